Background: an optimization exercise with open tools, aiming at small area. Do not read the settings as production practice. In this exercise RTL edits were held to simulation tests only and were not proved equivalent to the original. Order is by start time. A run may have started before the one above it ended, and the first run may already hold edits. The series may have gaps, and a smaller design here may also do less where the tests do not look.

--- flow/config.mk ---
export PLATFORM = sky130hd
export DESIGN_NAME = synth_top
export DESIGN_NICKNAME = synth_top
export VERILOG_FILES = /design/flow/design.v
export SDC_FILE = /design/flow/constraint.sdc
export NUM_CORES = 4
export LEC_CHECK = 0
export ABC_AREA = 1
export CAP_MARGIN = 20
export CORE_MARGIN = 2
export CORE_UTILIZATION = 40
export SLEW_MARGIN = 20
--- flow/constraint.sdc ---
create_clock -name core_clock -period 40.0 [get_ports {Clk}]
set_input_delay 8.0000 -clock core_clock [delete_from_list [all_inputs] [get_ports {Clk}]]
set_output_delay 8.0000 -clock core_clock [all_outputs]
set_load 0.01 [all_outputs]
--- flow/design.v ---
`timescale 1ns/1ps
module midi_uart_rx (
  input logic Clk,
  input logic reset,
  input logic midi_in,
  output logic [7:0] rx_byte,
  output logic rx_valid
);
  localparam logic [9:0] HALF_BIT = 10'd353;  
  localparam logic [9:0] FULL_BIT = 10'd357;  
  localparam logic [9:0] BAUD_END = 10'd190;
  localparam logic [3:0] IDLE = 4'd10;
  logic [1:0] sync;  
  logic line_d;
  logic [9:0] baud;
  logic [3:0] bit_cnt;  
  logic [3:0] bit_inc;
  logic idle;
  logic sample_now;
  logic [7:0] shift;
  assign idle = bit_cnt[3] & bit_cnt[1];  
  assign sample_now = !idle && (baud == BAUD_END);
  assign rx_valid = sample_now && bit_cnt[3] && bit_cnt[0] && sync[1];  
  assign rx_byte = shift;
  assign bit_inc = {bit_cnt[3] ^ (bit_cnt[2] & bit_cnt[1] & bit_cnt[0]),
                    bit_cnt[2] ^ (bit_cnt[1] & bit_cnt[0]),
                    bit_cnt[1] ^ bit_cnt[0],
                    ~bit_cnt[0]};
  always_ff @(posedge Clk) begin
    if (reset) begin
      sync <= 2'b11;
      line_d <= 1'b1;
      bit_cnt <= IDLE;
    end else begin
      sync <= {sync[0], midi_in};
      line_d <= sync[1];
      if (idle) begin
        if (line_d && !sync[1]) bit_cnt <= '0;  
      end else if (sample_now) begin
        if (bit_cnt == 4'd0 && sync[1]) bit_cnt <= IDLE;  
        else bit_cnt <= bit_inc;  
      end
    end
  end
  always_ff @(posedge Clk) begin
    if (idle) baud <= HALF_BIT;
    else if (sample_now) baud <= FULL_BIT;
    else baud <= {baud[8:0], baud[9] ^ baud[6]};
  end
  always_ff @(posedge Clk) begin
    if (sample_now && !(bit_cnt[3] && bit_cnt[0])) begin
      shift <= {sync[1], shift[7:1]};
    end
  end
endmodule
`timescale 1ns/1ps
module midi_parser (
  input logic Clk,
  input logic reset,
  input logic [7:0] rx_byte,
  input logic rx_valid,
  output logic ev_valid,
  output logic ev_cmd,  
  output logic [6:0] ev_note
);
  localparam logic [1:0] WAIT_STATUS = 2'd0;
  localparam logic [1:0] WAIT_NOTE = 2'd1;
  localparam logic [1:0] WAIT_VEL = 2'd2;
  logic [1:0] state;
  logic run_on;  
  logic is_status;
  logic is_system;
  logic is_note;
  assign is_status = rx_byte[7];
  assign is_system = (rx_byte[7:4] == 4'hF);
  assign is_note = (rx_byte[7:5] == 3'b100);
  assign ev_cmd = !(run_on && (rx_byte[6:0] != 7'd0));  
  always_ff @(posedge Clk) begin
    if (reset) begin
      state <= WAIT_STATUS;
      ev_valid <= 1'b0;
    end else begin
      ev_valid <= rx_valid && !is_status && (state == WAIT_VEL);
      if (rx_valid) begin
        if (is_status) begin
          if (!is_system) begin
            state <= is_note ? WAIT_NOTE : WAIT_STATUS;
          end
        end else begin
          case (state)
            WAIT_NOTE: state <= WAIT_VEL;
            WAIT_VEL: state <= WAIT_NOTE;
            default: state <= WAIT_STATUS;
          endcase
        end
      end
    end
  end
  always_ff @(posedge Clk) begin
    if (rx_valid && is_status && is_note) begin
      run_on <= rx_byte[4];
    end
    if (rx_valid && !is_status && state == WAIT_NOTE) begin
      ev_note <= rx_byte[6:0];
    end
  end
endmodule
`timescale 1ns/1ps
module voice_alloc (
  input logic Clk,
  input logic reset,
  input logic ev_valid,
  input logic ev_cmd,  
  input logic [6:0] ev_note,
  input logic [1:0] vis,
  input logic [4*7-1:0] ring_note,  
  output logic [4-1:0] voice_active,
  output logic [1:0] wr_slot,
  output logic wr_pend
);
  localparam logic NOTE_ON = 1'b0;
  localparam logic NOTE_OFF = 1'b1;
  localparam logic [1:0] SCAN_IDLE = 2'd0;
  localparam logic [1:0] SCAN_MATCH = 2'd1;
  localparam logic [1:0] SCAN_FREE = 2'd2;
  localparam logic [1:0] SCAN_START = 2'd3;  
  logic [1:0] state;
  logic [1:0] idx;
  logic [1:0] pos;
  logic [6:0] idx_note;
  logic hit;
  logic slot_free;
  logic at_last;
  assign pos = idx - vis;
  assign wr_slot = idx;
  always_comb begin
    idx_note = '0;
    for (int i = 0; i < 4; i++) begin
      if (pos == 2'(i)) idx_note = ring_note[7*i +: 7];
    end
  end
  assign hit = voice_active[idx] && (idx_note == ev_note);
  assign slot_free = !voice_active[idx];
  assign at_last = (idx == 2'd3);
  always_ff @(posedge Clk) begin
    if (reset) begin
      state <= SCAN_IDLE;
      idx <= '0;
      voice_active <= '0;
      wr_pend <= 1'b0;
    end else begin
      if (wr_pend && vis == idx) wr_pend <= 1'b0;
      case (state)
        SCAN_IDLE: begin
          if (ev_valid) state <= SCAN_START;
        end
        SCAN_START: begin
          state <= SCAN_MATCH;
          idx <= '0;
        end
        SCAN_MATCH: begin
          if (hit) begin
            if (ev_cmd == NOTE_OFF) voice_active[idx] <= 1'b0;
            state <= SCAN_IDLE;
          end else if (!at_last) begin
            idx <= idx + 1'b1;
          end else if (ev_cmd == NOTE_ON) begin
            state <= SCAN_FREE;
            idx <= '0;
          end else begin
            state <= SCAN_IDLE;
          end
        end
        SCAN_FREE: begin
          if (slot_free) begin
            voice_active[idx] <= 1'b1;
            wr_pend <= 1'b1;
            state <= SCAN_IDLE;
          end else if (!at_last) begin
            idx <= idx + 1'b1;
          end else begin
            state <= SCAN_IDLE;
          end
        end
      endcase
    end
  end
endmodule
`timescale 1ns/1ps
module voice_osc (
  input logic Clk,
  input logic reset,
  input logic [4-1:0] voice_active,
  input logic [6:0] new_note,
  input logic [1:0] wr_slot,
  input logic wr_pend,
  output logic [1:0] vis,
  output logic [4*7-1:0] ring_note,
  output logic signed [18-1:0] mix_sample,
  output logic mix_valid,
  output logic signed [18-1:0] held
);
  function automatic logic [13:0] note_inc(input logic [6:0] n);
    case (n)
      7'd0: note_inc = 14'd5;
      7'd1: note_inc = 14'd5;
      7'd2: note_inc = 14'd6;
      7'd3: note_inc = 14'd6;
      7'd4: note_inc = 14'd6;
      7'd5: note_inc = 14'd7;
      7'd6: note_inc = 14'd7;
      7'd7: note_inc = 14'd8;
      7'd8: note_inc = 14'd8;
      7'd9: note_inc = 14'd9;
      7'd10: note_inc = 14'd9;
      7'd11: note_inc = 14'd10;
      7'd12: note_inc = 14'd10;
      7'd13: note_inc = 14'd11;
      7'd14: note_inc = 14'd12;
      7'd15: note_inc = 14'd13;
      7'd16: note_inc = 14'd13;
      7'd17: note_inc = 14'd14;
      7'd18: note_inc = 14'd15;
      7'd19: note_inc = 14'd16;
      7'd20: note_inc = 14'd17;
      7'd21: note_inc = 14'd18;
      7'd22: note_inc = 14'd19;
      7'd23: note_inc = 14'd20;
      7'd24: note_inc = 14'd21;
      7'd25: note_inc = 14'd23;
      7'd26: note_inc = 14'd24;
      7'd27: note_inc = 14'd26;
      7'd28: note_inc = 14'd27;
      7'd29: note_inc = 14'd29;
      7'd30: note_inc = 14'd31;
      7'd31: note_inc = 14'd32;
      7'd32: note_inc = 14'd34;
      7'd33: note_inc = 14'd36;
      7'd34: note_inc = 14'd39;
      7'd35: note_inc = 14'd41;
      7'd36: note_inc = 14'd43;
      7'd37: note_inc = 14'd46;
      7'd38: note_inc = 14'd49;
      7'd39: note_inc = 14'd52;
      7'd40: note_inc = 14'd55;
      7'd41: note_inc = 14'd58;
      7'd42: note_inc = 14'd62;
      7'd43: note_inc = 14'd65;
      7'd44: note_inc = 14'd69;
      7'd45: note_inc = 14'd73;
      7'd46: note_inc = 14'd78;
      7'd47: note_inc = 14'd82;
      7'd48: note_inc = 14'd87;
      7'd49: note_inc = 14'd93;
      7'd50: note_inc = 14'd98;
      7'd51: note_inc = 14'd104;
      7'd52: note_inc = 14'd110;
      7'd53: note_inc = 14'd117;
      7'd54: note_inc = 14'd124;
      7'd55: note_inc = 14'd131;
      7'd56: note_inc = 14'd139;
      7'd57: note_inc = 14'd147;
      7'd58: note_inc = 14'd156;
      7'd59: note_inc = 14'd165;
      7'd60: note_inc = 14'd175;
      7'd61: note_inc = 14'd186;
      7'd62: note_inc = 14'd197;
      7'd63: note_inc = 14'd208;
      7'd64: note_inc = 14'd221;
      7'd65: note_inc = 14'd234;
      7'd66: note_inc = 14'd248;
      7'd67: note_inc = 14'd263;
      7'd68: note_inc = 14'd278;
      7'd69: note_inc = 14'd295;
      7'd70: note_inc = 14'd312;
      7'd71: note_inc = 14'd331;
      7'd72: note_inc = 14'd351;
      7'd73: note_inc = 14'd372;
      7'd74: note_inc = 14'd394;
      7'd75: note_inc = 14'd417;
      7'd76: note_inc = 14'd442;
      7'd77: note_inc = 14'd468;
      7'd78: note_inc = 14'd496;
      7'd79: note_inc = 14'd526;
      7'd80: note_inc = 14'd557;
      7'd81: note_inc = 14'd590;
      7'd82: note_inc = 14'd625;
      7'd83: note_inc = 14'd662;
      7'd84: note_inc = 14'd702;
      7'd85: note_inc = 14'd744;
      7'd86: note_inc = 14'd788;
      7'd87: note_inc = 14'd835;
      7'd88: note_inc = 14'd884;
      7'd89: note_inc = 14'd937;
      7'd90: note_inc = 14'd993;
      7'd91: note_inc = 14'd1052;
      7'd92: note_inc = 14'd1114;
      7'd93: note_inc = 14'd1181;
      7'd94: note_inc = 14'd1251;
      7'd95: note_inc = 14'd1325;
      7'd96: note_inc = 14'd1404;
      7'd97: note_inc = 14'd1488;
      7'd98: note_inc = 14'd1576;
      7'd99: note_inc = 14'd1670;
      7'd100: note_inc = 14'd1769;
      7'd101: note_inc = 14'd1875;
      7'd102: note_inc = 14'd1986;
      7'd103: note_inc = 14'd2104;
      7'd104: note_inc = 14'd2229;
      7'd105: note_inc = 14'd2362;
      7'd106: note_inc = 14'd2502;
      7'd107: note_inc = 14'd2651;
      7'd108: note_inc = 14'd2809;
      7'd109: note_inc = 14'd2976;
      7'd110: note_inc = 14'd3153;
      7'd111: note_inc = 14'd3340;
      7'd112: note_inc = 14'd3539;
      7'd113: note_inc = 14'd3750;
      7'd114: note_inc = 14'd3973;
      7'd115: note_inc = 14'd4209;
      7'd116: note_inc = 14'd4459;
      7'd117: note_inc = 14'd4724;
      7'd118: note_inc = 14'd5005;
      7'd119: note_inc = 14'd5303;
      7'd120: note_inc = 14'd5618;
      7'd121: note_inc = 14'd5952;
      7'd122: note_inc = 14'd6306;
      7'd123: note_inc = 14'd6681;
      7'd124: note_inc = 14'd7079;
      7'd125: note_inc = 14'd7500;
      7'd126: note_inc = 14'd7946;
      7'd127: note_inc = 14'd8418;
      default: note_inc = 14'd0;
    endcase
  endfunction
  function automatic logic [14:0] qsin(input logic [6:0] j);
    case (j)
      7'd0: qsin = 15'h0000;
      7'd1: qsin = 15'h0332;
      7'd2: qsin = 15'h0661;
      7'd3: qsin = 15'h098d;
      7'd4: qsin = 15'h0cb5;
      7'd5: qsin = 15'h0fda;
      7'd6: qsin = 15'h12fa;
      7'd7: qsin = 15'h1616;
      7'd8: qsin = 15'h192e;
      7'd9: qsin = 15'h1c40;
      7'd10: qsin = 15'h1f4d;
      7'd11: qsin = 15'h2255;
      7'd12: qsin = 15'h2556;
      7'd13: qsin = 15'h2851;
      7'd14: qsin = 15'h2b45;
      7'd15: qsin = 15'h2e32;
      7'd16: qsin = 15'h3118;
      7'd17: qsin = 15'h33f6;
      7'd18: qsin = 15'h36cc;
      7'd19: qsin = 15'h3999;
      7'd20: qsin = 15'h3c5d;
      7'd21: qsin = 15'h3f19;
      7'd22: qsin = 15'h41ca;
      7'd23: qsin = 15'h4472;
      7'd24: qsin = 15'h470f;
      7'd25: qsin = 15'h49a1;
      7'd26: qsin = 15'h4c29;
      7'd27: qsin = 15'h4ea5;
      7'd28: qsin = 15'h5115;
      7'd29: qsin = 15'h537a;
      7'd30: qsin = 15'h55d1;
      7'd31: qsin = 15'h581c;
      7'd32: qsin = 15'h5a5a;
      7'd33: qsin = 15'h5c8a;
      7'd34: qsin = 15'h5eac;
      7'd35: qsin = 15'h60c0;
      7'd36: qsin = 15'h62c5;
      7'd37: qsin = 15'h64bc;
      7'd38: qsin = 15'h66a3;
      7'd39: qsin = 15'h687b;
      7'd40: qsin = 15'h6a43;
      7'd41: qsin = 15'h6bfb;
      7'd42: qsin = 15'h6da2;
      7'd43: qsin = 15'h6f39;
      7'd44: qsin = 15'h70be;
      7'd45: qsin = 15'h7233;
      7'd46: qsin = 15'h7396;
      7'd47: qsin = 15'h74e7;
      7'd48: qsin = 15'h7626;
      7'd49: qsin = 15'h7754;
      7'd50: qsin = 15'h786e;
      7'd51: qsin = 15'h7976;
      7'd52: qsin = 15'h7a6c;
      7'd53: qsin = 15'h7b4e;
      7'd54: qsin = 15'h7c1d;
      7'd55: qsin = 15'h7cd9;
      7'd56: qsin = 15'h7d82;
      7'd57: qsin = 15'h7e16;
      7'd58: qsin = 15'h7e98;
      7'd59: qsin = 15'h7f05;
      7'd60: qsin = 15'h7f5f;
      7'd61: qsin = 15'h7fa5;
      7'd62: qsin = 15'h7fd7;
      7'd63: qsin = 15'h7ff5;
      7'd64: qsin = 15'h7fff;
      default: qsin = 15'h0000;
    endcase
  endfunction
  logic [24-1:0] ph0, ph1, ph2, ph3;  
  logic [6:0] nt0, nt1, nt2, nt3;  
  logic first;  
  logic [6:0] cur_note;
  logic cur_active;
  logic [24-1:0] inc;
  logic [24-1:0] psum;
  logic [24:0] pc;
  logic [24-1:0] next_phase;
  logic [7:0] addr;
  logic [6:0] qidx;
  logic [14:0] qmag;
  logic neg;
  logic [18-1:0] addend;
  logic [18-1:0] part;
  logic [18:0] fc;
  logic [18-1:0] fsum;
  logic signed [18-1:0] frame;
  assign ring_note = {nt3, nt2, nt1, nt0};
  assign cur_note = (wr_pend && wr_slot == vis) ? new_note : nt0;
  assign cur_active = voice_active[vis];
  assign inc = 24'(note_inc(cur_note));
  always_comb begin
    pc[0] = 1'b0;
    for (int i = 0; i < 24; i++) begin
      psum[i] = ph0[i] ^ inc[i] ^ pc[i];
      pc[i+1] = (ph0[i] & inc[i]) | (pc[i] & (ph0[i] ^ inc[i]));
    end
  end
  assign next_phase = cur_active ? psum : '0;  
  always_ff @(posedge Clk) begin
    ph0 <= ph1;
    ph1 <= ph2;
    ph2 <= ph3;
    ph3 <= next_phase;
    nt0 <= nt1;
    nt1 <= nt2;
    nt2 <= nt3;
    nt3 <= cur_note;
  end
  assign addr = ph2[24-1 -: 8];
  assign neg = addr[7];
  assign qidx = addr[6] ? (7'd0 - addr[6:0]) : addr[6:0];
  assign qmag = qsin(qidx);
  assign addend = {{3{neg}}, qmag ^ {15{neg}}};  
  assign mix_valid = (vis == 2'd2) && !first;
  assign part = (vis == 2'd2) ? '0 : frame;  
  always_comb begin
    fc[0] = neg;
    for (int i = 0; i < 18; i++) begin
      fsum[i] = part[i] ^ addend[i] ^ fc[i];
      fc[i+1] = (part[i] & addend[i]) | (fc[i] & (part[i] ^ addend[i]));
    end
  end
  assign mix_sample = mix_valid ? frame : held;
  always_ff @(posedge Clk) begin
    if (reset) begin
      vis <= '0;
      first <= 1'b1;
      frame <= '0;
      held <= '0;
    end else begin
      vis <= vis + 1'b1;
      if (vis == 2'd2) first <= 1'b0;
      frame <= first ? '0 : fsum;
      if (mix_valid) held <= frame;
    end
  end
endmodule
`timescale 1ns/1ps
module sigma_delta_dac (
  input logic Clk,
  input logic reset,
  input logic signed [18-1:0] held,  
  output logic pdm_out
);
  logic [18-1:0] acc;
  logic [18-1:0] level;
  logic [18:0] c;
  logic [18-1:0] sum;
  assign level = {~held[18-1], held[18-2:0]};  
  always_comb begin
    c[0] = 1'b0;
    for (int i = 0; i < 18; i++) begin
      sum[i] = acc[i] ^ level[i] ^ c[i];
      c[i+1] = (acc[i] & level[i]) | (c[i] & (acc[i] ^ level[i]));
    end
  end
  always_ff @(posedge Clk) begin
    if (reset) begin
      acc <= '0;
      pdm_out <= 1'b0;
    end else begin
      acc <= sum;
      pdm_out <= c[18];
    end
  end
endmodule
`timescale 1ns/1ps
module synth_top (
  input logic Clk,
  input logic reset,
  input logic midi_in,
  output logic pdm_out,
  output logic [4-1:0] voice_active,
  output logic signed [18-1:0] mix_sample,
  output logic mix_valid
);
  logic [7:0] rx_byte;
  logic rx_valid;
  logic ev_valid;
  logic ev_cmd;
  logic [6:0] ev_note;
  logic [1:0] vis;
  logic [4*7-1:0] ring_note;
  logic [1:0] wr_slot;
  logic wr_pend;
  logic signed [18-1:0] held;
  midi_uart_rx u_rx (
    .Clk(Clk),
    .reset(reset),
    .midi_in(midi_in),
    .rx_byte(rx_byte),
    .rx_valid(rx_valid)
  );
  midi_parser u_parser (
    .Clk(Clk),
    .reset(reset),
    .rx_byte(rx_byte),
    .rx_valid(rx_valid),
    .ev_valid(ev_valid),
    .ev_cmd(ev_cmd),
    .ev_note(ev_note)
  );
  voice_alloc u_alloc (
    .Clk(Clk),
    .reset(reset),
    .ev_valid(ev_valid),
    .ev_cmd(ev_cmd),
    .ev_note(ev_note),
    .vis(vis),
    .ring_note(ring_note),
    .voice_active(voice_active),
    .wr_slot(wr_slot),
    .wr_pend(wr_pend)
  );
  voice_osc u_osc (
    .Clk(Clk),
    .reset(reset),
    .voice_active(voice_active),
    .new_note(ev_note),
    .wr_slot(wr_slot),
    .wr_pend(wr_pend),
    .vis(vis),
    .ring_note(ring_note),
    .mix_sample(mix_sample),
    .mix_valid(mix_valid),
    .held(held)
  );
  sigma_delta_dac u_dac (
    .Clk(Clk),
    .reset(reset),
    .held(held),
    .pdm_out(pdm_out)
  );
endmodule
--- flow/run.sh ---
#!/bin/bash
# synth_recipe.tcl (not shown) runs the flow's synth.tcl, then flattens the netlist and writes it again
# the make line also repeats each setting of config.mk as NAME=value (left out here)
make -C /OpenROAD-flow-scripts/flow DESIGN_CONFIG=/design/flow/config.mk WORK_HOME=/design/flow/orfs CLKGATE_MAP_FILE= SYNTH_SCRIPT=/design/flow/synth_recipe.tcl finish
==> results.sh, run 1 <==
export IMPL_clock_skew_ns=0.0256
export IMPL_maxSlewViolCount=0
export IMPL_clk_pin_slew_worst_paths_ns=0.06
export IMPL_grt_max_degree=49
export IMPL_grt_pass1_vias=8366
export IMPL_cts_setup_buffers=0
export IMPL_drive_gt1_share_pct=8.42
export IMPL_drv_cap=0
export IMPL_nets=1486
export IMPL_drtPass1Iterations=8
export IMPL_setup_worst_path_start_class="flop"
export IMPL_wire_per_inst_um=13.6
export IMPL_ctsResizeCount=0
export IMPL_period_minus_slack_ns=11.28
export IMPL_coreArea_um2=27100
export IMPL_synth_most_common_cell="nand2_1"
export IMPL_ys_seq_area_share_pct=42.4
export IMPL_cts_sinks=227
export IMPL_max_slew_margin_pct=43.8
export IMPL_synth_edf_count=16
export IMPL_insertion_delay_ns=0.52
export IMPL_synth_top_area_share_pct=38.1
export IMPL_cts_tree="built"
export IMPL_cts_root_buf="clkbuf_16"
export IMPL_ys_types=50
export IMPL_fin_crit_sh_pct=28.2
export IMPL_grt_setup_unrepaired="no"
export IMPL_antenna_found_initial=0
export IMPL_grt_overflow=0
export IMPL_n_antenna_cell=0
export IMPL_portBuffers=26
export IMPL_syn_nets=1472
export IMPL_outcome="no timing/DRC/antenna violations"
export IMPL_pin_count=27
export IMPL_die_area_um2=29100
export IMPL_ctsHoldBuffers=0
export IMPL_async_reset_ff_share_pct=0
export IMPL_die_x_um=170
export IMPL_holdPathStages=0
export IMPL_worst_slew_pin_slew_ns=0.844
export IMPL_yosys_area_top_type="dfxtp_1"
export IMPL_drc=0
export IMPL_synthesis_instances=1383
export IMPL_grt_pass1_wl_um=40800
export IMPL_cp_arrival_ns=3.28
export IMPL_wirelength_um=24300
export IMPL_die_h_um=170
export IMPL_critical_path_class="reg -> out"
export IMPL_ys_ff_latch=227
export IMPL_ys_top_cells_by_area="dfxtp_1, nand2_1, fa_1, inv_1, nor2_1"
export IMPL_cp_end_kind="output port"
export IMPL_track_usage_pct=17.1
export IMPL_row_count=60
export IMPL_cts_max_level=1
export IMPL_drt_initial_drc_count=683
export IMPL_synthTopCellsByCount="nand2_1, dfxtp_1, inv_1"
export IMPL_synthFlopType="dfxtp_1"
export IMPL_hold_viol_final=0
export IMPL_max_freq_mhz=88.7
export IMPL_setup_viol=0
export IMPL_syn_to_final_growth_pct=12.6
export IMPL_cts_buffers_inserted=25
export IMPL_clock_path_buffers=3
export IMPL_gp_congestion=0.891
export IMPL_crit_fanout=20
export IMPL_via_per_inst=4.84
export IMPL_postRouteAntennaNets=0
export IMPL_critPathRequiredTime_ns=32.00
export IMPL_dp_hpwl_um=17400
export IMPL_finalSetupTns_ns=0
export IMPL_start_util_pct=40.9
export IMPL_yosys_warnings=5
export IMPL_netlist_area_um2=11100
export IMPL_hp_class="reg -> reg"
export IMPL_vias=8638
export IMPL_r2r_cells=34
export IMPL_post_synth_cell_area_avg_um2=8.02
-- metal layers --
| metal | global-route usage (%) | up-vias | part of all wire, % |
|---|---|---|---|
| li1 | - | 4413 | - |
| met3 | 2.07 | 48 | 5.0 |
| met2 | 27.2 | 220 | 45 |
| met4 | 5.91 | 0 | 2.7 |
| met5 | 0 | - | 0 |
| met1 | 24.2 | 3957 | 48 |
-- critical path, stage by stage (launching register included) --
cell and delay, ns:
dfxtp_1 0.40, ha_1 0.62, inv_1 0.20, nor2_1 0.13, buf_4 0.23, inv_1 0.27, o21ai_0 0.33, inv_1 0.07
clkdlybuf4s50_1 0.51
-- through the flow --
step / util (%) / cell area, um2 / hold slack [ns] / std cells / setup WS [ns]
after floorplan: - / 11100 / 0.310 / 1383 / 30.26
after detailed placement: 43.0 / 11600 / 0.312 / 1742 / 29.20
after CTS: 46.1 / 12500 / 0.301 / 1785 / 28.61
after global routing: 46.1 / 12500 / 0.316 / 1785 / 28.36
after global placement: 43.0 / 11600 / 0.310 / 1742 / 29.31
final: 46.1 / 12500 / 0.301 / 1785 / 28.72
-- cell type report --
cell class | count | area [um2]
clock buffers | 30 | 674
repair buffers | 35 | 323
clock inverters | 13 | 170
multi-input cells | 890 | 5330
inverters | 218 | 818
flip-flops and latches | 227 | 4700
fillers | 2636 | 14600
well taps | 372 | 465
-- registers in the layout, indices dropped and copies added (netlist names), 2 cells and up, named ones only --
| register | flops |
|---|---|
| u_osc.vis | 2 |
| u_rx.bit_cnt | 4 |
| u_osc.nt1 | 7 |
| u_rx.shift | 8 |
| u_parser.ev_note | 7 |
| u_alloc.idx | 2 |
| u_osc.held | 18 |
| u_osc.frame | 18 |
| u_osc.ph0 | 24 |
| u_osc.nt0 | 7 |
| u_rx.sync | 2 |
| u_alloc.state | 2 |
| u_osc.ph3 | 24 |
| u_osc.ph1 | 24 |
| u_osc.nt2 | 7 |
| u_dac.acc | 18 |
| u_osc.ph2 | 24 |
| u_parser.state | 2 |
| u_osc.nt3 | 7 |
| u_rx.baud | 10 |
-- cells in the final DEF (no fill, tap or decap), types with 19 or more instances in the layout --
cell type        synthesis  final
o21ai_0                 85     85
nor2_1                 163    163
dfxtp_1                211    211
clkdlybuf4s50_1          0     25
o21ai_1                 28     27
a21oi_1                 49     48
nand3_1                 61     61
inv_1                  202    202
fa_1                    46     46
nand2_1                254    254
ha_1                    40     40
clkbuf_16                0     25
or2_2                   25     25
o211ai_1                19     19
-- cells by family (layout without fill, tap and decap cells) --
family / Yosys count / in the layout / synth area share (%)
multiplexers: 1 / 1 / 0.0903
XOR/XNOR: 19 / 19 / 1.50
flip-flops: 227 / 227 / 42.4
adder cells (fa/ha/maj): 86 / 86 / 12.8
AO/OA/AOI/OAI: 230 / 230 / 12.2
AND/OR/NAND/NOR: 554 / 554 / 21.4
buffers and inverters: 266 / 296 / 9.54
-- path summary, 6_finish.rpt --
kind              slack (ns)                         end                     from
setup / recovery       28.72              mix_sample[10]  u_osc.vis[1]$_SDFF_PP0_
hold reg to reg         0.30       u_osc.ph0[11]$_DFF_P_    u_osc.ph1[11]$_DFF_P_
setup reg to reg       29.85  u_osc.frame[17]$_SDFF_PP0_    u_osc.ph2[16]$_DFF_P_
hold / removal          0.30       u_osc.ph0[11]$_DFF_P_    u_osc.ph1[11]$_DFF_P_
Power of run 1 is not shown: the default activity estimate is doubtful for this run.
==> run 2: changes to the inputs <==
--- a/flow/config.mk
+++ b/flow/config.mk
@@ -10,3 +10,5 @@
 export CORE_MARGIN = 2
 export CORE_UTILIZATION = 40
+export CTS_BUF_LIST = sky130_fd_sc_hd__clkbuf_2
+export CTS_CLUSTER_SIZE = 20
 export SLEW_MARGIN = 20
==> results.sh, run 2 <==
export IMPL_max_slew_margin_pct=42.8
export IMPL_critical_path_class="reg -> out"
export IMPL_synthFlopType="dfxtp_1"
export IMPL_worst_slew_pin_slew_ns=0.859
export IMPL_cts_buffers_inserted=60
export IMPL_finalSetupTns_ns=0
export IMPL_nets=1521
export IMPL_synth_edf_count=16
export IMPL_dp_cells=1742
export IMPL_synthTopCellsByCount="nand2_1, dfxtp_1, inv_1"
export IMPL_clock_path_buffers=3
export IMPL_setup_viol=0
export IMPL_start_util_pct=40.9
export IMPL_fin_crit_sh_pct=29.0
export IMPL_multiInputGateArea_um2=5330
export IMPL_ff_latch_area_um2=4700
export IMPL_antenna_found_initial=1
export IMPL_wire_per_inst_um=13.2
export IMPL_maxSlewViolCount=0
export IMPL_syn_nets=1472
export IMPL_yosys_area_top_type="dfxtp_1"
export IMPL_cts_sinks=227
export IMPL_drt_initial_drc_count=605
export IMPL_grt_max_degree=49
export IMPL_fin_ws_ns=28.40
export IMPL_synth_top_area_share_pct=38.1
export IMPL_yosys_warnings=5
export IMPL_ys_seq_area_share_pct=42.4
export IMPL_grt_pass1_vias=8633
export IMPL_grt_pass1_wl_um=41300
export IMPL_r2r_start="u_osc.ph2[16]$_DFF_P_"
export IMPL_fin_cells=1848
export IMPL_die_h_um=170
export IMPL_post_synth_cell_area_avg_um2=8.02
export IMPL_grt_setup_unrepaired="no"
export IMPL_ctsResizeCount=0
export IMPL_ys_top_cells_by_area="dfxtp_1, nand2_1, fa_1, inv_1, nor2_1"
export IMPL_r2r_cells=34
export IMPL_hold_viol_final=0
export IMPL_mostFrequentLayoutCell="nand2_1"
export IMPL_insertion_delay_ns=0.85
export IMPL_setup_worst_path_start_class="flop"
export IMPL_coreArea_um2=27100
export IMPL_cp_end_kind="output port"
export IMPL_preCtsSetupSlack_ns=29.20
export IMPL_die_area_um2=29100
export IMPL_outcome="no timing/DRC/antenna violations"
export IMPL_final_cell_mix="nand2_1, dfxtp_1, inv_1"
export IMPL_portBuffers=26
export IMPL_cp_startpoint="u_osc.vis[0]$_SDFF_PP0_"
export IMPL_wirelength_um=24400
export IMPL_ys_ff_latch=227
export IMPL_cts_root_buf="clkbuf_2"
export IMPL_cts_tree="built"
export IMPL_gp_congestion=0.891
export IMPL_track_usage_pct=17.4
export IMPL_hp_class="reg -> reg"
export IMPL_row_count=60
export IMPL_reg2reg_to="u_osc.frame[17]$_SDFF_PP0_"
export IMPL_drive_gt1_share_pct=11.7
export IMPL_syn_to_final_growth_pct=9.90
export IMPL_cp_endpoint="mix_sample[10]"
export IMPL_post_route_cell_area_um2=12200
export IMPL_drv_cap=0
export IMPL_dpl_instance_area_um2=11600
export IMPL_cts_setup_buffers=0
export IMPL_period_minus_slack_ns=11.60
export IMPL_cp_arrival_ns=3.60
export IMPL_via_per_inst=4.81
export IMPL_vias=8884
export IMPL_async_reset_ff_share_pct=0
export IMPL_crit_fanout=20
export IMPL_dp_hpwl_um=17400
export IMPL_pin_count=27
export IMPL_synth_most_common_cell="nand2_1"
export IMPL_cts_max_level=2
export IMPL_drc=0
export IMPL_nFillCells=2718
export IMPL_synthesis_instances=1383
export IMPL_drtPass1Iterations=7
export IMPL_postRouteAntennaNets=0
export IMPL_grt_overflow=0
export IMPL_critPathRequiredTime_ns=32.00
export IMPL_ys_types=50
export IMPL_clock_skew_ns=0.0634
export IMPL_clk_pin_slew_worst_paths_ns=0.10
export IMPL_reg2reg_slack_ns=29.88
export IMPL_netlist_area_um2=11100
export IMPL_ctsHoldBuffers=0
export IMPL_die_x_um=170
export IMPL_max_freq_mhz=86.2
==> run 2: cell counts after synthesis <==
No cell type changed its count.
==> run 2: worst min-delay path by stage <==
| stage | from | end | depth (start not counted) |
|---|---|---|---|
| 2_1_floorplan | u_osc.ph1[0]$_DFF_P_ | u_osc.ph0[0]$_DFF_P_ | 0 |
| 6_report | u_osc.ph3[20]$_SDFF_PN0_ | u_osc.ph2[20]$_DFF_P_ | 0 |
| 4_1_cts | u_osc.ph1[22]$_DFF_P_ | u_osc.ph0[22]$_DFF_P_ | 0 |
| 5_1_grt | u_osc.ph1[22]$_DFF_P_ | u_osc.ph0[22]$_DFF_P_ | 0 |
| 3_5_place_dp | u_osc.ph1[9]$_DFF_P_ | u_osc.ph0[9]$_DFF_P_ | 0 |
| 3_3_place_gp | u_osc.ph2[2]$_DFF_P_ | u_osc.ph1[2]$_DFF_P_ | 0 |
==> run 2: critical path: stages, from the launching register on <==
cell and delay [ns]:
dfxtp_1 0.38, inv_1 0.08, ha_1 0.60, inv_1 0.20, nor2_1 0.13, buf_4 0.23
inv_1 0.27, o21ai_0 0.34, inv_1 0.07, clkdlybuf4s50_1 0.50
==> run 2: cell families (layout without fill, tap and decap cells) <==
family,after synthesis,count (layout),synth area share [%]
buffers and inverters,266,358,9.54
multiplexers,1,1,0.0903
other,0,1,0
AND/OR/NAND/NOR,554,554,21.4
adder cells (fa/ha/maj),86,86,12.8
flip-flops,227,227,42.4
XOR/XNOR,19,19,1.50
AO/OA/AOI/OAI,230,230,12.2
==> run 2: cell type report <==
| cell class | count | area share [%] |
|---|---|---|
| inverter | 218 | 6.72 |
| antenna | 1 | 0.0205 |
| clock buffer | 84 | 3.45 |
| timing repair buffer | 35 | 2.65 |
| sequential | 227 | 38.6 |
| multi-input combinational | 890 | 43.8 |
| clock inverter | 21 | 0.965 |
| tap | 372 | 3.82 |
==> run 2: layer usage <==
layer	share of wire (%)	GRT usage, %
met1	48	23.9
met2	45	27.3
met3	4.8	2.98
met4	2.1	6.76
met5	0	0
==> run 2: metrics by stage <==
stage | utilization (%) | hold WS, ns
after detailed placement | 43.0 | 0.312
after global routing | 45.0 | 0.269
after global placement | 43.0 | 0.310
after CTS | 44.9 | 0.279
after floorplan | - | 0.310
final | 45.0 | 0.281
Power of run 2 is not shown: the default activity estimate is doubtful for this run.
==> run 3: changes to the inputs <==
--- a/flow/config.mk
+++ b/flow/config.mk
@@ -10,5 +10,5 @@
 export CORE_MARGIN = 2
 export CORE_UTILIZATION = 40
-export CTS_BUF_LIST = sky130_fd_sc_hd__clkbuf_2
-export CTS_CLUSTER_SIZE = 20
+export CTS_BUF_LIST = sky130_fd_sc_hd__clkbuf_4
+export CTS_CLUSTER_SIZE = 30
 export SLEW_MARGIN = 20
==> results.sh, run 3 <==
export IMPL_nFillCells=2686
export IMPL_final_cell_mix="nand2_1, dfxtp_1, inv_1"
export IMPL_post_synth_cell_area_avg_um2=8.02
export IMPL_crit_fanout=20
export IMPL_r2r_start="u_osc.ph2[16]$_DFF_P_"
export IMPL_ff_latch_area_um2=4700
export IMPL_setup_worst_path_start_class="flop"
export IMPL_grt_overflow=0
export IMPL_wirelength_um=24500
export IMPL_clock_path_buffers=3
export IMPL_critical_path_buf_inv_count=6
export IMPL_outcome="no timing/DRC/antenna violations"
export IMPL_cts_setup_buffers=0
export IMPL_synthTopCellsByCount="nand2_1, dfxtp_1, inv_1"
export IMPL_path_delay_family="buffers and inverters"
export IMPL_max_slew_margin_pct=44.6
export IMPL_async_reset_ff_share_pct=0
export IMPL_cp_arrival_ns=3.43
export IMPL_ys_types=50
export IMPL_drive_gt1_share_pct=11.8
export IMPL_fin_ws_ns=28.57
export IMPL_gp_congestion=0.891
export IMPL_grt_max_degree=49
export IMPL_cp_startpoint="u_osc.vis[0]$_SDFF_PP0_"
export IMPL_drv_cap=0
export IMPL_reg2reg_slack_ns=29.88
export IMPL_reg2reg_to="u_osc.frame[17]$_SDFF_PP0_"
export IMPL_mostFrequentLayoutCell="nand2_1"
export IMPL_cpMaxStageDelayCell="ha_1"
export IMPL_cts_tree="built"
export IMPL_maxSlewViolCount=0
export IMPL_wire_per_inst_um=13.2
export IMPL_synth_top_area_share_pct=38.1
export IMPL_nets=1521
export IMPL_clock_skew_ns=0.0455
export IMPL_clk_pin_slew_worst_paths_ns=0.07
export IMPL_drtPass1Iterations=5
export IMPL_ys_ff_latch=227
export IMPL_max_freq_mhz=87.5
export IMPL_yosys_warnings=5
export IMPL_via_per_inst=4.79
export IMPL_antenna_found_initial=1
export IMPL_cpPeakStageDelay_ns=0.59
export IMPL_vias=8867
export IMPL_fin_crit_sh_pct=28.6
export IMPL_drt_initial_drc_count=639
export IMPL_syn_to_final_growth_pct=11.8
export IMPL_ctsHoldBuffers=0
export IMPL_preCtsSetupSlack_ns=29.20
export IMPL_synth_edf_count=16
export IMPL_critical_path_class="reg -> out"
export IMPL_setup_viol=0
export IMPL_yosys_area_top_type="dfxtp_1"
export IMPL_ctsResizeCount=0
export IMPL_fin_util_pct=45.7
export IMPL_synthFlopType="dfxtp_1"
export IMPL_hold_viol_final=0
export IMPL_ys_seq_area_share_pct=42.4
export IMPL_start_util_pct=40.9
export IMPL_syn_nets=1472
export IMPL_cts_sinks=227
export IMPL_cts_buffers_inserted=60
export IMPL_die_x_um=170
export IMPL_cts_max_level=2
export IMPL_pin_count=27
export IMPL_cts_root_buf="clkbuf_4"
export IMPL_insertion_delay_ns=0.71
export IMPL_grt_pass1_vias=8666
export IMPL_period_minus_slack_ns=11.43
export IMPL_netlist_area_um2=11100
export IMPL_row_count=60
export IMPL_die_h_um=170
export IMPL_finalSetupTns_ns=0
export IMPL_cp_end_kind="output port"
export IMPL_coreArea_um2=27100
export IMPL_synthesis_instances=1383
export IMPL_grt_pass1_wl_um=41700
export IMPL_hp_class="reg -> reg"
export IMPL_path_cells="inv_1, ha_1, inv_1, nor2_1, buf_4, inv_1, o21ai_0, inv_1, clkdlybuf4s50_1"
export IMPL_r2r_cells=34
export IMPL_drc=0
export IMPL_critical_path_depth=9
export IMPL_grt_setup_unrepaired="no"
export IMPL_multiInputGateArea_um2=5330
export IMPL_portBuffers=26
export IMPL_postRouteAntennaNets=0
export IMPL_synth_most_common_cell="nand2_1"
export IMPL_worst_slew_pin_slew_ns=0.830
export IMPL_crit_top_cell="inv_1"
export IMPL_critPathRequiredTime_ns=32.00
export IMPL_cp_endpoint="mix_sample[10]"
export IMPL_ys_top_cells_by_area="dfxtp_1, nand2_1, fa_1, inv_1, nor2_1"
export IMPL_die_area_um2=29100
export IMPL_dp_hpwl_um=17400
export IMPL_track_usage_pct=17.6
[run 3: worst min-delay path by stage]
stage                             startpoint                    end  depth (start not counted)
finish                 u_osc.ph1[19]$_DFF_P_  u_osc.ph0[19]$_DFF_P_                          0
global route        u_osc.ph3[20]$_SDFF_PN0_  u_osc.ph2[20]$_DFF_P_                          0
CTS                 u_osc.ph3[20]$_SDFF_PN0_  u_osc.ph2[20]$_DFF_P_                          0
detailed placement      u_osc.ph1[9]$_DFF_P_   u_osc.ph0[9]$_DFF_P_                          0
global placement        u_osc.ph2[2]$_DFF_P_   u_osc.ph1[2]$_DFF_P_                          0
floorplan               u_osc.ph1[0]$_DFF_P_   u_osc.ph0[0]$_DFF_P_                          0
[run 3: stage by stage]
stage	instance area, um2	instances	hold slack [ns]
2_1_floorplan	11100	1383	0.310
3_3_place_gp	11600	1742	0.310
3_5_place_dp	11600	1742	0.312
4_1_cts	12400	1849	0.295
5_1_grt	12400	1850	0.289
6_report	12400	1850	0.302
[run 3: logic make-up (layout without fill, tap and decap cells)]
family                   count (synthesis)  count (layout)  synth area share [%]
AO/OA/AOI/OAI                          230             230                  12.2
XOR/XNOR                                19              19                  1.50
adder cells (fa/ha/maj)                 86              86                  12.8
buffers and inverters                  266             360                  9.54
flip-flops                             227             227                  42.4
multiplexers                             1               1                0.0903
other                                    0               1                     0
AND/OR/NAND/NOR                        554             554                  21.4
[run 3: layer usage]
metal / vias up / share of wire, % / GRT usage (%)
met3: 50 / 4.9 / 3.49
li1: 4516 / - / -
met1: 4073 / 47 / 24.0
met4: 0 / 2.3 / 6.99
met2: 228 / 45 / 27.5
met5: - / 0 / 0
[run 3: area by class of cell]
cell class	instances	area share [%]
antenna	1	0.0202
clock buffer	87	5.27
clock inverter	20	0.737
inverter	218	6.60
multi-input combinational	890	43.0
sequential	227	38.0
tap	372	3.76
timing repair buffer	35	2.61
Power of run 3 is not shown: the default activity estimate is doubtful for this run.
==> run 4: changes to the inputs <==
--- a/flow/config.mk
+++ b/flow/config.mk
@@ -11,4 +11,5 @@
 export CORE_UTILIZATION = 40
 export CTS_BUF_LIST = sky130_fd_sc_hd__clkbuf_4
-export CTS_CLUSTER_SIZE = 30
+export CTS_CLUSTER_DIAMETER = 50
+export CTS_CLUSTER_SIZE = 8
 export SLEW_MARGIN = 20
==> results.sh, run 4 <==
export IMPL_outcome="no timing/DRC/antenna violations"
export IMPL_insertion_delay_ns=0.61
export IMPL_synth_top_area_share_pct=38.1
export IMPL_ys_ff_latch=227
export IMPL_vias=8676
export IMPL_clock_skew_ns=0.0409
export IMPL_post_synth_cell_area_avg_um2=8.02
export IMPL_r2r_cells=34
export IMPL_nFillCells=2700
export IMPL_synth_most_common_cell="nand2_1"
export IMPL_postRouteAntennaNets=0
export IMPL_yosys_warnings=5
export IMPL_yosys_area_top_type="dfxtp_1"
export IMPL_cts_root_buf="clkbuf_4"
export IMPL_setup_worst_path_start_class="flop"
export IMPL_cp_end_kind="output port"
export IMPL_crit_fanout=20
export IMPL_grt_pass1_wl_um=41200
export IMPL_clock_path_buffers=3
export IMPL_period_minus_slack_ns=11.36
export IMPL_drv_cap=0
export IMPL_via_per_inst=4.84
export IMPL_mostFrequentLayoutCell="nand2_1"
export IMPL_grt_setup_unrepaired="no"
export IMPL_synthesis_instances=1383
export IMPL_setup_viol=0
export IMPL_worst_slew_pin_slew_ns=0.851
export IMPL_drive_gt1_share_pct=9.17
export IMPL_reg2reg_to="u_osc.frame[17]$_SDFF_PP0_"
export IMPL_max_freq_mhz=88.0
export IMPL_coreArea_um2=27100
export IMPL_wire_per_inst_um=13.5
export IMPL_final_cell_mix="nand2_1, dfxtp_1, inv_1"
export IMPL_die_x_um=170
export IMPL_async_reset_ff_share_pct=0
export IMPL_portBuffers=26
export IMPL_cts_buffers_inserted=36
export IMPL_row_count=60
export IMPL_drc=0
export IMPL_multiInputGateArea_um2=5330
export IMPL_critPathRequiredTime_ns=32.00
export IMPL_ys_types=50
export IMPL_max_slew_margin_pct=43.3
export IMPL_ys_top_cells_by_area="dfxtp_1, nand2_1, fa_1, inv_1, nor2_1"
export IMPL_fin_crit_sh_pct=28.4
export IMPL_reg2reg_slack_ns=29.90
export IMPL_ctsResizeCount=0
export IMPL_whs_ns=0.315
export IMPL_gp_congestion=0.891
export IMPL_finalSetupTns_ns=0
export IMPL_cts_sinks=227
export IMPL_dp_hpwl_um=17400
export IMPL_syn_to_final_growth_pct=8.44
export IMPL_fin_cells=1791
export IMPL_maxSlewViolCount=0
export IMPL_grt_pass1_vias=8423
export IMPL_cts_max_level=2
export IMPL_synth_edf_count=16
export IMPL_die_area_um2=29100
export IMPL_dp_cells=1742
export IMPL_grt_max_degree=49
export IMPL_synthFlopType="dfxtp_1"
export IMPL_start_util_pct=40.9
export IMPL_critical_path_class="reg -> out"
export IMPL_hold_viol_final=0
export IMPL_nets=1497
export IMPL_antenna_found_initial=1
export IMPL_syn_nets=1472
export IMPL_pin_count=27
export IMPL_holdPathStages=0
export IMPL_hp_class="reg -> reg"
export IMPL_cp_arrival_ns=3.36
export IMPL_track_usage_pct=17.4
export IMPL_ys_seq_area_share_pct=42.4
export IMPL_drt_initial_drc_count=646
export IMPL_synthTopCellsByCount="nand2_1, dfxtp_1, inv_1"
export IMPL_die_h_um=170
export IMPL_grt_overflow=0
export IMPL_ff_latch_area_um2=4700
export IMPL_hold_start="u_osc.ph1[18]$_DFF_P_"
export IMPL_hold_end="u_osc.ph0[18]$_DFF_P_"
export IMPL_r2r_start="u_osc.ph2[16]$_DFF_P_"
export IMPL_clk_pin_slew_worst_paths_ns=0.08
export IMPL_cts_setup_buffers=0
export IMPL_ctsHoldBuffers=0
export IMPL_netlist_area_um2=11100
export IMPL_cts_tree="built"
export IMPL_drtPass1Iterations=7
export IMPL_wirelength_um=24300
[run 4: cell count changes in the layout (fill, tap and decap cells not counted)]
cell and change:
clkinv_2 +1, inv_6 -2, clkinv_4 +1, clkinv_1 -15, bufinv_16 +1, clkbuf_4 -44, clkinvlp_4 -1
[run 4: layer usage]
| layer | GRT usage (%) | vias up | part of all wire [%] |
|---|---|---|---|
| li1 | - | 4433 | - |
| met1 | 24.3 | 3988 | 48 |
| met2 | 27.6 | 203 | 45 |
| met3 | 2.81 | 52 | 4.6 |
| met4 | 5.46 | 0 | 2.1 |
| met5 | 0 | - | 0 |
[run 4: worst max-delay path by stage]
stage                           to                     from  slack, ns  depth (start not counted)
finish              mix_sample[10]  u_osc.vis[0]$_SDFF_PP0_      28.64                          9
global route        mix_sample[15]  u_osc.vis[0]$_SDFF_PP0_      28.22                          9
CTS                 mix_sample[10]  u_osc.vis[1]$_SDFF_PP0_      28.52                          8
detailed placement  mix_sample[10]  u_osc.vis[0]$_SDFF_PP0_      29.20                          9
global placement    mix_sample[10]  u_osc.vis[0]$_SDFF_PP0_      29.31                          9
floorplan           mix_sample[13]  u_osc.vis[1]$_SDFF_PP0_      30.26                          8
[run 4: cell families after synthesis]
group	synth area share (%)
flops	42.4
mux	0.0903
simple gates	21.4
xor+xnor	1.50
compound gates	12.2
fa+ha+maj	12.8
buf+inv	9.54
[run 4: area by class of cell]
cell class                 count  share of cell area [%]
clock inverter                 5                   0.448
timing repair buffer          35                    2.69
antenna                        1                  0.0208
sequential                   227                    39.1
tap                          372                    3.87
inverter                     218                    6.81
multi-input combinational    890                    44.3
clock buffer                  43                    2.69
[run 4: critical path: stages (launching register included)]
cell	delay, ns
dfxtp_1	0.37
inv_1	0.08
ha_1	0.60
inv_1	0.20
nor2_1	0.13
buf_4	0.22
inv_1	0.27
o21ai_0	0.33
inv_1	0.07
clkdlybuf4s50_1	0.50
[run 4: stage by stage]
stage	utilization (%)	instance area (um2)	worst slack (ns)
6_report	44.4	12000	28.64
3_5_place_dp	43.0	11600	29.20
2_1_floorplan	-	11100	30.26
3_3_place_gp	43.0	11600	29.31
4_1_cts	44.3	12000	28.52
5_1_grt	44.4	12000	28.22
Power of run 4 is not shown: the default activity estimate is doubtful for this run.
==> run 5: changes to the inputs <==
--- a/flow/config.mk
+++ b/flow/config.mk
@@ -10,6 +10,6 @@
 export CORE_MARGIN = 2
 export CORE_UTILIZATION = 40
-export CTS_BUF_LIST = sky130_fd_sc_hd__clkbuf_4
-export CTS_CLUSTER_DIAMETER = 50
-export CTS_CLUSTER_SIZE = 8
+export CTS_BUF_LIST = sky130_fd_sc_hd__clkbuf_8
+export CTS_CLUSTER_DIAMETER = 60
+export CTS_CLUSTER_SIZE = 14
 export SLEW_MARGIN = 20
==> results.sh, run 5 <==
export IMPL_preCtsSetupSlack_ns=29.20
export IMPL_cts_tree="built"
export IMPL_cts_max_level=1
export IMPL_period_minus_slack_ns=11.30
export IMPL_critical_path_buf_inv_count=6
export IMPL_max_slew_margin_pct=43.6
export IMPL_grt_pass1_wl_um=40500
export IMPL_row_count=60
export IMPL_clock_path_buffers=3
export IMPL_synthesis_instances=1383
export IMPL_cpPeakStageDelay_ns=0.59
export IMPL_nets=1482
export IMPL_ys_seq_area_share_pct=42.4
export IMPL_track_usage_pct=17.0
export IMPL_cts_root_buf="clkbuf_8"
export IMPL_yosys_area_top_type="dfxtp_1"
export IMPL_dp_hpwl_um=17400
export IMPL_dp_cells=1742
export IMPL_drv_cap=0
export IMPL_cts_sinks=227
export IMPL_critical_path_depth=9
export IMPL_worst_slew_pin_slew_ns=0.847
export IMPL_critical_path_class="reg -> out"
export IMPL_maxSlewViolCount=0
export IMPL_fin_cells=1773
export IMPL_netlist_area_um2=11100
export IMPL_pin_count=27
export IMPL_coreArea_um2=27100
export IMPL_cp_arrival_ns=3.30
export IMPL_yosys_warnings=5
export IMPL_hold_start="u_osc.ph1[11]$_DFF_P_"
export IMPL_nFillCells=2679
export IMPL_hp_class="reg -> reg"
export IMPL_drive_gt1_share_pct=7.85
export IMPL_post_route_cell_area_um2=12100
export IMPL_cts_buffers_inserted=21
export IMPL_drt_initial_drc_count=654
export IMPL_cp_endpoint="mix_sample[10]"
export IMPL_fin_crit_sh_pct=28.3
export IMPL_outcome="no timing/DRC/antenna violations"
export IMPL_via_per_inst=4.86
export IMPL_die_area_um2=29100
export IMPL_wirelength_um=24000
export IMPL_critPathRequiredTime_ns=32.00
export IMPL_mostFrequentLayoutCell="nand2_1"
export IMPL_ctsHoldBuffers=0
export IMPL_grt_setup_unrepaired="no"
export IMPL_synthFlopType="dfxtp_1"
export IMPL_r2r_cells=32
export IMPL_setup_viol=0
export IMPL_cpMaxStageDelayCell="ha_1"
export IMPL_die_x_um=170
export IMPL_post_synth_cell_area_avg_um2=8.02
export IMPL_ys_types=50
export IMPL_start_util_pct=40.9
export IMPL_cts_setup_buffers=0
export IMPL_syn_nets=1472
export IMPL_fin_ws_ns=28.70
export IMPL_synthTopCellsByCount="nand2_1, dfxtp_1, inv_1"
export IMPL_final_cell_mix="nand2_1, dfxtp_1, inv_1"
export IMPL_syn_to_final_growth_pct=8.77
export IMPL_drtPass1Iterations=6
export IMPL_grt_pass1_vias=8276
export IMPL_setup_worst_path_start_class="flop"
export IMPL_r2r_start="u_osc.ph2[16]$_DFF_P_"
export IMPL_vias=8613
export IMPL_grt_overflow=0
export IMPL_ys_top_cells_by_area="dfxtp_1, nand2_1, fa_1, inv_1, nor2_1"
export IMPL_clk_pin_slew_worst_paths_ns=0.09
export IMPL_hold_viol_final=0
export IMPL_wire_per_inst_um=13.5
export IMPL_reg2reg_slack_ns=29.86
export IMPL_crit_fanout=20
export IMPL_insertion_delay_ns=0.52
export IMPL_grt_max_degree=49
export IMPL_synth_top_area_share_pct=38.1
export IMPL_finalSetupTns_ns=0
export IMPL_dpl_instance_area_um2=11600
export IMPL_ys_ff_latch=227
export IMPL_gp_congestion=0.891
export IMPL_synth_edf_count=16
export IMPL_clock_skew_ns=0.0230
export IMPL_path_delay_family="buffers and inverters"
export IMPL_antenna_found_initial=0
export IMPL_async_reset_ff_share_pct=0
export IMPL_drc=0
export IMPL_synth_most_common_cell="nand2_1"
export IMPL_n_antenna_cell=0
export IMPL_reg2reg_to="u_osc.frame[17]$_SDFF_PP0_"
export IMPL_postRouteAntennaNets=0
export IMPL_cp_end_kind="output port"
export IMPL_path_cells="inv_1, ha_1, inv_1, nor2_1, buf_4, inv_1, o21ai_0, inv_1, clkdlybuf4s50_1"
export IMPL_cp_startpoint="u_osc.vis[0]$_SDFF_PP0_"
export IMPL_crit_top_cell="inv_1"
export IMPL_die_h_um=170
export IMPL_portBuffers=26
export IMPL_ctsResizeCount=0
export IMPL_max_freq_mhz=88.5
## run 5: cell counts after synthesis
Identical to the previous run, type by type.
## run 5: cell families after synthesis
group                      after synthesis  synth area share, %
AOI/OAI and AO/OA                      230                 12.2
muxes                                    1               0.0903
DFF                                    227                 42.4
buffers and inverters                  266                 9.54
xor gates and xnor gates                19                 1.50
and+or+nand+nor                        554                 21.4
adders and majority gates               86                 12.8
## run 5: worst reg2reg max path: cells and delay by family (launching register included)
| kind | cells | cell delay, ns |
|---|---|---|
| AOI/OAI and AO/OA | 1 | 0.53 |
| xor gates and xnor gates | 2 | 0.33 |
| adders and majority gates | 17 | 6.73 |
| buffers and inverters | 4 | 0.90 |
| DFF | 1 | 0.59 |
| and+or+nand+nor | 8 | 0.91 |
## run 5: area by class of cell
cell class                      count  area (um2)  share of cell area [%]
Timing Repair Buffer               35         323                    2.68
Multi-Input combinational cell    890        5330                    44.2
Inverter                          218         818                    6.79
Clock buffer                       24         330                    2.74
Tap cell                          372         465                    3.86
Clock inverter                      7        85.1                   0.706
Sequential cell                   227        4700                    39.0
## run 5: per-layer routing
| metal | wire, um | track usage [%] | up-vias |
|---|---|---|---|
| li1 | - | - | 4390 |
| met1 | 11700 | 24.3 | 3975 |
| met2 | 10700 | 26.9 | 204 |
| met3 | 1120 | 2.05 | 44 |
| met4 | 550 | 5.43 | 0 |
| met5 | 0 | 0 | - |
## run 5: per-stage QoR
| stage | util, % | hold WS, ns |
|---|---|---|
| 2_1_floorplan | - | 0.310 |
| 4_1_cts | 44.5 | 0.318 |
| 5_1_grt | 44.5 | 0.326 |
| 6_report | 44.5 | 0.315 |
| 3_5_place_dp | 43.0 | 0.312 |
| 3_3_place_gp | 43.0 | 0.310 |
## run 5: worst min path at each step
stage	depth (start not counted)	to	slack, ns
after detailed placement	0	u_osc.ph0[9]$_DFF_P_	0.31
after CTS	0	u_osc.ph0[11]$_DFF_P_	0.32
after global routing	0	u_osc.ph0[16]$_DFF_P_	0.33
after global placement	0	u_osc.ph1[2]$_DFF_P_	0.31
after floorplan	0	u_osc.ph0[0]$_DFF_P_	0.31
final	0	u_osc.ph0[11]$_DFF_P_	0.32
Power of run 5 is not shown: the default activity estimate is doubtful for this run.
==> run 6: changes to the inputs <==
--- a/flow/design.v
+++ b/flow/design.v
@@ -201,207 +201,4 @@
   output logic signed [18-1:0] held
 );
-  function automatic logic [13:0] note_inc(input logic [6:0] n);
-    case (n)
-      7'd0: note_inc = 14'd5;
-      7'd1: note_inc = 14'd5;
-      7'd2: note_inc = 14'd6;
-      7'd3: note_inc = 14'd6;
-      7'd4: note_inc = 14'd6;
-      7'd5: note_inc = 14'd7;
-      7'd6: note_inc = 14'd7;
-      7'd7: note_inc = 14'd8;
-      7'd8: note_inc = 14'd8;
-      7'd9: note_inc = 14'd9;
-      7'd10: note_inc = 14'd9;
-      7'd11: note_inc = 14'd10;
-      7'd12: note_inc = 14'd10;
-      7'd13: note_inc = 14'd11;
-      7'd14: note_inc = 14'd12;
-      7'd15: note_inc = 14'd13;
-      7'd16: note_inc = 14'd13;
-      7'd17: note_inc = 14'd14;
-      7'd18: note_inc = 14'd15;
-      7'd19: note_inc = 14'd16;
-      7'd20: note_inc = 14'd17;
-      7'd21: note_inc = 14'd18;
-      7'd22: note_inc = 14'd19;
-      7'd23: note_inc = 14'd20;
-      7'd24: note_inc = 14'd21;
-      7'd25: note_inc = 14'd23;
-      7'd26: note_inc = 14'd24;
-      7'd27: note_inc = 14'd26;
-      7'd28: note_inc = 14'd27;
-      7'd29: note_inc = 14'd29;
-      7'd30: note_inc = 14'd31;
-      7'd31: note_inc = 14'd32;
-      7'd32: note_inc = 14'd34;
-      7'd33: note_inc = 14'd36;
-      7'd34: note_inc = 14'd39;
-      7'd35: note_inc = 14'd41;
-      7'd36: note_inc = 14'd43;
-      7'd37: note_inc = 14'd46;
-      7'd38: note_inc = 14'd49;
-      7'd39: note_inc = 14'd52;
-      7'd40: note_inc = 14'd55;
-      7'd41: note_inc = 14'd58;
-      7'd42: note_inc = 14'd62;
-      7'd43: note_inc = 14'd65;
-      7'd44: note_inc = 14'd69;
-      7'd45: note_inc = 14'd73;
-      7'd46: note_inc = 14'd78;
-      7'd47: note_inc = 14'd82;
-      7'd48: note_inc = 14'd87;
-      7'd49: note_inc = 14'd93;
-      7'd50: note_inc = 14'd98;
-      7'd51: note_inc = 14'd104;
-      7'd52: note_inc = 14'd110;
-      7'd53: note_inc = 14'd117;
-      7'd54: note_inc = 14'd124;
-      7'd55: note_inc = 14'd131;
-      7'd56: note_inc = 14'd139;
-      7'd57: note_inc = 14'd147;
-      7'd58: note_inc = 14'd156;
-      7'd59: note_inc = 14'd165;
-      7'd60: note_inc = 14'd175;
-      7'd61: note_inc = 14'd186;
-      7'd62: note_inc = 14'd197;
-      7'd63: note_inc = 14'd208;
-      7'd64: note_inc = 14'd221;
-      7'd65: note_inc = 14'd234;
-      7'd66: note_inc = 14'd248;
-      7'd67: note_inc = 14'd263;
-      7'd68: note_inc = 14'd278;
-      7'd69: note_inc = 14'd295;
-      7'd70: note_inc = 14'd312;
-      7'd71: note_inc = 14'd331;
-      7'd72: note_inc = 14'd351;
-      7'd73: note_inc = 14'd372;
-      7'd74: note_inc = 14'd394;
-      7'd75: note_inc = 14'd417;
-      7'd76: note_inc = 14'd442;
-      7'd77: note_inc = 14'd468;
-      7'd78: note_inc = 14'd496;
-      7'd79: note_inc = 14'd526;
-      7'd80: note_inc = 14'd557;
-      7'd81: note_inc = 14'd590;
-      7'd82: note_inc = 14'd625;
-      7'd83: note_inc = 14'd662;
-      7'd84: note_inc = 14'd702;
-      7'd85: note_inc = 14'd744;
-      7'd86: note_inc = 14'd788;
-      7'd87: note_inc = 14'd835;
-      7'd88: note_inc = 14'd884;
-      7'd89: note_inc = 14'd937;
-      7'd90: note_inc = 14'd993;
-      7'd91: note_inc = 14'd1052;
-      7'd92: note_inc = 14'd1114;
-      7'd93: note_inc = 14'd1181;
-      7'd94: note_inc = 14'd1251;
-      7'd95: note_inc = 14'd1325;
-      7'd96: note_inc = 14'd1404;
-      7'd97: note_inc = 14'd1488;
-      7'd98: note_inc = 14'd1576;
-      7'd99: note_inc = 14'd1670;
-      7'd100: note_inc = 14'd1769;
-      7'd101: note_inc = 14'd1875;
-      7'd102: note_inc = 14'd1986;
-      7'd103: note_inc = 14'd2104;
-      7'd104: note_inc = 14'd2229;
-      7'd105: note_inc = 14'd2362;
-      7'd106: note_inc = 14'd2502;
-      7'd107: note_inc = 14'd2651;
-      7'd108: note_inc = 14'd2809;
-      7'd109: note_inc = 14'd2976;
-      7'd110: note_inc = 14'd3153;
-      7'd111: note_inc = 14'd3340;
-      7'd112: note_inc = 14'd3539;
-      7'd113: note_inc = 14'd3750;
-      7'd114: note_inc = 14'd3973;
-      7'd115: note_inc = 14'd4209;
-      7'd116: note_inc = 14'd4459;
-      7'd117: note_inc = 14'd4724;
-      7'd118: note_inc = 14'd5005;
-      7'd119: note_inc = 14'd5303;
-      7'd120: note_inc = 14'd5618;
-      7'd121: note_inc = 14'd5952;
-      7'd122: note_inc = 14'd6306;
-      7'd123: note_inc = 14'd6681;
-      7'd124: note_inc = 14'd7079;
-      7'd125: note_inc = 14'd7500;
-      7'd126: note_inc = 14'd7946;
-      7'd127: note_inc = 14'd8418;
-      default: note_inc = 14'd0;
-    endcase
-  endfunction
-  function automatic logic [14:0] qsin(input logic [6:0] j);
-    case (j)
-      7'd0: qsin = 15'h0000;
-      7'd1: qsin = 15'h0332;
-      7'd2: qsin = 15'h0661;
-      7'd3: qsin = 15'h098d;
-      7'd4: qsin = 15'h0cb5;
-      7'd5: qsin = 15'h0fda;
-      7'd6: qsin = 15'h12fa;
-      7'd7: qsin = 15'h1616;
-      7'd8: qsin = 15'h192e;
-      7'd9: qsin = 15'h1c40;
-      7'd10: qsin = 15'h1f4d;
-      7'd11: qsin = 15'h2255;
-      7'd12: qsin = 15'h2556;
-      7'd13: qsin = 15'h2851;
-      7'd14: qsin = 15'h2b45;
-      7'd15: qsin = 15'h2e32;
-      7'd16: qsin = 15'h3118;
-      7'd17: qsin = 15'h33f6;
-      7'd18: qsin = 15'h36cc;
-      7'd19: qsin = 15'h3999;
-      7'd20: qsin = 15'h3c5d;
-      7'd21: qsin = 15'h3f19;
-      7'd22: qsin = 15'h41ca;
-      7'd23: qsin = 15'h4472;
-      7'd24: qsin = 15'h470f;
-      7'd25: qsin = 15'h49a1;
-      7'd26: qsin = 15'h4c29;
-      7'd27: qsin = 15'h4ea5;
-      7'd28: qsin = 15'h5115;
-      7'd29: qsin = 15'h537a;
-      7'd30: qsin = 15'h55d1;
-      7'd31: qsin = 15'h581c;
-      7'd32: qsin = 15'h5a5a;
-      7'd33: qsin = 15'h5c8a;
-      7'd34: qsin = 15'h5eac;
-      7'd35: qsin = 15'h60c0;
-      7'd36: qsin = 15'h62c5;
-      7'd37: qsin = 15'h64bc;
-      7'd38: qsin = 15'h66a3;
-      7'd39: qsin = 15'h687b;
-      7'd40: qsin = 15'h6a43;
-      7'd41: qsin = 15'h6bfb;
-      7'd42: qsin = 15'h6da2;
-      7'd43: qsin = 15'h6f39;
-      7'd44: qsin = 15'h70be;
-      7'd45: qsin = 15'h7233;
-      7'd46: qsin = 15'h7396;
-      7'd47: qsin = 15'h74e7;
-      7'd48: qsin = 15'h7626;
-      7'd49: qsin = 15'h7754;
-      7'd50: qsin = 15'h786e;
-      7'd51: qsin = 15'h7976;
-      7'd52: qsin = 15'h7a6c;
-      7'd53: qsin = 15'h7b4e;
-      7'd54: qsin = 15'h7c1d;
-      7'd55: qsin = 15'h7cd9;
-      7'd56: qsin = 15'h7d82;
-      7'd57: qsin = 15'h7e16;
-      7'd58: qsin = 15'h7e98;
-      7'd59: qsin = 15'h7f05;
-      7'd60: qsin = 15'h7f5f;
-      7'd61: qsin = 15'h7fa5;
-      7'd62: qsin = 15'h7fd7;
-      7'd63: qsin = 15'h7ff5;
-      7'd64: qsin = 15'h7fff;
-      default: qsin = 15'h0000;
-    endcase
-  endfunction
   logic [24-1:0] ph0, ph1, ph2, ph3;  
   logic [6:0] nt0, nt1, nt2, nt3;  
@@ -414,5 +211,4 @@
   logic [24-1:0] next_phase;
   logic [7:0] addr;
-  logic [6:0] qidx;
   logic [14:0] qmag;
   logic neg;
@@ -425,5 +221,7 @@
   assign cur_note = (wr_pend && wr_slot == vis) ? new_note : nt0;
   assign cur_active = voice_active[vis];
-  assign inc = 24'(note_inc(cur_note));
+  logic [13:0] inc14;
+  inc_net u_inc (.a(cur_note), .y(inc14));  
+  assign inc = 24'(inc14);
   always_comb begin
     pc[0] = 1'b0;
@@ -446,6 +244,5 @@
   assign addr = ph2[24-1 -: 8];
   assign neg = addr[7];
-  assign qidx = addr[6] ? (7'd0 - addr[6:0]) : addr[6:0];
-  assign qmag = qsin(qidx);
+  qsin_net u_sin (.u(addr[6:0]), .y(qmag));  
   assign addend = {{3{neg}}, qmag ^ {15{neg}}};  
   assign mix_valid = (vis == 2'd2) && !first;
@@ -473,4 +270,921 @@
   end
 endmodule
+module qsin_net (input logic [6:0] u, output logic [14:0] y);
+  logic n0;
+  logic n1;
+  logic n2;
+  logic n3;
+  logic n4;
+  logic n5;
+  logic n6;
+  logic n7;
+  logic n8;
+  logic n9;
+  logic n10;
+  logic n11;
+  logic n12;
+  logic n13;
+  logic n14;
+  logic n15;
+  logic n16;
+  logic n17;
+  logic n18;
+  logic n19;
+  logic n20;
+  logic n21;
+  logic n22;
+  logic n23;
+  logic n24;
+  logic n25;
+  logic n26;
+  logic n27;
+  logic n28;
+  logic n29;
+  logic n30;
+  logic n31;
+  logic n32;
+  logic n33;
+  logic n34;
+  logic n35;
+  logic n36;
+  logic n37;
+  logic n38;
+  logic n39;
+  logic n40;
+  logic n41;
+  logic n42;
+  logic n43;
+  logic n44;
+  logic n45;
+  logic n46;
+  logic n47;
+  logic n48;
+  logic n49;
+  logic n50;
+  logic n51;
+  logic n52;
+  logic n53;
+  logic n54;
+  logic n55;
+  logic n56;
+  logic n57;
+  logic n58;
+  logic n59;
+  logic n60;
+  logic n61;
+  logic n62;
+  logic n63;
+  logic n64;
+  logic n65;
+  logic n66;
+  logic n67;
+  logic n68;
+  logic n69;
+  logic n70;
+  logic n71;
+  logic n72;
+  logic n73;
+  logic n74;
+  logic n75;
+  logic n76;
+  logic n77;
+  logic n78;
+  logic n79;
+  logic n80;
+  logic n81;
+  logic n82;
+  logic n83;
+  logic n84;
+  logic n85;
+  logic n86;
+  logic n87;
+  logic n88;
+  logic n89;
+  logic n90;
+  logic n91;
+  logic n92;
+  logic n93;
+  logic n94;
+  logic n95;
+  logic n96;
+  logic n97;
+  logic n98;
+  logic n99;
+  logic n100;
+  logic n101;
+  logic n102;
+  logic n103;
+  logic n104;
+  logic n105;
+  logic n106;
+  logic n107;
+  logic n108;
+  logic n109;
+  logic n110;
+  logic n111;
+  logic n112;
+  logic n113;
+  logic n114;
+  logic n115;
+  logic n116;
+  logic n117;
+  logic n118;
+  logic n119;
+  logic n120;
+  logic n121;
+  logic n122;
+  logic n123;
+  logic n124;
+  logic n125;
+  logic n126;
+  logic n127;
+  logic n128;
+  logic n129;
+  logic n130;
+  logic n131;
+  logic n132;
+  logic n133;
+  logic n134;
+  logic n135;
+  logic n136;
+  logic n137;
+  logic n138;
+  logic n139;
+  logic n140;
+  logic n141;
+  logic n142;
+  logic n143;
+  logic n144;
+  logic n145;
+  logic n146;
+  logic n147;
+  logic n148;
+  logic n149;
+  logic n150;
+  logic n151;
+  logic n152;
+  logic n153;
+  logic n154;
+  logic n155;
+  logic n156;
+  logic n157;
+  logic n158;
+  logic n159;
+  logic n160;
+  logic n161;
+  logic n162;
+  logic n163;
+  logic n164;
+  logic n165;
+  logic n166;
+  logic n167;
+  logic n168;
+  logic n169;
+  logic n170;
+  logic n171;
+  logic n172;
+  logic n173;
+  logic n174;
+  logic n175;
+  logic n176;
+  logic n177;
+  logic n178;
+  logic n179;
+  logic n180;
+  logic n181;
+  logic n182;
+  logic n183;
+  logic n184;
+  logic n185;
+  logic n186;
+  logic n187;
+  logic n188;
+  logic n189;
+  logic n190;
+  logic n191;
+  logic n192;
+  logic n193;
+  logic n194;
+  logic n195;
+  logic n196;
+  logic n197;
+  logic n198;
+  logic n199;
+  logic n200;
+  logic n201;
+  logic n202;
+  logic n203;
+  logic n204;
+  logic n205;
+  logic n206;
+  logic n207;
+  logic n208;
+  logic n209;
+  logic n210;
+  logic n211;
+  logic n212;
+  logic n213;
+  logic n214;
+  logic n215;
+  logic n216;
+  logic n217;
+  logic n218;
+  logic n219;
+  logic n220;
+  logic n221;
+  logic n222;
+  logic n223;
+  logic n224;
+  logic n225;
+  logic n226;
+  logic n227;
+  logic n228;
+  logic n229;
+  logic n230;
+  logic n231;
+  logic n232;
+  logic n233;
+  logic n234;
+  logic n235;
+  logic n236;
+  logic n237;
+  logic n238;
+  logic n239;
+  logic n240;
+  logic n241;
+  logic n242;
+  logic n243;
+  logic n244;
+  logic n245;
+  logic n246;
+  logic n247;
+  logic n248;
+  logic n249;
+  logic n250;
+  logic n251;
+  logic n252;
+  logic n253;
+  logic n254;
+  logic n255;
+  logic n256;
+  logic n257;
+  logic n258;
+  logic n259;
+  assign n211 = n210 & n195;
+  assign n212 = ~(n211 | n208);
+  assign n213 = n212 & ~n185;
+  assign n214 = ~(n213 | n207);
+  assign n215 = n144 & ~u[4];
+  assign n216 = ~n215 & u[6];
+  assign n217 = ~(n216 | u[5]);
+  assign n218 = n216 & u[5];
+  assign n219 = ~(n218 | n217);
+  assign n220 = n205 & n195;
+  assign n221 = ~n220 & n219;
+  assign n222 = n217 & u[6];
+  assign n223 = ~(n222 | n221);
+  assign y[13] = ~n223 | n214;
+  assign n224 = ~(n199 | n195);
+  assign n225 = ~n224 & n185;
+  assign n226 = n225 & n221;
+  assign n227 = ~n224 & n212;
+  assign n228 = ~(n227 | n185);
+  assign n229 = n212 & n207;
+  assign n230 = ~(n229 | n219);
+  assign n231 = n230 & ~n228;
+  assign n232 = ~(n231 | n226);
+  assign y[12] = n232 | n222;
+  assign n233 = ~(n203 | n199);
+  assign n234 = n203 & n199;
+  assign n235 = ~(n234 | n233);
+  assign n236 = ~n235 & n195;
+  assign n237 = n236 & ~n185;
+  assign n238 = ~n237 & n219;
+  assign n239 = ~n199 & u[0];
+  assign n240 = n239 & n203;
+  assign n241 = ~n240 & n195;
+  assign n242 = n241 & ~n205;
+  assign n243 = ~n242 & n225;
+  assign n244 = ~(n243 | n213);
+  assign n245 = n244 & n238;
+  assign n246 = n199 & ~u[0];
+  assign n247 = ~(n246 | n195);
+  assign n248 = n247 & ~n240;
+  assign n249 = ~u[0] & u[1];
+  assign n250 = ~(n249 | n209);
+  assign n251 = n250 & n248;
+  assign n252 = ~n251 & n185;
+  assign n253 = ~(n199 | u[0]);
+  assign n254 = ~(n239 | n134);
+  assign n255 = ~(n254 | n203);
+  assign n256 = n255 & ~n195;
+  assign n257 = ~(n256 | n185);
+  assign n258 = n257 & ~n253;
+  assign n259 = ~(n258 | n252);
+  assign n0 = ~(n259 | n195);
+  assign n1 = ~(n212 | n205);
+  assign n2 = ~(n1 | n219);
+  assign n3 = n2 & ~n0;
+  assign n4 = ~(n3 | n245);
+  assign y[11] = n4 | n222;
+  assign n5 = n204 & n199;
+  assign n6 = ~(n5 | n255);
+  assign n7 = n6 & ~n195;
+  assign n8 = ~n249 & n195;
+  assign n9 = n8 & ~n239;
+  assign n10 = ~n9 & n185;
+  assign n11 = ~(n195 | u[0]);
+  assign n12 = n11 & n235;
+  assign n13 = ~n12 & n10;
+  assign n14 = n13 & n7;
+  assign n15 = ~n249 & n199;
+  assign n16 = ~(n15 | n212);
+  assign n17 = ~(n250 | n199);
+  assign n18 = ~(n17 | n15);
+  assign n19 = n18 & n195;
+  assign n20 = ~(n233 | n185);
+  assign n21 = ~(n239 | n195);
+  assign n22 = n21 & ~n209;
+  assign n23 = n22 & n20;
+  assign n24 = ~(n23 | n19);
+  assign n25 = n24 & ~n16;
+  assign n26 = n25 & ~n14;
+  assign n27 = ~(n26 | n219);
+  assign n28 = ~n250 & n195;
+  assign n29 = ~n28 & n185;
+  assign n30 = n203 & ~n195;
+  assign n31 = n30 & ~n253;
+  assign n32 = ~n31 & n29;
+  assign n33 = ~n32 & n238;
+  assign n34 = ~(n33 | n222);
+  assign y[10] = ~n34 | n27;
+  assign n35 = n195 & u[0];
+  assign n36 = n18 & ~n195;
+  assign n37 = ~(n36 | n35);
+  assign n38 = ~n37 & n185;
+  assign n39 = ~(n250 | n195);
+  assign n40 = ~(n39 | n185);
+  assign n41 = ~(n208 | n206);
+  assign n42 = n41 & n40;
+  assign n43 = ~(n42 | n38);
+  assign n44 = ~n43 & n219;
+  assign n45 = n6 & n212;
+  assign n46 = n250 & ~n212;
+  assign n47 = ~(n46 | n185);
+  assign n48 = n47 & ~n45;
+  assign n49 = ~(n222 | n219);
+  assign n50 = ~n234 & n185;
+  assign n51 = ~(n50 | n10);
+  assign n52 = ~(n35 | n203);
+  assign n53 = ~(n52 | n51);
+  assign n54 = ~n53 & n49;
+  assign n55 = n54 & ~n48;
+  assign y[9] = ~(n55 | n44);
+  assign n56 = ~(n239 | n123);
+  assign n57 = ~n242 & n185;
+  assign n58 = n57 & ~n28;
+  assign n59 = n58 & n56;
+  assign n60 = ~n212 & u[0];
+  assign n61 = ~(n256 | n206);
+  assign n62 = n61 & ~n60;
+  assign n63 = ~(n62 | n185);
+  assign n64 = ~(n63 | n59);
+  assign n65 = ~n64 & n219;
+  assign n66 = ~(n31 | n19);
+  assign n67 = ~(n66 | n185);
+  assign n68 = ~n11 & n185;
+  assign n69 = n68 & ~n60;
+  assign n70 = ~(n69 | n219);
+  assign n71 = n70 & ~n67;
+  assign n72 = ~(n71 | n222);
+  assign y[8] = ~n72 | n65;
+  assign n73 = n58 & ~n7;
+  assign n74 = ~n250 & n224;
+  assign n75 = ~n74 & n248;
+  assign n76 = ~(n75 | n241);
+  assign n77 = ~(n76 | n185);
+  assign n78 = ~n77 & n219;
+  assign n79 = n78 & ~n73;
+  assign n80 = n56 & ~n36;
+  assign n81 = ~(n80 | n185);
+  assign n82 = ~(n57 | n219);
+  assign n83 = n82 & ~n81;
+  assign n84 = ~(n83 | n222);
+  assign y[7] = ~n84 | n79;
+  assign n85 = n224 & ~n209;
+  assign n86 = ~(n85 | n16);
+  assign n87 = n86 & ~n35;
+  assign n88 = ~(n87 | n185);
+  assign n89 = ~(n75 | n250);
+  assign n90 = ~n89 & n252;
+  assign n91 = ~n90 & n219;
+  assign n92 = n91 & ~n88;
+  assign n93 = n6 & n195;
+  assign n94 = ~(n93 | n74);
+  assign n95 = ~(n94 | n185);
+  assign n96 = ~(n240 | n134);
+  assign n97 = n96 & n10;
+  assign n98 = ~(n97 | n219);
+  assign n99 = n98 & ~n95;
+  assign n100 = ~(n99 | n92);
+  assign y[6] = n100 | n222;
+  assign n101 = ~n254 & n195;
+  assign n102 = ~(n101 | n248);
+  assign n103 = n102 & ~n39;
+  assign n104 = n103 & ~n51;
+  assign n105 = ~(n185 | n123);
+  assign n106 = n105 & ~n242;
+  assign n107 = n106 & n86;
+  assign n108 = ~n107 & n49;
+  assign n109 = n108 & ~n104;
+  assign n110 = n93 & n235;
+  assign n111 = n60 & ~n199;
+  assign n112 = ~(n21 | n185);
+  assign n113 = n112 & ~n111;
+  assign n114 = n113 & ~n110;
+  assign n115 = ~n13 & n219;
+  assign n116 = n115 & ~n114;
+  assign y[5] = ~(n116 | n109);
+  assign n117 = ~(n224 | n185);
+  assign n118 = n117 & ~n8;
+  assign n119 = n80 & ~n195;
+  assign n120 = n119 & n210;
+  assign n121 = ~(n119 | n210);
+  assign n122 = ~n121 & n185;
+  assign n124 = n122 & ~n120;
+  assign n125 = ~(n124 | n118);
+  assign n126 = ~(n125 | n219);
+  assign n127 = n7 & ~n185;
+  assign n128 = ~n102 & n185;
+  assign n129 = ~n246 & n195;
+  assign n130 = n129 & n20;
+  assign n131 = ~n130 & n219;
+  assign n132 = n131 & ~n128;
+  assign n133 = n132 & ~n127;
+  assign n135 = ~(n133 | n126);
+  assign y[4] = n135 | n222;
+  assign n136 = ~n5 & n195;
+  assign n137 = n136 & ~n17;
+  assign n138 = ~(n137 | n247);
+  assign n139 = ~(n138 | n114);
+  assign n140 = ~(n139 | n219);
+  assign n141 = n136 & ~n253;
+  assign n142 = ~(n141 | n117);
+  assign n143 = n142 & ~n75;
+  assign n145 = n15 & ~n185;
+  assign n146 = ~n145 & n219;
+  assign n147 = n146 & ~n143;
+  assign n148 = ~(n147 | n222);
+  assign y[3] = ~n148 | n140;
+  assign n149 = ~(n228 | n199);
+  assign n150 = n46 & n199;
+  assign n151 = n40 & ~n17;
+  assign n152 = n151 & ~n150;
+  assign n153 = n152 & ~n149;
+  assign n155 = ~(n129 | n22);
+  assign n156 = ~n155 & n29;
+  assign n157 = ~n156 & n49;
+  assign n158 = n157 & ~n153;
+  assign n159 = n86 & ~n228;
+  assign n160 = n159 & n78;
+  assign y[2] = ~(n160 | n158);
+  assign n161 = ~(n5 | n236);
+  assign n162 = ~n161 & n185;
+  assign n163 = n21 & ~n234;
+  assign n165 = ~(n211 | n185);
+  assign n166 = n165 & ~n163;
+  assign n167 = n166 & ~n111;
+  assign n168 = ~(n167 | n162);
+  assign n169 = ~n168 & n219;
+  assign n170 = ~(n56 | n211);
+  assign n171 = n170 & n94;
+  assign n172 = ~n171 & n185;
+  assign n173 = ~(n172 | n257);
+  assign n174 = ~(n110 | n219);
+  assign n176 = n174 & ~n173;
+  assign n177 = ~(n176 | n169);
+  assign y[1] = n177 | n222;
+  assign n178 = ~(n253 | n212);
+  assign n179 = ~(n104 | n68);
+  assign n180 = ~(n179 | n178);
+  assign n181 = n213 & ~n205;
+  assign n182 = ~(n181 | n180);
+  assign n183 = ~n182 & n219;
+  assign n184 = n9 & n197;
+  assign n186 = ~n74 & n50;
+  assign n187 = n186 & ~n184;
+  assign n188 = n112 & ~n1;
+  assign n189 = ~(n188 | n219);
+  assign n190 = n189 & ~n187;
+  assign n191 = ~(n190 | n222);
+  assign y[0] = ~n191 | n183;
+  assign y[14] = ~n49 | n213;
+  assign n123 = ~(u[0] | u[1]);
+  assign n134 = n123 & ~u[2];
+  assign n144 = n134 & ~u[3];
+  assign n154 = ~n144 & u[6];
+  assign n164 = ~n154 & u[4];
+  assign n175 = n154 & ~u[4];
+  assign n185 = ~(n175 | n164);
+  assign n192 = ~n134 & u[6];
+  assign n193 = ~n192 & u[3];
+  assign n194 = n192 & ~u[3];
+  assign n195 = ~(n194 | n193);
+  assign n196 = ~n123 & u[6];
+  assign n197 = ~n196 & u[2];
+  assign n198 = n196 & ~u[2];
+  assign n199 = ~(n198 | n197);
+  assign n200 = u[0] & u[6];
+  assign n201 = ~(n200 | u[1]);
+  assign n202 = n200 & u[1];
+  assign n203 = ~(n202 | n201);
+  assign n204 = n203 & u[0];
+  assign n205 = ~n204 & n199;
+  assign n206 = ~(n205 | n195);
+  assign n207 = ~n206 & n185;
+  assign n208 = ~n203 & n195;
+  assign n209 = ~n203 & u[0];
+  assign n210 = ~n209 & n199;
+endmodule
+module inc_net (input logic [6:0] a, output logic [13:0] y);
+  logic n0;
+  logic n1;
+  logic n2;
+  logic n3;
+  logic n4;
+  logic n5;
+  logic n6;
+  logic n7;
+  logic n8;
+  logic n9;
+  logic n10;
+  logic n11;
+  logic n12;
+  logic n13;
+  logic n14;
+  logic n15;
+  logic n16;
+  logic n17;
+  logic n18;
+  logic n19;
+  logic n20;
+  logic n21;
+  logic n22;
+  logic n23;
+  logic n24;
+  logic n25;
+  logic n26;
+  logic n27;
+  logic n28;
+  logic n29;
+  logic n30;
+  logic n31;
+  logic n32;
+  logic n33;
+  logic n34;
+  logic n35;
+  logic n36;
+  logic n37;
+  logic n38;
+  logic n39;
+  logic n40;
+  logic n41;
+  logic n42;
+  logic n43;
+  logic n44;
+  logic n45;
+  logic n46;
+  logic n47;
+  logic n48;
+  logic n49;
+  logic n50;
+  logic n51;
+  logic n52;
+  logic n53;
+  logic n54;
+  logic n55;
+  logic n56;
+  logic n57;
+  logic n58;
+  logic n59;
+  logic n60;
+  logic n61;
+  logic n62;
+  logic n63;
+  logic n64;
+  logic n65;
+  logic n66;
+  logic n67;
+  logic n68;
+  logic n69;
+  logic n70;
+  logic n71;
+  logic n72;
+  logic n73;
+  logic n74;
+  logic n75;
+  logic n76;
+  logic n77;
+  logic n78;
+  logic n79;
+  logic n80;
+  logic n81;
+  logic n82;
+  logic n83;
+  logic n84;
+  logic n85;
+  logic n86;
+  logic n87;
+  logic n88;
+  logic n89;
+  logic n90;
+  logic n91;
+  logic n92;
+  logic n93;
+  logic n94;
+  logic n95;
+  logic n96;
+  logic n97;
+  logic n98;
+  logic n99;
+  logic n100;
+  logic n101;
+  logic n102;
+  logic n103;
+  logic n104;
+  logic n105;
+  logic n106;
+  logic n107;
+  logic n108;
+  logic n109;
+  logic n110;
+  logic n111;
+  logic n112;
+  logic n113;
+  logic n114;
+  logic n115;
+  logic n116;
+  logic n117;
+  logic n118;
+  logic n119;
+  logic n120;
+  logic n121;
+  logic n122;
+  logic n123;
+  logic n124;
+  logic n125;
+  logic n126;
+  logic n127;
+  logic n128;
+  logic n129;
+  logic n130;
+  logic n131;
+  logic n132;
+  logic n133;
+  logic n134;
+  logic n135;
+  logic n136;
+  logic n137;
+  logic n138;
+  logic n139;
+  logic n140;
+  logic n141;
+  logic n142;
+  logic n143;
+  logic n144;
+  logic n145;
+  logic n146;
+  logic n147;
+  logic n148;
+  logic n149;
+  logic n150;
+  logic n151;
+  logic n152;
+  logic n153;
+  logic n154;
+  logic n155;
+  logic n156;
+  logic n157;
+  logic n158;
+  logic n159;
+  logic n160;
+  logic n161;
+  logic n162;
+  logic n163;
+  logic n164;
+  logic n165;
+  logic n166;
+  logic n167;
+  logic n168;
+  logic n169;
+  logic n170;
+  logic n171;
+  logic n172;
+  logic n173;
+  logic n174;
+  logic n175;
+  logic n176;
+  logic n177;
+  logic n178;
+  logic n179;
+  logic n180;
+  logic n181;
+  assign n105 = a[6] & ~a[5];
+  assign n106 = ~a[6] & a[5];
+  assign n107 = n106 & a[4];
+  assign n108 = ~(n107 | n105);
+  assign n109 = ~n106 & a[4];
+  assign n110 = ~(n109 | n105);
+  assign n111 = ~n110 & a[3];
+  assign n112 = ~n105 & a[4];
+  assign n113 = ~(n106 | a[4]);
+  assign n114 = ~(n113 | n112);
+  assign n115 = ~(n114 | n111);
+  assign n116 = ~n114 & a[3];
+  assign n117 = n114 & ~a[3];
+  assign n118 = ~(n117 | n116);
+  assign n119 = ~(n118 | n111);
+  assign n120 = n119 & a[2];
+  assign n121 = n110 & ~a[3];
+  assign n122 = ~n121 & n118;
+  assign n123 = ~(n122 | n120);
+  assign n124 = ~n123 & n115;
+  assign n125 = n123 & ~n115;
+  assign n126 = ~(n125 | n124);
+  assign n127 = ~(n126 | n108);
+  assign n128 = ~n125 & n106;
+  assign n129 = ~(n128 | n127);
+  assign n130 = n129 & ~a[6];
+  assign n131 = a[0] & a[1];
+  assign n132 = ~n122 & a[2];
+  assign n133 = n122 & ~a[2];
+  assign n134 = ~(n133 | n132);
+  assign n135 = ~(n134 | n120);
+  assign n136 = n135 & n131;
+  assign n137 = ~(n119 | a[2]);
+  assign n138 = ~(n137 | n132);
+  assign n139 = ~(n138 | n136);
+  assign n140 = n125 & n108;
+  assign n141 = n140 & ~n139;
+  assign y[13] = n141 & ~n130;
+  assign n142 = ~(a[0] | a[1]);
+  assign n143 = ~(n138 | n135);
+  assign n144 = ~n143 & a[0];
+  assign n145 = n143 & ~a[0];
+  assign n146 = ~(n145 | n144);
+  assign n147 = ~n146 & a[1];
+  assign n148 = ~n135 & n131;
+  assign n149 = ~(n148 | n142);
+  assign n150 = ~n149 & n146;
+  assign n151 = ~(n150 | n147);
+  assign n152 = n151 & ~n135;
+  assign n153 = ~n138 & a[1];
+  assign n154 = ~(n153 | n152);
+  assign n155 = ~(n154 | n146);
+  assign n156 = ~(n155 | n142);
+  assign n157 = ~n156 & n123;
+  assign n158 = ~(n142 | n136);
+  assign n159 = ~(n158 | n138);
+  assign n160 = ~(n159 | n156);
+  assign n161 = ~n138 & n131;
+  assign n162 = ~(n161 | n160);
+  assign n163 = n162 & ~n123;
+  assign n164 = ~(n163 | n157);
+  assign n165 = ~n164 & n126;
+  assign n166 = ~(n135 | a[1]);
+  assign n167 = ~(n166 | n144);
+  assign n168 = ~(n167 | n123);
+  assign n169 = ~(n146 | n135);
+  assign n170 = ~(n169 | n159);
+  assign n171 = ~n170 & n123;
+  assign n172 = ~(n171 | n168);
+  assign n173 = ~(n172 | n126);
+  assign n174 = ~(n173 | n165);
+  assign n175 = n174 & ~n129;
+  assign n176 = n146 & n123;
+  assign n177 = n151 & ~n123;
+  assign n178 = ~(n177 | n176);
+  assign n179 = ~(n178 | n126);
+  assign n180 = n139 & ~n123;
+  assign n181 = ~(n166 | n136);
+  assign n0 = n181 & ~n152;
+  assign n1 = n0 & ~n122;
+  assign n2 = ~(n1 | n180);
+  assign n3 = ~n2 & n126;
+  assign n4 = ~(n3 | n179);
+  assign n5 = ~n4 & n129;
+  assign n6 = ~n139 & n123;
+  assign n7 = n6 & n105;
+  assign n8 = ~(n7 | n5);
+  assign n9 = n8 & n130;
+  assign n10 = ~n147 & a[0];
+  assign n11 = ~n10 & n123;
+  assign n12 = n154 & ~n123;
+  assign n13 = ~(n12 | n11);
+  assign n14 = ~(n13 | n126);
+  assign n15 = n143 & ~n131;
+  assign n16 = ~n15 & n158;
+  assign n17 = ~n16 & n123;
+  assign n18 = ~(n153 | a[0]);
+  assign n19 = ~(n18 | n161);
+  assign n20 = ~(n19 | n135);
+  assign n21 = ~(n20 | n123);
+  assign n22 = ~(n21 | n17);
+  assign n23 = n22 & n126;
+  assign n24 = n129 & a[6];
+  assign n25 = n24 & ~n23;
+  assign n26 = n25 & ~n14;
+  assign n27 = ~(n26 | n9);
+  assign y[1] = n27 & ~n175;
+  assign n28 = ~n167 & n123;
+  assign n29 = ~(n156 | n123);
+  assign n30 = ~(n29 | n28);
+  assign n31 = n30 & ~n126;
+  assign n32 = n146 & ~n123;
+  assign n33 = n162 & n123;
+  assign n34 = ~(n33 | n32);
+  assign n35 = n34 & n126;
+  assign n36 = ~(n35 | n31);
+  assign n37 = n36 & ~n129;
+  assign n38 = ~(n6 | n180);
+  assign n39 = n38 & n126;
+  assign n40 = ~n151 & n123;
+  assign n41 = ~(n0 | n123);
+  assign n42 = ~(n41 | n40);
+  assign n43 = n42 & ~n126;
+  assign n44 = ~(n43 | n39);
+  assign n45 = ~n44 & n130;
+  assign n46 = ~(n16 | n123);
+  assign n47 = ~n154 & n123;
+  assign n48 = ~(n47 | n46);
+  assign n49 = ~(n48 | n126);
+  assign n50 = n170 & ~n123;
+  assign n51 = ~n20 & n123;
+  assign n52 = ~(n51 | n50);
+  assign n53 = ~n52 & n126;
+  assign n54 = ~n127 & a[6];
+  assign n55 = n54 & ~n53;
+  assign n56 = n55 & ~n49;
+  assign n57 = ~(n56 | n45);
+  assign y[2] = ~n57 | n37;
+  assign n58 = n42 & n126;
+  assign n59 = ~(n34 | n126);
+  assign n60 = ~(n59 | n58);
+  assign n61 = ~n60 & n129;
+  assign n62 = n38 & n127;
+  assign n63 = ~(n62 | n61);
+  assign y[8] = ~(n63 | n130);
+  assign n64 = n4 & ~n129;
+  assign n65 = ~n174 & a[6];
+  assign n66 = ~n141 & n129;
+  assign n67 = n66 & ~n65;
+  assign y[5] = ~(n67 | n64);
+  assign y[10] = n54 & ~n44;
+  assign n68 = n6 & n126;
+  assign n69 = ~(n2 | n126);
+  assign n70 = ~(n69 | n68);
+  assign n71 = ~(n70 | n129);
+  assign n72 = ~n178 & n126;
+  assign n73 = ~(n164 | n126);
+  assign n74 = ~(n73 | n72);
+  assign n75 = ~n74 & n54;
+  assign y[7] = n75 | n71;
+  assign n76 = n63 & n130;
+  assign n77 = ~n30 & n126;
+  assign n78 = n52 & ~n126;
+  assign n79 = ~(n78 | n77);
+  assign n80 = n79 & ~n129;
+  assign n81 = n48 & n126;
+  assign n82 = ~n10 & n124;
+  assign n83 = ~n166 & n125;
+  assign n84 = n83 & ~n149;
+  assign n85 = ~n84 & n129;
+  assign n86 = n85 & ~n130;
+  assign n87 = n86 & ~n82;
+  assign n88 = n87 & ~n81;
+  assign n89 = ~(n88 | n80);
+  assign y[0] = n89 & ~n76;
+  assign n90 = ~(n60 | n129);
+  assign n91 = ~n79 & n54;
+  assign n92 = n130 & ~n126;
+  assign n93 = n92 & n38;
+  assign n94 = ~(n93 | n91);
+  assign y[4] = ~n94 | n90;
+  assign n95 = n54 & ~n126;
+  assign y[12] = n95 & n38;
+  assign y[9] = ~(n8 | n130);
+  assign n96 = ~(n44 | n129);
+  assign n97 = n54 & n36;
+  assign y[6] = n97 | n96;
+  assign n98 = ~(n74 | n129);
+  assign n99 = ~n70 & n130;
+  assign n100 = n172 & n126;
+  assign n101 = ~(n22 | n126);
+  assign n102 = ~n101 & n54;
+  assign n103 = n102 & ~n100;
+  assign n104 = ~(n103 | n99);
+  assign y[3] = ~n104 | n98;
+  assign y[11] = ~n70 & n54;
+endmodule
 `timescale 1ns/1ps
 module sigma_delta_dac (
--- a/flow/config.mk
+++ b/flow/config.mk
@@ -10,6 +10,6 @@
 export CORE_MARGIN = 2
 export CORE_UTILIZATION = 40
-export CTS_BUF_LIST = sky130_fd_sc_hd__clkbuf_8
-export CTS_CLUSTER_DIAMETER = 60
-export CTS_CLUSTER_SIZE = 14
+export CTS_BUF_LIST = sky130_fd_sc_hd__clkbuf_4
+export CTS_CLUSTER_DIAMETER = 50
+export CTS_CLUSTER_SIZE = 8
 export SLEW_MARGIN = 20
==> results.sh, run 6 <==
export IMPL_outcome="no timing/DRC/antenna violations"
export IMPL_cts_max_level=2
export IMPL_hold_viol_final=0
export IMPL_crit_top_cell="inv_1"
export IMPL_fin_crit_sh_pct=30.1
export IMPL_fin_ws_ns=27.98
export IMPL_die_x_um=164
export IMPL_max_freq_mhz=83.2
export IMPL_crit_fanout=20
export IMPL_drive_gt1_share_pct=10.2
export IMPL_wire_per_inst_um=13.1
export IMPL_dpl_instance_area_um2=10800
export IMPL_grt_overflow=0
export IMPL_cpMaxStageDelayCell="nor2_1"
export IMPL_cpPeakStageDelay_ns=0.88
export IMPL_grt_setup_unrepaired="no"
export IMPL_mostFrequentLayoutCell="dfxtp_1"
export IMPL_ys_seq_area_share_pct=45.9
export IMPL_maxSlewViolCount=0
export IMPL_path_cells="inv_1, ha_1, inv_1, nor2_1, inv_1, o21ai_0, inv_1, clkdlybuf4s50_1"
export IMPL_cp_end_kind="output port"
export IMPL_portBuffers=26
export IMPL_row_count=58
export IMPL_setup_viol=0
export IMPL_grt_pass1_wl_um=35500
export IMPL_syn_to_final_growth_pct=10.6
export IMPL_grt_max_degree=47
export IMPL_drc=0
export IMPL_finalSetupTns_ns=0
export IMPL_drv_cap=0
export IMPL_coreArea_um2=25200
export IMPL_post_synth_cell_area_avg_um2=8.48
export IMPL_drtPass1Iterations=7
export IMPL_nets=1329
export IMPL_vias=7653
export IMPL_clk_pin_slew_worst_paths_ns=0.09
export IMPL_postRouteAntennaNets=0
export IMPL_critical_path_class="reg -> out"
export IMPL_synthTopCellsByCount="dfxtp_1, nand2_1, inv_1"
export IMPL_critPathRequiredTime_ns=32.00
export IMPL_die_h_um=164
export IMPL_die_area_um2=26900
export IMPL_hp_class="reg -> reg"
export IMPL_cp_arrival_ns=4.02
export IMPL_track_usage_pct=16.2
export IMPL_netlist_area_um2=10200
export IMPL_via_per_inst=4.80
export IMPL_synth_most_common_cell="dfxtp_1"
export IMPL_pin_count=27
export IMPL_synthesis_instances=1208
export IMPL_cts_sinks=227
export IMPL_syn_nets=1289
export IMPL_ys_types=49
export IMPL_synth_top_area_share_pct=41.2
export IMPL_ctsHoldBuffers=0
export IMPL_start_util_pct=40.7
export IMPL_max_slew_margin_pct=29.1
export IMPL_gp_congestion=0.899
export IMPL_yosys_warnings=5
export IMPL_async_reset_ff_share_pct=0
export IMPL_worst_slew_pin_slew_ns=1.06
export IMPL_ctsResizeCount=0
export IMPL_antenna_found_initial=1
export IMPL_post_route_cell_area_um2=11300
export IMPL_cts_tree="built"
export IMPL_cts_root_buf="clkbuf_4"
export IMPL_period_minus_slack_ns=12.02
export IMPL_yosys_area_top_type="dfxtp_1"
export IMPL_cts_setup_buffers=0
export IMPL_setup_worst_path_start_class="flop"
export IMPL_ys_ff_latch=227
export IMPL_drt_initial_drc_count=409
export IMPL_synth_edf_count=16
export IMPL_final_cell_mix="dfxtp_1, nand2_1, inv_1"
export IMPL_ys_top_cells_by_area="dfxtp_1, fa_1, nand2_1, inv_1, nor2_1"
export IMPL_preCtsSetupSlack_ns=28.67
export IMPL_insertion_delay_ns=0.62
export IMPL_clock_skew_ns=0.0508
export IMPL_wirelength_um=20900
export IMPL_dp_hpwl_um=15200
export IMPL_cts_buffers_inserted=36
export IMPL_grt_pass1_vias=7440
export IMPL_clock_path_buffers=3
export IMPL_synthFlopType="dfxtp_1"
run 6: final cells by class:
type | count | area, um2
clock buffers | 44 | 330
flip-flops and latches | 227 | 4700
multi-input cells | 754 | 4680
diodes | 1 | 2.50
well taps | 330 | 413
inverters | 198 | 743
clock inverters | 9 | 169
fillers | 2459 | 13800
repair buffers | 31 | 298
run 6: kinds of logic (layout without fill, tap and decap cells):
| kind of cell | Yosys count | count (layout) | share of synthesized area (%) |
|---|---|---|---|
| buffers and inverters | 227 | 282 | 8.49 |
| adders and majority gates | 78 | 78 | 12.9 |
| other | 0 | 1 | 0 |
| AOI/OAI and AO/OA | 152 | 152 | 8.72 |
| xor gates and xnor gates | 24 | 24 | 2.12 |
| DFF | 227 | 227 | 45.9 |
| and+or+nand+nor | 500 | 500 | 21.9 |
run 6: critical path: cells and delay by family, from the launching register on:
family	cells	cell delay, ns
DFF	1	0.37
AOI/OAI and AO/OA	1	0.41
and+or+nand+nor	1	0.88
buffers and inverters	5	1.50
adders and majority gates	1	0.26
run 6: stage by stage:
step                util, %  hold WS (ns)  instances
global route           45.0         0.296       1594
detailed placement     43.0         0.312       1540
finish                 45.0         0.282       1594
CTS                    45.0         0.281       1593
floorplan                 -         0.310       1208
global placement       43.0         0.310       1540
run 6: path summary, 6_finish.rpt:
path                                from                       end  slack [ns]  cells past startpoint
max              u_osc.vis[0]$_SDFF_PP0_            mix_sample[10]       27.98                      8
min                u_osc.ph1[19]$_DFF_P_     u_osc.ph0[19]$_DFF_P_        0.28                      0
max reg2reg  u_alloc.idx[0]$_SDFFE_PP0P_  u_osc.ph3[23]$_SDFF_PN0_       28.84                     48
min reg2reg        u_osc.ph1[19]$_DFF_P_     u_osc.ph0[19]$_DFF_P_        0.28                      0
run 6: layer usage:
metal / vias up / wire length [um] / GRT usage (%)
met3: 33 / 895 / 2.83
met1: 3556 / 10200 / 22.4
met4: 0 / 397 / 5.02
met5: - / 0 / 0
met2: 170 / 9390 / 25.9
li1: 3894 / - / -
Power of run 6 is not shown: the default activity estimate is doubtful for this run.
==> run 7: changes to the inputs <==
==> flow/flow/run.sh (new file) <==
#!/bin/bash
# Standard synthesis, then the combinational logic is re-mapped with a
# stronger ABC script (registers untouched), then the standard layout steps,
# with no dummy clock loads and buf_1 port buffers.
set -euo pipefail
HERE=$(pwd)
RES=$HERE/orfs/results/$FLOW_PLATFORM/synth_top/base
YOSYS=${YOSYS_EXE:-$FLOW_HOME/../tools/install/yosys/bin/yosys}
[ -x "$YOSYS" ] || YOSYS=yosys
LIB=$FLOW_HOME/platforms/$FLOW_PLATFORM/lib/sky130_fd_sc_hd__tt_025C_1v80.lib

bash standard.sh synth > std_synth.log 2>&1

# liberty without the platform's dont-use cells, for ABC
DONT_USE=$(sed -n '/^export DONT_USE_CELLS += /,/^#/p' $FLOW_HOME/platforms/$FLOW_PLATFORM/config.mk | grep -oE "sky130_fd_sc_hd__[a-z0-9_]+" | tr '\n' ' ')
python3 flow/filtlib.py $LIB remap.lib $DONT_USE > filtlib.log 2>&1
# cells kept as they are: registers, adder cells and tie cells
KEEP='sky130_fd_sc_hd__df* sky130_fd_sc_hd__edf* sky130_fd_sc_hd__sdf* sky130_fd_sc_hd__sedf* sky130_fd_sc_hd__dl* sky130_fd_sc_hd__fa_* sky130_fd_sc_hd__fah* sky130_fd_sc_hd__ha_* sky130_fd_sc_hd__conb_*'
python3 flow/filtlib.py remap.lib remap_comb.lib $KEEP >> filtlib.log 2>&1
python3 flow/filtlib.py remap.lib remap_keep.lib --keep $KEEP >> filtlib.log 2>&1

cp $RES/1_2_yosys.v yosys_standard.v
REMAP_LIB=$HERE/remap.lib REMAP_COMB_LIB=$HERE/remap_comb.lib REMAP_KEEP_LIB=$HERE/remap_keep.lib REMAP_IN=$HERE/yosys_standard.v REMAP_OUT=$HERE/yosys_remap.v \
  $YOSYS -c flow/remap.tcl > remap.log 2>&1
cp yosys_remap.v $RES/1_2_yosys.v
rm -f $RES/1_synth.odb $RES/1_synth.sdc

bash standard.sh \
  "CTS_ARGS=-sink_clustering_enable -repair_clock_nets -dont_use_dummy_load -sink_clustering_size ${CTS_SIZE:-8} -sink_clustering_max_diameter ${CTS_DIAM:-50} -buf_list sky130_fd_sc_hd__clkbuf_4" \
  "BUFFER_PORTS_ARGS=-buffer_cell sky130_fd_sc_hd__buf_1" \
  finish > std_finish.log 2>&1
==> flow/flow/filtlib.py (new file) <==
#!/usr/bin/env python3
# filtlib.py in.lib out.lib [--keep] pattern... : drop the cells whose name matches
# (or, with --keep, every cell but those); a trailing * matches a prefix
import sys, re
src = open(sys.argv[1]).read()
pats = sys.argv[3:]
keep_only = bool(pats) and pats[0] == '--keep'
if keep_only:
    pats = pats[1:]
def match(n):
    return any(n.startswith(p[:-1]) if p.endswith('*') else n == p for p in pats)
def drop(n):
    return not match(n) if keep_only else match(n)
pos = 0; res = []
it = re.finditer(r'\n(\s*)cell\s*\(\s*"?([\w]+)"?\s*\)\s*\{', src)
for m in it:
    if m.start() < pos: continue
    # find matching brace
    depth = 0; j = m.end() - 1
    while True:
        c = src[j]
        if c == '{': depth += 1
        elif c == '}':
            depth -= 1
            if depth == 0: break
        j += 1
    if drop(m.group(2)):
        res.append(src[pos:m.start()]); pos = j + 1
res.append(src[pos:])
open(sys.argv[2], 'w').write(''.join(res))
==> flow/flow/remap.tcl (new file) <==
# Re-map the combinational logic of the standard synthesis netlist with a
# stronger ABC script. Registers, adder cells and tie cells stay exactly as
# the standard synthesis made them (same instances, names and cell types).
yosys -import
set lib $::env(REMAP_LIB)
# combinational cells as logic, kept cells as black boxes
read_liberty -ignore_miss_func $::env(REMAP_COMB_LIB)
read_liberty -lib $::env(REMAP_KEEP_LIB)
read_verilog $::env(REMAP_IN)
hierarchy -top $::env(FLOW_TOP)
flatten -noscopeinfo
opt_clean -purge
tee -o $::env(REMAP_OUT).pre_stat.txt stat -liberty $lib
abc -liberty $lib -script "+strash;&get,-n;&dch,-f;&nf,-R,1000;&put"
setundef -zero
splitnets
opt_clean -purge
hilomap -singleton -hicell sky130_fd_sc_hd__conb_1 HI -locell sky130_fd_sc_hd__conb_1 LO
insbuf -buf sky130_fd_sc_hd__buf_4 A X
opt_clean -purge
tee -o $::env(REMAP_OUT).stat.txt stat -liberty $lib
select $::env(FLOW_TOP)
write_verilog -noattr -nohex -nodec -selected $::env(REMAP_OUT)
# check the written netlist against the full library
design -reset
read_liberty -lib $lib
read_verilog $::env(REMAP_OUT)
hierarchy -check -top $::env(FLOW_TOP)
check -assert -mapped
==> flow/standard.sh (new file) <==
#!/bin/bash
# synth_recipe.tcl (not shown) runs the flow's synth.tcl, then flattens the netlist and writes it again
# the make line also repeats each setting of config.mk as NAME=value (left out here)
make -C /OpenROAD-flow-scripts/flow DESIGN_CONFIG=/design/flow/config.mk WORK_HOME=/design/flow/orfs CLKGATE_MAP_FILE= SYNTH_SCRIPT=/design/flow/synth_recipe.tcl "${@:-finish}"
removed: flow/run.sh
==> results.sh, run 7 <==
export IMPL_clock_path_buffers=3
export IMPL_mostFrequentLayoutCell="dfxtp_1"
export IMPL_path_delay_family="adder cells"
export IMPL_die_x_um=159
export IMPL_clk_pin_slew_worst_paths_ns=0.10
export IMPL_wirelength_um=19200
export IMPL_grt_max_degree=42
export IMPL_worst_slew_pin_slew_ns=1.02
export IMPL_hold_start="u_osc.ph1[22]$_DFF_P_"
export IMPL_r2r_cells=47
export IMPL_via_per_inst=5.10
export IMPL_setup_worst_path_start_class="flop"
export IMPL_crit_top_cell="fa_1"
export IMPL_critical_path_buf_inv_count=9
export IMPL_pin_count=27
export IMPL_setup_viol=0
export IMPL_r2r_start="u_alloc.idx[0]$_SDFFE_PP0P_"
export IMPL_grt_use_met3_pct=3.10
export IMPL_use_met2_pct=23.8
export IMPL_nets=1085
export IMPL_cpMaxStageDelayCell="ha_1"
export IMPL_max_slew_margin_pct=31.6
export IMPL_die_h_um=159
export IMPL_critPathRequiredTime_ns=40.52
export IMPL_cts_sinks=227
export IMPL_cts_max_level=2
export IMPL_grt_setup_unrepaired="no"
export IMPL_ctsHoldBuffers=0
export IMPL_grt_overflow=0
export IMPL_holdPathStages=0
export IMPL_cts_root_buf="clkbuf_4"
export IMPL_synthesis_instances=937
export IMPL_hp_class="reg -> reg"
export IMPL_antenna_found_initial=1
export IMPL_clock_skew_ns=0.0727
export IMPL_cpPeakStageDelay_ns=0.69
export IMPL_drt_initial_drc_count=581
export IMPL_outcome="no timing/DRC/antenna violations"
export IMPL_hold_viol_final=0
export IMPL_portBuffers=26
export IMPL_crit_fanout=16
export IMPL_maxSlewViolCount=0
export IMPL_top_usage_layer="met2"
export IMPL_gp_congestion=0.952
export IMPL_start_util_pct=40.9
export IMPL_grt_pass1_wl_um=32700
export IMPL_track_usage_pct=15.4
export IMPL_final_cell_mix="dfxtp_1, nor2_1, nand2_1"
export IMPL_drc=0
export IMPL_insertion_delay_ns=0.63
export IMPL_period_minus_slack_ns=12.77
export IMPL_drtPass1Iterations=7
export IMPL_ctsResizeCount=0
export IMPL_finalSetupTns_ns=0
export IMPL_fin_crit_sh_pct=31.9
export IMPL_reg2reg_to="u_osc.ph3[22]$_SDFF_PN0_"
export IMPL_cts_buffers_inserted=36
export IMPL_netlist_area_um2=9630
export IMPL_max_freq_mhz=78.3
export IMPL_die_area_um2=25300
export IMPL_cts_setup_buffers=0
export IMPL_yosys_warnings=5
export IMPL_wire_per_inst_um=14.6
export IMPL_row_count=56
export IMPL_reg2reg_slack_ns=27.23
export IMPL_critical_path_class="reg -> reg"
export IMPL_syn_nets=1018
export IMPL_cts_tree="built"
export IMPL_grt_pass1_vias=6622
export IMPL_postRouteAntennaNets=0
export IMPL_cp_end_kind="flop"
export IMPL_hold_end="u_osc.ph0[22]$_DFF_P_"
export IMPL_drive_gt1_share_pct=4.79
export IMPL_post_synth_cell_area_avg_um2=10.3
export IMPL_drv_cap=0
export IMPL_syn_to_final_growth_pct=8.24
export IMPL_grt_met1_usage_pct=21.1
export IMPL_vias=6741
export IMPL_critical_path_depth=47
export IMPL_coreArea_um2=23500
export IMPL_cp_arrival_ns=13.29
export IMPL_dp_hpwl_um=13800
==> run 7: per-stage QoR <==
stage	std cells	setup slack [ns]	area, um2	util, %	hold WS [ns]
3_3_place_gp	1285	27.55	10100	43.1	0.309
4_1_cts	1321	27.20	10400	44.2	0.262
3_5_place_dp	1285	27.22	10100	43.1	0.312
6_report	1322	27.23	10400	44.3	0.268
5_1_grt	1322	26.16	10400	44.3	0.264
2_1_floorplan	937	28.67	9630	-	0.310
==> run 7: metal layers <==
| layer | vias up | wire length [um] |
|---|---|---|
| met1 | 3086 | 8910 |
| met5 | - | 0 |
| li1 | 3350 | - |
| met3 | 65 | 1190 |
| met2 | 240 | 8430 |
| met4 | 0 | 716 |
==> run 7: final cells by class <==
type	count	area [um2]
Fill cell	2249	13100
Multi-Input combinational cell	658	4710
Antenna cell	1	2.50
Timing Repair Buffer	33	151
Sequential cell	227	4700
Inverter	48	180
Tap cell	319	399
Clock buffer	36	270
==> run 7: how the worst max path moves through the flow <==
stage                                          end  slack [ns]                        start
after floorplan           u_osc.ph3[22]$_SDFF_PN0_       28.67  u_alloc.idx[0]$_SDFFE_PP0P_
after global placement    u_osc.ph3[22]$_SDFF_PN0_       27.55  u_alloc.idx[0]$_SDFFE_PP0P_
after detailed placement  u_osc.ph3[22]$_SDFF_PN0_       27.22  u_alloc.idx[0]$_SDFFE_PP0P_
after CTS                 u_osc.ph3[22]$_SDFF_PN0_       27.20  u_alloc.idx[0]$_SDFFE_PP0P_
after global routing      u_osc.ph3[22]$_SDFF_PN0_       26.16  u_alloc.idx[0]$_SDFFE_PP0P_
final                     u_osc.ph3[22]$_SDFF_PN0_       27.23  u_alloc.idx[0]$_SDFFE_PP0P_
Power of run 7 is not shown: the default activity estimate is doubtful for this run.
==> run 8: changes to the inputs <==
--- a/flow/flow/run.sh
+++ b/flow/flow/run.sh
@@ -30,2 +30,5 @@
   "BUFFER_PORTS_ARGS=-buffer_cell sky130_fd_sc_hd__buf_1" \
   finish > std_finish.log 2>&1
+
+# the filtered libraries are large and only inputs; keep the logs
+rm -f remap.lib remap_comb.lib remap_keep.lib
==> results.sh, run 8 <==
export IMPL_coreArea_um2=23500
export IMPL_cp_arrival_ns=13.29
export IMPL_cts_root_buf="clkbuf_4"
export IMPL_grt_max_degree=42
export IMPL_grt_pass1_wl_um=32700
export IMPL_fin_util_pct=44.3
export IMPL_netlist_area_um2=9630
export IMPL_grt_setup_unrepaired="no"
export IMPL_clock_path_buffers=3
export IMPL_worst_slew_pin_slew_ns=1.02
export IMPL_die_h_um=159
export IMPL_pin_count=27
export IMPL_maxSlewViolCount=0
export IMPL_drive_gt1_share_pct=4.79
export IMPL_ctsHoldBuffers=0
export IMPL_hold_viol_final=0
export IMPL_grt_pass1_vias=6622
export IMPL_syn_to_final_growth_pct=8.24
export IMPL_via_per_inst=5.10
export IMPL_clk_pin_slew_worst_paths_ns=0.10
export IMPL_gp_congestion=0.952
export IMPL_dp_hpwl_um=13800
export IMPL_cpPeakStageDelay_ns=0.69
export IMPL_setup_viol=0
export IMPL_cts_sinks=227
export IMPL_cts_tree="built"
export IMPL_outcome="no timing/DRC/antenna violations"
export IMPL_die_area_um2=25300
export IMPL_critical_path_class="reg -> reg"
export IMPL_synthesis_instances=937
export IMPL_multiInputGateArea_um2=4710
export IMPL_final_cell_mix="dfxtp_1, nor2_1, nand2_1"
export IMPL_reg2reg_slack_ns=27.23
export IMPL_wirelength_um=19200
export IMPL_insertion_delay_ns=0.63
export IMPL_drt_initial_drc_count=581
export IMPL_max_slew_margin_pct=31.6
export IMPL_period_minus_slack_ns=12.77
export IMPL_path_delay_family="adder cells"
export IMPL_drc=0
export IMPL_critical_path_buf_inv_count=9
export IMPL_cts_setup_buffers=0
export IMPL_setup_worst_path_start_class="flop"
export IMPL_critPathRequiredTime_ns=40.52
export IMPL_ctsResizeCount=0
export IMPL_post_route_cell_area_um2=10400
export IMPL_yosys_warnings=5
export IMPL_nets=1085
export IMPL_row_count=56
export IMPL_post_synth_cell_area_avg_um2=10.3
export IMPL_nFillCells=2249
export IMPL_crit_fanout=16
export IMPL_drtPass1Iterations=7
export IMPL_cts_max_level=2
export IMPL_cp_end_kind="flop"
export IMPL_postRouteAntennaNets=0
export IMPL_grt_overflow=0
export IMPL_track_usage_pct=15.4
export IMPL_crit_top_cell="fa_1"
export IMPL_finalSetupTns_ns=0
export IMPL_hp_class="reg -> reg"
export IMPL_whs_ns=0.268
export IMPL_ff_latch_area_um2=4700
export IMPL_start_util_pct=40.9
export IMPL_cts_buffers_inserted=36
export IMPL_portBuffers=26
export IMPL_cpMaxStageDelayCell="ha_1"
export IMPL_die_x_um=159
export IMPL_antenna_found_initial=1
export IMPL_drv_cap=0
export IMPL_syn_nets=1018
export IMPL_fin_crit_sh_pct=31.9
export IMPL_vias=6741
export IMPL_dpl_instance_area_um2=10100
export IMPL_wire_per_inst_um=14.6
export IMPL_max_freq_mhz=78.3
export IMPL_clock_skew_ns=0.0727
export IMPL_mostFrequentLayoutCell="dfxtp_1"
## run 8: cell counts in the layout (fill, tap and decap cells not counted)
Identical to the previous run, type by type.
## run 8: routing by layer
layer / track usage [%] / part of all wire, % / up-vias
li1: - / - / 3350
met1: 21.1 / 46 / 3086
met2: 23.8 / 44 / 240
met3: 3.10 / 6.2 / 65
met4: 6.74 / 3.7 / 0
met5: 0 / 0 / -
## run 8: cell type report
| cell class | count | share of cell area [%] |
|---|---|---|
| multi-input cells | 658 | 45.2 |
| well taps | 319 | 3.83 |
| inverters | 48 | 1.73 |
| flip-flops and latches | 227 | 45.2 |
| diodes | 1 | 0.0240 |
| repair buffers | 33 | 1.45 |
| clock buffers | 36 | 2.59 |
## run 8: worst paths after layout
check,cells after the start,startpoint,end
setup / recovery,47,u_alloc.idx[0]$_SDFFE_PP0P_,u_osc.ph3[22]$_SDFF_PN0_
hold reg to reg,0,u_osc.ph1[22]$_DFF_P_,u_osc.ph0[22]$_DFF_P_
setup reg to reg,47,u_alloc.idx[0]$_SDFFE_PP0P_,u_osc.ph3[22]$_SDFF_PN0_
hold / removal,0,u_osc.ph1[22]$_DFF_P_,u_osc.ph0[22]$_DFF_P_
## run 8: per-stage QoR
stage               setup WS (ns)  cells
floorplan                   28.67    937
global placement            27.55   1285
detailed placement          27.22   1285
CTS                         27.20   1321
global route                26.16   1322
finish                      27.23   1322
Power of run 8 is not shown: the default activity estimate is doubtful for this run.
==> run 9: changes to the inputs <==
--- a/flow/flow/run.sh
+++ b/flow/flow/run.sh
@@ -27,5 +27,5 @@
 
 bash standard.sh \
-  "CTS_ARGS=-sink_clustering_enable -repair_clock_nets -dont_use_dummy_load -sink_clustering_size ${CTS_SIZE:-8} -sink_clustering_max_diameter ${CTS_DIAM:-50} -buf_list sky130_fd_sc_hd__clkbuf_4" \
+  "CTS_ARGS=-sink_clustering_enable -repair_clock_nets -dont_use_dummy_load -sink_clustering_size 30 -sink_clustering_max_diameter 100 -buf_list sky130_fd_sc_hd__clkbuf_16" \
   "BUFFER_PORTS_ARGS=-buffer_cell sky130_fd_sc_hd__buf_1" \
   finish > std_finish.log 2>&1
==> results.sh, run 9 <==
export IMPL_cts_tree="built"
export IMPL_die_x_um=159
export IMPL_hold_viol_final=0
export IMPL_wirelength_um=18600
export IMPL_hold_start="u_osc.ph1[17]$_DFF_P_"
export IMPL_crit_fanout=16
export IMPL_row_count=56
export IMPL_antenna_found_initial=0
export IMPL_nFillCells=2237
export IMPL_drtPass1Iterations=6
export IMPL_multiInputGateArea_um2=4710
export IMPL_via_per_inst=5.08
export IMPL_ctsHoldBuffers=0
export IMPL_cpMaxStageDelayCell="ha_1"
export IMPL_outcome="no timing/DRC/antenna violations"
export IMPL_syn_nets=1018
export IMPL_clk_pin_slew_worst_paths_ns=0.11
export IMPL_netlist_area_um2=9630
export IMPL_grt_max_degree=42
export IMPL_drc=0
export IMPL_drv_cap=0
export IMPL_cts_root_buf="clkbuf_16"
export IMPL_cts_buffers_inserted=12
export IMPL_holdPathStages=0
export IMPL_critPathRequiredTime_ns=40.36
export IMPL_ff_latch_area_um2=4700
export IMPL_mostFrequentLayoutCell="dfxtp_1"
export IMPL_grt_setup_unrepaired="no"
export IMPL_preCtsSetupSlack_ns=27.22
export IMPL_wire_per_inst_um=14.4
export IMPL_fin_ws_ns=27.21
export IMPL_grt_pass1_vias=6412
export IMPL_drt_initial_drc_count=593
export IMPL_cp_end_kind="flop"
export IMPL_coreArea_um2=23500
export IMPL_post_synth_cell_area_avg_um2=10.3
export IMPL_cts_sinks=227
export IMPL_cp_arrival_ns=13.15
export IMPL_portBuffers=26
export IMPL_gp_congestion=0.952
export IMPL_max_slew_margin_pct=31.7
export IMPL_clock_path_buffers=3
export IMPL_n_antenna_cell=0
export IMPL_worst_slew_pin_slew_ns=1.02
export IMPL_drive_gt1_share_pct=2.45
export IMPL_grt_pass1_wl_um=31800
export IMPL_yosys_warnings=5
export IMPL_final_cell_mix="dfxtp_1, nor2_1, nand2_1"
export IMPL_reg2reg_slack_ns=27.21
export IMPL_cts_max_level=1
export IMPL_finalSetupTns_ns=0
export IMPL_pin_count=27
export IMPL_setup_worst_path_start_class="flop"
export IMPL_hp_class="reg -> reg"
export IMPL_max_freq_mhz=78.2
export IMPL_maxSlewViolCount=0
export IMPL_track_usage_pct=14.8
export IMPL_r2r_cells=47
export IMPL_cp_startpoint="u_alloc.idx[0]$_SDFFE_PP0P_"
export IMPL_start_util_pct=40.9
export IMPL_die_h_um=159
export IMPL_dp_hpwl_um=13800
export IMPL_synthesis_instances=937
export IMPL_grt_overflow=0
export IMPL_setup_viol=0
export IMPL_reg2reg_to="u_osc.ph3[22]$_SDFF_PN0_"
export IMPL_postRouteAntennaNets=0
export IMPL_cts_setup_buffers=0
export IMPL_fin_crit_sh_pct=32.0
export IMPL_period_minus_slack_ns=12.79
export IMPL_critical_path_class="reg -> reg"
export IMPL_vias=6588
export IMPL_ctsResizeCount=0
export IMPL_insertion_delay_ns=0.47
export IMPL_clock_skew_ns=0.0541
export IMPL_nets=1061
export IMPL_cpPeakStageDelay_ns=0.69
export IMPL_die_area_um2=25300
export IMPL_crit_top_cell="fa_1"
export IMPL_syn_to_final_growth_pct=8.53
export IMPL_hold_end="u_osc.ph0[17]$_DFF_P_"
export IMPL_r2r_start="u_alloc.idx[0]$_SDFFE_PP0P_"
## run 9: stage by stage
stage          hold WS (ns)  instances  util [%]  instance area, um2
4_1_cts               0.263       1297      44.4               10400
6_report              0.262       1297      44.4               10400
3_3_place_gp          0.309       1285      43.1               10100
5_1_grt               0.271       1297      44.4               10400
2_1_floorplan         0.310        937         -                9630
3_5_place_dp          0.312       1285      43.1               10100
## run 9: worst max-delay path by stage
stage	endpoint	cells past startpoint	slack [ns]
CTS	u_osc.ph3[22]$_SDFF_PN0_	47	27.20
finish	u_osc.ph3[22]$_SDFF_PN0_	47	27.21
global route	u_osc.ph3[22]$_SDFF_PN0_	47	26.13
detailed placement	u_osc.ph3[22]$_SDFF_PN0_	47	27.22
floorplan	u_osc.ph3[22]$_SDFF_PN0_	47	28.67
global placement	u_osc.ph3[22]$_SDFF_PN0_	45	27.55
## run 9: area by class of cell
cell class	instances	area share, %
repair buffers	33	1.45
clock buffers	12	2.87
multi-input cells	658	45.1
flip-flops and latches	227	45.0
well taps	319	3.82
inverters	48	1.72
## run 9: metal layers
layer  vias up  share of wire, %  wire, um  global-route usage, %
li1       3294                 -         -                      -
met1      3040                48      9000                   21.1
met2       204                44      8170                   23.3
met3        50               5.1       955                   2.19
met4         0               2.6       489                   4.79
met5         -                 0         0                      0
## run 9: critical path: cells and delay by family (launching register included)
family	cells	cell delay, ns
AO/OA/AOI/OAI	5	1.18
XOR/XNOR	1	0.18
adder cells (fa/ha/maj)	25	7.47
buffers and inverters	9	1.53
flip-flops	1	0.44
AND/OR/NAND/NOR	7	1.89
Power of run 9 is not shown: the default activity estimate is doubtful for this run.
==> run 10: changes to the inputs <==
--- a/flow/flow/run.sh
+++ b/flow/flow/run.sh
@@ -21,11 +21,33 @@
 
 cp $RES/1_2_yosys.v yosys_standard.v
-REMAP_LIB=$HERE/remap.lib REMAP_COMB_LIB=$HERE/remap_comb.lib REMAP_KEEP_LIB=$HERE/remap_keep.lib REMAP_IN=$HERE/yosys_standard.v REMAP_OUT=$HERE/yosys_remap.v \
-  $YOSYS -c flow/remap.tcl > remap.log 2>&1
+# a few ABC scripts in parallel; the smallest netlist is used
+NF='&get,-n;&dch,-f;&nf,-p,-R,1000;&put'
+SCRIPTS=(
+  "+strash;$NF"
+  "+strash;$NF;strash;$NF"
+  "+strash;&get,-n;&deepsyn,-T,300;&put;$NF"
+  "+strash;&get,-n;&deepsyn,-T,300,-S,3;&put;$NF;strash;$NF"
+)
+for i in "${!SCRIPTS[@]}"; do
+  REMAP_ABC="${SCRIPTS[$i]}" REMAP_LIB=$HERE/remap.lib REMAP_COMB_LIB=$HERE/remap_comb.lib REMAP_KEEP_LIB=$HERE/remap_keep.lib \
+    REMAP_IN=$HERE/yosys_standard.v REMAP_OUT=$HERE/yosys_remap_$i.v \
+    $YOSYS -c flow/remap.tcl > remap_$i.log 2>&1 &
+done
+wait
+best=""; best_area=""
+for i in "${!SCRIPTS[@]}"; do
+  [ -f yosys_remap_$i.v ] && grep -q "Found and reported 0 problems" remap_$i.log || continue
+  area=$(grep "Chip area for module" yosys_remap_$i.v.stat.txt | awk '{print $NF}')
+  echo "script $i: area $area: ${SCRIPTS[$i]}" >> remap_choice.log
+  if [ -z "$best" ] || awk "BEGIN{exit !($area < $best_area)}"; then best=$i; best_area=$area; fi
+done
+[ -n "$best" ] || { echo "no remap succeeded" >&2; exit 1; }
+echo "chosen: script $best" >> remap_choice.log
+cp yosys_remap_$best.v yosys_remap.v
 cp yosys_remap.v $RES/1_2_yosys.v
 rm -f $RES/1_synth.odb $RES/1_synth.sdc
 
 bash standard.sh \
-  "CTS_ARGS=-sink_clustering_enable -repair_clock_nets -dont_use_dummy_load -sink_clustering_size 30 -sink_clustering_max_diameter 100 -buf_list sky130_fd_sc_hd__clkbuf_16" \
+  "CTS_ARGS=-sink_clustering_enable -repair_clock_nets -dont_use_dummy_load -sink_clustering_size ${CTS_SIZE:-8} -sink_clustering_max_diameter ${CTS_DIAM:-50} -buf_list sky130_fd_sc_hd__clkbuf_4" \
   "BUFFER_PORTS_ARGS=-buffer_cell sky130_fd_sc_hd__buf_1" \
   finish > std_finish.log 2>&1
--- a/flow/flow/remap.tcl
+++ b/flow/flow/remap.tcl
@@ -12,10 +12,10 @@
 opt_clean -purge
 tee -o $::env(REMAP_OUT).pre_stat.txt stat -liberty $lib
-abc -liberty $lib -script "+strash;&get,-n;&dch,-f;&nf,-R,1000;&put"
+abc -liberty $lib -script $::env(REMAP_ABC)
 setundef -zero
 splitnets
 opt_clean -purge
 hilomap -singleton -hicell sky130_fd_sc_hd__conb_1 HI -locell sky130_fd_sc_hd__conb_1 LO
-insbuf -buf sky130_fd_sc_hd__buf_4 A X
+insbuf -buf sky130_fd_sc_hd__buf_1 A X
 opt_clean -purge
 tee -o $::env(REMAP_OUT).stat.txt stat -liberty $lib
==> results.sh, run 10 <==
export IMPL_reg2reg_slack_ns=26.53
export IMPL_netlist_area_um2=9480
export IMPL_die_h_um=158
export IMPL_row_count=56
export IMPL_nets=1045
export IMPL_die_x_um=158
export IMPL_die_area_um2=25000
export IMPL_maxSlewViolCount=0
export IMPL_cts_max_level=2
export IMPL_cts_setup_buffers=0
export IMPL_vias=6552
export IMPL_cp_end_kind="flop"
export IMPL_drv_cap=0
export IMPL_cts_buffers_inserted=35
export IMPL_grt_pass1_vias=6403
export IMPL_cp_arrival_ns=13.94
export IMPL_cpMaxStageDelayCell="mux2_1"
export IMPL_outcome="no timing/DRC/antenna violations"
export IMPL_critPathRequiredTime_ns=40.47
export IMPL_post_synth_cell_area_avg_um2=10.6
export IMPL_reg2reg_to="u_osc.ph3[22]$_SDFF_PN0_"
export IMPL_whs_ns=0.244
export IMPL_cts_sinks=227
export IMPL_track_usage_pct=15.7
export IMPL_worst_slew_pin_slew_ns=1.08
export IMPL_yosys_warnings=5
export IMPL_grt_overflow=0
export IMPL_drive_gt1_share_pct=5.41
export IMPL_hold_viol_final=0
export IMPL_hp_class="reg -> reg"
export IMPL_r2r_start="u_alloc.idx[0]$_SDFFE_PP0P_"
export IMPL_holdPathStages=0
export IMPL_setup_worst_path_start_class="flop"
export IMPL_pin_count=27
export IMPL_wirelength_um=18500
export IMPL_portBuffers=26
export IMPL_clock_path_buffers=3
export IMPL_antenna_found_initial=1
export IMPL_drt_initial_drc_count=477
export IMPL_drc=0
export IMPL_ctsHoldBuffers=0
export IMPL_max_freq_mhz=74.2
export IMPL_final_cell_mix="dfxtp_1, nor2_1, nand2_1"
export IMPL_grt_pass1_wl_um=31600
export IMPL_dp_hpwl_um=13400
export IMPL_coreArea_um2=23400
export IMPL_drtPass1Iterations=7
export IMPL_finalSetupTns_ns=0
export IMPL_hold_end="u_osc.ph0[19]$_DFF_P_"
export IMPL_grt_setup_unrepaired="no"
export IMPL_insertion_delay_ns=0.61
export IMPL_via_per_inst=5.11
export IMPL_clock_skew_ns=0.0730
export IMPL_wire_per_inst_um=14.4
export IMPL_crit_top_cell="fa_1"
export IMPL_syn_nets=979
export IMPL_mostFrequentLayoutCell="dfxtp_1"
export IMPL_start_util_pct=40.5
export IMPL_syn_to_final_growth_pct=8.47
export IMPL_synthesis_instances=898
export IMPL_nFillCells=2238
export IMPL_cts_tree="built"
export IMPL_crit_fanout=20
export IMPL_ctsResizeCount=0
export IMPL_max_slew_margin_pct=27.8
export IMPL_grt_max_degree=39
export IMPL_r2r_cells=54
export IMPL_critical_path_class="reg -> reg"
export IMPL_cpPeakStageDelay_ns=0.56
export IMPL_clk_pin_slew_worst_paths_ns=0.09
export IMPL_cts_root_buf="clkbuf_4"
export IMPL_hold_start="u_osc.ph1[19]$_DFF_P_"
export IMPL_gp_congestion=0.918
export IMPL_fin_crit_sh_pct=33.7
export IMPL_period_minus_slack_ns=13.47
export IMPL_setup_viol=0
export IMPL_postRouteAntennaNets=0
export IMPL_fin_util_pct=44.0
[run 10: through the flow]
stage               cell area (um2)  std cells  setup WS (ns)
global route                  10300       1282          25.35
detailed placement            10000       1246          26.59
CTS                           10300       1281          26.55
finish                        10300       1282          26.53
floorplan                      9480        898          27.98
global placement              10000       1246          27.03
[run 10: metal layers]
metal	up-vias	track usage, %	wire length, um
li1	3218	-	-
met1	3096	22.3	8910
met2	191	23.7	8250
met3	47	3.23	921
met4	0	5.83	440
met5	-	0	0
[run 10: area by class of cell]
type / instances / area (um2) / area share [%]
clock buffers: 35 / 263 / 2.55
diodes: 1 / 2.50 / 0.0243
flip-flops and latches: 227 / 4700 / 45.7
well taps: 319 / 399 / 3.88
multi-input cells: 624 / 4610 / 44.8
inverters: 43 / 161 / 1.57
repair buffers: 33 / 151 / 1.47
[run 10: worst max-delay path: cells and delay by family (launching register included)]
kind	cells	cell delay [ns]
muxes	1	0.56
xor gates and xnor gates	1	0.11
AOI/OAI and AO/OA	11	2.40
adders and majority gates	25	7.08
buffers and inverters	6	0.70
DFF	1	0.46
and+or+nand+nor	10	2.01
[run 10: how the worst max path moves through the flow]
stage	startpoint	to	slack, ns	depth (start not counted)
3_5_place_dp	u_alloc.idx[0]$_SDFFE_PP0P_	u_osc.ph3[22]$_SDFF_PN0_	26.59	54
6_report	u_alloc.idx[0]$_SDFFE_PP0P_	u_osc.ph3[22]$_SDFF_PN0_	26.53	54
3_3_place_gp	u_alloc.idx[0]$_SDFFE_PP0P_	u_osc.ph3[22]$_SDFF_PN0_	27.03	53
2_1_floorplan	u_alloc.idx[0]$_SDFFE_PP0P_	u_osc.ph3[22]$_SDFF_PN0_	27.98	54
5_1_grt	u_alloc.idx[0]$_SDFFE_PP0P_	u_osc.ph3[22]$_SDFF_PN0_	25.35	54
4_1_cts	u_alloc.idx[0]$_SDFFE_PP0P_	u_osc.ph3[22]$_SDFF_PN0_	26.55	54
Power of run 10 is not shown: the default activity estimate is doubtful for this run.
==> run 11: changes to the inputs <==
--- a/flow/flow/run.sh
+++ b/flow/flow/run.sh
@@ -25,7 +25,4 @@
 SCRIPTS=(
   "+strash;$NF"
-  "+strash;$NF;strash;$NF"
-  "+strash;&get,-n;&deepsyn,-T,300;&put;$NF"
-  "+strash;&get,-n;&deepsyn,-T,300,-S,3;&put;$NF;strash;$NF"
 )
 for i in "${!SCRIPTS[@]}"; do
@@ -49,5 +46,5 @@
 
 bash standard.sh \
-  "CTS_ARGS=-sink_clustering_enable -repair_clock_nets -dont_use_dummy_load -sink_clustering_size ${CTS_SIZE:-8} -sink_clustering_max_diameter ${CTS_DIAM:-50} -buf_list sky130_fd_sc_hd__clkbuf_4" \
+  "CTS_ARGS=-sink_clustering_enable -repair_clock_nets -dont_use_dummy_load -sink_clustering_size 10 -sink_clustering_max_diameter 60 -buf_list sky130_fd_sc_hd__clkbuf_4" \
   "BUFFER_PORTS_ARGS=-buffer_cell sky130_fd_sc_hd__buf_1" \
   finish > std_finish.log 2>&1
==> results.sh, run 11 <==
export IMPL_drtPass1Iterations=6
export IMPL_hp_class="reg -> reg"
export IMPL_dp_hpwl_um=13800
export IMPL_setup_worst_path_start_class="flop"
export IMPL_gp_congestion=0.989
export IMPL_ctsHoldBuffers=0
export IMPL_die_x_um=159
export IMPL_die_h_um=159
export IMPL_grt_overflow=0
export IMPL_portBuffers=26
export IMPL_syn_nets=1013
export IMPL_cpPeakStageDelay_ns=0.71
export IMPL_crit_top_cell="fa_1"
export IMPL_cts_tree="built"
export IMPL_outcome="no timing/DRC/antenna violations"
export IMPL_grt_setup_unrepaired="no"
export IMPL_wire_per_inst_um=14.6
export IMPL_mostFrequentLayoutCell="dfxtp_1"
export IMPL_cp_end_kind="flop"
export IMPL_drc=0
export IMPL_track_usage_pct=15.3
export IMPL_fin_crit_sh_pct=32.3
export IMPL_row_count=56
export IMPL_post_synth_cell_area_avg_um2=10.3
export IMPL_grt_pass1_wl_um=32500
export IMPL_critPathRequiredTime_ns=40.48
export IMPL_worst_slew_pin_slew_ns=0.995
export IMPL_dpl_instance_area_um2=10100
export IMPL_clock_path_buffers=3
export IMPL_cts_setup_buffers=0
export IMPL_coreArea_um2=23500
export IMPL_hold_viol_final=0
export IMPL_max_slew_margin_pct=33.6
export IMPL_critical_path_class="reg -> reg"
export IMPL_max_freq_mhz=77.4
export IMPL_insertion_delay_ns=0.65
export IMPL_setup_viol=0
export IMPL_maxSlewViolCount=0
export IMPL_clk_pin_slew_worst_paths_ns=0.10
export IMPL_antenna_found_initial=1
export IMPL_cts_max_level=1
export IMPL_drive_gt1_share_pct=3.85
export IMPL_drv_cap=0
export IMPL_final_cell_mix="dfxtp_1, nand2_1, nor2_1"
export IMPL_yosys_warnings=5
export IMPL_period_minus_slack_ns=12.92
export IMPL_via_per_inst=5.14
export IMPL_pin_count=27
export IMPL_cp_arrival_ns=13.40
export IMPL_cts_buffers_inserted=27
export IMPL_cts_sinks=227
export IMPL_ctsResizeCount=0
export IMPL_finalSetupTns_ns=0
export IMPL_start_util_pct=40.8
export IMPL_die_area_um2=25200
export IMPL_post_route_cell_area_um2=10300
export IMPL_grt_pass1_vias=6542
export IMPL_synthesis_instances=932
export IMPL_cpMaxStageDelayCell="nor2b_1"
export IMPL_grt_max_degree=61
export IMPL_postRouteAntennaNets=0
export IMPL_nets=1070
export IMPL_drt_initial_drc_count=623
export IMPL_netlist_area_um2=9580
export IMPL_wirelength_um=19100
export IMPL_vias=6715
export IMPL_cts_root_buf="clkbuf_4"
export IMPL_clock_skew_ns=0.0546
export IMPL_syn_to_final_growth_pct=7.66
export IMPL_crit_fanout=16
[run 11: cell type report]
cell class | instances | area [um2]
Antenna cell | 1 | 2.50
Multi-Input combinational cell | 656 | 4690
Clock buffer | 27 | 203
Timing Repair Buffer | 32 | 144
Inverter | 45 | 169
Sequential cell | 227 | 4700
Fill cell | 2307 | 13200
Tap cell | 319 | 399
[run 11: path summary, 6_finish.rpt]
path	from	end	slack, ns	cells after the start
worst max register to register	u_alloc.idx[0]$_SDFFE_PP0P_	u_osc.ph3[23]$_SDFF_PN0_	27.08	48
worst max-delay path	u_alloc.idx[0]$_SDFFE_PP0P_	u_osc.ph3[23]$_SDFF_PN0_	27.08	48
worst min-delay path	u_osc.ph3[23]$_SDFF_PN0_	u_osc.ph2[23]$_DFF_P_	0.29	0
worst min register to register	u_osc.ph3[23]$_SDFF_PN0_	u_osc.ph2[23]$_DFF_P_	0.29	0
[run 11: metal layers]
metal | part of all wire (%) | vias up | track usage (%)
met5 | 0 | - | 0
met2 | 46 | 219 | 25.2
met4 | 2.9 | 0 | 5.09
met3 | 5.8 | 47 | 2.64
li1 | - | 3311 | -
met1 | 45 | 3138 | 20.6
[run 11: worst max-delay path, delay by kind of cell (launching register included)]
family	cells	cell delay [ns]
AOI/OAI and AO/OA	4	0.72
adders and majority gates	25	7.35
buffers and inverters	9	1.58
DFF	1	0.45
muxes	1	0.39
and+or+nand+nor	7	1.95
xor gates and xnor gates	2	0.31
[run 11: metrics by stage]
| stage | worst slack, ns | util, % | hold slack, ns | std cells |
|---|---|---|---|---|
| after floorplan | 28.52 | - | 0.310 | 932 |
| after global placement | 27.35 | 43.0 | 0.310 | 1279 |
| after detailed placement | 27.08 | 43.0 | 0.312 | 1279 |
| after CTS | 27.05 | 43.9 | 0.282 | 1306 |
| after global routing | 25.92 | 43.9 | 0.290 | 1307 |
| final | 27.08 | 43.9 | 0.289 | 1307 |
Power of run 11 is not shown: the default activity estimate is doubtful for this run.
==> run 12: changes to the inputs <==
--- a/flow/flow/run.sh
+++ b/flow/flow/run.sh
@@ -46,5 +46,5 @@
 
 bash standard.sh \
-  "CTS_ARGS=-sink_clustering_enable -repair_clock_nets -dont_use_dummy_load -sink_clustering_size 10 -sink_clustering_max_diameter 60 -buf_list sky130_fd_sc_hd__clkbuf_4" \
+  "CTS_ARGS=-sink_clustering_enable -repair_clock_nets -dont_use_dummy_load -sink_clustering_size 16 -sink_clustering_max_diameter 70 -buf_list sky130_fd_sc_hd__clkbuf_8" \
   "BUFFER_PORTS_ARGS=-buffer_cell sky130_fd_sc_hd__buf_1" \
   finish > std_finish.log 2>&1
==> results.sh, run 12 <==
export IMPL_outcome="no timing/DRC/antenna violations"
export IMPL_crit_top_cell="fa_1"
export IMPL_coreArea_um2=23500
export IMPL_synthesis_instances=932
export IMPL_cpPeakStageDelay_ns=0.72
export IMPL_syn_nets=1013
export IMPL_portBuffers=26
export IMPL_r2r_start="u_alloc.idx[0]$_SDFFE_PP0P_"
export IMPL_syn_to_final_growth_pct=8.10
export IMPL_setup_viol=0
export IMPL_post_synth_cell_area_avg_um2=10.3
export IMPL_nFillCells=2281
export IMPL_die_h_um=159
export IMPL_crit_fanout=16
export IMPL_clk_pin_slew_worst_paths_ns=0.10
export IMPL_ctsResizeCount=0
export IMPL_max_slew_margin_pct=33.7
export IMPL_grt_met1_usage_pct=20.5
export IMPL_reg2reg_slack_ns=27.08
export IMPL_yosys_warnings=5
export IMPL_whs_ns=0.283
export IMPL_finalSetupTns_ns=0
export IMPL_max_freq_mhz=77.4
export IMPL_r2r_cells=48
export IMPL_ctsHoldBuffers=0
export IMPL_drive_gt1_share_pct=2.97
export IMPL_drtPass1Iterations=6
export IMPL_fin_util_pct=44.1
export IMPL_final_cell_mix="dfxtp_1, nand2_1, nor2_1"
export IMPL_vias=6672
export IMPL_drt_initial_drc_count=787
export IMPL_critPathRequiredTime_ns=40.34
export IMPL_row_count=56
export IMPL_cts_setup_buffers=0
export IMPL_use_met2_pct=25.1
export IMPL_critical_path_class="reg -> reg"
export IMPL_holdPathStages=0
export IMPL_period_minus_slack_ns=12.92
export IMPL_drv_cap=0
export IMPL_grt_setup_unrepaired="no"
export IMPL_via_per_inst=5.14
export IMPL_worst_slew_pin_slew_ns=0.994
export IMPL_cts_buffers_inserted=18
export IMPL_cts_sinks=227
export IMPL_reg2reg_to="u_osc.ph3[23]$_SDFF_PN0_"
export IMPL_grt_max_degree=61
export IMPL_multiInputGateArea_um2=4690
export IMPL_wire_per_inst_um=14.6
export IMPL_mostFrequentLayoutCell="dfxtp_1"
export IMPL_clock_path_buffers=3
export IMPL_hold_end="u_osc.ph2[23]$_DFF_P_"
export IMPL_grt_pass1_wl_um=32100
export IMPL_fin_crit_sh_pct=32.3
export IMPL_cp_end_kind="flop"
export IMPL_clock_skew_ns=0.0533
export IMPL_antenna_found_initial=0
export IMPL_maxSlewViolCount=0
export IMPL_die_x_um=159
export IMPL_netlist_area_um2=9580
export IMPL_cts_tree="built"
export IMPL_grt_pass1_vias=6430
export IMPL_start_util_pct=40.8
export IMPL_gp_congestion=0.989
export IMPL_hold_viol_final=0
export IMPL_cts_root_buf="clkbuf_8"
export IMPL_top_usage_layer="met2"
export IMPL_pin_count=27
export IMPL_cp_arrival_ns=13.26
export IMPL_wirelength_um=19000
export IMPL_hp_class="reg -> reg"
export IMPL_drc=0
export IMPL_cpMaxStageDelayCell="nor2b_1"
export IMPL_grt_overflow=0
export IMPL_track_usage_pct=15.2
export IMPL_n_antenna_cell=0
export IMPL_nets=1061
export IMPL_setup_worst_path_start_class="flop"
export IMPL_cts_max_level=1
export IMPL_grt_use_met3_pct=2.14
export IMPL_dp_hpwl_um=13800
export IMPL_postRouteAntennaNets=0
export IMPL_insertion_delay_ns=0.51
export IMPL_die_area_um2=25200
export IMPL_hold_start="u_osc.ph3[23]$_SDFF_PN0_"
export IMPL_ff_latch_area_um2=4700
run 12: how the worst max path moves through the flow:
stage                               end  slack [ns]  cells after the start                   startpoint
2_1_floorplan  u_osc.ph3[22]$_SDFF_PN0_       28.52                     47  u_alloc.idx[0]$_SDFFE_PP0P_
3_5_place_dp   u_osc.ph3[22]$_SDFF_PN0_       27.08                     47  u_alloc.idx[0]$_SDFFE_PP0P_
6_report       u_osc.ph3[23]$_SDFF_PN0_       27.08                     48  u_alloc.idx[0]$_SDFFE_PP0P_
3_3_place_gp   u_osc.ph3[22]$_SDFF_PN0_       27.35                     47  u_alloc.idx[0]$_SDFFE_PP0P_
5_1_grt        u_osc.ph3[23]$_SDFF_PN0_       25.92                     48  u_alloc.idx[0]$_SDFFE_PP0P_
4_1_cts        u_osc.ph3[23]$_SDFF_PN0_       27.04                     48  u_alloc.idx[0]$_SDFFE_PP0P_
run 12: final cells by class:
cell class	count	area share, %
multi-input combinational	656	45.3
sequential	227	45.4
inverter	45	1.63
timing repair buffer	32	1.39
clock buffer	18	2.39
tap	319	3.86
run 12: stage by stage:
| step | setup WS [ns] | instances | instance area (um2) |
|---|---|---|---|
| after floorplan | 28.52 | 932 | 9580 |
| after global placement | 27.35 | 1279 | 10100 |
| after detailed placement | 27.08 | 1279 | 10100 |
| after CTS | 27.04 | 1297 | 10400 |
| after global routing | 25.92 | 1297 | 10400 |
| final | 27.08 | 1297 | 10400 |
run 12: per-layer routing:
layer | up-vias | share of wire, % | wire [um]
met3 | 48 | 5.0 | 952
met4 | 0 | 2.9 | 551
met5 | - | 0 | 0
li1 | 3278 | - | -
met1 | 3109 | 45 | 8570
met2 | 237 | 47 | 8900
run 12: worst max-delay path, delay by kind of cell, from the launching register on:
family          cells  cell delay [ns]
flops               1             0.45
fa+ha+maj          25             7.36
mux                 1             0.39
xor+xnor            2             0.31
buf+inv             9             1.58
compound gates      4             0.71
simple gates        7             1.95
Power of run 12 is not shown: the default activity estimate is doubtful for this run.
==> run 13: changes to the inputs <==
--- a/flow/flow/run.sh
+++ b/flow/flow/run.sh
@@ -46,5 +46,5 @@
 
 bash standard.sh \
-  "CTS_ARGS=-sink_clustering_enable -repair_clock_nets -dont_use_dummy_load -sink_clustering_size 16 -sink_clustering_max_diameter 70 -buf_list sky130_fd_sc_hd__clkbuf_8" \
+  "CTS_ARGS=-sink_clustering_enable -repair_clock_nets -dont_use_dummy_load -sink_clustering_size 10 -sink_clustering_max_diameter 60 -buf_list sky130_fd_sc_hd__clkbuf_4" \
   "BUFFER_PORTS_ARGS=-buffer_cell sky130_fd_sc_hd__buf_1" \
   finish > std_finish.log 2>&1
--- a/flow/config.mk
+++ b/flow/config.mk
@@ -10,6 +10,4 @@
 export CORE_MARGIN = 2
 export CORE_UTILIZATION = 40
-export CTS_BUF_LIST = sky130_fd_sc_hd__clkbuf_4
-export CTS_CLUSTER_DIAMETER = 50
-export CTS_CLUSTER_SIZE = 8
+export GPL_TIMING_DRIVEN = 0
 export SLEW_MARGIN = 20
==> results.sh, run 13 <==
export IMPL_outcome="no timing/DRC/antenna violations"
export IMPL_drive_gt1_share_pct=4.24
export IMPL_cts_setup_buffers=0
export IMPL_wire_per_inst_um=14.4
export IMPL_cpMaxStageDelayCell="ha_1"
export IMPL_clock_path_buffers=3
export IMPL_max_freq_mhz=74.6
export IMPL_final_cell_mix="dfxtp_1, nand2_1, nor2_1"
export IMPL_preCtsSetupSlack_ns=26.65
export IMPL_cts_sinks=227
export IMPL_mostFrequentLayoutCell="dfxtp_1"
export IMPL_crit_fanout=16
export IMPL_dp_hpwl_um=13500
export IMPL_grt_max_degree=32
export IMPL_fin_crit_sh_pct=33.5
export IMPL_insertion_delay_ns=0.69
export IMPL_cts_tree="built"
export IMPL_ctsResizeCount=0
export IMPL_nets=1073
export IMPL_worst_slew_pin_slew_ns=1.04
export IMPL_drc=0
export IMPL_critPathRequiredTime_ns=40.45
export IMPL_wirelength_um=18800
export IMPL_finalSetupTns_ns=0
export IMPL_via_per_inst=5.10
export IMPL_syn_to_final_growth_pct=8.51
export IMPL_post_synth_cell_area_avg_um2=10.3
export IMPL_critical_path_depth=46
export IMPL_critical_path_buf_inv_count=8
export IMPL_cts_max_level=1
export IMPL_syn_nets=1013
export IMPL_grt_pass1_wl_um=32000
export IMPL_grt_pass1_vias=6551
export IMPL_vias=6686
export IMPL_cts_root_buf="clkbuf_4"
export IMPL_die_h_um=159
export IMPL_netlist_area_um2=9580
export IMPL_hold_viol_final=0
export IMPL_max_slew_margin_pct=30.5
export IMPL_critical_path_class="reg -> reg"
export IMPL_drt_initial_drc_count=747
export IMPL_period_minus_slack_ns=13.40
export IMPL_fin_ws_ns=26.60
export IMPL_crit_top_cell="fa_1"
export IMPL_holdPathStages=0
export IMPL_path_delay_family="adder cells"
export IMPL_maxSlewViolCount=0
export IMPL_coreArea_um2=23500
export IMPL_setup_worst_path_start_class="flop"
export IMPL_antenna_found_initial=1
export IMPL_drtPass1Iterations=5
export IMPL_cts_buffers_inserted=28
export IMPL_cp_arrival_ns=13.85
export IMPL_grt_overflow=0
export IMPL_dp_cells=1281
export IMPL_fin_cells=1310
export IMPL_row_count=56
export IMPL_drv_cap=0
export IMPL_die_x_um=159
export IMPL_gp_congestion=0.936
export IMPL_postRouteAntennaNets=0
export IMPL_portBuffers=26
export IMPL_ctsHoldBuffers=0
export IMPL_yosys_warnings=5
export IMPL_cp_end_kind="flop"
export IMPL_pin_count=27
export IMPL_r2r_cells=46
export IMPL_track_usage_pct=15.1
export IMPL_clk_pin_slew_worst_paths_ns=0.12
export IMPL_setup_viol=0
export IMPL_grt_setup_unrepaired="no"
export IMPL_cpPeakStageDelay_ns=0.71
export IMPL_start_util_pct=40.8
export IMPL_clock_skew_ns=0.117
export IMPL_die_area_um2=25200
export IMPL_hp_class="reg -> reg"
export IMPL_synthesis_instances=932
[run 13: per-layer routing]
layer  vias up  GRT usage (%)  part of all wire (%)
met5         -              0                     0
met4         0           5.38                   3.2
met3        53           3.00                   5.5
met2       196           24.9                    46
met1      3116           19.8                    45
li1       3321              -                     -
[run 13: stage by stage]
stage / utilization [%] / cell area [um2] / hold slack (ns)
2_1_floorplan: - / 9580 / 0.310
3_3_place_gp: 42.9 / 10100 / 0.310
3_5_place_dp: 43.4 / 10200 / 0.312
4_1_cts: 44.3 / 10400 / 0.246
5_1_grt: 44.3 / 10400 / 0.246
6_report: 44.3 / 10400 / 0.250
[run 13: path summary, 6_finish.rpt]
path                                             startpoint                       end  slack, ns
worst max-delay path            u_alloc.idx[0]$_SDFFE_PP0P_  u_osc.ph3[23]$_SDFF_PN0_      26.60
worst min-delay path               u_osc.ph3[23]$_SDFF_PN0_     u_osc.ph2[23]$_DFF_P_       0.25
worst max register to register  u_alloc.idx[0]$_SDFFE_PP0P_  u_osc.ph3[23]$_SDFF_PN0_      26.60
worst min register to register     u_osc.ph3[23]$_SDFF_PN0_     u_osc.ph2[23]$_DFF_P_       0.25
[run 13: cell type report]
type,instances,area (um2)
Timing Repair Buffer,30,169
Clock buffer,28,210
Inverter,45,169
Multi-Input combinational cell,656,4720
Antenna cell,1,2.50
Tap cell,319,399
Buffer,4,15.0
Fill cell,2274,13100
Sequential cell,227,4700
Power of run 13 is not shown: the default activity estimate is doubtful for this run.
==> run 14: changes to the inputs <==
--- a/flow/design.v
+++ b/flow/design.v
@@ -114,5 +114,5 @@
   input logic [6:0] ev_note,
   input logic [1:0] vis,
-  input logic [4*7-1:0] ring_note,  
+  input logic [6:0] cur_note,  
   output logic [4-1:0] voice_active,
   output logic [1:0] wr_slot,
@@ -127,18 +127,15 @@
   logic [1:0] state;
   logic [1:0] idx;
-  logic [1:0] pos;
-  logic [6:0] idx_note;
+  logic [4-1:0] match;
   logic hit;
   logic slot_free;
   logic at_last;
-  assign pos = idx - vis;
   assign wr_slot = idx;
-  always_comb begin
-    idx_note = '0;
+  assign hit = voice_active[idx] && match[idx];
+  always_ff @(posedge Clk) begin
     for (int i = 0; i < 4; i++) begin
-      if (pos == 2'(i)) idx_note = ring_note[7*i +: 7];
+      if (vis == 2'(i)) match[i] <= (cur_note == ev_note);
     end
   end
-  assign hit = voice_active[idx] && (idx_note == ev_note);
   assign slot_free = !voice_active[idx];
   assign at_last = (idx == 2'd3);
@@ -196,5 +193,5 @@
   input logic wr_pend,
   output logic [1:0] vis,
-  output logic [4*7-1:0] ring_note,
+  output logic [6:0] cur_note,  
   output logic signed [18-1:0] mix_sample,
   output logic mix_valid,
@@ -204,5 +201,4 @@
   logic [6:0] nt0, nt1, nt2, nt3;  
   logic first;  
-  logic [6:0] cur_note;
   logic cur_active;
   logic [24-1:0] inc;
@@ -218,5 +214,4 @@
   logic [18-1:0] fsum;
   logic signed [18-1:0] frame;
-  assign ring_note = {nt3, nt2, nt1, nt0};
   assign cur_note = (wr_pend && wr_slot == vis) ? new_note : nt0;
   assign cur_active = voice_active[vis];
@@ -1232,5 +1227,5 @@
   logic [6:0] ev_note;
   logic [1:0] vis;
-  logic [4*7-1:0] ring_note;
+  logic [6:0] cur_note;
   logic [1:0] wr_slot;
   logic wr_pend;
@@ -1259,5 +1254,5 @@
     .ev_note(ev_note),
     .vis(vis),
-    .ring_note(ring_note),
+    .cur_note(cur_note),
     .voice_active(voice_active),
     .wr_slot(wr_slot),
@@ -1272,5 +1267,5 @@
     .wr_pend(wr_pend),
     .vis(vis),
-    .ring_note(ring_note),
+    .cur_note(cur_note),
     .mix_sample(mix_sample),
     .mix_valid(mix_valid),
--- a/flow/flow/run.sh
+++ b/flow/flow/run.sh
@@ -25,4 +25,7 @@
 SCRIPTS=(
   "+strash;$NF"
+  "+strash;$NF;strash;$NF"
+  "+strash;&get,-n;&deepsyn,-T,300;&put;$NF"
+  "+strash;&get,-n;&deepsyn,-T,600,-S,3;&put;$NF"
 )
 for i in "${!SCRIPTS[@]}"; do
--- a/flow/config.mk
+++ b/flow/config.mk
@@ -10,4 +10,6 @@
 export CORE_MARGIN = 2
 export CORE_UTILIZATION = 40
-export GPL_TIMING_DRIVEN = 0
+export CTS_BUF_LIST = sky130_fd_sc_hd__clkbuf_4
+export CTS_CLUSTER_DIAMETER = 50
+export CTS_CLUSTER_SIZE = 8
 export SLEW_MARGIN = 20
==> results.sh, run 14 <==
export IMPL_syn_nets=977
export IMPL_via_per_inst=4.98
export IMPL_wl_met2_um=7590
export IMPL_crit_fanout=9
export IMPL_period_minus_slack_ns=12.11
export IMPL_cp_end_kind="flop"
export IMPL_cts_setup_buffers=0
export IMPL_reg2reg_to="u_osc.ph3[23]$_SDFF_PN0_"
export IMPL_track_usage_pct=14.8
export IMPL_wire_per_inst_um=14.1
export IMPL_ctsHoldBuffers=0
export IMPL_netlist_area_um2=9470
export IMPL_wirelength_um=18000
export IMPL_hp_class="reg -> reg"
export IMPL_cp_arrival_ns=12.60
export IMPL_gp_congestion=0.897
export IMPL_cts_tree="built"
export IMPL_syn_to_final_growth_pct=8.21
export IMPL_clock_skew_ns=0.122
export IMPL_critPathRequiredTime_ns=40.49
export IMPL_setup_viol=0
export IMPL_drtPass1Iterations=5
export IMPL_mostFrequentLayoutCell="dfxtp_1"
export IMPL_drt_initial_drc_count=358
export IMPL_grt_overflow=0
export IMPL_antenna_found_initial=1
export IMPL_hold_viol_final=0
export IMPL_clk_pin_slew_worst_paths_ns=0.10
export IMPL_drive_gt1_share_pct=4.40
export IMPL_r2r_start="u_alloc.idx[1]$_SDFFE_PP0P_"
export IMPL_post_synth_cell_area_avg_um2=10.6
export IMPL_dp_hpwl_um=12800
export IMPL_nFillCells=2221
export IMPL_vias=6347
export IMPL_worst_slew_pin_slew_ns=1.02
export IMPL_final_cell_mix="dfxtp_1, nand2_1, nor2_1"
export IMPL_cp_endpoint="u_osc.ph3[23]$_SDFF_PN0_"
export IMPL_maxSlewViolCount=0
export IMPL_postRouteAntennaNets=0
export IMPL_yosys_warnings=5
export IMPL_max_slew_margin_pct=30.6
export IMPL_cts_sinks=231
export IMPL_die_area_um2=24900
export IMPL_synthesis_instances=894
export IMPL_wl_met1_um=8790
export IMPL_insertion_delay_ns=0.68
export IMPL_grt_setup_unrepaired="no"
export IMPL_row_count=56
export IMPL_die_x_um=158
export IMPL_nets=1040
export IMPL_setup_worst_path_start_class="flop"
export IMPL_cts_max_level=1
export IMPL_cpMaxStageDelayCell="o21ai_0"
export IMPL_cpPeakStageDelay_ns=0.69
export IMPL_r2r_cells=49
export IMPL_cts_root_buf="clkbuf_4"
export IMPL_grt_max_degree=61
export IMPL_ctsResizeCount=0
export IMPL_fin_crit_sh_pct=30.3
export IMPL_grt_pass1_vias=6005
export IMPL_clock_path_buffers=3
export IMPL_finalSetupTns_ns=0
export IMPL_max_freq_mhz=82.6
export IMPL_portBuffers=26
export IMPL_met3_length_um=1070
export IMPL_start_util_pct=40.6
export IMPL_drv_cap=0
export IMPL_cp_startpoint="u_alloc.idx[1]$_SDFFE_PP0P_"
export IMPL_cts_buffers_inserted=28
export IMPL_pin_count=27
export IMPL_reg2reg_slack_ns=27.89
export IMPL_crit_top_cell="fa_1"
export IMPL_grt_pass1_wl_um=29800
export IMPL_die_h_um=158
export IMPL_top_layer_used="met4"
export IMPL_outcome="no timing/DRC/antenna violations"
export IMPL_drc=0
export IMPL_critical_path_class="reg -> reg"
export IMPL_coreArea_um2=23300
==> run 14: changes by cell type in the layout (fill, tap and decap cells not counted), moves of 5 or more <==
cell	before	now
nor2b_1	47	54
nand2_1	99	83
buf_4	0	11
nor2_1	92	79
and3_1	8	1
o21a_1	6	1
nand3_1	26	16
nor3_1	19	11
==> run 14: layout make-up <==
cell class	count	area [um2]	share of cell area [%]
antenna	1	2.50	0.0244
clock buffer	28	210	2.05
inverter	49	184	1.79
multi-input combinational	610	4450	43.4
sequential	231	4820	47.1
tap	319	399	3.89
timing repair buffer	37	181	1.77
==> run 14: per-layer routing <==
metal / global-route usage, % / vias to the layer above
li1: - / 3175
met1: 21.5 / 2922
met2: 22.0 / 210
met3: 2.66 / 40
met4: 5.06 / 0
met5: 0 / -
==> run 14: worst min-delay path by stage <==
stage,start,endpoint,slack [ns],cells after the start
after floorplan,u_osc.nt1[0]$_DFF_P_,u_osc.nt0[0]$_DFF_P_,0.31,0
after global placement,u_osc.ph2[9]$_DFF_P_,u_osc.ph1[9]$_DFF_P_,0.31,0
after detailed placement,u_osc.nt2[2]$_DFF_P_,u_osc.nt1[2]$_DFF_P_,0.31,0
after CTS,u_osc.nt1[1]$_DFF_P_,u_osc.nt0[1]$_DFF_P_,0.26,0
after global routing,u_osc.nt1[1]$_DFF_P_,u_osc.nt0[1]$_DFF_P_,0.25,0
final,u_osc.nt1[1]$_DFF_P_,u_osc.nt0[1]$_DFF_P_,0.24,0
==> run 14: per-stage QoR <==
stage	cells	instance area [um2]	util (%)	hold WS, ns	setup slack (ns)
after floorplan	894	9470	-	0.310	29.01
after global placement	1246	10000	43.0	0.310	28.19
after detailed placement	1246	10000	43.0	0.312	27.89
after CTS	1274	10200	43.9	0.260	27.84
after global routing	1275	10300	43.9	0.249	26.85
final	1275	10300	43.9	0.237	27.89
==> run 14: critical path, delay by kind of cell (launching register included) <==
| kind | cells | cell delay, ns |
|---|---|---|
| XOR/XNOR | 2 | 0.33 |
| AO/OA/AOI/OAI | 10 | 2.48 |
| buffers and inverters | 5 | 0.38 |
| flip-flops | 1 | 0.53 |
| AND/OR/NAND/NOR | 7 | 1.69 |
| adder cells (fa/ha/maj) | 24 | 6.33 |
| multiplexers | 1 | 0.19 |
Power of run 14 is not shown: the default activity estimate is doubtful for this run.
==> run 15: changes to the inputs <==
--- a/flow/design.v
+++ b/flow/design.v
@@ -255,13 +255,14 @@
       vis <= '0;
       first <= 1'b1;
-      frame <= '0;
       held <= '0;
     end else begin
       vis <= vis + 1'b1;
       if (vis == 2'd2) first <= 1'b0;
-      frame <= first ? '0 : fsum;
       if (mix_valid) held <= frame;
     end
   end
+  always_ff @(posedge Clk) begin
+    frame <= fsum;
+  end
 endmodule
 module qsin_net (input logic [6:0] u, output logic [14:0] y);
==> results.sh, run 15 <==
export IMPL_fin_crit_sh_pct=31.9
export IMPL_r2r_start="u_alloc.idx[1]$_SDFFE_PP0P_"
export IMPL_portBuffers=26
export IMPL_yosys_warnings=5
export IMPL_ctsResizeCount=0
export IMPL_grt_max_degree=60
export IMPL_drive_gt1_share_pct=4.22
export IMPL_nets=1033
export IMPL_grt_use_met3_pct=2.90
export IMPL_max_slew_margin_pct=31.8
export IMPL_drc=0
export IMPL_top_usage_layer="met2"
export IMPL_cts_buffers_inserted=29
export IMPL_cts_max_level=1
export IMPL_die_x_um=158
export IMPL_gp_congestion=0.894
export IMPL_grt_met1_usage_pct=20.5
export IMPL_grt_pass1_vias=5903
export IMPL_max_freq_mhz=78.5
export IMPL_insertion_delay_ns=0.67
export IMPL_hp_class="reg -> reg"
export IMPL_clock_path_buffers=3
export IMPL_cpPeakStageDelay_ns=0.75
export IMPL_reg2reg_to="u_osc.ph3[22]$_SDFF_PN0_"
export IMPL_crit_fanout=13
export IMPL_clk_pin_slew_worst_paths_ns=0.10
export IMPL_period_minus_slack_ns=12.74
export IMPL_hold_start="u_osc.ph1[18]$_DFF_P_"
export IMPL_cts_setup_buffers=0
export IMPL_drtPass1Iterations=7
export IMPL_outcome="no timing/DRC/antenna violations"
export IMPL_maxSlewViolCount=0
export IMPL_track_usage_pct=14.5
export IMPL_final_cell_mix="dfxtp_1, nor2_1, nand2_1"
export IMPL_die_h_um=158
export IMPL_holdPathStages=0
export IMPL_r2r_cells=54
export IMPL_via_per_inst=4.97
export IMPL_clock_skew_ns=0.119
export IMPL_hold_end="u_osc.ph0[18]$_DFF_P_"
export IMPL_cts_sinks=231
export IMPL_critPathRequiredTime_ns=40.51
export IMPL_grt_overflow=0
export IMPL_die_area_um2=24900
export IMPL_grt_pass1_wl_um=29000
export IMPL_cp_arrival_ns=13.25
export IMPL_synthesis_instances=890
export IMPL_netlist_area_um2=9470
export IMPL_setup_viol=0
export IMPL_vias=6301
export IMPL_row_count=56
export IMPL_syn_to_final_growth_pct=8.06
export IMPL_drt_initial_drc_count=598
export IMPL_cpMaxStageDelayCell="o21ai_0"
export IMPL_cts_tree="built"
export IMPL_finalSetupTns_ns=0
export IMPL_cp_end_kind="flop"
export IMPL_grt_setup_unrepaired="no"
export IMPL_postRouteAntennaNets=0
export IMPL_syn_nets=973
export IMPL_pin_count=27
export IMPL_coreArea_um2=23300
export IMPL_critical_path_class="reg -> reg"
export IMPL_nFillCells=2204
export IMPL_mostFrequentLayoutCell="dfxtp_1"
export IMPL_post_synth_cell_area_avg_um2=10.6
export IMPL_dp_hpwl_um=13000
export IMPL_wire_per_inst_um=14.1
export IMPL_drv_cap=0
export IMPL_hold_viol_final=0
export IMPL_antenna_found_initial=1
export IMPL_cts_root_buf="clkbuf_4"
export IMPL_worst_slew_pin_slew_ns=1.02
export IMPL_crit_top_cell="fa_1"
export IMPL_setup_worst_path_start_class="flop"
export IMPL_start_util_pct=40.6
export IMPL_use_met2_pct=22.5
export IMPL_reg2reg_slack_ns=27.26
export IMPL_ctsHoldBuffers=0
export IMPL_wirelength_um=17900
## run 15: worst max path at each step
| stage | startpoint | endpoint | cells past startpoint |
|---|---|---|---|
| CTS | u_alloc.idx[1]$_SDFFE_PP0P_ | u_osc.ph3[22]$_SDFF_PN0_ | 54 |
| global placement | u_alloc.idx[1]$_SDFFE_PP0P_ | u_osc.ph3[22]$_SDFF_PN0_ | 54 |
| finish | u_alloc.idx[1]$_SDFFE_PP0P_ | u_osc.ph3[22]$_SDFF_PN0_ | 54 |
| floorplan | u_alloc.idx[1]$_SDFFE_PP0P_ | u_osc.ph3[22]$_SDFF_PN0_ | 54 |
| detailed placement | u_alloc.idx[1]$_SDFFE_PP0P_ | u_osc.ph3[22]$_SDFF_PN0_ | 54 |
| global route | u_alloc.idx[1]$_SDFFE_PP0P_ | u_osc.ph3[22]$_SDFF_PN0_ | 54 |
## run 15: metal layers
layer  vias up  wire (um)
met5         -          0
met4         0        400
li1       3130          -
met2       163       7880
met3        41       1010
met1      2967       8620
## run 15: cell type report
type	instances	area (um2)	share of cell area (%)
Sequential cell	231	4820	47.2
Timing Repair Buffer	33	151	1.48
Inverter	61	229	2.24
Tap cell	319	399	3.90
Antenna cell	1	2.50	0.0245
Clock buffer	29	218	2.13
Multi-Input combinational cell	594	4410	43.1
## run 15: metrics by stage
| stage | setup slack [ns] | instances | util, % | cell area (um2) | hold slack [ns] |
|---|---|---|---|---|---|
| 2_1_floorplan | 28.59 | 890 | - | 9470 | 0.310 |
| 4_1_cts | 27.21 | 1267 | 43.8 | 10200 | 0.265 |
| 3_5_place_dp | 27.26 | 1238 | 42.9 | 10000 | 0.312 |
| 5_1_grt | 26.17 | 1268 | 43.8 | 10200 | 0.265 |
| 6_report | 27.26 | 1268 | 43.8 | 10200 | 0.274 |
| 3_3_place_gp | 27.68 | 1238 | 42.9 | 10000 | 0.310 |
## run 15: critical path: cells and delay by family, from the launching register on
kind | cells | cell delay, ns
adder cells (fa/ha/maj) | 24 | 6.37
AO/OA/AOI/OAI | 9 | 2.61
AND/OR/NAND/NOR | 12 | 2.10
flip-flops | 1 | 0.53
buffers and inverters | 6 | 0.47
XOR/XNOR | 2 | 0.33
multiplexers | 1 | 0.21
Power of run 15 is not shown: the default activity estimate is doubtful for this run.
==> run 16: changes to the inputs <==
--- a/flow/flow/run.sh
+++ b/flow/flow/run.sh
@@ -25,7 +25,4 @@
 SCRIPTS=(
   "+strash;$NF"
-  "+strash;$NF;strash;$NF"
-  "+strash;&get,-n;&deepsyn,-T,300;&put;$NF"
-  "+strash;&get,-n;&deepsyn,-T,600,-S,3;&put;$NF"
 )
 for i in "${!SCRIPTS[@]}"; do
--- a/flow/config.mk
+++ b/flow/config.mk
@@ -9,7 +9,4 @@
 export CAP_MARGIN = 20
 export CORE_MARGIN = 2
-export CORE_UTILIZATION = 40
-export CTS_BUF_LIST = sky130_fd_sc_hd__clkbuf_4
-export CTS_CLUSTER_DIAMETER = 50
-export CTS_CLUSTER_SIZE = 8
+export CORE_UTILIZATION = 60
 export SLEW_MARGIN = 20
==> results.sh, run 16 <==
export IMPL_cts_root_buf="clkbuf_4"
export IMPL_crit_fanout=27
export IMPL_cts_tree="built"
export IMPL_crit_top_cell="fa_1"
export IMPL_die_area_um2=16900
export IMPL_mostFrequentLayoutCell="dfxtp_1"
export IMPL_maxSlewViolCount=0
export IMPL_grt_overflow=0
export IMPL_pin_count=27
export IMPL_cts_sinks=231
export IMPL_insertion_delay_ns=0.65
export IMPL_antenna_found_initial=1
export IMPL_grt_use_met3_pct=4.26
export IMPL_coreArea_um2=15700
export IMPL_use_met2_pct=39.2
export IMPL_setup_worst_path_start_class="flop"
export IMPL_portBuffers=26
export IMPL_finalSetupTns_ns=0
export IMPL_outcome="no timing/DRC/antenna violations"
export IMPL_vias=6601
export IMPL_row_count=46
export IMPL_netlist_area_um2=9530
export IMPL_drtPass1Iterations=5
export IMPL_whs_ns=0.270
export IMPL_postRouteAntennaNets=0
export IMPL_period_minus_slack_ns=12.49
export IMPL_cts_setup_buffers=0
export IMPL_yosys_warnings=5
export IMPL_syn_to_final_growth_pct=6.42
export IMPL_max_freq_mhz=80.1
export IMPL_hp_class="reg -> reg"
export IMPL_critPathRequiredTime_ns=40.53
export IMPL_wire_per_inst_um=16.2
export IMPL_grt_pass1_vias=6460
export IMPL_fin_crit_sh_pct=31.2
export IMPL_ctsHoldBuffers=0
export IMPL_drv_cap=0
export IMPL_nFillCells=1308
export IMPL_ctsResizeCount=0
export IMPL_dp_hpwl_um=14100
export IMPL_grt_pass1_wl_um=31500
export IMPL_die_h_um=130
export IMPL_drive_gt1_share_pct=3.83
export IMPL_grt_setup_unrepaired="no"
export IMPL_grt_met1_usage_pct=30.4
export IMPL_cts_buffers_inserted=27
export IMPL_clk_pin_slew_worst_paths_ns=0.11
export IMPL_start_util_pct=60.6
export IMPL_fin_util_pct=64.5
export IMPL_drt_initial_drc_count=365
export IMPL_wirelength_um=19200
export IMPL_cts_max_level=1
export IMPL_setup_viol=0
export IMPL_drc=0
export IMPL_final_cell_mix="dfxtp_1, nor2_1, nand2_1"
export IMPL_synthesis_instances=911
export IMPL_post_synth_cell_area_avg_um2=10.5
export IMPL_cp_end_kind="flop"
export IMPL_grt_max_degree=60
export IMPL_cp_arrival_ns=13.03
export IMPL_track_usage_pct=23.4
export IMPL_worst_slew_pin_slew_ns=1.11
export IMPL_cpPeakStageDelay_ns=0.91
export IMPL_top_usage_layer="met2"
export IMPL_hold_viol_final=0
export IMPL_nets=1052
export IMPL_die_x_um=130
export IMPL_syn_nets=994
export IMPL_gp_congestion=0.926
export IMPL_cpMaxStageDelayCell="ha_1"
export IMPL_critical_path_class="reg -> reg"
export IMPL_via_per_inst=5.58
export IMPL_max_slew_margin_pct=25.5
export IMPL_clock_path_buffers=3
export IMPL_clock_skew_ns=0.0611
==> run 16: final cells by class <==
type,count,area (um2),area share [%]
Antenna cell,1,2.50,0.0247
Inverter,58,218,2.15
Tap cell,216,270,2.67
Timing Repair Buffer,33,151,1.49
Sequential cell,231,4820,47.6
Clock buffer,27,203,2.00
Multi-Input combinational cell,618,4470,44.1
==> run 16: final timing paths <==
kind	from	to	slack, ns	depth (start not counted)
max	u_alloc.idx[1]$_SDFFE_PP0P_	u_osc.ph3[22]$_SDFF_PN0_	27.51	46
min	u_osc.ph3[15]$_SDFF_PN0_	u_osc.ph2[15]$_DFF_P_	0.27	0
max reg2reg	u_alloc.idx[1]$_SDFFE_PP0P_	u_osc.ph3[22]$_SDFF_PN0_	27.51	46
min reg2reg	u_osc.ph3[15]$_SDFF_PN0_	u_osc.ph2[15]$_DFF_P_	0.27	0
==> run 16: per-layer routing <==
layer / share of wire, % / wire, um
met1: 43 / 8300
met4: 3.6 / 690
met3: 4.8 / 911
met5: 0 / 0
met2: 48 / 9260
==> run 16: per-stage QoR <==
| stage | cells | instance area [um2] | worst slack (ns) |
|---|---|---|---|
| final | 1184 | 10100 | 27.51 |
| after global routing | 1184 | 10100 | 26.47 |
| after CTS | 1183 | 10100 | 27.50 |
| after detailed placement | 1156 | 9930 | 27.51 |
| after global placement | 1156 | 9930 | 27.98 |
| after floorplan | 911 | 9530 | 28.88 |
==> run 16: worst max-delay path: cells and delay by family (launching register included) <==
kind | cells | cell delay, ns
buf+inv | 5 | 0.75
fa+ha+maj | 24 | 7.11
compound gates | 7 | 1.55
flops | 1 | 0.56
xor+xnor | 2 | 0.32
simple gates | 8 | 2.11
Power of run 16 is not shown: the default activity estimate is doubtful for this run.
==> run 17: changes to the inputs <==
--- a/flow/config.mk
+++ b/flow/config.mk
@@ -9,4 +9,4 @@
 export CAP_MARGIN = 20
 export CORE_MARGIN = 2
-export CORE_UTILIZATION = 60
+export CORE_UTILIZATION = 40
 export SLEW_MARGIN = 20
==> results.sh, run 17 <==
export IMPL_syn_nets=994
export IMPL_ctsResizeCount=0
export IMPL_cpPeakStageDelay_ns=0.91
export IMPL_antenna_found_initial=1
export IMPL_drtPass1Iterations=5
export IMPL_maxSlewViolCount=0
export IMPL_grt_overflow=0
export IMPL_gp_congestion=0.901
export IMPL_nets=1055
export IMPL_cp_startpoint="u_alloc.idx[0]$_SDFFE_PP0P_"
export IMPL_holdPathStages=0
export IMPL_pin_count=27
export IMPL_mostFrequentLayoutCell="dfxtp_1"
export IMPL_cp_end_kind="flop"
export IMPL_drc=0
export IMPL_path_delay_family="adder cells"
export IMPL_hold_end="u_osc.ph0[20]$_DFF_P_"
export IMPL_syn_to_final_growth_pct=8.05
export IMPL_critical_path_buf_inv_count=4
export IMPL_cts_root_buf="clkbuf_4"
export IMPL_finalSetupTns_ns=0
export IMPL_r2r_cells=43
export IMPL_cts_max_level=1
export IMPL_portBuffers=26
export IMPL_start_util_pct=40.7
export IMPL_wirelength_um=18600
export IMPL_setup_viol=0
export IMPL_die_area_um2=25100
export IMPL_hold_viol_final=0
export IMPL_die_x_um=158
export IMPL_grt_max_degree=60
export IMPL_post_synth_cell_area_avg_um2=10.5
export IMPL_insertion_delay_ns=0.68
export IMPL_clk_pin_slew_worst_paths_ns=0.10
export IMPL_wire_per_inst_um=14.4
export IMPL_drive_gt1_share_pct=4.23
export IMPL_hold_start="u_osc.ph1[20]$_DFF_P_"
export IMPL_outcome="no timing/DRC/antenna violations"
export IMPL_period_minus_slack_ns=12.22
export IMPL_grt_pass1_vias=6170
export IMPL_crit_fanout=27
export IMPL_cp_arrival_ns=12.70
export IMPL_dp_hpwl_um=13400
export IMPL_max_freq_mhz=81.8
export IMPL_synthesis_instances=911
export IMPL_crit_top_cell="fa_1"
export IMPL_die_h_um=158
export IMPL_cts_sinks=231
export IMPL_final_cell_mix="dfxtp_1, nor2_1, nand2_1"
export IMPL_vias=6386
export IMPL_grt_setup_unrepaired="no"
export IMPL_drt_initial_drc_count=381
export IMPL_grt_pass1_wl_um=30900
export IMPL_row_count=56
export IMPL_cts_tree="built"
export IMPL_critical_path_class="reg -> reg"
export IMPL_r2r_start="u_alloc.idx[0]$_SDFFE_PP0P_"
export IMPL_max_slew_margin_pct=30.6
export IMPL_yosys_warnings=5
export IMPL_critPathRequiredTime_ns=40.48
export IMPL_ctsHoldBuffers=0
export IMPL_clock_path_buffers=3
export IMPL_hp_class="reg -> reg"
export IMPL_track_usage_pct=15.4
export IMPL_worst_slew_pin_slew_ns=1.04
export IMPL_setup_worst_path_start_class="flop"
export IMPL_netlist_area_um2=9530
export IMPL_coreArea_um2=23400
export IMPL_clock_skew_ns=0.103
export IMPL_via_per_inst=4.95
export IMPL_fin_crit_sh_pct=30.5
export IMPL_cpMaxStageDelayCell="ha_1"
export IMPL_reg2reg_to="u_osc.ph3[22]$_SDFF_PN0_"
export IMPL_reg2reg_slack_ns=27.78
export IMPL_postRouteAntennaNets=0
export IMPL_cts_setup_buffers=0
export IMPL_cts_buffers_inserted=28
export IMPL_drv_cap=0
run 17: changes by cell type in the layout (fill, tap and decap cells not counted), sizes merged:
cell / delta
clkbuf: +2
buf: +1
run 17: how the worst max path moves through the flow:
stage,endpoint,slack [ns],cells after the start
2_1_floorplan,u_osc.ph3[22]$_SDFF_PN0_,28.88,46
3_3_place_gp,u_osc.ph3[22]$_SDFF_PN0_,28.10,43
3_5_place_dp,u_osc.ph3[22]$_SDFF_PN0_,27.84,43
4_1_cts,u_osc.ph3[22]$_SDFF_PN0_,27.78,43
5_1_grt,u_osc.ph3[22]$_SDFF_PN0_,26.62,43
6_report,u_osc.ph3[22]$_SDFF_PN0_,27.78,43
run 17: area by class of cell:
class | instances | area [um2]
fill | 2253 | 13100
sequential | 231 | 4820
multi-input combinational | 618 | 4470
tap | 319 | 399
inverter | 58 | 218
clock buffer | 28 | 210
timing repair buffer | 35 | 166
antenna | 1 | 2.50
run 17: stage by stage:
step	std cells	hold slack, ns	worst slack, ns	utilization (%)	area (um2)
after floorplan	911	0.310	28.88	-	9530
after global placement	1261	0.310	28.10	43.1	10100
after detailed placement	1261	0.312	27.84	43.1	10100
after CTS	1289	0.252	27.78	44.0	10300
after global routing	1290	0.251	26.62	44.0	10300
final	1290	0.237	27.78	44.0	10300
run 17: layer usage:
layer / up-vias / track usage (%) / wire length, um
li1: 3209 / - / -
met1: 2977 / 22.5 / 9330
met2: 159 / 23.5 / 7930
met3: 41 / 2.37 / 893
met4: 0 / 4.98 / 422
met5: - / 0 / 0
Power of run 17 is not shown: the default activity estimate is doubtful for this run.
==> run 18: changes to the inputs <==
--- a/flow/config.mk
+++ b/flow/config.mk
@@ -9,4 +9,5 @@
 export CAP_MARGIN = 20
 export CORE_MARGIN = 2
-export CORE_UTILIZATION = 40
+export CORE_UTILIZATION = 70
+export PLACE_DENSITY = 0.78
 export SLEW_MARGIN = 20
==> results.sh, run 18 <==
export IMPL_clock_skew_ns=0.0672
export IMPL_dp_cells=1116
export IMPL_clk_pin_slew_worst_paths_ns=0.10
export IMPL_pin_count=27
export IMPL_wirelength_um=21000
export IMPL_drive_gt1_share_pct=3.83
export IMPL_ctsHoldBuffers=0
export IMPL_die_h_um=121
export IMPL_mostFrequentLayoutCell="dfxtp_1"
export IMPL_clock_path_buffers=3
export IMPL_crit_top_cell="fa_1"
export IMPL_post_synth_cell_area_avg_um2=10.5
export IMPL_drtPass1Iterations=5
export IMPL_critical_path_class="reg -> reg"
export IMPL_drt_initial_drc_count=544
export IMPL_cts_max_level=1
export IMPL_worst_slew_pin_slew_ns=1.06
export IMPL_setup_worst_path_start_class="flop"
export IMPL_fin_crit_sh_pct=31.7
export IMPL_dp_hpwl_um=15500
export IMPL_crit_fanout=27
export IMPL_drv_cap=0
export IMPL_cp_end_kind="flop"
export IMPL_grt_setup_unrepaired="no"
export IMPL_start_util_pct=71.9
export IMPL_cts_root_buf="clkbuf_4"
export IMPL_cts_sinks=231
export IMPL_hp_class="reg -> reg"
export IMPL_outcome="no timing/DRC/antenna violations"
export IMPL_via_per_inst=5.90
export IMPL_row_count=42
export IMPL_cpPeakStageDelay_ns=0.93
export IMPL_setup_viol=0
export IMPL_netlist_area_um2=9530
export IMPL_syn_to_final_growth_pct=5.87
export IMPL_antenna_found_initial=0
export IMPL_period_minus_slack_ns=12.69
export IMPL_finalSetupTns_ns=0
export IMPL_vias=6742
export IMPL_die_area_um2=14600
export IMPL_max_freq_mhz=78.8
export IMPL_maxSlewViolCount=0
export IMPL_gp_congestion=0.983
export IMPL_grt_max_degree=60
export IMPL_wire_per_inst_um=18.3
export IMPL_postRouteAntennaNets=0
export IMPL_coreArea_um2=13200
export IMPL_critPathRequiredTime_ns=40.53
export IMPL_synthesis_instances=911
export IMPL_cts_buffers_inserted=27
export IMPL_hold_viol_final=0
export IMPL_yosys_warnings=5
export IMPL_cts_setup_buffers=0
export IMPL_ctsResizeCount=0
export IMPL_drc=0
export IMPL_grt_overflow=0
export IMPL_insertion_delay_ns=0.65
export IMPL_cts_tree="built"
export IMPL_grt_pass1_wl_um=34500
export IMPL_cpMaxStageDelayCell="ha_1"
export IMPL_fin_cells=1143
export IMPL_n_antenna_cell=0
export IMPL_grt_pass1_vias=6845
export IMPL_syn_nets=994
export IMPL_die_x_um=121
export IMPL_cp_arrival_ns=13.22
export IMPL_max_slew_margin_pct=29.1
export IMPL_final_cell_mix="dfxtp_1, nor2_1, nand2_1"
export IMPL_nets=1052
export IMPL_portBuffers=26
export IMPL_track_usage_pct=30.1
[run 18: cell types whose count changed in the layout (fill, tap and decap cells not counted), sizes merged]
cell    delta
diode      -1
clkbuf     -2
buf        -1
[run 18: final cells by class]
cell class	instances	area (um2)
Inverter	58	218
Fill cell	852	3160
Sequential cell	231	4820
Clock buffer	27	203
Multi-Input combinational cell	618	4470
Timing Repair Buffer	33	151
Tap cell	176	220
[run 18: metal layers]
metal  routed length, um  GRT usage, %  up-vias
li1                    -             -     3183
met1                8750          41.2     3189
met2                9900          49.0      311
met3                1540          4.86       59
met4                 772          10.7        0
met5                   0             0        -
[run 18: stage by stage]
stage | worst slack (ns) | utilization (%) | hold slack [ns] | cell area [um2]
global route | 26.34 | 76.2 | 0.271 | 10100
CTS | 27.20 | 76.2 | 0.276 | 10100
floorplan | 28.88 | - | 0.310 | 9530
global placement | 27.92 | 74.6 | 0.310 | 9880
detailed placement | 27.24 | 74.6 | 0.312 | 9880
finish | 27.31 | 76.2 | 0.259 | 10100
[run 18: worst max-delay path, delay by kind of cell, from the launching register on]
| family | cells | cell delay, ns |
|---|---|---|
| flip-flops | 1 | 0.54 |
| AO/OA/AOI/OAI | 7 | 1.41 |
| buffers and inverters | 6 | 0.91 |
| adder cells (fa/ha/maj) | 24 | 7.32 |
| XOR/XNOR | 2 | 0.43 |
| AND/OR/NAND/NOR | 8 | 1.98 |
[run 18: final timing paths]
check,startpoint,to,slack (ns),cells past startpoint
setup / recovery,u_alloc.idx[0]$_SDFFE_PP0P_,u_osc.ph3[22]$_SDFF_PN0_,27.31,47
hold / removal,u_osc.nt3[6]$_DFF_P_,u_osc.nt2[6]$_DFF_P_,0.26,0
setup reg to reg,u_alloc.idx[0]$_SDFFE_PP0P_,u_osc.ph3[22]$_SDFF_PN0_,27.31,47
hold reg to reg,u_osc.nt3[6]$_DFF_P_,u_osc.nt2[6]$_DFF_P_,0.26,0
Power of run 18 is not shown: the default activity estimate is doubtful for this run.
==> run 19: changes to the inputs <==
--- a/flow/design.v
+++ b/flow/design.v
@@ -141,11 +141,9 @@
   assign at_last = (idx == 2'd3);
   always_ff @(posedge Clk) begin
+    if (wr_pend && vis == idx) wr_pend <= 1'b0;
     if (reset) begin
       state <= SCAN_IDLE;
-      idx <= '0;
       voice_active <= '0;
-      wr_pend <= 1'b0;
     end else begin
-      if (wr_pend && vis == idx) wr_pend <= 1'b0;
       case (state)
         SCAN_IDLE: begin
--- a/flow/flow/run.sh
+++ b/flow/flow/run.sh
@@ -25,4 +25,7 @@
 SCRIPTS=(
   "+strash;$NF"
+  "+strash;$NF;strash;$NF"
+  "+strash;&get,-n;&deepsyn,-T,300;&put;$NF"
+  "+strash;&get,-n;&deepsyn,-T,300,-S,7;&put;$NF"
 )
 for i in "${!SCRIPTS[@]}"; do
--- a/flow/config.mk
+++ b/flow/config.mk
@@ -9,5 +9,4 @@
 export CAP_MARGIN = 20
 export CORE_MARGIN = 2
-export CORE_UTILIZATION = 70
-export PLACE_DENSITY = 0.78
+export CORE_UTILIZATION = 60
 export SLEW_MARGIN = 20
==> results.sh, run 19 <==
export IMPL_maxSlewViolCount=0
export IMPL_period_minus_slack_ns=13.13
export IMPL_grt_pass1_wl_um=30900
export IMPL_yosys_warnings=5
export IMPL_critical_path_buf_inv_count=6
export IMPL_netlist_area_um2=9430
export IMPL_cts_tree="built"
export IMPL_drt_initial_drc_count=661
export IMPL_antenna_found_initial=1
export IMPL_max_slew_margin_pct=36.7
export IMPL_post_synth_cell_area_avg_um2=10.8
export IMPL_final_cell_mix="dfxtp_1, nand2_1, nor2_1"
export IMPL_fin_cells=1146
export IMPL_cpMaxStageDelayCell="a21oi_1"
export IMPL_setup_viol=0
export IMPL_clk_pin_slew_worst_paths_ns=0.12
export IMPL_clock_skew_ns=0.0558
export IMPL_row_count=45
export IMPL_cp_startpoint="u_alloc.idx[0]$_DFFE_PP_"
export IMPL_fin_crit_sh_pct=32.8
export IMPL_grt_pass1_vias=6330
export IMPL_critical_path_class="reg -> reg"
export IMPL_cp_end_kind="flop"
export IMPL_crit_fanout=13
export IMPL_cts_setup_buffers=0
export IMPL_drc=0
export IMPL_path_delay_family="adder cells"
export IMPL_dp_hpwl_um=13300
export IMPL_hold_viol_final=0
export IMPL_wirelength_um=18300
export IMPL_reg2reg_slack_ns=26.87
export IMPL_crit_top_cell="fa_1"
export IMPL_die_x_um=129
export IMPL_drv_cap=0
export IMPL_hold_start="u_osc.ph2[0]$_DFF_P_"
export IMPL_gp_congestion=0.938
export IMPL_dp_cells=1118
export IMPL_clock_path_buffers=3
export IMPL_r2r_start="u_alloc.idx[0]$_DFFE_PP_"
export IMPL_die_h_um=129
export IMPL_nets=1019
export IMPL_cts_root_buf="clkbuf_4"
export IMPL_drtPass1Iterations=6
export IMPL_finalSetupTns_ns=0
export IMPL_mostFrequentLayoutCell="dfxtp_1"
export IMPL_postRouteAntennaNets=0
export IMPL_syn_to_final_growth_pct=6.50
export IMPL_track_usage_pct=22.9
export IMPL_outcome="no timing/DRC/antenna violations"
export IMPL_vias=6458
export IMPL_cts_sinks=231
export IMPL_synthesis_instances=877
export IMPL_start_util_pct=61.8
export IMPL_grt_max_degree=56
export IMPL_fin_util_pct=65.8
export IMPL_ctsHoldBuffers=0
export IMPL_die_area_um2=16700
export IMPL_drive_gt1_share_pct=4.07
export IMPL_coreArea_um2=15300
export IMPL_cp_arrival_ns=13.64
export IMPL_cts_buffers_inserted=27
export IMPL_wire_per_inst_um=15.9
export IMPL_nFillCells=1184
export IMPL_worst_slew_pin_slew_ns=0.949
export IMPL_setup_worst_path_start_class="flop"
export IMPL_ctsResizeCount=0
export IMPL_hp_class="reg -> reg"
export IMPL_pin_count=27
export IMPL_grt_overflow=0
export IMPL_portBuffers=26
export IMPL_cts_max_level=1
export IMPL_via_per_inst=5.64
export IMPL_syn_nets=960
export IMPL_critPathRequiredTime_ns=40.52
export IMPL_max_freq_mhz=76.2
export IMPL_grt_setup_unrepaired="no"
export IMPL_insertion_delay_ns=0.62
export IMPL_cpPeakStageDelay_ns=0.72
-- run 19: changes by cell type in the layout (fill, tap and decap cells not counted), moves of 4 or more --
cell,previous run,this run
a211oi_1,11,6
a21oi_1,59,49
a221oi_1,1,6
a22oi_1,1,7
a311oi_1,6,2
clkinv_1,58,62
mux2i_1,3,13
nand2b_1,12,8
nand3_1,12,16
nand4_1,1,5
nor2_1,85,63
o21ai_0,42,35
or2_0,12,5
-- run 19: final cells by class --
cell class	count	area, um2	area share [%]
diodes	1	2.50	0.0249
clock buffers	27	203	2.02
inverters	62	233	2.32
multi-input cells	580	4340	43.2
flip-flops and latches	231	4840	48.2
well taps	211	264	2.63
repair buffers	34	159	1.58
-- run 19: final timing paths --
path | endpoint | cells past startpoint
worst max-delay path | u_osc.ph3[22]$_SDFF_PN0_ | 53
worst min-delay path | u_osc.ph1[0]$_DFF_P_ | 0
worst max register to register | u_osc.ph3[22]$_SDFF_PN0_ | 53
worst min register to register | u_osc.ph1[0]$_DFF_P_ | 0
-- run 19: through the flow --
| stage | setup slack (ns) | hold slack [ns] | area, um2 |
|---|---|---|---|
| 2_1_floorplan | 28.33 | 0.310 | 9430 |
| 3_3_place_gp | 27.54 | 0.311 | 9840 |
| 3_5_place_dp | 26.96 | 0.312 | 9840 |
| 4_1_cts | 27.01 | 0.322 | 10000 |
| 5_1_grt | 25.86 | 0.325 | 10000 |
| 6_report | 26.87 | 0.320 | 10000 |
-- run 19: routing by layer --
| layer | up-vias | track usage (%) | part of all wire [%] |
|---|---|---|---|
| li1 | 3098 | - | - |
| met1 | 3043 | 33.0 | 46 |
| met2 | 269 | 36.7 | 45 |
| met3 | 48 | 4.00 | 7.2 |
| met4 | 0 | 4.99 | 2.0 |
| met5 | - | 0 | 0 |
Power of run 19 is not shown: the default activity estimate is doubtful for this run.
==> run 20: changes to the inputs <==
--- a/flow/flow/run.sh
+++ b/flow/flow/run.sh
@@ -28,6 +28,12 @@
   "+strash;&get,-n;&deepsyn,-T,300;&put;$NF"
   "+strash;&get,-n;&deepsyn,-T,300,-S,7;&put;$NF"
+  "+strash;&get,-n;&deepsyn,-T,300,-S,11;&put;$NF"
+  "+strash;&get,-n;&deepsyn,-T,300,-S,23;&put;$NF"
+  "+strash;&get,-n;&deepsyn,-T,300,-S,42;&put;$NF"
+  "+strash;&get,-n;&deepsyn,-T,300,-S,5;&put;$NF;strash;$NF"
 )
+# at most NUM_CORES runs at a time
 for i in "${!SCRIPTS[@]}"; do
+  while [ "$(jobs -rp | wc -l)" -ge "${NUM_CORES:-4}" ]; do sleep 2; done
   REMAP_ABC="${SCRIPTS[$i]}" REMAP_LIB=$HERE/remap.lib REMAP_COMB_LIB=$HERE/remap_comb.lib REMAP_KEEP_LIB=$HERE/remap_keep.lib \
     REMAP_IN=$HERE/yosys_standard.v REMAP_OUT=$HERE/yosys_remap_$i.v \
==> results.sh, run 20 <==
export IMPL_outcome="no timing/DRC/antenna violations"
export IMPL_setup_viol=0
export IMPL_cp_end_kind="flop"
export IMPL_finalSetupTns_ns=0
export IMPL_r2r_start="u_alloc.idx[0]$_DFFE_PP_"
export IMPL_die_area_um2=16700
export IMPL_coreArea_um2=15300
export IMPL_start_util_pct=61.8
export IMPL_yosys_warnings=5
export IMPL_post_synth_cell_area_avg_um2=10.8
export IMPL_gp_congestion=0.938
export IMPL_nFillCells=1184
export IMPL_maxSlewViolCount=0
export IMPL_row_count=45
export IMPL_grt_pass1_vias=6330
export IMPL_drc=0
export IMPL_clk_pin_slew_worst_paths_ns=0.12
export IMPL_grt_max_degree=56
export IMPL_nets=1019
export IMPL_grt_setup_unrepaired="no"
export IMPL_portBuffers=26
export IMPL_wire_per_inst_um=15.9
export IMPL_grt_met1_usage_pct=33.0
export IMPL_via_per_inst=5.64
export IMPL_hold_viol_final=0
export IMPL_hp_class="reg -> reg"
export IMPL_syn_nets=960
export IMPL_postRouteAntennaNets=0
export IMPL_drive_gt1_share_pct=4.07
export IMPL_die_h_um=129
export IMPL_die_x_um=129
export IMPL_cts_buffers_inserted=27
export IMPL_critical_path_class="reg -> reg"
export IMPL_worst_slew_pin_slew_ns=0.949
export IMPL_cp_arrival_ns=13.64
export IMPL_max_slew_margin_pct=36.7
export IMPL_setup_worst_path_start_class="flop"
export IMPL_netlist_area_um2=9430
export IMPL_clock_skew_ns=0.0558
export IMPL_cts_tree="built"
export IMPL_mostFrequentLayoutCell="dfxtp_1"
export IMPL_top_usage_layer="met2"
export IMPL_clock_path_buffers=3
export IMPL_dp_hpwl_um=13300
export IMPL_track_usage_pct=22.9
export IMPL_cts_max_level=1
export IMPL_holdPathStages=0
export IMPL_synthesis_instances=877
export IMPL_grt_overflow=0
export IMPL_r2r_cells=53
export IMPL_cp_startpoint="u_alloc.idx[0]$_DFFE_PP_"
export IMPL_insertion_delay_ns=0.62
export IMPL_hold_start="u_osc.ph2[0]$_DFF_P_"
export IMPL_syn_to_final_growth_pct=6.50
export IMPL_pin_count=27
export IMPL_vias=6458
export IMPL_critPathRequiredTime_ns=40.52
export IMPL_fin_crit_sh_pct=32.8
export IMPL_period_minus_slack_ns=13.13
export IMPL_grt_pass1_wl_um=30900
export IMPL_cts_setup_buffers=0
export IMPL_drtPass1Iterations=6
export IMPL_grt_use_met3_pct=4.00
export IMPL_wirelength_um=18300
export IMPL_ctsResizeCount=0
export IMPL_cpMaxStageDelayCell="a21oi_1"
export IMPL_final_cell_mix="dfxtp_1, nand2_1, nor2_1"
export IMPL_cts_sinks=231
export IMPL_cpPeakStageDelay_ns=0.72
export IMPL_drt_initial_drc_count=661
export IMPL_use_met2_pct=36.7
export IMPL_drv_cap=0
export IMPL_crit_fanout=13
export IMPL_max_freq_mhz=76.2
export IMPL_antenna_found_initial=1
export IMPL_crit_top_cell="fa_1"
export IMPL_ctsHoldBuffers=0
export IMPL_cts_root_buf="clkbuf_4"
[run 20: final timing paths]
path	end	slack, ns
worst max-delay path	u_osc.ph3[22]$_SDFF_PN0_	26.87
worst min-delay path	u_osc.ph1[0]$_DFF_P_	0.32
worst max register to register	u_osc.ph3[22]$_SDFF_PN0_	26.87
worst min register to register	u_osc.ph1[0]$_DFF_P_	0.32
[run 20: metrics by stage]
| step | instances | hold slack, ns | utilization [%] | cell area [um2] | setup slack [ns] |
|---|---|---|---|---|---|
| 6_report | 1146 | 0.320 | 65.8 | 10000 | 26.87 |
| 5_1_grt | 1146 | 0.325 | 65.8 | 10000 | 25.86 |
| 4_1_cts | 1145 | 0.322 | 65.8 | 10000 | 27.01 |
| 3_5_place_dp | 1118 | 0.312 | 64.5 | 9840 | 26.96 |
| 3_3_place_gp | 1118 | 0.311 | 64.5 | 9840 | 27.54 |
| 2_1_floorplan | 877 | 0.310 | - | 9430 | 28.33 |
[run 20: critical path, delay by kind of cell (launching register included)]
family                   cells  cell delay, ns
flip-flops                   1            0.55
multiplexers                 1            0.32
AO/OA/AOI/OAI               11            2.71
adder cells (fa/ha/maj)     24            6.57
XOR/XNOR                     1            0.24
AND/OR/NAND/NOR             10            1.90
buffers and inverters        6            0.72
[run 20: routing by layer]
layer	wire length (um)	share of wire, %	vias to the layer above
met4	367	2.0	0
met1	8430	46	3043
met2	8160	45	269
met5	0	0	-
met3	1320	7.2	48
li1	-	-	3098
[run 20: cell type report]
class,count,area (um2),share of cell area [%]
Antenna cell,1,2.50,0.0249
Clock buffer,27,203,2.02
Inverter,62,233,2.32
Multi-Input combinational cell,580,4340,43.2
Sequential cell,231,4840,48.2
Tap cell,211,264,2.63
Timing Repair Buffer,34,159,1.58
Power of run 20 is not shown: the default activity estimate is doubtful for this run.
==> run 21: changes to the inputs <==
--- a/flow/flow/run.sh
+++ b/flow/flow/run.sh
@@ -28,12 +28,6 @@
   "+strash;&get,-n;&deepsyn,-T,300;&put;$NF"
   "+strash;&get,-n;&deepsyn,-T,300,-S,7;&put;$NF"
-  "+strash;&get,-n;&deepsyn,-T,300,-S,11;&put;$NF"
-  "+strash;&get,-n;&deepsyn,-T,300,-S,23;&put;$NF"
-  "+strash;&get,-n;&deepsyn,-T,300,-S,42;&put;$NF"
-  "+strash;&get,-n;&deepsyn,-T,300,-S,5;&put;$NF;strash;$NF"
 )
-# at most NUM_CORES runs at a time
 for i in "${!SCRIPTS[@]}"; do
-  while [ "$(jobs -rp | wc -l)" -ge "${NUM_CORES:-4}" ]; do sleep 2; done
   REMAP_ABC="${SCRIPTS[$i]}" REMAP_LIB=$HERE/remap.lib REMAP_COMB_LIB=$HERE/remap_comb.lib REMAP_KEEP_LIB=$HERE/remap_keep.lib \
     REMAP_IN=$HERE/yosys_standard.v REMAP_OUT=$HERE/yosys_remap_$i.v \
--- a/flow/config.mk
+++ b/flow/config.mk
@@ -7,6 +7,6 @@
 export LEC_CHECK = 0
 export ABC_AREA = 1
-export CAP_MARGIN = 20
+export CAP_MARGIN = 5
 export CORE_MARGIN = 2
 export CORE_UTILIZATION = 60
-export SLEW_MARGIN = 20
+export SLEW_MARGIN = 5
==> results.sh, run 21 <==
export IMPL_drt_initial_drc_count=661
export IMPL_fin_crit_sh_pct=32.6
export IMPL_hold_start="u_osc.ph2[0]$_DFF_P_"
export IMPL_antenna_found_initial=1
export IMPL_reg2reg_slack_ns=26.94
export IMPL_fin_cells=1146
export IMPL_cts_max_level=1
export IMPL_clock_path_buffers=3
export IMPL_insertion_delay_ns=0.62
export IMPL_row_count=45
export IMPL_syn_to_final_growth_pct=6.50
export IMPL_critPathRequiredTime_ns=40.51
export IMPL_nets=1019
export IMPL_grt_overflow=0
export IMPL_cpMaxStageDelayCell="a21oi_1"
export IMPL_cpPeakStageDelay_ns=0.72
export IMPL_cts_buffers_inserted=27
export IMPL_vias=6445
export IMPL_track_usage_pct=22.9
export IMPL_crit_top_cell="fa_1"
export IMPL_drive_gt1_share_pct=4.07
export IMPL_grt_pass1_wl_um=30900
export IMPL_pin_count=27
export IMPL_portBuffers=26
export IMPL_drtPass1Iterations=5
export IMPL_die_x_um=129
export IMPL_cts_setup_buffers=0
export IMPL_clk_pin_slew_worst_paths_ns=0.12
export IMPL_die_h_um=129
export IMPL_setup_viol=0
export IMPL_syn_nets=960
export IMPL_ff_latch_area_um2=4840
export IMPL_holdPathStages=0
export IMPL_outcome="no timing/DRC/antenna violations"
export IMPL_grt_pass1_vias=6330
export IMPL_cp_end_kind="flop"
export IMPL_hp_class="reg -> reg"
export IMPL_wire_per_inst_um=15.9
export IMPL_clock_skew_ns=0.0554
export IMPL_start_util_pct=61.8
export IMPL_post_synth_cell_area_avg_um2=10.8
export IMPL_r2r_start="u_alloc.idx[0]$_DFFE_PP_"
export IMPL_period_minus_slack_ns=13.06
export IMPL_coreArea_um2=15300
export IMPL_ctsHoldBuffers=0
export IMPL_critical_path_class="reg -> reg"
export IMPL_cp_arrival_ns=13.57
export IMPL_final_cell_mix="dfxtp_1, nand2_1, nor2_1"
export IMPL_max_freq_mhz=76.6
export IMPL_setup_worst_path_start_class="flop"
export IMPL_maxSlewViolCount=0
export IMPL_crit_fanout=13
export IMPL_yosys_warnings=5
export IMPL_via_per_inst=5.62
export IMPL_multiInputGateArea_um2=4340
export IMPL_reg2reg_to="u_osc.ph3[22]$_SDFF_PN0_"
export IMPL_nFillCells=1184
export IMPL_mostFrequentLayoutCell="dfxtp_1"
export IMPL_max_slew_margin_pct=23.9
export IMPL_cts_sinks=231
export IMPL_finalSetupTns_ns=0
export IMPL_synthesis_instances=877
export IMPL_hold_viol_final=0
export IMPL_postRouteAntennaNets=0
export IMPL_cts_tree="built"
export IMPL_grt_setup_unrepaired="no"
export IMPL_grt_max_degree=56
export IMPL_worst_slew_pin_slew_ns=1.13
export IMPL_netlist_area_um2=9430
export IMPL_drv_cap=0
export IMPL_gp_congestion=0.938
export IMPL_cts_root_buf="clkbuf_4"
export IMPL_wirelength_um=18200
export IMPL_die_area_um2=16700
export IMPL_dp_cells=1118
export IMPL_r2r_cells=53
export IMPL_dp_hpwl_um=13300
export IMPL_ctsResizeCount=0
export IMPL_hold_end="u_osc.ph1[0]$_DFF_P_"
export IMPL_drc=0
[run 21: changes by cell type in the layout (fill, tap and decap cells not counted)]
cell / previous run / this run
a21boi_0: 4 / 5
a21boi_1: 1 / 0
[run 21: per-stage QoR]
step	instance area [um2]	utilization, %	hold WS [ns]	worst slack [ns]
final	10000	65.8	0.320	26.94
after global routing	10000	65.8	0.325	25.86
after CTS	10000	65.8	0.322	27.01
after detailed placement	9840	64.5	0.312	26.96
after global placement	9840	64.5	0.311	27.54
after floorplan	9430	-	0.310	28.33
[run 21: final cells by class]
class | count | share of cell area, %
inverters | 62 | 2.32
well taps | 211 | 2.63
diodes | 1 | 0.0249
repair buffers | 34 | 1.58
multi-input cells | 580 | 43.2
clock buffers | 27 | 2.02
flip-flops and latches | 231 | 48.2
[run 21: per-layer routing]
layer / up-vias / track usage, % / part of all wire [%]
met1: 3020 / 33.0 / 46
met5: - / 0 / 0
met3: 42 / 4.00 / 7.4
met2: 286 / 36.7 / 45
met4: 0 / 4.99 / 1.9
li1: 3097 / - / -
[run 21: worst max path at each step]
| stage | end | depth (start not counted) | start |
|---|---|---|---|
| 2_1_floorplan | u_osc.ph3[22]$_SDFF_PN0_ | 53 | u_alloc.idx[1]$_DFFE_PP_ |
| 6_report | u_osc.ph3[22]$_SDFF_PN0_ | 53 | u_alloc.idx[0]$_DFFE_PP_ |
| 3_3_place_gp | u_osc.ph3[22]$_SDFF_PN0_ | 53 | u_alloc.idx[1]$_DFFE_PP_ |
| 4_1_cts | u_osc.ph3[22]$_SDFF_PN0_ | 53 | u_alloc.idx[1]$_DFFE_PP_ |
| 3_5_place_dp | u_osc.ph3[22]$_SDFF_PN0_ | 53 | u_alloc.idx[1]$_DFFE_PP_ |
| 5_1_grt | u_osc.ph3[23]$_SDFF_PN0_ | 54 | u_alloc.idx[0]$_DFFE_PP_ |
[run 21: critical path: cells and delay by family, from the launching register on]
family	cells	cell delay, ns
AO/OA/AOI/OAI	11	2.69
XOR/XNOR	1	0.24
adder cells (fa/ha/maj)	24	6.56
buffers and inverters	6	0.71
flip-flops	1	0.55
multiplexers	1	0.32
AND/OR/NAND/NOR	10	1.88
Power of run 21 is not shown: the default activity estimate is doubtful for this run.
==> run 22: changes to the inputs <==
--- a/flow/flow/run.sh
+++ b/flow/flow/run.sh
@@ -15,6 +15,7 @@
 DONT_USE=$(sed -n '/^export DONT_USE_CELLS += /,/^#/p' $FLOW_HOME/platforms/$FLOW_PLATFORM/config.mk | grep -oE "sky130_fd_sc_hd__[a-z0-9_]+" | tr '\n' ' ')
 python3 flow/filtlib.py $LIB remap.lib $DONT_USE > filtlib.log 2>&1
-# cells kept as they are: registers, adder cells and tie cells
-KEEP='sky130_fd_sc_hd__df* sky130_fd_sc_hd__edf* sky130_fd_sc_hd__sdf* sky130_fd_sc_hd__sedf* sky130_fd_sc_hd__dl* sky130_fd_sc_hd__fa_* sky130_fd_sc_hd__fah* sky130_fd_sc_hd__ha_* sky130_fd_sc_hd__conb_*'
+# cells kept as they are: registers, full-adder cells and tie cells (half
+# adders are re-mapped with the rest of the logic)
+KEEP='sky130_fd_sc_hd__df* sky130_fd_sc_hd__edf* sky130_fd_sc_hd__sdf* sky130_fd_sc_hd__sedf* sky130_fd_sc_hd__dl* sky130_fd_sc_hd__fa_* sky130_fd_sc_hd__fah* sky130_fd_sc_hd__conb_*'
 python3 flow/filtlib.py remap.lib remap_comb.lib $KEEP >> filtlib.log 2>&1
 python3 flow/filtlib.py remap.lib remap_keep.lib --keep $KEEP >> filtlib.log 2>&1
--- a/flow/flow/remap.tcl
+++ b/flow/flow/remap.tcl
@@ -1,4 +1,4 @@
 # Re-map the combinational logic of the standard synthesis netlist with a
-# stronger ABC script. Registers, adder cells and tie cells stay exactly as
+# stronger ABC script. Registers, full-adder cells and tie cells stay exactly as
 # the standard synthesis made them (same instances, names and cell types).
 yosys -import
--- a/flow/config.mk
+++ b/flow/config.mk
@@ -7,6 +7,6 @@
 export LEC_CHECK = 0
 export ABC_AREA = 1
-export CAP_MARGIN = 5
+export CAP_MARGIN = 20
 export CORE_MARGIN = 2
 export CORE_UTILIZATION = 60
-export SLEW_MARGIN = 5
+export SLEW_MARGIN = 20
==> results.sh, run 22 <==
export IMPL_nFillCells=1252
export IMPL_nets=992
export IMPL_dp_hpwl_um=13500
export IMPL_max_slew_margin_pct=38.7
export IMPL_maxSlewViolCount=0
export IMPL_die_x_um=128
export IMPL_crit_fanout=22
export IMPL_grt_use_met3_pct=3.51
export IMPL_period_minus_slack_ns=11.00
export IMPL_grt_max_degree=34
export IMPL_synthesis_instances=886
export IMPL_row_count=45
export IMPL_post_synth_cell_area_avg_um2=10.4
export IMPL_antenna_found_initial=0
export IMPL_drc=0
export IMPL_netlist_area_um2=9180
export IMPL_drt_initial_drc_count=486
export IMPL_cts_setup_buffers=0
export IMPL_via_per_inst=5.66
export IMPL_gp_congestion=0.911
export IMPL_outcome="no timing/DRC/antenna violations"
export IMPL_vias=6394
export IMPL_finalSetupTns_ns=0
export IMPL_cts_root_buf="clkbuf_4"
export IMPL_grt_setup_unrepaired="no"
export IMPL_cts_buffers_inserted=27
export IMPL_grt_pass1_wl_um=30600
export IMPL_max_freq_mhz=90.9
export IMPL_clock_skew_ns=0.0648
export IMPL_insertion_delay_ns=0.63
export IMPL_critical_path_class="reg -> reg"
export IMPL_use_met2_pct=40.3
export IMPL_cpPeakStageDelay_ns=0.57
export IMPL_coreArea_um2=15100
export IMPL_top_usage_layer="met2"
export IMPL_start_util_pct=60.8
export IMPL_critPathRequiredTime_ns=40.52
export IMPL_grt_met1_usage_pct=29.8
export IMPL_drtPass1Iterations=5
export IMPL_setup_viol=0
export IMPL_clock_path_buffers=3
export IMPL_n_antenna_cell=0
export IMPL_ctsResizeCount=0
export IMPL_drive_gt1_share_pct=4.04
export IMPL_cp_arrival_ns=11.52
export IMPL_drv_cap=0
export IMPL_cts_sinks=231
export IMPL_ctsHoldBuffers=0
export IMPL_wirelength_um=18500
export IMPL_cts_max_level=1
export IMPL_pin_count=27
export IMPL_cp_end_kind="flop"
export IMPL_cts_tree="built"
export IMPL_postRouteAntennaNets=0
export IMPL_crit_top_cell="fa_1"
export IMPL_portBuffers=26
export IMPL_fin_crit_sh_pct=27.5
export IMPL_yosys_warnings=5
export IMPL_cpMaxStageDelayCell="edfxtp_1"
export IMPL_track_usage_pct=23.2
export IMPL_clk_pin_slew_worst_paths_ns=0.11
export IMPL_hold_viol_final=0
export IMPL_worst_slew_pin_slew_ns=0.916
export IMPL_die_h_um=128
export IMPL_syn_nets=935
export IMPL_mostFrequentLayoutCell="dfxtp_1"
export IMPL_final_cell_mix="dfxtp_1, nor2_1, nand2_1"
export IMPL_hp_class="reg -> reg"
export IMPL_wire_per_inst_um=16.4
export IMPL_grt_overflow=0
export IMPL_setup_worst_path_start_class="flop"
export IMPL_grt_pass1_vias=6395
export IMPL_syn_to_final_growth_pct=6.45
export IMPL_die_area_um2=16300
[run 22: changes by cell type in the layout (fill, tap and decap cells not counted), sizes merged, moves of 8 or more]
cell,delta
a21oi,+16
ha,-34
o21ai,+8
nor2b,-13
xnor2,+12
and2,+10
nor3,+9
nor2,+34
clkinv,-19
[run 22: worst paths after layout]
kind                                               start                       end  slack (ns)  depth (start not counted)
worst min register to register     u_osc.ph1[10]$_DFF_P_     u_osc.ph0[10]$_DFF_P_        0.29                          0
worst max-delay path            u_alloc.idx[1]$_DFFE_PP_  u_osc.ph3[23]$_SDFF_PN0_       29.00                         43
worst min-delay path               u_osc.ph1[10]$_DFF_P_     u_osc.ph0[10]$_DFF_P_        0.29                          0
worst max register to register  u_alloc.idx[1]$_DFFE_PP_  u_osc.ph3[23]$_SDFF_PN0_       29.00                         43
[run 22: layer usage]
metal  routed length (um)  share of wire (%)  up-vias
met5                    0                  0        -
met4                  539                2.9        0
met3                  915                5.0       41
met2                 9120                 49      203
li1                     -                  -     3111
met1                 7890                 43     3039
[run 22: worst max-delay path: cells and delay by family (launching register included)]
| family | cells | cell delay, ns |
|---|---|---|
| adders and majority gates | 13 | 4.18 |
| and+or+nand+nor | 18 | 3.98 |
| AOI/OAI and AO/OA | 7 | 1.42 |
| DFF | 1 | 0.57 |
| buffers and inverters | 4 | 0.47 |
| xor gates and xnor gates | 1 | 0.26 |
[run 22: per-stage QoR]
stage               std cells  hold WS (ns)  area, um2  util, %  setup slack (ns)
global placement         1102         0.310       9550     63.3             29.37
global route             1129         0.309       9770     64.7             28.11
detailed placement       1102         0.312       9550     63.3             29.07
finish                   1129         0.291       9770     64.7             29.00
floorplan                 886         0.310       9180        -             29.76
CTS                      1129         0.294       9760     64.7             28.75
[run 22: layout make-up]
class | instances | area (um2) | area share [%]
clock buffers | 27 | 203 | 2.07
inverters | 43 | 161 | 1.65
multi-input cells | 608 | 4180 | 42.8
flip-flops and latches | 231 | 4840 | 49.6
well taps | 188 | 235 | 2.41
repair buffers | 32 | 143 | 1.46
Power of run 22 is not shown: the default activity estimate is doubtful for this run.
==> run 23: changes to the inputs <==
--- a/flow/flow/run.sh
+++ b/flow/flow/run.sh
@@ -28,5 +28,5 @@
   "+strash;$NF;strash;$NF"
   "+strash;&get,-n;&deepsyn,-T,300;&put;$NF"
-  "+strash;&get,-n;&deepsyn,-T,300,-S,7;&put;$NF"
+  "+strash;&get,-n;&deepsyn,-T,300;&put;$NF;strash;$NF"
 )
 for i in "${!SCRIPTS[@]}"; do
==> results.sh, run 23 <==
export IMPL_outcome="no timing/DRC/antenna violations"
export IMPL_dpl_instance_area_um2=9550
export IMPL_setup_worst_path_start_class="flop"
export IMPL_ctsResizeCount=0
export IMPL_ctsHoldBuffers=0
export IMPL_use_met2_pct=37.3
export IMPL_antenna_found_initial=1
export IMPL_cts_root_buf="clkbuf_4"
export IMPL_nets=984
export IMPL_cts_max_level=1
export IMPL_die_x_um=128
export IMPL_fin_ws_ns=28.32
export IMPL_grt_setup_unrepaired="no"
export IMPL_grt_pass1_vias=6344
export IMPL_max_slew_margin_pct=32.1
export IMPL_syn_to_final_growth_pct=6.64
export IMPL_grt_met1_usage_pct=33.3
export IMPL_die_h_um=128
export IMPL_maxSlewViolCount=0
export IMPL_netlist_area_um2=9160
export IMPL_portBuffers=26
export IMPL_cts_tree="built"
export IMPL_max_freq_mhz=85.6
export IMPL_start_util_pct=60.9
export IMPL_clk_pin_slew_worst_paths_ns=0.11
export IMPL_grt_overflow=0
export IMPL_yosys_warnings=5
export IMPL_gp_congestion=0.876
export IMPL_cts_sinks=231
export IMPL_cts_setup_buffers=0
export IMPL_cts_buffers_inserted=27
export IMPL_post_synth_cell_area_avg_um2=10.5
export IMPL_critPathRequiredTime_ns=40.53
export IMPL_drtPass1Iterations=5
export IMPL_syn_nets=925
export IMPL_fin_crit_sh_pct=29.2
export IMPL_pin_count=27
export IMPL_setup_viol=0
export IMPL_postRouteAntennaNets=0
export IMPL_finalSetupTns_ns=0
export IMPL_period_minus_slack_ns=11.68
export IMPL_cpMaxStageDelayCell="a21oi_1"
export IMPL_final_cell_mix="dfxtp_1, nor2_1, nand2_1"
export IMPL_drt_initial_drc_count=360
export IMPL_cpPeakStageDelay_ns=0.68
export IMPL_hold_viol_final=0
export IMPL_vias=6359
export IMPL_clock_skew_ns=0.0562
export IMPL_grt_use_met3_pct=3.85
export IMPL_post_route_cell_area_um2=9770
export IMPL_drive_gt1_share_pct=4.39
export IMPL_cp_arrival_ns=12.21
export IMPL_track_usage_pct=23.3
export IMPL_crit_top_cell="fa_1"
export IMPL_drc=0
export IMPL_whs_ns=0.293
export IMPL_top_usage_layer="met2"
export IMPL_grt_pass1_wl_um=30700
export IMPL_grt_max_degree=60
export IMPL_critical_path_class="reg -> reg"
export IMPL_hp_class="reg -> reg"
export IMPL_mostFrequentLayoutCell="dfxtp_1"
export IMPL_drv_cap=0
export IMPL_coreArea_um2=15000
export IMPL_clock_path_buffers=3
export IMPL_via_per_inst=5.66
export IMPL_crit_fanout=21
export IMPL_row_count=45
export IMPL_wirelength_um=18200
export IMPL_insertion_delay_ns=0.65
export IMPL_synthesis_instances=876
export IMPL_dp_hpwl_um=13300
export IMPL_wire_per_inst_um=16.2
export IMPL_preCtsSetupSlack_ns=28.08
export IMPL_reg2reg_slack_ns=28.32
export IMPL_die_area_um2=16300
export IMPL_worst_slew_pin_slew_ns=1.02
export IMPL_cp_end_kind="flop"
run 23: critical path: cells and delay by family, from the launching register on:
kind | cells | cell delay [ns]
mux | 1 | 0.38
flops | 1 | 0.56
xor+xnor | 1 | 0.28
simple gates | 15 | 3.98
buf+inv | 4 | 0.51
fa+ha+maj | 13 | 4.13
compound gates | 6 | 1.75
run 23: metal layers:
metal	vias to the layer above	wire, um	share of wire (%)
met4	0	390	2.1
li1	3104	-	-
met2	169	8330	46
met1	3047	8610	47
met5	-	0	0
met3	39	893	4.9
run 23: final timing paths:
| path | startpoint | to | cells after the start |
|---|---|---|---|
| worst max-delay path | u_alloc.idx[0]$_DFFE_PP_ | u_osc.ph3[23]$_SDFF_PN0_ | 40 |
| worst min-delay path | u_osc.nt2[6]$_DFF_P_ | u_osc.nt1[6]$_DFF_P_ | 0 |
| worst min register to register | u_osc.nt2[6]$_DFF_P_ | u_osc.nt1[6]$_DFF_P_ | 0 |
| worst max register to register | u_alloc.idx[0]$_DFFE_PP_ | u_osc.ph3[23]$_SDFF_PN0_ | 40 |
run 23: through the flow:
stage	cells	utilization (%)
detailed placement	1094	63.5
CTS	1121	64.8
global route	1123	65.0
finish	1123	65.0
floorplan	876	-
global placement	1094	63.5
run 23: cell type report:
class / count / area [um2]
Fill cell: 1199 / 5270
Sequential cell: 231 / 4840
Multi-Input combinational cell: 598 / 4160
Tap cell: 188 / 235
Clock buffer: 27 / 203
Inverter: 43 / 161
Timing Repair Buffer: 34 / 159
Antenna cell: 2 / 5.00
Power of run 23 is not shown: the default activity estimate is doubtful for this run.

-- re-timing with driven ports --
In the flow no input, the clock included, has a driving cell. The finished layouts below were timed again as built, in two steps. Step 1: set_driving_cell puts a clkbuf_16 on Clk and a buf_2 on each other input, an assumption about the parent block. Step 2 also shifts input and output timing later by t, the mid clock arrival at the registers, as if the neighbouring blocks saw the same clock. Slacks: ideal ports / drivers / drivers and shift; pairs: ideal ports / drivers.
| run | t (ns) | setup slack, ns | slew at the worst register clock pin (ns) | worst slew at a driven data input, ns |
|---|---|---|---|---|
| run 1 | 0.557 | 28.725 / 28.677 / 29.234 | 0.06 / 0.06 | 0.03 |
| run 2 | 0.858 | 28.401 / 28.358 / 29.216 | 0.11 / 0.11 | 0.03 |
| run 3 | 0.731 | 28.569 / 28.527 / 29.258 | 0.07 / 0.07 | 0.03 |
| run 4 | 0.635 | 28.636 / 28.594 / 29.229 | 0.10 / 0.10 | 0.03 |
| run 5 | 0.551 | 28.699 / 28.653 / 29.204 | 0.09 / 0.09 | 0.03 |
| run 6 | 0.629 | 27.976 / 27.937 / 28.566 | 0.10 / 0.10 | 0.03 |
| run 7 | 0.631 | 27.232 / 27.232 / 27.232 | 0.10 / 0.10 | 0.03 |
| run 8 | 0.631 | 27.232 / 27.232 / 27.232 | 0.10 / 0.10 | 0.03 |
| run 9 | 0.485 | 27.213 / 27.213 / 27.213 | 0.11 / 0.11 | 0.03 |
| run 10 | 0.610 | 26.531 / 26.531 / 26.531 | 0.09 / 0.09 | 0.03 |
| run 11 | 0.665 | 27.078 / 27.078 / 27.078 | 0.11 / 0.11 | 0.03 |
| run 12 | 0.528 | 27.084 / 27.084 / 27.084 | 0.10 / 0.10 | 0.03 |
| run 13 | 0.676 | 26.601 / 26.601 / 26.601 | 0.12 / 0.12 | 0.03 |
| run 14 | 0.661 | 27.890 / 27.890 / 27.890 | 0.11 / 0.11 | 0.04 |
| run 15 | 0.649 | 27.259 / 27.259 / 27.259 | 0.11 / 0.11 | 0.03 |
| run 16 | 0.658 | 27.508 / 27.508 / 27.508 | 0.11 / 0.11 | 0.03 |
| run 17 | 0.666 | 27.782 / 27.782 / 27.782 | 0.11 / 0.11 | 0.03 |
| run 18 | 0.656 | 27.308 / 27.308 / 27.308 | 0.13 / 0.13 | 0.04 |
| run 19 | 0.632 | 26.875 / 26.875 / 26.875 | 0.12 / 0.12 | 0.03 |
| run 20 | 0.632 | 26.875 / 26.875 / 26.875 | 0.12 / 0.12 | 0.03 |
| run 21 | 0.631 | 26.945 / 26.945 / 26.945 | 0.12 / 0.12 | 0.03 |
| run 22 | 0.629 | 29.000 / 29.000 / 29.000 | 0.11 / 0.11 | 0.03 |
| run 23 | 0.658 | 28.321 / 28.321 / 28.321 | 0.11 / 0.11 | 0.03 |
After both steps setup and hold are still met in every run listed.
